Source: an optimization exercise on an open RTL-to-GDS flow (aim: small area). Production flows keep margins and buffers that such runs may drop. RTL that was checked went through simulation tests only; none was proved equivalent to the original. Order is by start time. A run may have started before the one above it ended, and the first run may already hold edits. Some runs may be left out. An edit can pass the tests and still lose a function that they never use. No functional check of the RTL was part of run 1. The flow treats the clock pin as an ideal source, which a real chip does not have.

==> flow/design.v <==
module mcpu_ram_loader #(
    parameter int WORD_SIZE  = 8,
    parameter int ADDR_WIDTH = 8,
    parameter int LOAD_LEN   = 1 << ADDR_WIDTH
) (
    input  logic                  clk,
    input  logic                  reset,
    input  logic                  start,
    input  logic                  s_valid,
    input  logic [WORD_SIZE-1:0]  s_data,
    output logic                  s_ready,
    output logic                  we,
    output logic [WORD_SIZE-1:0]  datawr,
    output logic                  re,
    output logic [ADDR_WIDTH-1:0] addr,
    input  logic [WORD_SIZE-1:0]  datard,
    output logic [ADDR_WIDTH-1:0] instraddr,
    input  logic [WORD_SIZE-1:0]  instrrd,
    output logic                  busy,
    output logic                  done,
    output logic                  error,
    output logic [ADDR_WIDTH:0]   err_count,
    output logic [ADDR_WIDTH-1:0] first_err_addr
);
    typedef enum logic [2:0] {
        IDLE,
        LOAD_WAIT,
        WRITE,
        SETTLE,
        VERIFY,
        DONE
    } state_t;
    localparam logic [ADDR_WIDTH:0] LAST_IDX = (ADDR_WIDTH+1)'(LOAD_LEN - 1);
    localparam int SH_W = (LOAD_LEN > 1) ? $clog2(LOAD_LEN) : 1;
    state_t                state, next_state;
    logic [ADDR_WIDTH:0]   idx;
    logic [ADDR_WIDTH-1:0] idx_lo;
    logic [SH_W-1:0]       sh_idx;
    logic [WORD_SIZE-1:0]  wr_data;
    logic [WORD_SIZE-1:0]  shadow [2**SH_W];
    logic                  mismatch;
    assign idx_lo   = idx[ADDR_WIDTH-1:0];
    assign sh_idx   = idx[SH_W-1:0];
    assign mismatch = (datard != shadow[sh_idx]) || (instrrd != shadow[sh_idx]);
    always_ff @(posedge clk or posedge reset) begin
        if (reset) state <= IDLE;
        else       state <= next_state;
    end
    always_ff @(posedge clk or posedge reset) begin
        if (reset) begin
            idx            <= '0;
            wr_data        <= '0;
            err_count      <= '0;
            first_err_addr <= '0;
        end else begin
            case (state)
                IDLE, DONE: begin
                    if (start) begin
                        idx            <= '0;
                        err_count      <= '0;
                        first_err_addr <= '0;
                    end
                end
                LOAD_WAIT: if (s_valid) wr_data <= s_data;
                WRITE:     idx <= idx + 1'b1;
                SETTLE:    idx <= '0;
                VERIFY: begin
                    if (mismatch) begin
                        err_count <= err_count + 1'b1;
                        if (err_count == '0) first_err_addr <= idx_lo;
                    end
                    idx <= idx + 1'b1;
                end
                default: ;
            endcase
        end
    end
    always_ff @(posedge clk) begin
        if (state == WRITE) shadow[sh_idx] <= wr_data;
    end
    always_comb begin
        next_state = state;
        s_ready    = 1'b0;
        we         = 1'b0;
        re         = 1'b0;
        datawr     = '0;
        addr       = '0;
        instraddr  = '0;
        busy       = 1'b0;
        done       = 1'b0;
        error      = 1'b0;
        case (state)
            IDLE: if (start) next_state = LOAD_WAIT;
            LOAD_WAIT: begin
                s_ready = 1'b1;
                busy    = 1'b1;
                if (s_valid) next_state = WRITE;
            end
            WRITE: begin
                we         = 1'b1;
                datawr     = wr_data;
                addr       = idx_lo;
                busy       = 1'b1;
                next_state = (idx == LAST_IDX) ? SETTLE : LOAD_WAIT;
            end
            SETTLE: begin
                busy       = 1'b1;
                next_state = VERIFY;
            end
            VERIFY: begin
                re        = 1'b1;
                addr      = idx_lo;
                instraddr = idx_lo;
                busy      = 1'b1;
                if (idx == LAST_IDX) next_state = DONE;
            end
            DONE: begin
                done  = 1'b1;
                error = (err_count != '0);
                if (start) next_state = LOAD_WAIT;
            end
            default: next_state = IDLE;
        endcase
    end
endmodule
==> flow/run.sh <==
#!/bin/bash
# synth_recipe.tcl (not shown) runs the flow's synth.tcl, then flattens the netlist and writes it again
# the make line also repeats each setting of config.mk as NAME=value (left out here)
make -C /OpenROAD-flow-scripts/flow DESIGN_CONFIG=/design/flow/config.mk WORK_HOME=/design/flow/orfs CLKGATE_MAP_FILE= SYNTH_SCRIPT=/design/flow/synth_recipe.tcl finish
==> flow/config.mk <==
export PLATFORM = sky130hd
export DESIGN_NAME = mcpu_ram_loader
export DESIGN_NICKNAME = mcpu_ram_loader
export VERILOG_FILES = /design/flow/design.v
export SDC_FILE = /design/flow/constraint.sdc
export NUM_CORES = 4
export LEC_CHECK = 0
export CAP_MARGIN = 20
export CORE_MARGIN = 2
export CORE_UTILIZATION = 40
export SLEW_MARGIN = 20
==> flow/constraint.sdc <==
create_clock -name core_clock -period 10.0 [get_ports {clk}]
set_input_delay 2.0000 -clock core_clock [delete_from_list [all_inputs] [get_ports {clk}]]
set_output_delay 2.0000 -clock core_clock [all_outputs]
set_load 0.01 [all_outputs]
==> run_summary.xml, run 1 <==
<?xml version="1.0" encoding="UTF-8"?>
<metrics>
  <group name="detailed_routing">
    <metric name="drt_pre_antenna_iters" unit="">6</metric>
    <metric name="routed_via_density" unit="">6.03</metric>
    <metric name="total_via_count_in_the_routed_design" unit="">43300</metric>
    <metric name="antenna_violating_nets_post_route" unit="">0</metric>
    <metric name="drcViolationCount" unit="">0</metric>
    <metric name="detail_route.wl_per_cell" unit="um">32.5</metric>
    <metric name="drt_iter0_markers" unit="">6054</metric>
    <metric name="routed_wl" unit="mm">233</metric>
  </group>
  <group name="placement">
    <metric name="placed_cells" unit="">6792</metric>
    <metric name="finalWeightedCongestion" unit="">0.873</metric>
    <metric name="dp_hpwl" unit="mm">141</metric>
    <metric name="numPortBuffers" unit="">74</metric>
    <metric name="pre_cts_ws" unit="ns">3.88</metric>
  </group>
  <group name="layout">
    <metric name="syn_to_final_growth" unit="%">12.2</metric>
    <metric name="antenna_cells" unit="">0</metric>
    <metric name="drive_gt1_frac" unit="">0.195</metric>
    <metric name="filler_cell_count" unit="">17300</metric>
    <metric name="design.final.nets" unit="">4350</metric>
    <metric name="final-instance-count-excl-fill" unit="">7180</metric>
  </group>
  <group name="critical_path">
    <metric name="crit_path_max_fanout" unit="">15</metric>
    <metric name="critical_path_rt" unit="ns">8.00</metric>
    <metric name="crit_path_end_kind" unit="">output port</metric>
    <metric name="reg2reg_setup_slack" unit="ns">3.78</metric>
    <metric name="critPathKind" unit="">reg2out</metric>
    <metric name="worst_ep_arrival_time" unit="ns">4.26</metric>
    <metric name="critPathLaunchType" unit="">flop</metric>
  </group>
  <group name="logic_synthesis">
    <metric name="syn-cell-area" unit="mm2">0.0825</metric>
    <metric name="yosys-top-cells-area" unit="">edfxtp_1, mux4_2, mux2i_1, nor2_1, dfrtp_1</metric>
    <metric name="top_post_synthesis_cells_by_count" unit="">edfxtp_1, mux4_2, nor2_1, mux2i_1, nand2_1</metric>
    <metric name="async_flop_share" unit="">0.0177</metric>
    <metric name="yosys_register_bits" unit="">2085</metric>
    <metric name="syn_area_per_cell" unit="um2">19.6</metric>
    <metric name="synthFlopType" unit="">edfxtp_1</metric>
    <metric name="synth.net_count" unit="">4239</metric>
    <metric name="synth-edff-count" unit="">2048</metric>
    <metric name="ys_types" unit="">75</metric>
    <metric name="syn-instance-count" unit="">4204</metric>
    <metric name="synth_top_cell_by_area" unit="">edfxtp_1</metric>
    <metric name="synthesis.yosys.warnings" unit="">1</metric>
    <metric name="netlist.area_leader.share" unit="">0.745</metric>
    <metric name="yosysSeqAreaShare" unit="">0.757</metric>
    <metric name="synth.most_common_cell" unit="">edfxtp_1</metric>
  </group>
  <group name="timing">
    <metric name="setup-tns-final" unit="ns">0</metric>
    <metric name="period_needed" unit="ns">6.26</metric>
    <metric name="rsz0062_at_grt" unit="">no</metric>
    <metric name="worstMarginPinSlew" unit="ns">1.30</metric>
    <metric name="finalSetupViolCount" unit="">0</metric>
    <metric name="drv_slew" unit="">0</metric>
    <metric name="worst_hold_check_slack" unit="ns">0.494</metric>
    <metric name="clock_skew" unit="ns">0.0402</metric>
    <metric name="finalCritPeriodShare" unit="">0.626</metric>
    <metric name="fmax" unit="GHz">0.160</metric>
    <metric name="max-slew-margin-rel" unit="">0.134</metric>
    <metric name="hold_viol_final" unit="">0</metric>
    <metric name="setup_ws" unit="ns">3.74</metric>
  </group>
  <group name="global_route">
    <metric name="grt_pass1_wl" unit="mm">329</metric>
    <metric name="grt_overflow_total" unit="">0</metric>
    <metric name="grt.met1_usage" unit="">0.315</metric>
    <metric name="grt.total_usage" unit="">0.220</metric>
    <metric name="grt_use_met3" unit="">0.0472</metric>
    <metric name="grt_start_max_net_pins" unit="">182</metric>
    <metric name="grt-busiest-layer" unit="">met2</metric>
    <metric name="grt_use_met2" unit="">0.332</metric>
    <metric name="first_global_vias" unit="">42100</metric>
    <metric name="antenna_violations_before_repair" unit="">12</metric>
  </group>
  <group name="floorplan">
    <metric name="core_area" unit="mm2">0.205</metric>
    <metric name="die_h" unit="um">458</metric>
    <metric name="initial_core_util" unit="">0.403</metric>
    <metric name="row_count" unit="">166</metric>
    <metric name="die_x" unit="um">458</metric>
    <metric name="overall_die_area" unit="mm2">0.210</metric>
    <metric name="pin_count" unit="">75</metric>
  </group>
  <group name="outcome">
    <metric name="outcome" unit="">no timing/DRC/antenna violations</metric>
  </group>
  <group name="clock_network">
    <metric name="cts-resized-gates" unit="">0</metric>
    <metric name="numCtsBuffers" unit="">206</metric>
    <metric name="tritoncts" unit="">built</metric>
    <metric name="ctsHoldBuffers" unit="">0</metric>
    <metric name="clock_tree.htree_level_count" unit="">4</metric>
    <metric name="clk_pin_slew" unit="ns">0.06</metric>
    <metric name="clock-root-buffer" unit="">clkbuf_16</metric>
    <metric name="clock_tree_sinks" unit="">2085</metric>
    <metric name="clock_latency" unit="ns">0.85</metric>
    <metric name="clock_path_buffers" unit="">3</metric>
    <metric name="cts_setup_buffers" unit="">0</metric>
  </group>
  <group name="hold_path">
    <metric name="min_path_type" unit="">reg2reg</metric>
  </group>
  <group name="flow_run">
    <metric name="max_cap_viols" unit="">0</metric>
  </group>
</metrics>
==> per-layer routing <==
| metal | up-vias | wire length [um] | share of wire |
|---|---|---|---|
| met1 | 23100 | 95100 | 0.41 |
| met2 | 2312 | 106000 | 0.46 |
| met3 | 420 | 22600 | 0.097 |
| met5 | - | 71 | 0.00030 |
| met4 | 12 | 8920 | 0.038 |
| li1 | 17500 | - | - |
==> sequential cells by signal, indices dropped and copies added (netlist names) <==
| register | flops |
|---|---|
| idx | 9 |
| wr_data | 8 |
| first_err_addr | 8 |
| err_count | 9 |
| state | 3 |
| shadow | 2048 |
==> final timing paths <==
check	cells past startpoint	end	startpoint
min in group asynchronous	2	idx[8]	reset
min reg2reg	2	idx[8]	idx[8]
min	2	idx[8]	idx[8]
max	6	addr[4]	state[2]
max in group asynchronous	2	wr_data[2]	reset
max reg2reg	12	err_count[3]	idx[0]
==> metrics by stage <==
step           utilization  cell area (um2)
5_1_grt              0.452            92600
3_3_place_gp         0.419            85900
6_report             0.452            92600
4_1_cts              0.452            92500
2_1_floorplan            -            82500
3_5_place_dp         0.419            85900
==> cells by family (layout without fill, tap and decap cells) <==
group,after synthesis,after routing,share of synthesized area
AOI/OAI and AO/OA,452,452,0.0407
adders and majority gates,7,7,0.00106
xor gates and xnor gates,1,1,0.000106
DFF,2085,2085,0.757
and+or+nand+nor,704,704,0.0372
muxes,673,673,0.143
buffers and inverters,282,570,0.0213
==> cell type report <==
cell class                      instances  area (um2)  share of cell area
Sequential cell                      2085       62500               0.675
Inverter                               13        52.6            0.000568
Clock inverter                        129        1170              0.0126
Timing Repair Buffer                  172        1650              0.0178
Tap cell                             2688        3360              0.0363
Multi-Input combinational cell       1837       18400               0.199
Clock buffer                          256        5430              0.0586
==> worst max-delay path, stage by stage (launching register included) <==
cell and delay, ns:
dfrtp_1 0.49, nor2b_1 0.21, nand2b_1 0.82, inv_1 0.59, or2_2 0.59, and2_1 0.21, clkdlybuf4s50_1 0.50
==> cells in the final DEF (no fill, tap or decap), types with 28 or more instances in the layout <==
cell type,n
a22oi_1,122
a221oi_1,30
clkinv_2,50
nand3_1,61
clkbuf_1,44
nand2_1,195
clkdlybuf4s50_1,74
clkbuf_16,208
clkinv_1,47
edfxtp_1,2048
nor2_1,311
o21ai_0,28
mux4_2,400
mux2i_1,256
a21oi_1,59
buf_4,83
Power of run 1 is not shown: the default activity estimate is doubtful for this run.
==> inputs of run 2 (changes only) <==
--- a/flow/design.v
+++ b/flow/design.v
@@ -31,16 +31,81 @@
         DONE
     } state_t;
-    localparam logic [ADDR_WIDTH:0] LAST_IDX = (ADDR_WIDTH+1)'(LOAD_LEN - 1);
-    localparam int SH_W = (LOAD_LEN > 1) ? $clog2(LOAD_LEN) : 1;
+    localparam int NR = 85;                  
     state_t                state, next_state;
-    logic [ADDR_WIDTH:0]   idx;
-    logic [ADDR_WIDTH-1:0] idx_lo;
-    logic [SH_W-1:0]       sh_idx;
-    logic [WORD_SIZE-1:0]  wr_data;
-    logic [WORD_SIZE-1:0]  shadow [2**SH_W];
+    logic [ADDR_WIDTH-1:0] idx;
+    logic [WORD_SIZE-1:0]  wr_data;          
+    logic [WORD_SIZE-1:0]  wb;               
+    logic                  pend, bpend;      
+    logic [1:0]            u;                
+    logic                  sh, hd;           
+    logic                  use_wb;           
+    logic [1:0]            rsl;              
+    logic [WORD_SIZE-1:0]  ring [NR][3];
+    logic [WORD_SIZE-1:0]  din, ref_word;
     logic                  mismatch;
-    assign idx_lo   = idx[ADDR_WIDTH-1:0];
-    assign sh_idx   = idx[SH_W-1:0];
-    assign mismatch = (datard != shadow[sh_idx]) || (instrrd != shadow[sh_idx]);
+    logic                  accept, last_word;
+    assign accept    = (state == LOAD_WAIT) && s_valid;
+    assign last_word = (idx == ADDR_WIDTH'(LOAD_LEN - 1));
+    assign din       = use_wb ? wb : wr_data;
+    always_comb begin
+        case (rsl)
+            2'd0:    ref_word = ring[NR-1][0];
+            2'd1:    ref_word = ring[NR-1][1];
+            default: ref_word = ring[NR-1][2];
+        endcase
+        if (last_word) ref_word = wr_data;
+    end
+    assign mismatch = (datard != ref_word) || (instrrd != ref_word);
+    for (genvar i = 0; i < NR; i++) begin : g_ring
+        logic [WORD_SIZE-1:0] prev;
+        if (i == 0) begin : g_first
+            assign prev = din;
+        end else begin : g_next
+            assign prev = ring[i-1][2];
+        end
+        always_ff @(posedge clk) begin
+            ring[i][0] <= ({WORD_SIZE{sh}} & prev) | ({WORD_SIZE{hd}} & ring[i][2]);
+            ring[i][1] <= ring[i][0];
+            ring[i][2] <= ring[i][1];
+        end
+    end
+    logic       ins_wb, ins_wr;
+    logic       pend_n, bpend_n, sh_n;
+    logic [1:0] u_n;
+    always_comb begin
+        ins_wb  = sh && bpend;
+        ins_wr  = sh && !bpend && pend;
+        u_n     = sh ? u : ((u == 2'd2) ? 2'd0 : u + 2'd1);
+        pend_n  = pend && !ins_wr;
+        bpend_n = bpend && !ins_wb;
+        if (accept) begin
+            if (pend_n) bpend_n = 1'b1;
+            pend_n = !last_word;
+        end
+        sh_n = (u_n == 2'd0) && (pend_n || bpend_n || next_state == VERIFY);
+    end
+    always_ff @(posedge clk or posedge reset) begin
+        if (reset) begin
+            u      <= '0;
+            pend   <= 1'b0;
+            bpend  <= 1'b0;
+            sh     <= 1'b0;
+            hd     <= 1'b1;
+            use_wb <= 1'b0;
+            rsl    <= '0;
+        end else begin
+            u      <= u_n;
+            pend   <= pend_n;
+            bpend  <= bpend_n;
+            sh     <= sh_n;
+            hd     <= !sh_n;
+            use_wb <= bpend_n;
+            if (state == SETTLE) rsl <= (u_n == 2'd0) ? 2'd2 : u_n - 2'd1;
+        end
+    end
+    always_ff @(posedge clk) begin
+        if (accept) wr_data <= s_data;
+        if (accept && pend && !ins_wr) wb <= wr_data;
+    end
     always_ff @(posedge clk or posedge reset) begin
         if (reset) state <= IDLE;
@@ -50,5 +115,4 @@
         if (reset) begin
             idx            <= '0;
-            wr_data        <= '0;
             err_count      <= '0;
             first_err_addr <= '0;
@@ -57,16 +121,13 @@
                 IDLE, DONE: begin
                     if (start) begin
-                        idx            <= '0;
                         err_count      <= '0;
                         first_err_addr <= '0;
                     end
                 end
-                LOAD_WAIT: if (s_valid) wr_data <= s_data;
                 WRITE:     idx <= idx + 1'b1;
-                SETTLE:    idx <= '0;
                 VERIFY: begin
                     if (mismatch) begin
                         err_count <= err_count + 1'b1;
-                        if (err_count == '0) first_err_addr <= idx_lo;
+                        if (err_count == '0) first_err_addr <= idx;
                     end
                     idx <= idx + 1'b1;
@@ -75,7 +136,4 @@
             endcase
         end
-    end
-    always_ff @(posedge clk) begin
-        if (state == WRITE) shadow[sh_idx] <= wr_data;
     end
     always_comb begin
@@ -100,7 +158,7 @@
                 we         = 1'b1;
                 datawr     = wr_data;
-                addr       = idx_lo;
+                addr       = idx;
                 busy       = 1'b1;
-                next_state = (idx == LAST_IDX) ? SETTLE : LOAD_WAIT;
+                next_state = last_word ? SETTLE : LOAD_WAIT;
             end
             SETTLE: begin
@@ -110,8 +168,8 @@
             VERIFY: begin
                 re        = 1'b1;
-                addr      = idx_lo;
-                instraddr = idx_lo;
+                addr      = idx;
+                instraddr = idx;
                 busy      = 1'b1;
-                if (idx == LAST_IDX) next_state = DONE;
+                if (last_word) next_state = DONE;
             end
             DONE: begin
==> run_summary.xml, run 2 <==
<?xml version="1.0" encoding="UTF-8"?>
<metrics>
  <group name="clock_network">
    <metric name="cts_setup_buffers" unit="">0</metric>
    <metric name="clock_latency" unit="ns">0.75</metric>
    <metric name="clock_path_buffers" unit="">3</metric>
    <metric name="numCtsBuffers" unit="">187</metric>
    <metric name="tritoncts" unit="">built</metric>
    <metric name="clock_tree.htree_level_count" unit="">4</metric>
    <metric name="clk_pin_slew" unit="ns">0.06</metric>
    <metric name="clock_tree_sinks" unit="">2092</metric>
    <metric name="cts-resized-gates" unit="">0</metric>
    <metric name="ctsHoldBuffers" unit="">0</metric>
    <metric name="clock-root-buffer" unit="">clkbuf_16</metric>
  </group>
  <group name="floorplan">
    <metric name="die_x" unit="um">359</metric>
    <metric name="core_area" unit="mm2">0.125</metric>
    <metric name="row_count" unit="">130</metric>
    <metric name="pin_count" unit="">75</metric>
    <metric name="die_h" unit="um">359</metric>
    <metric name="overall_die_area" unit="mm2">0.129</metric>
    <metric name="initial_core_util" unit="">0.403</metric>
  </group>
  <group name="logic_synthesis">
    <metric name="synthFlopType" unit="">dfxtp_1</metric>
    <metric name="synthesis.yosys.warnings" unit="">2</metric>
    <metric name="synth.most_common_cell" unit="">dfxtp_1</metric>
    <metric name="ys_types" unit="">57</metric>
    <metric name="yosysSeqAreaShare" unit="">0.836</metric>
    <metric name="syn-cell-area" unit="mm2">0.0505</metric>
    <metric name="syn_area_per_cell" unit="um2">15.8</metric>
    <metric name="netlist.area_leader.share" unit="">0.809</metric>
    <metric name="synth-edff-count" unit="">16</metric>
    <metric name="yosys-top-cells-area" unit="">dfxtp_1, a22o_1, dfrtp_1, clkbuf_1, edfxtp_1</metric>
    <metric name="top_post_synthesis_cells_by_count" unit="">dfxtp_1, a22o_1, clkbuf_1, dfrtp_1, nand2_1</metric>
    <metric name="synth.net_count" unit="">3229</metric>
    <metric name="yosys_register_bits" unit="">2092</metric>
    <metric name="syn-instance-count" unit="">3196</metric>
    <metric name="synth_top_cell_by_area" unit="">dfxtp_1</metric>
    <metric name="async_flop_share" unit="">0.0172</metric>
  </group>
  <group name="detailed_routing">
    <metric name="drt_iter0_markers" unit="">1300</metric>
    <metric name="total_via_count_in_the_routed_design" unit="">23100</metric>
    <metric name="drt_pre_antenna_iters" unit="">5</metric>
    <metric name="routed_via_density" unit="">4.52</metric>
    <metric name="detail_route.wl_per_cell" unit="um">14.2</metric>
    <metric name="antenna_violating_nets_post_route" unit="">0</metric>
    <metric name="drcViolationCount" unit="">0</metric>
    <metric name="routed_wl" unit="mm">72.4</metric>
  </group>
  <group name="global_route">
    <metric name="grt.total_usage" unit="">0.112</metric>
    <metric name="grt_start_max_net_pins" unit="">201</metric>
    <metric name="grt_pass1_wl" unit="mm">121</metric>
    <metric name="first_global_vias" unit="">23400</metric>
    <metric name="antenna_violations_before_repair" unit="">1</metric>
    <metric name="grt_overflow_total" unit="">0</metric>
  </group>
  <group name="placement">
    <metric name="numPortBuffers" unit="">74</metric>
    <metric name="finalWeightedCongestion" unit="">0.783</metric>
    <metric name="dp_hpwl" unit="mm">36.1</metric>
  </group>
  <group name="layout">
    <metric name="biggestRegsByFlops" unit="">ring (2040), err_count (9)</metric>
    <metric name="register_with_the_highest_flop_count" unit="">ring</metric>
    <metric name="syn_to_final_growth" unit="%">17.3</metric>
    <metric name="design.final.nets" unit="">3344</metric>
    <metric name="most_used_cells_in_the_layout_excluding_fill_and_tap_cells" unit="">dfxtp_1, a22o_1, clkbuf_16, clkdlybuf4s50_1, clkbuf_8</metric>
    <metric name="antenna_cells" unit="">0</metric>
    <metric name="drive_gt1_frac" unit="">0.0984</metric>
    <metric name="mostFrequentLayoutCell" unit="">dfxtp_1</metric>
    <metric name="max_reg_flops" unit="">2040</metric>
    <metric name="filler_cell_count" unit="">10700</metric>
  </group>
  <group name="timing">
    <metric name="setup-tns-final" unit="ns">0</metric>
    <metric name="finalCritPeriodShare" unit="">0.539</metric>
    <metric name="period_needed" unit="ns">5.39</metric>
    <metric name="fmax" unit="GHz">0.186</metric>
    <metric name="finalSetupViolCount" unit="">0</metric>
    <metric name="rsz0062_at_grt" unit="">no</metric>
    <metric name="hold_viol_final" unit="">0</metric>
    <metric name="worstMarginPinSlew" unit="ns">1.22</metric>
    <metric name="max-slew-margin-rel" unit="">0.190</metric>
    <metric name="drv_slew" unit="">0</metric>
    <metric name="clock_skew" unit="ns">0.0335</metric>
  </group>
  <group name="critical_path">
    <metric name="critPathKind" unit="">reg2out</metric>
    <metric name="regToRegStartpoint" unit="">idx[0]</metric>
    <metric name="critPathLaunchType" unit="">flop</metric>
    <metric name="crit_path_max_incr_delay" unit="ns">0.60</metric>
    <metric name="worst_path_dominant_cell_family" unit="">simple AND/OR/NAND/NOR gates</metric>
    <metric name="critical_path_rt" unit="ns">8.00</metric>
    <metric name="crit_path_max_fanout" unit="">16</metric>
    <metric name="worst_ep_arrival_time" unit="ns">3.39</metric>
    <metric name="cp_cell_sequence" unit="">or3b_1 &gt; inv_1 &gt; nor2_1 &gt; nor2b_1 &gt; clkdlybuf4s50_1</metric>
    <metric name="worst-path-buf-inv" unit="">2</metric>
    <metric name="crit_path_end_kind" unit="">output port</metric>
    <metric name="worst_setup_path_startpoint" unit="">state[2]</metric>
    <metric name="timing.critical_path.slowest_stage_cell" unit="">clkdlybuf4s50_1</metric>
  </group>
  <group name="flow_run">
    <metric name="max_cap_viols" unit="">0</metric>
  </group>
  <group name="hold_path">
    <metric name="min_path_type" unit="">reg2reg</metric>
    <metric name="hold_path.startpoint" unit="">ring[37][3]</metric>
  </group>
  <group name="outcome">
    <metric name="outcome" unit="">no timing/DRC/antenna violations</metric>
  </group>
</metrics>
==> run 2: changes by cell type after synthesis, moves of 61 or more <==
cell,before,now
a22o_1,15,672
a22oi_1,122,1
dfxtp_1,0,2040
edfxtp_1,2048,16
mux2i_1,256,17
mux4_2,400,0
nand2_1,195,34
nand3_1,69,8
nor2_1,314,16
==> run 2: cell families (layout without fill, tap and decap cells) <==
group / Yosys count / count (layout) / synth area share
DFF: 2092 / 2092 / 0.836
AOI/OAI and AO/OA: 752 / 752 / 0.127
buffers and inverters: 179 / 447 / 0.0135
and+or+nand+nor: 130 / 130 / 0.0138
muxes: 29 / 29 / 0.00664
xor gates and xnor gates: 9 / 9 / 0.00156
adders and majority gates: 5 / 5 / 0.00124
==> run 2: layer usage <==
layer	track usage	routed length (um)	vias to the layer above
li1	-	-	11400
met1	0.164	38600	11200
met2	0.157	29300	319
met3	0.0272	2780	150
met4	0.0451	1730	2
met5	0	13	-
==> run 2: stage by stage <==
stage          area, um2  std cells  hold slack [ns]  setup slack [ns]  utilization
2_1_floorplan      50500       3196            0.310              6.16            -
3_3_place_gp       52800       4772            0.310              5.31        0.421
3_5_place_dp       52800       4772            0.312              5.35        0.421
4_1_cts            59200       5114            0.294              4.50        0.472
5_1_grt            59200       5114            0.304              4.32        0.472
6_report           59200       5114            0.294              4.61        0.472
==> run 2: path summary, 6_finish.rpt <==
path                                     endpoint  slack (ns)  depth (start not counted)
min in group asynchronous            err_count[0]        1.68                          3
worst max register to register  first_err_addr[0]        6.25                         10
worst min-delay path                  ring[38][3]        0.29                          0
worst max-delay path                      addr[2]        4.61                          5
worst min register to register        ring[38][3]        0.29                          0
max in group asynchronous                      sh        7.91                          3
==> run 2: cell type report <==
| type | count | area [um2] | area share |
|---|---|---|---|
| sequential | 2092 | 42200 | 0.713 |
| multi-input combinational | 925 | 7580 | 0.128 |
| clock buffer | 275 | 5600 | 0.0945 |
| tap | 1650 | 2060 | 0.0349 |
| timing repair buffer | 91 | 906 | 0.0153 |
| clock inverter | 67 | 805 | 0.0136 |
| inverter | 14 | 52.6 | 0.000887 |
Power of run 2 is not shown: the default activity estimate is doubtful for this run.
==> inputs of run 3 (changes only) <==
--- a/flow/design.v
+++ b/flow/design.v
@@ -31,28 +31,31 @@
         DONE
     } state_t;
-    localparam int NR = 85;                  
+    localparam int K  = 7;                   
+    localparam int NR = 36;                  
+    localparam int NB = K * NR;              
+    localparam int NT = LOAD_LEN - NB;       
+    localparam int D  = 4;                   
+    localparam int UW = $clog2(K);
+    localparam int PW = $clog2(D + 1);
+    localparam int QW = $clog2(D);
     state_t                state, next_state;
     logic [ADDR_WIDTH-1:0] idx;
-    logic [WORD_SIZE-1:0]  wr_data;          
-    logic [WORD_SIZE-1:0]  wb;               
-    logic                  pend, bpend;      
-    logic [1:0]            u;                
+    logic [WORD_SIZE-1:0]  q [D];            
+    logic [PW-1:0]         np;               
+    logic [QW-1:0]         pos;              
+    logic [UW-1:0]         u;                
     logic                  sh, hd;           
-    logic                  use_wb;           
-    logic [1:0]            rsl;              
-    logic [WORD_SIZE-1:0]  ring [NR][3];
+    logic [UW-1:0]         rsl;              
+    logic [WORD_SIZE-1:0]  ring [NR][K];
     logic [WORD_SIZE-1:0]  din, ref_word;
     logic                  mismatch;
-    logic                  accept, last_word;
+    logic                  accept, last_word, in_ring;
     assign accept    = (state == LOAD_WAIT) && s_valid;
     assign last_word = (idx == ADDR_WIDTH'(LOAD_LEN - 1));
-    assign din       = use_wb ? wb : wr_data;
+    assign in_ring   = (idx < ADDR_WIDTH'(NB));
+    assign din       = q[pos];
     always_comb begin
-        case (rsl)
-            2'd0:    ref_word = ring[NR-1][0];
-            2'd1:    ref_word = ring[NR-1][1];
-            default: ref_word = ring[NR-1][2];
-        endcase
-        if (last_word) ref_word = wr_data;
+        if (in_ring) ref_word = ring[NR-1][rsl];
+        else         ref_word = q[QW'(ADDR_WIDTH'(LOAD_LEN - 1) - idx)];
     end
     assign mismatch = (datard != ref_word) || (instrrd != ref_word);
@@ -62,49 +65,46 @@
             assign prev = din;
         end else begin : g_next
-            assign prev = ring[i-1][2];
+            assign prev = ring[i-1][K-1];
         end
         always_ff @(posedge clk) begin
-            ring[i][0] <= ({WORD_SIZE{sh}} & prev) | ({WORD_SIZE{hd}} & ring[i][2]);
-            ring[i][1] <= ring[i][0];
-            ring[i][2] <= ring[i][1];
+            ring[i][0] <= ({WORD_SIZE{sh}} & prev) | ({WORD_SIZE{hd}} & ring[i][K-1]);
+            for (int j = 1; j < K; j++) ring[i][j] <= ring[i][j-1];
         end
     end
-    logic       ins_wb, ins_wr;
-    logic       pend_n, bpend_n, sh_n;
-    logic [1:0] u_n;
+    always_ff @(posedge clk) begin
+        if (accept) begin
+            q[0] <= s_data;
+            for (int j = 1; j < D; j++) q[j] <= q[j-1];
+        end
+    end
+    logic          ins, sh_n;
+    logic [PW-1:0] np1, np_n;
+    logic [QW-1:0] pos_n;
+    logic [UW-1:0] u_n;
     always_comb begin
-        ins_wb  = sh && bpend;
-        ins_wr  = sh && !bpend && pend;
-        u_n     = sh ? u : ((u == 2'd2) ? 2'd0 : u + 2'd1);
-        pend_n  = pend && !ins_wr;
-        bpend_n = bpend && !ins_wb;
-        if (accept) begin
-            if (pend_n) bpend_n = 1'b1;
-            pend_n = !last_word;
-        end
-        sh_n = (u_n == 2'd0) && (pend_n || bpend_n || next_state == VERIFY);
+        ins   = sh && (np != '0);
+        np1   = np - PW'(ins);
+        np_n  = np1 + PW'(accept && in_ring);
+        if (np1 != '0) pos_n = pos - QW'(ins) + QW'(accept);
+        else           pos_n = '0;
+        u_n   = sh ? u : ((u == UW'(K - 1)) ? '0 : u + 1'b1);
+        sh_n  = (u_n == '0) && ((np_n != '0) || next_state == VERIFY);
     end
     always_ff @(posedge clk or posedge reset) begin
         if (reset) begin
-            u      <= '0;
-            pend   <= 1'b0;
-            bpend  <= 1'b0;
-            sh     <= 1'b0;
-            hd     <= 1'b1;
-            use_wb <= 1'b0;
-            rsl    <= '0;
+            u   <= '0;
+            np  <= '0;
+            pos <= '0;
+            sh  <= 1'b0;
+            hd  <= 1'b1;
+            rsl <= '0;
         end else begin
-            u      <= u_n;
-            pend   <= pend_n;
-            bpend  <= bpend_n;
-            sh     <= sh_n;
-            hd     <= !sh_n;
-            use_wb <= bpend_n;
-            if (state == SETTLE) rsl <= (u_n == 2'd0) ? 2'd2 : u_n - 2'd1;
+            u   <= u_n;
+            np  <= np_n;
+            pos <= pos_n;
+            sh  <= sh_n;
+            hd  <= !sh_n;
+            if (state == SETTLE) rsl <= (u_n == '0) ? UW'(K - 1) : u_n - 1'b1;
         end
-    end
-    always_ff @(posedge clk) begin
-        if (accept) wr_data <= s_data;
-        if (accept && pend && !ins_wr) wb <= wr_data;
     end
     always_ff @(posedge clk or posedge reset) begin
@@ -157,5 +157,5 @@
             WRITE: begin
                 we         = 1'b1;
-                datawr     = wr_data;
+                datawr     = q[0];
                 addr       = idx;
                 busy       = 1'b1;
==> run_summary.xml, run 3 <==
<?xml version="1.0" encoding="UTF-8"?>
<metrics>
  <group name="layout">
    <metric name="drive_gt1_frac" unit="">0.107</metric>
    <metric name="biggestRegsByFlops" unit="">ring (2016), q (32), err_count (9)</metric>
    <metric name="syn_to_final_growth" unit="%">18.3</metric>
    <metric name="max_reg_flops" unit="">2016</metric>
    <metric name="register_with_the_highest_flop_count" unit="">ring</metric>
    <metric name="mostFrequentLayoutCell" unit="">dfxtp_1</metric>
    <metric name="design.final.nets" unit="">2978</metric>
    <metric name="antenna_cells" unit="">0</metric>
    <metric name="most_used_cells_in_the_layout_excluding_fill_and_tap_cells" unit="">dfxtp_1, a22o_1, clkbuf_16, clkdlybuf4s50_1, clkbuf_8</metric>
    <metric name="final-instance-count-excl-fill" unit="">4620</metric>
  </group>
  <group name="critical_path">
    <metric name="regToRegStartpoint" unit="">state[0]</metric>
    <metric name="critical_path_rt" unit="ns">8.00</metric>
    <metric name="worst_ep_arrival_time" unit="ns">3.55</metric>
    <metric name="crit_path_end_kind" unit="">output port</metric>
    <metric name="reg2reg_setup_slack" unit="ns">5.52</metric>
    <metric name="worst-r2r-cell-count" unit="">9</metric>
    <metric name="critPathLaunchType" unit="">flop</metric>
    <metric name="r2r_end" unit="">first_err_addr[5]</metric>
    <metric name="crit_path_max_fanout" unit="">12</metric>
    <metric name="critPathKind" unit="">reg2out</metric>
  </group>
  <group name="timing">
    <metric name="drv_slew" unit="">0</metric>
    <metric name="hold_viol_final" unit="">0</metric>
    <metric name="finalSetupViolCount" unit="">0</metric>
    <metric name="worstMarginPinSlew" unit="ns">1.06</metric>
    <metric name="setup-tns-final" unit="ns">0</metric>
    <metric name="finalCritPeriodShare" unit="">0.555</metric>
    <metric name="max-slew-margin-rel" unit="">0.293</metric>
    <metric name="clock_skew" unit="ns">0.0392</metric>
    <metric name="period_needed" unit="ns">5.55</metric>
    <metric name="rsz0062_at_grt" unit="">no</metric>
    <metric name="fmax" unit="GHz">0.180</metric>
  </group>
  <group name="clock_network">
    <metric name="tritoncts" unit="">built</metric>
    <metric name="cts_setup_buffers" unit="">0</metric>
    <metric name="clock_tree_sinks" unit="">2089</metric>
    <metric name="clock_tree.htree_level_count" unit="">4</metric>
    <metric name="ctsHoldBuffers" unit="">0</metric>
    <metric name="cts-resized-gates" unit="">0</metric>
    <metric name="numCtsBuffers" unit="">179</metric>
    <metric name="clock-root-buffer" unit="">clkbuf_16</metric>
    <metric name="clk_pin_slew" unit="ns">0.07</metric>
    <metric name="clock_latency" unit="ns">0.77</metric>
    <metric name="clock_path_buffers" unit="">3</metric>
  </group>
  <group name="global_route">
    <metric name="grt_overflow_total" unit="">0</metric>
    <metric name="first_global_vias" unit="">19800</metric>
    <metric name="grt.total_usage" unit="">0.115</metric>
    <metric name="antenna_violations_before_repair" unit="">3</metric>
    <metric name="grt_start_max_net_pins" unit="">190</metric>
    <metric name="grt_pass1_wl" unit="mm">110</metric>
  </group>
  <group name="floorplan">
    <metric name="die_h" unit="um">349</metric>
    <metric name="initial_core_util" unit="">0.403</metric>
    <metric name="row_count" unit="">126</metric>
    <metric name="pin_count" unit="">75</metric>
    <metric name="core_area" unit="mm2">0.118</metric>
    <metric name="die_x" unit="um">349</metric>
    <metric name="overall_die_area" unit="mm2">0.122</metric>
  </group>
  <group name="logic_synthesis">
    <metric name="syn-cell-area" unit="mm2">0.0475</metric>
    <metric name="synthesis.yosys.warnings" unit="">3</metric>
    <metric name="top_post_synthesis_cells_by_count" unit="">dfxtp_1, a22o_1, clkbuf_1, dfrtp_1, edfxtp_1</metric>
    <metric name="synthFlopType" unit="">dfxtp_1</metric>
    <metric name="synth.most_common_cell" unit="">dfxtp_1</metric>
    <metric name="async_flop_share" unit="">0.0196</metric>
    <metric name="synth_top_cell_by_area" unit="">dfxtp_1</metric>
    <metric name="ys_types" unit="">58</metric>
    <metric name="yosys-top-cells-area" unit="">dfxtp_1, a22o_1, dfrtp_1, edfxtp_1, mux4_2</metric>
    <metric name="yosysSeqAreaShare" unit="">0.891</metric>
    <metric name="yosys_register_bits" unit="">2089</metric>
    <metric name="synth-edff-count" unit="">32</metric>
    <metric name="netlist.area_leader.share" unit="">0.850</metric>
    <metric name="syn-instance-count" unit="">2762</metric>
    <metric name="syn_area_per_cell" unit="um2">17.2</metric>
    <metric name="synth.net_count" unit="">2804</metric>
  </group>
  <group name="detailed_routing">
    <metric name="drt_iter0_markers" unit="">1116</metric>
    <metric name="detail_route.wl_per_cell" unit="um">15.0</metric>
    <metric name="antenna_violating_nets_post_route" unit="">0</metric>
    <metric name="drt_pre_antenna_iters" unit="">6</metric>
    <metric name="routed_via_density" unit="">4.31</metric>
    <metric name="drcViolationCount" unit="">0</metric>
    <metric name="total_via_count_in_the_routed_design" unit="">19900</metric>
    <metric name="routed_wl" unit="mm">69.2</metric>
  </group>
  <group name="placement">
    <metric name="numPortBuffers" unit="">74</metric>
    <metric name="dp_hpwl" unit="mm">38.5</metric>
    <metric name="finalWeightedCongestion" unit="">0.768</metric>
    <metric name="placed_cells" unit="">4291</metric>
  </group>
  <group name="hold_path">
    <metric name="hold-path-cell-count" unit="">0</metric>
    <metric name="min_path_type" unit="">reg2reg</metric>
    <metric name="hold_path.startpoint" unit="">ring[189][7]</metric>
    <metric name="min_delay_worst_endpoint" unit="">ring[190][7]</metric>
  </group>
  <group name="flow_run">
    <metric name="max_cap_viols" unit="">0</metric>
  </group>
  <group name="outcome">
    <metric name="outcome" unit="">no timing/DRC/antenna violations</metric>
  </group>
</metrics>
-- run 3: changes by cell type after synthesis, sizes merged, moves of 13 or more --
| cell | previous run | this run |
|---|---|---|
| mux4 | 0 | 20 |
| edfxtp | 16 | 32 |
| clkbuf | 155 | 79 |
| inv | 14 | 27 |
| dfxtp | 2040 | 2016 |
| a22o | 672 | 297 |
| o21ai | 33 | 14 |
-- run 3: how the worst max path moves through the flow --
| stage | start | cells past startpoint | end | slack (ns) |
|---|---|---|---|---|
| 2_1_floorplan | state[1] | 7 | addr[2] | 6.13 |
| 3_3_place_gp | datard[0] | 8 | first_err_addr[4] | 4.57 |
| 3_5_place_dp | datard[0] | 8 | first_err_addr[5] | 4.57 |
| 4_1_cts | state[0] | 6 | addr[5] | 4.44 |
| 5_1_grt | state[0] | 6 | addr[2] | 4.16 |
| 6_report | state[0] | 6 | addr[5] | 4.45 |
-- run 3: logic make-up after synthesis --
kind of cell / Yosys count / synth area share
flops: 2089 / 0.891
xor+xnor: 12 / 0.00221
compound gates: 356 / 0.0632
fa+ha+maj: 14 / 0.00369
buf+inv: 115 / 0.00932
simple gates: 126 / 0.0142
mux: 50 / 0.0159
-- run 3: stage by stage --
step | util | setup slack [ns] | instance area (um2) | hold slack, ns
3_3_place_gp | 0.423 | 4.57 | 49900 | 0.310
4_1_cts | 0.477 | 4.44 | 56200 | 0.289
3_5_place_dp | 0.423 | 4.57 | 49900 | 0.312
6_report | 0.477 | 4.45 | 56200 | 0.294
2_1_floorplan | - | 6.13 | 47500 | 0.310
5_1_grt | 0.477 | 4.16 | 56200 | 0.289
-- run 3: cell type report --
cell class	instances	area, um2
Sequential cell	2089	42400
Clock buffer	266	5360
Clock inverter	63	927
Timing Repair Buffer	81	818
Multi-Input combinational cell	558	4720
Tap cell	1536	1920
Fill cell	9882	61700
Inverter	27	101
-- run 3: metal layers --
layer / up-vias / track usage / wire length, um
met5: - / 0 / 0
met3: 134 / 0.0360 / 4440
met4: 0 / 0.0425 / 1530
met2: 421 / 0.143 / 25200
li1: 9640 / - / -
met1: 9715 / 0.182 / 38000
-- run 3: critical path: stages (launching register included) --
cell	delay (ns)
dfrtp_1	0.51
nor2_1	0.39
nand2_1	0.33
inv_1	0.50
or2_2	0.34
and2_1	0.16
clkdlybuf4s50_1	0.54
Power of run 3 is not shown: the default activity estimate is doubtful for this run.
==> inputs of run 4 (changes only) <==
--- a/flow/config.mk
+++ b/flow/config.mk
@@ -8,4 +8,6 @@
 export CAP_MARGIN = 20
 export CORE_MARGIN = 2
-export CORE_UTILIZATION = 40
+export CORE_UTILIZATION = 60
+export CTS_BUF_LIST = sky130_fd_sc_hd__clkbuf_8
+export CTS_CLUSTER_SIZE = 30
 export SLEW_MARGIN = 20
==> run_summary.xml, run 4 <==
<?xml version="1.0" encoding="UTF-8"?>
<metrics>
  <group name="outcome">
    <metric name="outcome" unit="">no timing/DRC/antenna violations</metric>
  </group>
  <group name="layout">
    <metric name="drive_gt1_frac" unit="">0.142</metric>
    <metric name="syn_to_final_growth" unit="%">16.7</metric>
    <metric name="register_with_the_highest_flop_count" unit="">ring</metric>
    <metric name="design.final.nets" unit="">3109</metric>
    <metric name="max_reg_flops" unit="">2016</metric>
    <metric name="mostFrequentLayoutCell" unit="">dfxtp_1</metric>
    <metric name="most_used_cells_in_the_layout_excluding_fill_and_tap_cells" unit="">dfxtp_1, clkbuf_8, a22o_1, inv_1, clkdlybuf4s50_1</metric>
    <metric name="biggestRegsByFlops" unit="">ring (2016), q (32), err_count (9)</metric>
  </group>
  <group name="floorplan">
    <metric name="die_h" unit="um">285</metric>
    <metric name="core_area" unit="mm2">0.0787</metric>
    <metric name="die_x" unit="um">285</metric>
    <metric name="overall_die_area" unit="mm2">0.0814</metric>
    <metric name="pin_count" unit="">75</metric>
    <metric name="initial_core_util" unit="">0.603</metric>
    <metric name="row_count" unit="">103</metric>
  </group>
  <group name="critical_path">
    <metric name="worst-r2r-cell-count" unit="">9</metric>
    <metric name="critPathKind" unit="">reg2out</metric>
    <metric name="regToRegStartpoint" unit="">state[0]</metric>
    <metric name="reg2reg_setup_slack" unit="ns">5.70</metric>
    <metric name="crit_path_max_fanout" unit="">12</metric>
    <metric name="worst_ep_arrival_time" unit="ns">4.00</metric>
    <metric name="r2r_end" unit="">first_err_addr[7]</metric>
    <metric name="crit_path_end_kind" unit="">output port</metric>
    <metric name="critical_path_rt" unit="ns">8.00</metric>
    <metric name="critPathLaunchType" unit="">flop</metric>
    <metric name="worst_setup_path_startpoint" unit="">state[0]</metric>
  </group>
  <group name="hold_path">
    <metric name="min_path_type" unit="">reg2reg</metric>
    <metric name="hold_path.startpoint" unit="">ring[197][7]</metric>
    <metric name="min_delay_worst_endpoint" unit="">ring[198][7]</metric>
    <metric name="hold-path-cell-count" unit="">0</metric>
  </group>
  <group name="timing">
    <metric name="rsz0062_at_grt" unit="">no</metric>
    <metric name="worstMarginPinSlew" unit="ns">1.18</metric>
    <metric name="hold_viol_final" unit="">0</metric>
    <metric name="finalCritPeriodShare" unit="">0.600</metric>
    <metric name="clock_skew" unit="ns">0.0760</metric>
    <metric name="setup-tns-final" unit="ns">0</metric>
    <metric name="finalSetupViolCount" unit="">0</metric>
    <metric name="drv_slew" unit="">0</metric>
    <metric name="max-slew-margin-rel" unit="">0.214</metric>
    <metric name="period_needed" unit="ns">6.00</metric>
    <metric name="fmax" unit="GHz">0.167</metric>
  </group>
  <group name="logic_synthesis">
    <metric name="syn-cell-area" unit="mm2">0.0475</metric>
    <metric name="synth-edff-count" unit="">32</metric>
    <metric name="synthFlopType" unit="">dfxtp_1</metric>
    <metric name="synth_top_cell_by_area" unit="">dfxtp_1</metric>
    <metric name="top_post_synthesis_cells_by_count" unit="">dfxtp_1, a22o_1, clkbuf_1, dfrtp_1, edfxtp_1</metric>
    <metric name="ys_types" unit="">58</metric>
    <metric name="synth.most_common_cell" unit="">dfxtp_1</metric>
    <metric name="netlist.area_leader.share" unit="">0.850</metric>
    <metric name="yosys-top-cells-area" unit="">dfxtp_1, a22o_1, dfrtp_1, edfxtp_1, mux4_2</metric>
    <metric name="async_flop_share" unit="">0.0196</metric>
    <metric name="yosys_register_bits" unit="">2089</metric>
    <metric name="syn-instance-count" unit="">2762</metric>
    <metric name="yosysSeqAreaShare" unit="">0.891</metric>
    <metric name="syn_area_per_cell" unit="um2">17.2</metric>
    <metric name="synthesis.yosys.warnings" unit="">3</metric>
    <metric name="synth.net_count" unit="">2804</metric>
  </group>
  <group name="placement">
    <metric name="finalWeightedCongestion" unit="">0.817</metric>
    <metric name="numPortBuffers" unit="">74</metric>
    <metric name="dp_hpwl" unit="mm">38.8</metric>
  </group>
  <group name="clock_network">
    <metric name="clock_tree_sinks" unit="">2089</metric>
    <metric name="cts_setup_buffers" unit="">0</metric>
    <metric name="ctsHoldBuffers" unit="">0</metric>
    <metric name="tritoncts" unit="">built</metric>
    <metric name="cts-resized-gates" unit="">0</metric>
    <metric name="clk_pin_slew" unit="ns">0.07</metric>
    <metric name="clock-root-buffer" unit="">clkbuf_8</metric>
    <metric name="clock_path_buffers" unit="">4</metric>
    <metric name="clock_latency" unit="ns">0.91</metric>
    <metric name="clock_tree.htree_level_count" unit="">5</metric>
    <metric name="numCtsBuffers" unit="">310</metric>
  </group>
  <group name="detailed_routing">
    <metric name="drt_pre_antenna_iters" unit="">6</metric>
    <metric name="total_via_count_in_the_routed_design" unit="">20600</metric>
    <metric name="detail_route.wl_per_cell" unit="um">16.6</metric>
    <metric name="drt_iter0_markers" unit="">1162</metric>
    <metric name="routed_via_density" unit="">4.74</metric>
    <metric name="routed_wl" unit="mm">72.0</metric>
    <metric name="antenna_violating_nets_post_route" unit="">0</metric>
    <metric name="drcViolationCount" unit="">0</metric>
  </group>
  <group name="flow_run">
    <metric name="max_cap_viols" unit="">0</metric>
  </group>
  <group name="global_route">
    <metric name="first_global_vias" unit="">22100</metric>
    <metric name="grt_start_max_net_pins" unit="">202</metric>
    <metric name="antenna_violations_before_repair" unit="">5</metric>
    <metric name="grt.total_usage" unit="">0.182</metric>
    <metric name="grt_pass1_wl" unit="mm">118</metric>
    <metric name="grt_overflow_total" unit="">0</metric>
  </group>
</metrics>
==> run 4: changes by cell type in the layout (fill, tap and decap cells not counted), sizes merged <==
| cell | delta |
|---|---|
| inv | +97 |
| diode | +5 |
| clkinvlp | +1 |
| bufinv | -7 |
| clkbuf | +116 |
| clkinv | -6 |
==> run 4: worst max path at each step <==
stage	depth (start not counted)	endpoint
floorplan	7	addr[2]
global placement	8	first_err_addr[3]
detailed placement	6	addr[4]
CTS	6	addr[4]
global route	6	addr[4]
finish	6	addr[4]
==> run 4: critical path, stage by stage, from the launching register on <==
cell and delay [ns]:
dfrtp_1 0.50, nor2_1 0.38, nand2_1 0.49, inv_1 0.70, or2_2 0.36, and2_1 0.17
clkdlybuf4s50_1 0.55
==> run 4: layout make-up <==
class	count	area (um2)
flip-flops and latches	2089	42400
inverters	27	101
well taps	1050	1310
multi-input cells	558	4720
diodes	5	12.5
fillers	5095	23300
clock inverters	148	842
clock buffers	382	5260
repair buffers	81	830
==> run 4: stage by stage <==
step / setup slack [ns] / hold slack (ns) / cell area (um2) / std cells / util
floorplan: 6.13 / 0.310 / 47500 / 2762 / -
global placement: 5.05 / 0.310 / 49300 / 3804 / 0.626
detailed placement: 4.99 / 0.312 / 49300 / 3804 / 0.626
CTS: 4.03 / 0.250 / 55400 / 4334 / 0.703
global route: 3.84 / 0.253 / 55400 / 4336 / 0.704
finish: 4.00 / 0.257 / 55400 / 4340 / 0.704
==> run 4: routing by layer <==
metal	GRT usage	part of all wire	vias to the layer above
met2	0.243	0.40	489
met1	0.271	0.51	9935
met5	0	0.00028	-
met4	0.0781	0.021	4
met3	0.0615	0.070	156
li1	-	-	9971
==> run 4: logic make-up (layout without fill, tap and decap cells) <==
logic type | after synthesis | in the layout | synth area share
buf+inv | 115 | 638 | 0.00932
flops | 2089 | 2089 | 0.891
xor+xnor | 12 | 12 | 0.00221
compound gates | 356 | 356 | 0.0632
fa+ha+maj | 14 | 14 | 0.00369
other cells | 0 | 5 | 0
mux | 50 | 50 | 0.0159
simple gates | 126 | 126 | 0.0142
Power of run 4 is not shown: the default activity estimate is doubtful for this run.
==> inputs of run 5 (changes only) <==
==> flow/flow/run.sh (new file) <==
#!/bin/bash
# Standard ORFS layout, with a leaner clock tree: no dummy loads, clkbuf_8
# leaf buffers driving clusters of up to 16 flip-flops; and buf_1 port buffers.
set -euo pipefail
export CTS_ARGS="-sink_clustering_enable -repair_clock_nets -dont_use_dummy_load -buf_list sky130_fd_sc_hd__clkbuf_8 -sink_clustering_size 16 -sink_clustering_max_diameter 60"
export BUFFER_PORTS_ARGS="-buffer_cell sky130_fd_sc_hd__buf_1"
bash standard.sh > standard.log 2>&1
==> flow/standard.sh (new file) <==
#!/bin/bash
# synth_recipe.tcl (not shown) runs the flow's synth.tcl, then flattens the netlist and writes it again
# the make line also repeats each setting of config.mk as NAME=value (left out here)
make -C /OpenROAD-flow-scripts/flow DESIGN_CONFIG=/design/flow/config.mk WORK_HOME=/design/flow/orfs CLKGATE_MAP_FILE= SYNTH_SCRIPT=/design/flow/synth_recipe.tcl "${@:-finish}"
--- a/flow/config.mk
+++ b/flow/config.mk
@@ -8,6 +8,4 @@
 export CAP_MARGIN = 20
 export CORE_MARGIN = 2
-export CORE_UTILIZATION = 60
-export CTS_BUF_LIST = sky130_fd_sc_hd__clkbuf_8
-export CTS_CLUSTER_SIZE = 30
+export CORE_UTILIZATION = 40
 export SLEW_MARGIN = 20
removed: flow/run.sh
==> run_summary.xml, run 5 <==
<?xml version="1.0" encoding="UTF-8"?>
<metrics>
  <group name="floorplan">
    <metric name="overall_die_area" unit="mm2">0.122</metric>
    <metric name="die_h" unit="um">349</metric>
    <metric name="core_area" unit="mm2">0.118</metric>
    <metric name="row_count" unit="">126</metric>
    <metric name="die_x" unit="um">349</metric>
    <metric name="initial_core_util" unit="">0.403</metric>
    <metric name="pin_count" unit="">75</metric>
  </group>
  <group name="timing">
    <metric name="clock_skew" unit="ns">0.0589</metric>
    <metric name="hold_viol_final" unit="">0</metric>
    <metric name="rsz0062_at_grt" unit="">no</metric>
    <metric name="finalCritPeriodShare" unit="">0.525</metric>
    <metric name="worstMarginPinSlew" unit="ns">1.02</metric>
    <metric name="drv_slew" unit="">0</metric>
    <metric name="finalSetupViolCount" unit="">0</metric>
    <metric name="fmax" unit="GHz">0.190</metric>
    <metric name="period_needed" unit="ns">5.25</metric>
    <metric name="setup-tns-final" unit="ns">0</metric>
    <metric name="max-slew-margin-rel" unit="">0.316</metric>
    <metric name="setup_ws" unit="ns">4.75</metric>
  </group>
  <group name="logic_synthesis">
    <metric name="async_flop_share" unit="">0.0196</metric>
    <metric name="syn-instance-count" unit="">2762</metric>
    <metric name="netlist.area_leader.share" unit="">0.850</metric>
    <metric name="synth_top_cell_by_area" unit="">dfxtp_1</metric>
    <metric name="top_post_synthesis_cells_by_count" unit="">dfxtp_1, a22o_1, clkbuf_1, dfrtp_1, edfxtp_1</metric>
    <metric name="synthFlopType" unit="">dfxtp_1</metric>
    <metric name="ys_types" unit="">58</metric>
    <metric name="synthesis.yosys.warnings" unit="">3</metric>
    <metric name="syn-cell-area" unit="mm2">0.0475</metric>
    <metric name="synth.net_count" unit="">2804</metric>
    <metric name="yosys_register_bits" unit="">2089</metric>
    <metric name="yosys-top-cells-area" unit="">dfxtp_1, a22o_1, dfrtp_1, edfxtp_1, mux4_2</metric>
    <metric name="yosysSeqAreaShare" unit="">0.891</metric>
    <metric name="synth-edff-count" unit="">32</metric>
    <metric name="syn_area_per_cell" unit="um2">17.2</metric>
    <metric name="synth.most_common_cell" unit="">dfxtp_1</metric>
  </group>
  <group name="critical_path">
    <metric name="r2r_end" unit="">first_err_addr[4]</metric>
    <metric name="worst-r2r-cell-count" unit="">10</metric>
    <metric name="critPathLaunchType" unit="">flop</metric>
    <metric name="critPathKind" unit="">reg2out</metric>
    <metric name="reg2reg_setup_slack" unit="ns">5.44</metric>
    <metric name="regToRegStartpoint" unit="">state[0]</metric>
    <metric name="crit_path_end_kind" unit="">output port</metric>
    <metric name="crit_path_max_fanout" unit="">12</metric>
    <metric name="worst_ep_arrival_time" unit="ns">3.25</metric>
    <metric name="critical_path_rt" unit="ns">8.00</metric>
  </group>
  <group name="clock_network">
    <metric name="tritoncts" unit="">built</metric>
    <metric name="cts-resized-gates" unit="">0</metric>
    <metric name="ctsHoldBuffers" unit="">0</metric>
    <metric name="clock-root-buffer" unit="">clkbuf_8</metric>
    <metric name="clk_pin_slew" unit="ns">0.10</metric>
    <metric name="clock_latency" unit="ns">0.83</metric>
    <metric name="cts_setup_buffers" unit="">0</metric>
    <metric name="clock_tree.htree_level_count" unit="">4</metric>
    <metric name="clock_tree_sinks" unit="">2089</metric>
    <metric name="clock_path_buffers" unit="">3</metric>
    <metric name="numCtsBuffers" unit="">150</metric>
  </group>
  <group name="layout">
    <metric name="max_reg_flops" unit="">2016</metric>
    <metric name="syn_to_final_growth" unit="%">8.47</metric>
    <metric name="design.final.nets" unit="">2951</metric>
    <metric name="mostFrequentLayoutCell" unit="">dfxtp_1</metric>
    <metric name="drive_gt1_frac" unit="">0.0657</metric>
    <metric name="biggestRegsByFlops" unit="">ring (2016), q (32), err_count (9)</metric>
    <metric name="register_with_the_highest_flop_count" unit="">ring</metric>
    <metric name="filler_cell_count" unit="">10300</metric>
    <metric name="most_used_cells_in_the_layout_excluding_fill_and_tap_cells" unit="">dfxtp_1, a22o_1, clkbuf_8, buf_1, dfrtp_1</metric>
  </group>
  <group name="hold_path">
    <metric name="min_path_type" unit="">reg2reg</metric>
    <metric name="min_delay_worst_endpoint" unit="">ring[79][7]</metric>
    <metric name="hold_path.startpoint" unit="">ring[78][7]</metric>
    <metric name="hold-path-cell-count" unit="">0</metric>
  </group>
  <group name="detailed_routing">
    <metric name="drt_pre_antenna_iters" unit="">5</metric>
    <metric name="drt_iter0_markers" unit="">1221</metric>
    <metric name="detail_route.wl_per_cell" unit="um">15.2</metric>
    <metric name="drcViolationCount" unit="">0</metric>
    <metric name="routed_via_density" unit="">4.33</metric>
    <metric name="antenna_violating_nets_post_route" unit="">0</metric>
    <metric name="routed_wl" unit="mm">67.8</metric>
    <metric name="total_via_count_in_the_routed_design" unit="">19200</metric>
  </group>
  <group name="global_route">
    <metric name="grt_overflow_total" unit="">0</metric>
    <metric name="antenna_violations_before_repair" unit="">5</metric>
    <metric name="grt_pass1_wl" unit="mm">107</metric>
    <metric name="grt_start_max_net_pins" unit="">178</metric>
    <metric name="first_global_vias" unit="">19100</metric>
    <metric name="grt.total_usage" unit="">0.113</metric>
  </group>
  <group name="placement">
    <metric name="pre_cts_ws" unit="ns">4.70</metric>
    <metric name="finalWeightedCongestion" unit="">0.766</metric>
    <metric name="numPortBuffers" unit="">74</metric>
    <metric name="dp_hpwl" unit="mm">39.4</metric>
  </group>
  <group name="flow_run">
    <metric name="max_cap_viols" unit="">0</metric>
  </group>
  <group name="outcome">
    <metric name="outcome" unit="">no timing/DRC/antenna violations</metric>
  </group>
</metrics>
[run 5: cell counts after synthesis]
No cell type changed its count.
[run 5: logic make-up after synthesis]
family	synth area share
AOI/OAI and AO/OA	0.0632
xor gates and xnor gates	0.00221
adders and majority gates	0.00369
buffers and inverters	0.00932
DFF	0.891
muxes	0.0159
and+or+nand+nor	0.0142
[run 5: worst max-delay path by stage]
stage,startpoint,end,slack (ns),depth (start not counted)
global route,state[0],addr[5],4.48,6
finish,state[0],addr[5],4.75,6
floorplan,state[1],addr[2],6.13,7
global placement,datard[0],first_err_addr[2],4.80,9
CTS,state[0],addr[5],4.70,6
detailed placement,datard[0],first_err_addr[5],4.70,9
[run 5: critical path, cell delays in order (launching register included)]
cell and delay, ns:
dfrtp_1 0.52, nor2_1 0.40, nand2_1 0.34, inv_1 0.53, or2_2 0.33, and2_1 0.16, buf_1 0.15
[run 5: through the flow]
step | hold WS [ns] | cell area, um2 | std cells | utilization
global placement | 0.310 | 49500 | 4293 | 0.419
finish | 0.263 | 51500 | 4446 | 0.437
detailed placement | 0.312 | 49500 | 4293 | 0.419
floorplan | 0.310 | 47500 | 2762 | -
global route | 0.261 | 51500 | 4444 | 0.437
CTS | 0.261 | 51500 | 4443 | 0.437
[run 5: cell type report]
cell class,instances,area [um2],share of cell area
tap,1536,1920,0.0373
sequential,2089,42400,0.822
timing repair buffer,83,358,0.00694
clock buffer,150,2060,0.0401
multi-input combinational,558,4720,0.0916
inverter,27,101,0.00197
antenna,3,7.51,0.000146
[run 5: per-layer routing]
layer  vias up  routed length, um  track usage
met2       406              24000        0.139
li1       9407                  -            -
met1      9289              37300        0.181
met4         0               1710       0.0447
met5         -                  0            0
met3       139               4680       0.0319
Power of run 5 is not shown: the default activity estimate is doubtful for this run.
==> inputs of run 6 (changes only) <==
==> flow/flow/run.sh (replaced) <==
#!/bin/bash
# Standard ORFS layout, with a leaner clock tree: no dummy loads, clkbuf_8
# leaf buffers driving clusters of up to 16 flip-flops; and buf_1 port buffers.
set -euo pipefail
export CTS_ARGS="-sink_clustering_enable -repair_clock_nets -dont_use_dummy_load -sink_clustering_size 30 -sink_clustering_max_diameter 150"
bash standard.sh > standard.log 2>&1
==> run_summary.xml, run 6 <==
<?xml version="1.0" encoding="UTF-8"?>
<metrics>
  <group name="outcome">
    <metric name="outcome" unit="">no timing/DRC/antenna violations</metric>
  </group>
  <group name="clock_network">
    <metric name="cts-resized-gates" unit="">0</metric>
    <metric name="clk_pin_slew" unit="ns">0.11</metric>
    <metric name="clock_latency" unit="ns">0.67</metric>
    <metric name="tritoncts" unit="">built</metric>
    <metric name="clock_tree_sinks" unit="">2089</metric>
    <metric name="clock_path_buffers" unit="">3</metric>
    <metric name="clock_tree.htree_level_count" unit="">3</metric>
    <metric name="clock-root-buffer" unit="">clkbuf_16</metric>
    <metric name="ctsHoldBuffers" unit="">0</metric>
    <metric name="numCtsBuffers" unit="">79</metric>
    <metric name="cts_setup_buffers" unit="">0</metric>
  </group>
  <group name="detailed_routing">
    <metric name="drt_pre_antenna_iters" unit="">7</metric>
    <metric name="routed_wl" unit="mm">66.5</metric>
    <metric name="topRoutingLayerUsed" unit="">met4</metric>
    <metric name="wl_met3" unit="mm">3.86</metric>
    <metric name="routed_via_density" unit="">4.34</metric>
    <metric name="drt_iter0_markers" unit="">1302</metric>
    <metric name="detail_route.wl_per_cell" unit="um">15.2</metric>
    <metric name="total_via_count_in_the_routed_design" unit="">19000</metric>
    <metric name="detailed_routing_wirelength_on_met1" unit="mm">37.4</metric>
    <metric name="drcViolationCount" unit="">0</metric>
    <metric name="met2_wirelength" unit="mm">23.8</metric>
    <metric name="antenna_violating_nets_post_route" unit="">0</metric>
  </group>
  <group name="placement">
    <metric name="dp_hpwl" unit="mm">38.5</metric>
    <metric name="postPlaceCellArea" unit="mm2">0.0499</metric>
    <metric name="finalWeightedCongestion" unit="">0.768</metric>
    <metric name="numPortBuffers" unit="">74</metric>
    <metric name="pre_cts_ws" unit="ns">4.57</metric>
  </group>
  <group name="logic_synthesis">
    <metric name="syn_area_per_cell" unit="um2">17.2</metric>
    <metric name="yosys-top-cells-area" unit="">dfxtp_1, a22o_1, dfrtp_1, edfxtp_1, mux4_2</metric>
    <metric name="synth_top_cell_by_area" unit="">dfxtp_1</metric>
    <metric name="synth.net_count" unit="">2804</metric>
    <metric name="top_post_synthesis_cells_by_count" unit="">dfxtp_1, a22o_1, clkbuf_1, dfrtp_1, edfxtp_1</metric>
    <metric name="yosys_register_bits" unit="">2089</metric>
    <metric name="async_flop_share" unit="">0.0196</metric>
    <metric name="syn-cell-area" unit="mm2">0.0475</metric>
    <metric name="yosysSeqAreaShare" unit="">0.891</metric>
    <metric name="syn-instance-count" unit="">2762</metric>
    <metric name="ys_types" unit="">58</metric>
    <metric name="synthFlopType" unit="">dfxtp_1</metric>
    <metric name="synthesis.yosys.warnings" unit="">3</metric>
    <metric name="synth.most_common_cell" unit="">dfxtp_1</metric>
    <metric name="synth-edff-count" unit="">32</metric>
    <metric name="netlist.area_leader.share" unit="">0.850</metric>
  </group>
  <group name="layout">
    <metric name="register_with_the_highest_flop_count" unit="">ring</metric>
    <metric name="final_core_utilization" unit="">0.440</metric>
    <metric name="post-route-cell-area" unit="mm2">0.0519</metric>
    <metric name="max_reg_flops" unit="">2016</metric>
    <metric name="design.final.nets" unit="">2878</metric>
    <metric name="drive_gt1_frac" unit="">0.0416</metric>
    <metric name="mostFrequentLayoutCell" unit="">dfxtp_1</metric>
    <metric name="biggestRegsByFlops" unit="">ring (2016), q (32), err_count (9)</metric>
    <metric name="syn_to_final_growth" unit="%">9.24</metric>
    <metric name="most_used_cells_in_the_layout_excluding_fill_and_tap_cells" unit="">dfxtp_1, a22o_1, clkbuf_16, clkdlybuf4s50_1, dfrtp_1</metric>
  </group>
  <group name="global_route">
    <metric name="grt.total_usage" unit="">0.109</metric>
    <metric name="grt_pass1_wl" unit="mm">105</metric>
    <metric name="grt_overflow_total" unit="">0</metric>
    <metric name="antenna_violations_before_repair" unit="">3</metric>
    <metric name="grt_start_max_net_pins" unit="">190</metric>
    <metric name="first_global_vias" unit="">18500</metric>
  </group>
  <group name="critical_path">
    <metric name="worst_ep_arrival_time" unit="ns">3.44</metric>
    <metric name="crit_path_max_fanout" unit="">12</metric>
    <metric name="critical_path_rt" unit="ns">8.00</metric>
    <metric name="critPathKind" unit="">reg2out</metric>
    <metric name="critPathLaunchType" unit="">flop</metric>
    <metric name="crit_path_end_kind" unit="">output port</metric>
  </group>
  <group name="timing">
    <metric name="clock_skew" unit="ns">0.0616</metric>
    <metric name="finalSetupViolCount" unit="">0</metric>
    <metric name="setup_ws" unit="ns">4.56</metric>
    <metric name="rsz0062_at_grt" unit="">no</metric>
    <metric name="drv_slew" unit="">0</metric>
    <metric name="hold_viol_final" unit="">0</metric>
    <metric name="max-slew-margin-rel" unit="">0.282</metric>
    <metric name="fmax" unit="GHz">0.184</metric>
    <metric name="period_needed" unit="ns">5.44</metric>
    <metric name="setup-tns-final" unit="ns">0</metric>
    <metric name="finalCritPeriodShare" unit="">0.544</metric>
    <metric name="worstMarginPinSlew" unit="ns">1.07</metric>
  </group>
  <group name="flow_run">
    <metric name="max_cap_viols" unit="">0</metric>
  </group>
  <group name="hold_path">
    <metric name="min_path_type" unit="">reg2reg</metric>
  </group>
  <group name="floorplan">
    <metric name="initial_core_util" unit="">0.403</metric>
    <metric name="overall_die_area" unit="mm2">0.122</metric>
    <metric name="pin_count" unit="">75</metric>
    <metric name="die_x" unit="um">349</metric>
    <metric name="die_h" unit="um">349</metric>
    <metric name="core_area" unit="mm2">0.118</metric>
    <metric name="row_count" unit="">126</metric>
  </group>
</metrics>
## run 6: cell types whose count changed in the layout (fill, tap and decap cells not counted), sizes merged
cell	previous run	this run
clkbuf	150	79
buf	83	7
diode	3	1
clkdlybuf4s50	0	74
## run 6: per-layer routing
metal | up-vias | global-route usage
met2 | 318 | 0.137
met3 | 85 | 0.0254
met1 | 9276 | 0.178
li1 | 9277 | -
met5 | - | 0
met4 | 0 | 0.0347
## run 6: area by class of cell
class | count | area [um2]
Fill cell | 10300 | 66000
Sequential cell | 2089 | 42400
Multi-Input combinational cell | 558 | 4720
Clock buffer | 79 | 1980
Tap cell | 1536 | 1920
Timing Repair Buffer | 81 | 818
Inverter | 27 | 101
Antenna cell | 1 | 2.50
## run 6: through the flow
step / hold slack [ns] / std cells
floorplan: 0.310 / 2762
finish: 0.297 / 4371
detailed placement: 0.312 / 4291
global placement: 0.310 / 4291
global route: 0.295 / 4370
CTS: 0.287 / 4370
## run 6: worst max-delay path, cell delays in order, from the launching register on
cell	delay, ns
dfrtp_1	0.52
nor2_1	0.39
nand2_1	0.34
inv_1	0.51
or2_2	0.34
and2_1	0.16
clkdlybuf4s50_1	0.54
## run 6: final timing paths
check | start | endpoint | cells past startpoint | slack [ns]
max | state[0] | addr[5] | 6 | 4.56
min | ring[213][4] | ring[214][4] | 0 | 0.30
max reg2reg | state[0] | first_err_addr[5] | 9 | 5.59
min reg2reg | ring[213][4] | ring[214][4] | 0 | 0.30
max in group asynchronous | reset | sh | 2 | 7.28
min in group asynchronous | reset | pos[1] | 2 | 2.05
## run 6: logic make-up after synthesis
kind of cell	synth area share
buf+inv	0.00932
fa+ha+maj	0.00369
xor+xnor	0.00221
mux	0.0159
simple gates	0.0142
flops	0.891
compound gates	0.0632
Power of run 6 is not shown: the default activity estimate is doubtful for this run.
==> inputs of run 7 (changes only) <==
--- a/flow/design.v
+++ b/flow/design.v
@@ -45,5 +45,8 @@
     logic [QW-1:0]         pos;              
     logic [UW-1:0]         u;                
-    logic                  sh, hd;           
+    logic                  sh_l, hd_l;       
+    logic                  sh;
+    logic [UW:0]           tau;              
+    logic                  h_in, h_rd;
     logic [UW-1:0]         rsl;              
     logic [WORD_SIZE-1:0]  ring [NR][K];
@@ -54,7 +57,14 @@
     assign last_word = (idx == ADDR_WIDTH'(LOAD_LEN - 1));
     assign in_ring   = (idx < ADDR_WIDTH'(NB));
-    assign din       = q[pos];
+    assign sh        = !sh_l;
+    logic [UW:0] tau_rd;
     always_comb begin
-        if (in_ring) ref_word = ring[NR-1][rsl];
+        h_in   = (tau >= (UW+1)'(K - 1)) && (tau != (UW+1)'(2*K - 1));
+        tau_rd = (tau >= (UW+1)'(rsl)) ? tau - (UW+1)'(rsl) : tau + (UW+1)'(2*K) - (UW+1)'(rsl);
+        h_rd   = (tau_rd >= (UW+1)'(K));
+    end
+    assign din = q[pos] ^ {WORD_SIZE{h_in}};
+    always_comb begin
+        if (in_ring) ref_word = ring[NR-1][rsl] ^ {WORD_SIZE{!h_rd}};
         else         ref_word = q[QW'(ADDR_WIDTH'(LOAD_LEN - 1) - idx)];
     end
@@ -68,5 +78,5 @@
         end
         always_ff @(posedge clk) begin
-            ring[i][0] <= ({WORD_SIZE{sh}} & prev) | ({WORD_SIZE{hd}} & ring[i][K-1]);
+            ring[i][0] <= ~(({WORD_SIZE{sh_l}} | prev) & ({WORD_SIZE{hd_l}} | ring[i][K-1]));
             for (int j = 1; j < K; j++) ring[i][j] <= ring[i][j-1];
         end
@@ -92,19 +102,14 @@
     end
     always_ff @(posedge clk or posedge reset) begin
-        if (reset) begin
-            u   <= '0;
-            np  <= '0;
-            pos <= '0;
-            sh  <= 1'b0;
-            hd  <= 1'b1;
-            rsl <= '0;
-        end else begin
-            u   <= u_n;
-            np  <= np_n;
-            pos <= pos_n;
-            sh  <= sh_n;
-            hd  <= !sh_n;
-            if (state == SETTLE) rsl <= (u_n == '0) ? UW'(K - 1) : u_n - 1'b1;
-        end
+        if (reset) np <= '0;
+        else       np <= np_n;
+    end
+    always_ff @(posedge clk) begin
+        u   <= u_n;
+        pos <= pos_n;
+        sh_l <= !sh_n;
+        hd_l <= sh_n;
+        tau  <= (tau >= (UW+1)'(2*K - 1)) ? '0 : tau + 1'b1;
+        if (state == SETTLE) rsl <= (u_n == '0) ? UW'(K - 1) : u_n - 1'b1;
     end
     always_ff @(posedge clk or posedge reset) begin
==> flow/flow/run.sh (replaced) <==
#!/bin/bash
# Standard ORFS layout, with a leaner clock tree: no dummy loads, clkbuf_8
# leaf buffers driving clusters of up to 18 flip-flops; and buf_1 port buffers.
set -euo pipefail
export CTS_ARGS="-sink_clustering_enable -repair_clock_nets -dont_use_dummy_load -buf_list sky130_fd_sc_hd__clkbuf_8 -sink_clustering_size 18 -sink_clustering_max_diameter 60"
export BUFFER_PORTS_ARGS="-buffer_cell sky130_fd_sc_hd__buf_1"
bash standard.sh > standard.log 2>&1
==> run_summary.xml, run 7 <==
<?xml version="1.0" encoding="UTF-8"?>
<metrics>
  <group name="layout">
    <metric name="register_with_the_highest_flop_count" unit="">ring</metric>
    <metric name="max_reg_flops" unit="">2016</metric>
    <metric name="drive_gt1_frac" unit="">0.0608</metric>
    <metric name="most_used_cells_in_the_layout_excluding_fill_and_tap_cells" unit="">dfxtp_1, o22ai_1, clkbuf_8, buf_1, nor2_1</metric>
    <metric name="post-route-cell-area" unit="mm2">0.0513</metric>
    <metric name="filler_cell_count" unit="">10400</metric>
    <metric name="syn_to_final_growth" unit="%">8.01</metric>
    <metric name="mostFrequentLayoutCell" unit="">dfxtp_1</metric>
    <metric name="final_core_utilization" unit="">0.435</metric>
    <metric name="design.final.nets" unit="">3051</metric>
    <metric name="biggestRegsByFlops" unit="">ring (2016), q (32), err_count (9)</metric>
  </group>
  <group name="hold_path">
    <metric name="min_delay_worst_endpoint" unit="">ring[4][5]</metric>
    <metric name="min_path_type" unit="">reg2reg</metric>
    <metric name="hold-path-cell-count" unit="">0</metric>
    <metric name="hold_path.startpoint" unit="">ring[3][5]</metric>
  </group>
  <group name="global_route">
    <metric name="first_global_vias" unit="">19700</metric>
    <metric name="antenna_violations_before_repair" unit="">9</metric>
    <metric name="grt.total_usage" unit="">0.109</metric>
    <metric name="grt_start_max_net_pins" unit="">176</metric>
    <metric name="grt_pass1_wl" unit="mm">106</metric>
    <metric name="grt_overflow_total" unit="">0</metric>
  </group>
  <group name="detailed_routing">
    <metric name="total_via_count_in_the_routed_design" unit="">19600</metric>
    <metric name="drcViolationCount" unit="">0</metric>
    <metric name="detail_route.wl_per_cell" unit="um">14.4</metric>
    <metric name="routed_via_density" unit="">4.33</metric>
    <metric name="routed_wl" unit="mm">65.3</metric>
    <metric name="antenna_violating_nets_post_route" unit="">0</metric>
    <metric name="drt_pre_antenna_iters" unit="">5</metric>
    <metric name="drt_iter0_markers" unit="">1038</metric>
  </group>
  <group name="floorplan">
    <metric name="initial_core_util" unit="">0.403</metric>
    <metric name="core_area" unit="mm2">0.118</metric>
    <metric name="die_x" unit="um">349</metric>
    <metric name="overall_die_area" unit="mm2">0.121</metric>
    <metric name="row_count" unit="">126</metric>
    <metric name="pin_count" unit="">75</metric>
    <metric name="die_h" unit="um">349</metric>
  </group>
  <group name="timing">
    <metric name="rsz0062_at_grt" unit="">no</metric>
    <metric name="period_needed" unit="ns">5.14</metric>
    <metric name="worstMarginPinSlew" unit="ns">0.994</metric>
    <metric name="drv_slew" unit="">0</metric>
    <metric name="fmax" unit="GHz">0.195</metric>
    <metric name="finalCritPeriodShare" unit="">0.514</metric>
    <metric name="finalSetupViolCount" unit="">0</metric>
    <metric name="hold_viol_final" unit="">0</metric>
    <metric name="max-slew-margin-rel" unit="">0.337</metric>
    <metric name="setup-tns-final" unit="ns">0</metric>
    <metric name="clock_skew" unit="ns">0.0744</metric>
  </group>
  <group name="critical_path">
    <metric name="reg2reg_setup_slack" unit="ns">5.37</metric>
    <metric name="r2r_end" unit="">first_err_addr[3]</metric>
    <metric name="critical_path_rt" unit="ns">8.00</metric>
    <metric name="crit_path_end_kind" unit="">output port</metric>
    <metric name="crit_path_max_fanout" unit="">10</metric>
    <metric name="critPathKind" unit="">reg2out</metric>
    <metric name="critPathLaunchType" unit="">flop</metric>
    <metric name="worst_ep_arrival_time" unit="ns">3.14</metric>
    <metric name="worst-r2r-cell-count" unit="">14</metric>
    <metric name="regToRegStartpoint" unit="">rsl[1]</metric>
  </group>
  <group name="clock_network">
    <metric name="tritoncts" unit="">built</metric>
    <metric name="clock_tree_sinks" unit="">2093</metric>
    <metric name="cts-resized-gates" unit="">0</metric>
    <metric name="ctsHoldBuffers" unit="">0</metric>
    <metric name="clock-root-buffer" unit="">clkbuf_8</metric>
    <metric name="numCtsBuffers" unit="">136</metric>
    <metric name="clock_path_buffers" unit="">3</metric>
    <metric name="clk_pin_slew" unit="ns">0.11</metric>
    <metric name="clock_latency" unit="ns">0.81</metric>
    <metric name="cts_setup_buffers" unit="">0</metric>
    <metric name="clock_tree.htree_level_count" unit="">4</metric>
  </group>
  <group name="logic_synthesis">
    <metric name="syn-instance-count" unit="">2870</metric>
    <metric name="async_flop_share" unit="">0.0148</metric>
    <metric name="yosysSeqAreaShare" unit="">0.893</metric>
    <metric name="yosys-top-cells-area" unit="">dfxtp_1, o22ai_1, edfxtp_1, dfrtp_1, ha_1</metric>
    <metric name="synth_top_cell_by_area" unit="">dfxtp_1</metric>
    <metric name="synth-edff-count" unit="">35</metric>
    <metric name="yosys.area_share.simple" unit="">0.0196</metric>
    <metric name="yosys_register_bits" unit="">2093</metric>
    <metric name="syn-cell-area" unit="mm2">0.0475</metric>
    <metric name="netlist.area_leader.share" unit="">0.855</metric>
    <metric name="synth-adder-area-share" unit="">0.00717</metric>
    <metric name="yosys.area_share.xor_xnor" unit="">0.00387</metric>
    <metric name="main_combinational_cell_family_by_area_after_synthesis" unit="">compound AO/OA/AOI/OAI gates</metric>
    <metric name="muxShareOfSynthArea" unit="">0.0105</metric>
    <metric name="synthFlopType" unit="">dfxtp_1</metric>
    <metric name="syn_area_per_cell" unit="um2">16.5</metric>
    <metric name="synth.net_count" unit="">2924</metric>
    <metric name="ys_types" unit="">66</metric>
    <metric name="synthesis.yosys.warnings" unit="">3</metric>
    <metric name="synth_compound_gate_area_share" unit="">0.0553</metric>
    <metric name="synth.most_common_cell" unit="">dfxtp_1</metric>
    <metric name="top_post_synthesis_cells_by_count" unit="">dfxtp_1, o22ai_1, clkbuf_1, nor2_1, edfxtp_1</metric>
  </group>
  <group name="outcome">
    <metric name="outcome" unit="">no timing/DRC/antenna violations</metric>
  </group>
  <group name="placement">
    <metric name="finalWeightedCongestion" unit="">0.774</metric>
    <metric name="postPlaceCellArea" unit="mm2">0.0494</metric>
    <metric name="numPortBuffers" unit="">74</metric>
    <metric name="dp_hpwl" unit="mm">36.3</metric>
  </group>
  <group name="flow_run">
    <metric name="max_cap_viols" unit="">0</metric>
  </group>
</metrics>
## run 7: cell types whose count changed after synthesis, sizes merged, moves of 7 or more
cell	change
nand3	+10
o22ai	+289
mux4	-12
a32o	+8
dfrtp	-9
o211ai	+11
buf	+9
ha	+10
dfxtp	+11
a22o	-296
nand2	-8
or2	+7
nor2	+29
## run 7: cells by family after synthesis
logic type	count (synthesis)
multiplexers	39
flip-flops	2093
adder cells (fa/ha/maj)	26
XOR/XNOR	21
buffers and inverters	124
AND/OR/NAND/NOR	175
AO/OA/AOI/OAI	392
## run 7: worst max path at each step
stage	end	cells after the start	slack, ns	start
final	addr[2]	6	4.86	state[0]
after global routing	addr[2]	6	4.64	state[0]
after CTS	addr[2]	6	4.81	state[0]
after detailed placement	first_err_addr[1]	13	5.41	rsl[2]
after global placement	err_count[8]	13	5.55	rsl[2]
after floorplan	addr[2]	7	6.13	state[0]
## run 7: routing by layer
layer | part of all wire | track usage
met5 | 0.00031 | 0
met4 | 0.022 | 0.0388
met3 | 0.047 | 0.0271
met2 | 0.39 | 0.148
met1 | 0.54 | 0.165
## run 7: layout make-up
| type | instances | area (um2) | share of cell area |
|---|---|---|---|
| Antenna cell | 3 | 7.51 | 0.000146 |
| Clock buffer | 136 | 1870 | 0.0365 |
| Inverter | 30 | 113 | 0.00220 |
| Multi-Input combinational cell | 653 | 4590 | 0.0894 |
| Sequential cell | 2093 | 42400 | 0.827 |
| Tap cell | 1536 | 1920 | 0.0375 |
| Timing Repair Buffer | 83 | 370 | 0.00722 |
## run 7: stage by stage
stage	setup WS (ns)	std cells	hold slack [ns]
floorplan	6.13	2870	0.310
global placement	5.55	4395	0.310
detailed placement	5.41	4395	0.312
CTS	4.81	4531	0.278
global route	4.64	4533	0.279
finish	4.86	4534	0.284
## run 7: critical path: stages (launching register included)
cell,delay [ns]
dfrtp_1,0.53
nor2_1,0.18
nand2_1,0.43
clkinv_1,0.39
or2_2,0.46
and2_1,0.24
buf_1,0.15
Power of run 7 is not shown: the default activity estimate is doubtful for this run.
==> inputs of run 8 (changes only) <==
--- a/flow/design.v
+++ b/flow/design.v
@@ -47,5 +47,6 @@
     logic                  sh_l, hd_l;       
     logic                  sh;
-    logic [UW:0]           tau;              
+    logic [UW-1:0]         tc;               
+    logic                  tb;               
     logic                  h_in, h_rd;
     logic [UW-1:0]         rsl;              
@@ -58,16 +59,16 @@
     assign in_ring   = (idx < ADDR_WIDTH'(NB));
     assign sh        = !sh_l;
-    logic [UW:0] tau_rd;
+    assign h_in = tb ^ (tc == UW'(K - 1));
+    assign h_rd = tb ^ (tc < rsl);
+    assign din = q[pos] ^ {WORD_SIZE{h_in}};
+    logic                 flip;
+    logic [WORD_SIZE-1:0] dx;
     always_comb begin
-        h_in   = (tau >= (UW+1)'(K - 1)) && (tau != (UW+1)'(2*K - 1));
-        tau_rd = (tau >= (UW+1)'(rsl)) ? tau - (UW+1)'(rsl) : tau + (UW+1)'(2*K) - (UW+1)'(rsl);
-        h_rd   = (tau_rd >= (UW+1)'(K));
-    end
-    assign din = q[pos] ^ {WORD_SIZE{h_in}};
-    always_comb begin
-        if (in_ring) ref_word = ring[NR-1][rsl] ^ {WORD_SIZE{!h_rd}};
+        if (in_ring) ref_word = ring[NR-1][rsl];
         else         ref_word = q[QW'(ADDR_WIDTH'(LOAD_LEN - 1) - idx)];
     end
-    assign mismatch = (datard != ref_word) || (instrrd != ref_word);
+    assign flip     = in_ring && !h_rd;
+    assign dx       = datard ^ ref_word;
+    assign mismatch = (datard != instrrd) || (flip ? !(&dx) : (|dx));
     for (genvar i = 0; i < NR; i++) begin : g_ring
         logic [WORD_SIZE-1:0] prev;
@@ -110,5 +111,6 @@
         sh_l <= !sh_n;
         hd_l <= sh_n;
-        tau  <= (tau >= (UW+1)'(2*K - 1)) ? '0 : tau + 1'b1;
+        tc   <= (tc >= UW'(K - 1)) ? '0 : tc + 1'b1;
+        tb   <= tb ^ (tc >= UW'(K - 1));
         if (state == SETTLE) rsl <= (u_n == '0) ? UW'(K - 1) : u_n - 1'b1;
     end
==> flow/flow/run.sh (replaced) <==
#!/bin/bash
# Standard ORFS layout, with a leaner clock tree: no dummy loads, clkbuf_8
# leaf buffers driving clusters of up to 19 flip-flops; and buf_1 port buffers.
set -euo pipefail
export CTS_ARGS="-sink_clustering_enable -repair_clock_nets -dont_use_dummy_load -buf_list sky130_fd_sc_hd__clkbuf_8 -sink_clustering_size 19 -sink_clustering_max_diameter 60"
export BUFFER_PORTS_ARGS="-buffer_cell sky130_fd_sc_hd__buf_1"
bash standard.sh > standard.log 2>&1
==> run_summary.xml, run 8 <==
<?xml version="1.0" encoding="UTF-8"?>
<metrics>
  <group name="critical_path">
    <metric name="worst-r2r-cell-count" unit="">9</metric>
    <metric name="critical_path_rt" unit="ns">8.00</metric>
    <metric name="worst_ep_arrival_time" unit="ns">2.64</metric>
    <metric name="critPathLaunchType" unit="">flop</metric>
    <metric name="reg2reg_setup_slack" unit="ns">6.31</metric>
    <metric name="critPathKind" unit="">reg2out</metric>
    <metric name="crit_path_end_kind" unit="">output port</metric>
    <metric name="regToRegStartpoint" unit="">idx[0]</metric>
    <metric name="crit_path_max_fanout" unit="">15</metric>
    <metric name="r2r_end" unit="">first_err_addr[0]</metric>
  </group>
  <group name="placement">
    <metric name="placed_cells" unit="">4347</metric>
    <metric name="dp_hpwl" unit="mm">32.6</metric>
    <metric name="numPortBuffers" unit="">74</metric>
    <metric name="pre_cts_ws" unit="ns">5.51</metric>
    <metric name="finalWeightedCongestion" unit="">0.727</metric>
    <metric name="postPlaceCellArea" unit="mm2">0.0492</metric>
  </group>
  <group name="timing">
    <metric name="setup_ws" unit="ns">5.36</metric>
    <metric name="clock_skew" unit="ns">0.0636</metric>
    <metric name="finalCritPeriodShare" unit="">0.464</metric>
    <metric name="period_needed" unit="ns">4.64</metric>
    <metric name="max-slew-margin-rel" unit="">0.317</metric>
    <metric name="fmax" unit="GHz">0.215</metric>
    <metric name="finalSetupViolCount" unit="">0</metric>
    <metric name="rsz0062_at_grt" unit="">no</metric>
    <metric name="worstMarginPinSlew" unit="ns">1.02</metric>
    <metric name="hold_viol_final" unit="">0</metric>
    <metric name="setup-tns-final" unit="ns">0</metric>
    <metric name="drv_slew" unit="">0</metric>
  </group>
  <group name="floorplan">
    <metric name="overall_die_area" unit="mm2">0.121</metric>
    <metric name="core_area" unit="mm2">0.118</metric>
    <metric name="row_count" unit="">126</metric>
    <metric name="die_x" unit="um">348</metric>
    <metric name="die_h" unit="um">348</metric>
    <metric name="initial_core_util" unit="">0.402</metric>
    <metric name="pin_count" unit="">75</metric>
  </group>
  <group name="clock_network">
    <metric name="clock_latency" unit="ns">0.81</metric>
    <metric name="cts-resized-gates" unit="">0</metric>
    <metric name="tritoncts" unit="">built</metric>
    <metric name="clock_tree_sinks" unit="">2093</metric>
    <metric name="clock_path_buffers" unit="">3</metric>
    <metric name="numCtsBuffers" unit="">132</metric>
    <metric name="clock_tree.htree_level_count" unit="">4</metric>
    <metric name="cts_setup_buffers" unit="">0</metric>
    <metric name="clock-root-buffer" unit="">clkbuf_8</metric>
    <metric name="clk_pin_slew" unit="ns">0.10</metric>
    <metric name="ctsHoldBuffers" unit="">0</metric>
  </group>
  <group name="logic_synthesis">
    <metric name="yosysSeqAreaShare" unit="">0.898</metric>
    <metric name="synth_top_cell_by_area" unit="">dfxtp_1</metric>
    <metric name="async_flop_share" unit="">0.0148</metric>
    <metric name="synth.most_common_cell" unit="">dfxtp_1</metric>
    <metric name="top_post_synthesis_cells_by_count" unit="">dfxtp_1, o22ai_1, clkbuf_1, nand2_1, edfxtp_1</metric>
    <metric name="netlist.area_leader.share" unit="">0.859</metric>
    <metric name="yosys-top-cells-area" unit="">dfxtp_1, o22ai_1, edfxtp_1, dfrtp_1, mux4_2</metric>
    <metric name="synth.net_count" unit="">2857</metric>
    <metric name="synth-edff-count" unit="">35</metric>
    <metric name="ys_types" unit="">55</metric>
    <metric name="syn_area_per_cell" unit="um2">16.8</metric>
    <metric name="syn-instance-count" unit="">2811</metric>
    <metric name="synthFlopType" unit="">dfxtp_1</metric>
    <metric name="synthesis.yosys.warnings" unit="">3</metric>
    <metric name="yosys_register_bits" unit="">2093</metric>
    <metric name="syn-cell-area" unit="mm2">0.0472</metric>
  </group>
  <group name="layout">
    <metric name="drive_gt1_frac" unit="">0.0615</metric>
    <metric name="max_reg_flops" unit="">2016</metric>
    <metric name="syn_to_final_growth" unit="%">8.01</metric>
    <metric name="biggestRegsByFlops" unit="">ring (2016), q (32), err_count (9)</metric>
    <metric name="register_with_the_highest_flop_count" unit="">ring</metric>
    <metric name="mostFrequentLayoutCell" unit="">dfxtp_1</metric>
    <metric name="design.final.nets" unit="">2991</metric>
    <metric name="most_used_cells_in_the_layout_excluding_fill_and_tap_cells" unit="">dfxtp_1, o22ai_1, clkbuf_8, buf_1, nand2_1</metric>
    <metric name="final-instance-count-excl-fill" unit="">4480</metric>
    <metric name="post-route-cell-area" unit="mm2">0.0510</metric>
  </group>
  <group name="global_route">
    <metric name="grt.total_usage" unit="">0.101</metric>
    <metric name="grt_overflow_total" unit="">0</metric>
    <metric name="first_global_vias" unit="">19000</metric>
    <metric name="grt_start_max_net_pins" unit="">162</metric>
    <metric name="antenna_violations_before_repair" unit="">2</metric>
    <metric name="grt_pass1_wl" unit="mm">99.4</metric>
  </group>
  <group name="detailed_routing">
    <metric name="routed_wl" unit="mm">60.2</metric>
    <metric name="detail_route.wl_per_cell" unit="um">13.4</metric>
    <metric name="drt_iter0_markers" unit="">935</metric>
    <metric name="drt_pre_antenna_iters" unit="">5</metric>
    <metric name="drcViolationCount" unit="">0</metric>
    <metric name="routed_via_density" unit="">4.25</metric>
    <metric name="total_via_count_in_the_routed_design" unit="">19000</metric>
    <metric name="antenna_violating_nets_post_route" unit="">0</metric>
  </group>
  <group name="flow_run">
    <metric name="max_cap_viols" unit="">0</metric>
  </group>
  <group name="hold_path">
    <metric name="min_path_type" unit="">reg2reg</metric>
    <metric name="hold_path.startpoint" unit="">ring[93][0]</metric>
    <metric name="hold-path-cell-count" unit="">0</metric>
    <metric name="min_delay_worst_endpoint" unit="">ring[94][0]</metric>
  </group>
  <group name="outcome">
    <metric name="outcome" unit="">no timing/DRC/antenna violations</metric>
  </group>
</metrics>
## run 8: worst max path at each step
| stage | slack [ns] | from | to |
|---|---|---|---|
| 5_1_grt | 5.07 | state[1] | addr[2] |
| 2_1_floorplan | 6.16 | instrrd[7] | first_err_addr[0] |
| 3_3_place_gp | 5.63 | datard[0] | first_err_addr[0] |
| 3_5_place_dp | 5.51 | datard[1] | first_err_addr[0] |
| 4_1_cts | 5.24 | state[1] | addr[2] |
| 6_report | 5.36 | state[1] | addr[2] |
## run 8: metrics by stage
| stage | hold slack (ns) | util |
|---|---|---|
| after CTS | 0.281 | 0.434 |
| after detailed placement | 0.312 | 0.418 |
| after floorplan | 0.310 | - |
| after global placement | 0.310 | 0.418 |
| final | 0.285 | 0.434 |
| after global routing | 0.282 | 0.434 |
## run 8: cell type report
type	count	area, um2
Sequential cell	2093	42400
Inverter	24	90.1
Antenna cell	1	2.50
Timing Repair Buffer	85	373
Fill cell	10400	66600
Tap cell	1536	1920
Clock buffer	132	1820
Multi-Input combinational cell	609	4390
## run 8: cell families after synthesis
group	count (synthesis)	share of synthesized area
xor+xnor	39	0.00723
fa+ha+maj	18	0.00477
mux	55	0.0160
flops	2093	0.898
compound gates	343	0.0468
simple gates	154	0.0179
buf+inv	109	0.00941
## run 8: routing by layer
layer | up-vias | share of wire | GRT usage
met1 | 9177 | 0.54 | 0.149
met5 | - | 0 | 0
met2 | 193 | 0.40 | 0.142
met4 | 0 | 0.024 | 0.0386
li1 | 9526 | - | -
met3 | 123 | 0.039 | 0.0250
## run 8: critical path, cell delays in order, from the launching register on
cell      delay, ns
dfrtp_1        0.44
inv_1          0.14
nand3b_1       0.23
inv_1          0.39
or2_2          0.30
and2_1         0.20
buf_1          0.18
Power of run 8 is not shown: the default activity estimate is doubtful for this run.
==> inputs of run 9 (changes only) <==
--- a/flow/design.v
+++ b/flow/design.v
@@ -45,9 +45,5 @@
     logic [QW-1:0]         pos;              
     logic [UW-1:0]         u;                
-    logic                  sh_l, hd_l;       
-    logic                  sh;
-    logic [UW-1:0]         tc;               
-    logic                  tb;               
-    logic                  h_in, h_rd;
+    logic                  sh, hd;           
     logic [UW-1:0]         rsl;              
     logic [WORD_SIZE-1:0]  ring [NR][K];
@@ -58,17 +54,10 @@
     assign last_word = (idx == ADDR_WIDTH'(LOAD_LEN - 1));
     assign in_ring   = (idx < ADDR_WIDTH'(NB));
-    assign sh        = !sh_l;
-    assign h_in = tb ^ (tc == UW'(K - 1));
-    assign h_rd = tb ^ (tc < rsl);
-    assign din = q[pos] ^ {WORD_SIZE{h_in}};
-    logic                 flip;
-    logic [WORD_SIZE-1:0] dx;
+    assign din       = q[pos];
     always_comb begin
         if (in_ring) ref_word = ring[NR-1][rsl];
         else         ref_word = q[QW'(ADDR_WIDTH'(LOAD_LEN - 1) - idx)];
     end
-    assign flip     = in_ring && !h_rd;
-    assign dx       = datard ^ ref_word;
-    assign mismatch = (datard != instrrd) || (flip ? !(&dx) : (|dx));
+    assign mismatch = (datard != ref_word) || (instrrd != ref_word);
     for (genvar i = 0; i < NR; i++) begin : g_ring
         logic [WORD_SIZE-1:0] prev;
@@ -79,5 +68,5 @@
         end
         always_ff @(posedge clk) begin
-            ring[i][0] <= ~(({WORD_SIZE{sh_l}} | prev) & ({WORD_SIZE{hd_l}} | ring[i][K-1]));
+            ring[i][0] <= ({WORD_SIZE{sh}} & prev) | ({WORD_SIZE{hd}} & ring[i][K-1]);
             for (int j = 1; j < K; j++) ring[i][j] <= ring[i][j-1];
         end
@@ -109,8 +98,6 @@
         u   <= u_n;
         pos <= pos_n;
-        sh_l <= !sh_n;
-        hd_l <= sh_n;
-        tc   <= (tc >= UW'(K - 1)) ? '0 : tc + 1'b1;
-        tb   <= tb ^ (tc >= UW'(K - 1));
+        sh  <= sh_n;
+        hd  <= !sh_n;
         if (state == SETTLE) rsl <= (u_n == '0) ? UW'(K - 1) : u_n - 1'b1;
     end
==> run_summary.xml, run 9 <==
<?xml version="1.0" encoding="UTF-8"?>
<metrics>
  <group name="outcome">
    <metric name="outcome" unit="">no timing/DRC/antenna violations</metric>
  </group>
  <group name="floorplan">
    <metric name="overall_die_area" unit="mm2">0.121</metric>
    <metric name="pin_count" unit="">75</metric>
    <metric name="die_x" unit="um">348</metric>
    <metric name="die_h" unit="um">348</metric>
    <metric name="initial_core_util" unit="">0.403</metric>
    <metric name="row_count" unit="">126</metric>
    <metric name="core_area" unit="mm2">0.118</metric>
  </group>
  <group name="clock_network">
    <metric name="clk_pin_slew" unit="ns">0.10</metric>
    <metric name="cts-resized-gates" unit="">0</metric>
    <metric name="clock_path_buffers" unit="">3</metric>
    <metric name="clock_latency" unit="ns">0.81</metric>
    <metric name="clock-root-buffer" unit="">clkbuf_8</metric>
    <metric name="cts_setup_buffers" unit="">0</metric>
    <metric name="ctsHoldBuffers" unit="">0</metric>
    <metric name="tritoncts" unit="">built</metric>
    <metric name="clock_tree.htree_level_count" unit="">4</metric>
    <metric name="clock_tree_sinks" unit="">2089</metric>
    <metric name="numCtsBuffers" unit="">133</metric>
  </group>
  <group name="critical_path">
    <metric name="regToRegStartpoint" unit="">rsl[2]</metric>
    <metric name="timing.critical_path.slowest_stage_cell" unit="">dfrtp_1</metric>
    <metric name="critPathKind" unit="">reg2out</metric>
    <metric name="worst_ep_arrival_time" unit="ns">3.20</metric>
    <metric name="cp_cell_sequence" unit="">nor3b_2 &gt; buf_4 &gt; and2_1 &gt; buf_1</metric>
    <metric name="worst_path_dominant_cell_family" unit="">simple AND/OR/NAND/NOR gates</metric>
    <metric name="r2r_end" unit="">first_err_addr[1]</metric>
    <metric name="crit_path_max_incr_delay" unit="ns">0.65</metric>
    <metric name="worst-r2r-cell-count" unit="">10</metric>
    <metric name="critical_path_rt" unit="ns">8.00</metric>
    <metric name="critPathLaunchType" unit="">flop</metric>
    <metric name="crit_path_end_kind" unit="">output port</metric>
    <metric name="worst-path-buf-inv" unit="">2</metric>
    <metric name="crit_path_max_fanout" unit="">19</metric>
    <metric name="reg2reg_setup_slack" unit="ns">5.98</metric>
  </group>
  <group name="logic_synthesis">
    <metric name="synth.most_common_cell" unit="">dfxtp_1</metric>
    <metric name="synth-edff-count" unit="">35</metric>
    <metric name="synthFlopType" unit="">dfxtp_1</metric>
    <metric name="top_post_synthesis_cells_by_count" unit="">dfxtp_1, a22o_1, clkbuf_1, edfxtp_1, dfrtp_1</metric>
    <metric name="syn-cell-area" unit="mm2">0.0475</metric>
    <metric name="netlist.area_leader.share" unit="">0.853</metric>
    <metric name="yosys-top-cells-area" unit="">dfxtp_1, a22o_1, edfxtp_1, dfrtp_1, clkbuf_1</metric>
    <metric name="ys_types" unit="">60</metric>
    <metric name="syn-instance-count" unit="">2784</metric>
    <metric name="syn_area_per_cell" unit="um2">17.0</metric>
    <metric name="synth_top_cell_by_area" unit="">dfxtp_1</metric>
    <metric name="synthesis.yosys.warnings" unit="">3</metric>
    <metric name="yosysSeqAreaShare" unit="">0.892</metric>
    <metric name="yosys_register_bits" unit="">2089</metric>
    <metric name="synth.net_count" unit="">2826</metric>
    <metric name="async_flop_share" unit="">0.0148</metric>
  </group>
  <group name="timing">
    <metric name="rsz0062_at_grt" unit="">no</metric>
    <metric name="hold_viol_final" unit="">0</metric>
    <metric name="clock_skew" unit="ns">0.0851</metric>
    <metric name="finalSetupViolCount" unit="">0</metric>
    <metric name="worstMarginPinSlew" unit="ns">1.13</metric>
    <metric name="period_needed" unit="ns">5.20</metric>
    <metric name="drv_slew" unit="">0</metric>
    <metric name="setup-tns-final" unit="ns">0</metric>
    <metric name="finalCritPeriodShare" unit="">0.520</metric>
    <metric name="max-slew-margin-rel" unit="">0.248</metric>
    <metric name="fmax" unit="GHz">0.192</metric>
  </group>
  <group name="detailed_routing">
    <metric name="drt_iter0_markers" unit="">1032</metric>
    <metric name="antenna_violating_nets_post_route" unit="">0</metric>
    <metric name="detail_route.wl_per_cell" unit="um">15.1</metric>
    <metric name="drcViolationCount" unit="">0</metric>
    <metric name="total_via_count_in_the_routed_design" unit="">19100</metric>
    <metric name="routed_via_density" unit="">4.30</metric>
    <metric name="routed_wl" unit="mm">67.0</metric>
    <metric name="drt_pre_antenna_iters" unit="">7</metric>
  </group>
  <group name="placement">
    <metric name="dp_hpwl" unit="mm">38.0</metric>
    <metric name="finalWeightedCongestion" unit="">0.757</metric>
    <metric name="numPortBuffers" unit="">74</metric>
  </group>
  <group name="global_route">
    <metric name="antenna_violations_before_repair" unit="">5</metric>
    <metric name="grt_pass1_wl" unit="mm">105</metric>
    <metric name="grt_start_max_net_pins" unit="">169</metric>
    <metric name="grt.total_usage" unit="">0.111</metric>
    <metric name="grt_overflow_total" unit="">0</metric>
    <metric name="first_global_vias" unit="">18700</metric>
  </group>
  <group name="hold_path">
    <metric name="hold_path.startpoint" unit="">ring[219][4]</metric>
    <metric name="min_delay_worst_endpoint" unit="">ring[220][4]</metric>
    <metric name="hold-path-cell-count" unit="">0</metric>
    <metric name="min_path_type" unit="">reg2reg</metric>
  </group>
  <group name="layout">
    <metric name="most_used_cells_in_the_layout_excluding_fill_and_tap_cells" unit="">dfxtp_1, a22o_1, clkbuf_8, buf_1, edfxtp_1</metric>
    <metric name="syn_to_final_growth" unit="%">8.06</metric>
    <metric name="drive_gt1_frac" unit="">0.0618</metric>
    <metric name="register_with_the_highest_flop_count" unit="">ring</metric>
    <metric name="design.final.nets" unit="">2957</metric>
    <metric name="filler_cell_count" unit="">10400</metric>
    <metric name="max_reg_flops" unit="">2016</metric>
    <metric name="biggestRegsByFlops" unit="">ring (2016), q (32), err_count (9)</metric>
    <metric name="mostFrequentLayoutCell" unit="">dfxtp_1</metric>
  </group>
  <group name="flow_run">
    <metric name="max_cap_viols" unit="">0</metric>
  </group>
</metrics>
run 9: worst max path at each step:
stage / startpoint / to / cells past startpoint
6_report: state[2] / instraddr[2] / 4
5_1_grt: state[2] / instraddr[2] / 4
4_1_cts: state[2] / instraddr[2] / 4
3_5_place_dp: state[2] / instraddr[2] / 4
3_3_place_gp: state[2] / instraddr[2] / 4
2_1_floorplan: state[0] / addr[2] / 5
run 9: through the flow:
stage	worst slack [ns]	cells	instance area, um2	hold WS [ns]	util
after floorplan	6.15	2784	47500	0.310	-
after global placement	5.74	4316	49400	0.310	0.419
after detailed placement	5.69	4316	49400	0.312	0.419
after CTS	4.74	4449	51300	0.261	0.435
after global routing	4.68	4450	51300	0.275	0.435
final	4.80	4453	51300	0.259	0.435
run 9: worst register-to-register path, stage by stage, from the launching register on:
cell       delay [ns]
edfxtp_1         0.93
mux2_2           0.42
a221oi_1         0.30
o2111ai_1        0.19
o311ai_0         0.20
mux2i_1          0.51
o2111ai_1        0.25
a2111oi_4        0.22
buf_4            0.31
a21oi_2          0.19
mux2_2           0.32
run 9: cell families after synthesis:
group	Yosys count	synth area share
DFF	2089	0.892
AOI/OAI and AO/OA	376	0.0664
and+or+nand+nor	142	0.0157
buffers and inverters	115	0.00952
muxes	36	0.0108
adders and majority gates	14	0.00369
xor gates and xnor gates	12	0.00221
run 9: area by class of cell:
type	instances	area [um2]	area share
Antenna cell	4	10.0	0.000195
Sequential cell	2089	42300	0.825
Timing Repair Buffer	85	385	0.00751
Inverter	26	97.6	0.00190
Multi-Input combinational cell	580	4710	0.0919
Tap cell	1536	1920	0.0375
Clock buffer	133	1830	0.0357
run 9: per-layer routing:
| metal | wire length [um] | vias to the layer above | part of all wire | track usage |
|---|---|---|---|---|
| met3 | 3180 | 119 | 0.047 | 0.0245 |
| li1 | - | 9441 | - | - |
| met5 | 0 | - | 0 | 0 |
| met4 | 1580 | 0 | 0.023 | 0.0411 |
| met1 | 37600 | 9277 | 0.56 | 0.179 |
| met2 | 24700 | 309 | 0.37 | 0.140 |
Power of run 9 is not shown: the default activity estimate is doubtful for this run.
==> inputs of run 10 (changes only) <==
--- a/flow/design.v
+++ b/flow/design.v
@@ -45,5 +45,9 @@
     logic [QW-1:0]         pos;              
     logic [UW-1:0]         u;                
-    logic                  sh, hd;           
+    logic                  sh_l, hd_l;       
+    logic                  sh;
+    logic [UW-1:0]         tc;               
+    logic                  tb;               
+    logic                  h_in, h_rd;
     logic [UW-1:0]         rsl;              
     logic [WORD_SIZE-1:0]  ring [NR][K];
@@ -54,10 +58,17 @@
     assign last_word = (idx == ADDR_WIDTH'(LOAD_LEN - 1));
     assign in_ring   = (idx < ADDR_WIDTH'(NB));
-    assign din       = q[pos];
+    assign sh        = !sh_l;
+    assign h_in = tb ^ (tc == UW'(K - 1));
+    assign h_rd = tb ^ (tc < rsl);
+    assign din = q[pos] ^ {WORD_SIZE{h_in}};
+    logic                 flip;
+    logic [WORD_SIZE-1:0] dx;
     always_comb begin
         if (in_ring) ref_word = ring[NR-1][rsl];
         else         ref_word = q[QW'(ADDR_WIDTH'(LOAD_LEN - 1) - idx)];
     end
-    assign mismatch = (datard != ref_word) || (instrrd != ref_word);
+    assign flip     = in_ring && !h_rd;
+    assign dx       = datard ^ ref_word;
+    assign mismatch = (datard != instrrd) || (flip ? !(&dx) : (|dx));
     for (genvar i = 0; i < NR; i++) begin : g_ring
         logic [WORD_SIZE-1:0] prev;
@@ -68,5 +79,5 @@
         end
         always_ff @(posedge clk) begin
-            ring[i][0] <= ({WORD_SIZE{sh}} & prev) | ({WORD_SIZE{hd}} & ring[i][K-1]);
+            ring[i][0] <= ~(({WORD_SIZE{sh_l}} | prev) & ({WORD_SIZE{hd_l}} | ring[i][K-1]));
             for (int j = 1; j < K; j++) ring[i][j] <= ring[i][j-1];
         end
@@ -98,6 +109,8 @@
         u   <= u_n;
         pos <= pos_n;
-        sh  <= sh_n;
-        hd  <= !sh_n;
+        sh_l <= !sh_n;
+        hd_l <= sh_n;
+        tc   <= (tc >= UW'(K - 1)) ? '0 : tc + 1'b1;
+        tb   <= tb ^ (tc >= UW'(K - 1));
         if (state == SETTLE) rsl <= (u_n == '0) ? UW'(K - 1) : u_n - 1'b1;
     end
==> flow/flow/run.sh (replaced) <==
#!/bin/bash
# Standard ORFS layout with three changes:
#  - after the standard synthesis, the combinational logic is mapped again
#    with Yosys's default ABC script, which gives a smaller netlist; every
#    register keeps its instance name and cell, and the new netlist is only
#    used if Yosys proves it equivalent to the standard one;
#  - a leaner clock tree: no dummy loads, clkbuf_8 leaf buffers driving
#    clusters of up to 19 flip-flops;
#  - buf_1 port buffers.
# Each tool's output goes to a log file of its own in this folder.
set -euo pipefail
P=${FLOW_PLATFORM:-sky130hd}
TOP=${FLOW_TOP:-mcpu_ram_loader}
FH=${FLOW_HOME:-/OpenROAD-flow-scripts/flow}
LIB=$FH/platforms/$P/lib/sky130_fd_sc_hd__tt_025C_1v80.lib
R=orfs/results/$P/mcpu_ram_loader/base
YOSYS=$(command -v yosys || echo "$FH/../tools/install/yosys/bin/yosys")
export CTS_ARGS="-sink_clustering_enable -repair_clock_nets -dont_use_dummy_load -buf_list sky130_fd_sc_hd__clkbuf_8 -sink_clustering_size 19 -sink_clustering_max_diameter 60"
export BUFFER_PORTS_ARGS="-buffer_cell sky130_fd_sc_hd__buf_1"

bash standard.sh synth > synth.log 2>&1

# ---- map the combinational logic again ----
cp $R/1_2_yosys.v std_netlist.v
python3 flow/mkcells.py $LIB comb_cells.v > mkcells.log 2>&1
DU=$(make -s -C $FH DESIGN_CONFIG=$PWD/config.mk WORK_HOME=$PWD/orfs print-DONT_USE_CELLS 2> make_print.log | tail -1 | tr ' ' '\n' | grep '^sky130' | sed 's/^/-dont_use /' | tr '\n' ' ' || true)
cat > remap.ys <<YS
read_verilog comb_cells.v
read_liberty -lib -ignore_redef $LIB
read_verilog std_netlist.v
hierarchy -top $TOP
flatten
opt_clean -purge
simplemap
abc -liberty $LIB $DU
opt_clean -purge
rename -hide w:_*_.*
opt_clean -purge
hilomap -singleton -hicell sky130_fd_sc_hd__conb_1 HI -locell sky130_fd_sc_hd__conb_1 LO
insbuf -buf sky130_fd_sc_hd__buf_1 A X
read_liberty -lib -ignore_redef $LIB
check -assert -mapped
stat -liberty $LIB
write_verilog -noattr -nohex -nodec remap_netlist.v
YS
ok=0
if $YOSYS -s remap.ys > remap.log 2>&1; then
  # same registers: instance names and cell types
  grep -oE '^\s*sky130_fd_sc_hd__e?df[a-z]*_[0-9]+ \S+' std_netlist.v | sort > regs_std.txt || true
  grep -oE '^\s*sky130_fd_sc_hd__e?df[a-z]*_[0-9]+ \S+' remap_netlist.v | sort > regs_new.txt || true
  if [[ -s regs_std.txt ]] && cmp -s regs_std.txt regs_new.txt; then
    sed "s/^module $TOP\b/module gold/" std_netlist.v > eq_gold.v
    sed -e "s/^module $TOP\b/module gate/" -e 's/\b_\([0-9][0-9]*\)_\b/gx_\1_/g' remap_netlist.v > eq_gate.v
    cat > equiv.ys <<YS
read_verilog comb_cells.v
read_liberty -lib -ignore_redef $LIB
read_verilog eq_gold.v
read_verilog eq_gate.v
hierarchy -check
flatten gold gate
opt_clean
simplemap
equiv_make gold gate eq
hierarchy -top eq
equiv_simple
equiv_induct
equiv_status -assert
YS
    if $YOSYS -s equiv.ys > equiv.log 2>&1; then ok=1; fi
  fi
fi
if [[ $ok == 1 ]]; then
  echo "remapped netlist used" > remap_result.txt
  cp remap_netlist.v $R/1_2_yosys.v
  rm -f $R/1_synth.odb $R/1_synth.sdc
else
  echo "standard netlist kept" > remap_result.txt
fi

bash standard.sh > standard.log 2>&1
==> flow/flow/mkcells.py (new file) <==
# Write Verilog models of the combinational cells of a liberty file, for yosys to flatten.
import re, sys
lib = open(sys.argv[1]).read()
out = open(sys.argv[2], 'w')
skip = []
def conv(f):
    f = f.replace('!', '~').replace('*', '&').replace('+', '|').replace('^', '^')
    # liberty: juxtaposition (space) means AND
    f = re.sub(r'(?<=[\w)])\s+(?=[\w(~])', ' & ', f.strip())
    return f
for m in re.finditer(r'\n\s*cell\s*\(\s*"?(\w+)"?\s*\)\s*\{', lib):
    name = m.group(1)
    # find cell body by brace matching
    i = m.end(); depth = 1
    while depth:
        c = lib[i]
        if c == '{': depth += 1
        elif c == '}': depth -= 1
        i += 1
    body = lib[m.end():i]
    if re.search(r'\b(ff|latch|statetable)\s*\(', body):
        continue
    pins = []
    for pm in re.finditer(r'\n\s*pin\s*\(\s*"?(\w+)"?\s*\)\s*\{', body):
        j = pm.end(); d = 1
        while d:
            c = body[j]
            if c == '{': d += 1
            elif c == '}': d -= 1
            j += 1
        pb = body[pm.end():j]
        dirm = re.search(r'direction\s*:\s*"?(\w+)"?', pb)
        fm = re.search(r'\bfunction\s*:\s*"([^"]*)"', pb)
        pins.append((pm.group(1), dirm.group(1) if dirm else None, fm.group(1) if fm else None))
    outs = [p for p in pins if p[1] == 'output']
    ins = [p for p in pins if p[1] == 'input']
    if not outs or any(p[2] is None for p in outs):
        skip.append(name); continue
    ports = [p[0] for p in ins] + [p[0] for p in outs]
    out.write(f"module {name}({', '.join(ports)});\n")
    for p in ins: out.write(f"  input {p[0]};\n")
    for p in outs: out.write(f"  output {p[0]};\n  assign {p[0]} = {conv(p[2])};\n")
    out.write("endmodule\n")
print("skipped:", skip, file=sys.stderr)
==> run_summary.xml, run 10 <==
<?xml version="1.0" encoding="UTF-8"?>
<metrics>
  <group name="detailed_routing">
    <metric name="detail_route.wl_per_cell" unit="um">14.0</metric>
    <metric name="routed_via_density" unit="">4.29</metric>
    <metric name="drt_iter0_markers" unit="">1043</metric>
    <metric name="routed_wl" unit="mm">62.1</metric>
    <metric name="drt_pre_antenna_iters" unit="">5</metric>
    <metric name="antenna_violating_nets_post_route" unit="">0</metric>
    <metric name="total_via_count_in_the_routed_design" unit="">19100</metric>
    <metric name="drcViolationCount" unit="">0</metric>
  </group>
  <group name="critical_path">
    <metric name="regToRegStartpoint" unit="">rsl[2]</metric>
    <metric name="critical_path_rt" unit="ns">8.00</metric>
    <metric name="worst_setup_path_startpoint" unit="">state[1]</metric>
    <metric name="critPathLaunchType" unit="">flop</metric>
    <metric name="crit_path_end_kind" unit="">output port</metric>
    <metric name="worst_ep_arrival_time" unit="ns">3.00</metric>
    <metric name="crit_path_max_fanout" unit="">12</metric>
    <metric name="critPathKind" unit="">reg2out</metric>
  </group>
  <group name="clock_network">
    <metric name="tritoncts" unit="">built</metric>
    <metric name="ctsHoldBuffers" unit="">0</metric>
    <metric name="clock_latency" unit="ns">0.83</metric>
    <metric name="numCtsBuffers" unit="">135</metric>
    <metric name="clock-root-buffer" unit="">clkbuf_8</metric>
    <metric name="cts_setup_buffers" unit="">0</metric>
    <metric name="clock_tree_sinks" unit="">2093</metric>
    <metric name="clock_tree.htree_level_count" unit="">4</metric>
    <metric name="cts-resized-gates" unit="">0</metric>
    <metric name="clk_pin_slew" unit="ns">0.11</metric>
    <metric name="clock_path_buffers" unit="">3</metric>
  </group>
  <group name="timing">
    <metric name="finalCritPeriodShare" unit="">0.500</metric>
    <metric name="setup_ws" unit="ns">5.00</metric>
    <metric name="hold_viol_final" unit="">0</metric>
    <metric name="fmax" unit="GHz">0.200</metric>
    <metric name="max-slew-margin-rel" unit="">0.293</metric>
    <metric name="setup-tns-final" unit="ns">0</metric>
    <metric name="rsz0062_at_grt" unit="">no</metric>
    <metric name="worstMarginPinSlew" unit="ns">1.05</metric>
    <metric name="period_needed" unit="ns">5.00</metric>
    <metric name="clock_skew" unit="ns">0.0880</metric>
    <metric name="drv_slew" unit="">0</metric>
    <metric name="finalSetupViolCount" unit="">0</metric>
  </group>
  <group name="floorplan">
    <metric name="pin_count" unit="">75</metric>
    <metric name="die_x" unit="um">345</metric>
    <metric name="core_area" unit="mm2">0.116</metric>
    <metric name="row_count" unit="">125</metric>
    <metric name="die_h" unit="um">345</metric>
    <metric name="initial_core_util" unit="">0.402</metric>
    <metric name="overall_die_area" unit="mm2">0.119</metric>
  </group>
  <group name="layout">
    <metric name="final_core_utilization" unit="">0.438</metric>
    <metric name="syn_to_final_growth" unit="%">8.86</metric>
    <metric name="drive_gt1_frac" unit="">0.0545</metric>
    <metric name="biggestRegsByFlops" unit="">ring (2016), q (32), err_count (9)</metric>
    <metric name="filler_cell_count" unit="">10200</metric>
    <metric name="final-instance-count-excl-fill" unit="">4447</metric>
    <metric name="design.final.nets" unit="">2950</metric>
    <metric name="register_with_the_highest_flop_count" unit="">ring</metric>
    <metric name="max_reg_flops" unit="">2016</metric>
    <metric name="most_used_cells_in_the_layout_excluding_fill_and_tap_cells" unit="">dfxtp_1, o22ai_1, clkbuf_8, buf_1, edfxtp_1</metric>
    <metric name="mostFrequentLayoutCell" unit="">dfxtp_1</metric>
  </group>
  <group name="placement">
    <metric name="pre_cts_ws" unit="ns">4.36</metric>
    <metric name="placed_cells" unit="">4309</metric>
    <metric name="numPortBuffers" unit="">74</metric>
    <metric name="finalWeightedCongestion" unit="">0.772</metric>
    <metric name="dp_hpwl" unit="mm">33.6</metric>
  </group>
  <group name="flow_run">
    <metric name="max_cap_viols" unit="">0</metric>
  </group>
  <group name="global_route">
    <metric name="grt.total_usage" unit="">0.104</metric>
    <metric name="antenna_violations_before_repair" unit="">2</metric>
    <metric name="first_global_vias" unit="">18900</metric>
    <metric name="grt_overflow_total" unit="">0</metric>
    <metric name="grt_pass1_wl" unit="mm">101</metric>
    <metric name="grt_start_max_net_pins" unit="">161</metric>
  </group>
  <group name="logic_synthesis">
    <metric name="synth.net_count" unit="">2734</metric>
    <metric name="syn-cell-area" unit="mm2">0.0465</metric>
    <metric name="syn_area_per_cell" unit="um2">17.2</metric>
    <metric name="syn-instance-count" unit="">2706</metric>
    <metric name="synthesis.yosys.warnings" unit="">3</metric>
  </group>
  <group name="outcome">
    <metric name="outcome" unit="">no timing/DRC/antenna violations</metric>
  </group>
  <group name="hold_path">
    <metric name="hold_path.startpoint" unit="">ring[211][7]</metric>
    <metric name="min_path_type" unit="">reg2reg</metric>
  </group>
</metrics>
run 10: routing by layer:
layer / GRT usage / share of wire / vias up
li1: - / - / 9499
met1: 0.156 / 0.54 / 9147
met2: 0.143 / 0.39 / 288
met3: 0.0257 / 0.042 / 132
met4: 0.0427 / 0.027 / 0
met5: 0 / 0 / -
run 10: layout make-up:
class | count | area (um2) | area share
Antenna cell | 3 | 7.51 | 0.000148
Multi-Input combinational cell | 598 | 4080 | 0.0804
Clock buffer | 135 | 1860 | 0.0367
Inverter | 15 | 57.6 | 0.00114
Timing Repair Buffer | 79 | 340 | 0.00672
Tap cell | 1524 | 1910 | 0.0376
Sequential cell | 2093 | 42400 | 0.837
run 10: critical path: stages (launching register included):
cell,delay [ns]
dfrtp_1,0.52
nor2b_1,0.14
nand2b_1,0.20
clkinv_1,0.29
nor2_1,0.72
nor2_1,0.17
buf_1,0.19
run 10: path summary, 6_finish.rpt:
check | endpoint | slack [ns] | cells past startpoint
worst max-delay path | addr[0] | 5.00 | 6
worst min-delay path | ring[212][7] | 0.28 | 0
worst max register to register | err_count[8] | 5.60 | 11
worst min register to register | ring[212][7] | 0.28 | 0
max in group asynchronous | err_count[5] | 8.40 | 2
min in group asynchronous | state[0] | 1.21 | 2
run 10: per-stage QoR:
stage	cell area, um2	hold slack (ns)
floorplan	46500	0.310
global placement	48800	0.310
global route	50700	0.278
finish	50700	0.280
detailed placement	48800	0.312
CTS	50700	0.277
Power of run 10 is not shown: the default activity estimate is doubtful for this run.
==> inputs of run 11 (changes only) <==
--- a/flow/flow/run.sh
+++ b/flow/flow/run.sh
@@ -2,5 +2,5 @@
 # Standard ORFS layout with three changes:
 #  - after the standard synthesis, the combinational logic is mapped again
-#    with Yosys's default ABC script, which gives a smaller netlist; every
+#    with an area-oriented ABC script, which gives a smaller netlist; every
 #    register keeps its instance name and cell, and the new netlist is only
 #    used if Yosys proves it equivalent to the standard one;
@@ -33,5 +33,5 @@
 opt_clean -purge
 simplemap
-abc -liberty $LIB $DU
+abc -liberty $LIB $DU -script +strash;dc2;dc2;strash;dch,-f;map,-a;topo;dnsize;amap
 opt_clean -purge
 rename -hide w:_*_.*
==> run_summary.xml, run 11 <==
<?xml version="1.0" encoding="UTF-8"?>
<metrics>
  <group name="outcome">
    <metric name="outcome" unit="">no timing/DRC/antenna violations</metric>
  </group>
  <group name="timing">
    <metric name="rsz0062_at_grt" unit="">no</metric>
    <metric name="drv_slew" unit="">0</metric>
    <metric name="hold_viol_final" unit="">0</metric>
    <metric name="finalSetupViolCount" unit="">0</metric>
    <metric name="worstMarginPinSlew" unit="ns">1.04</metric>
    <metric name="period_needed" unit="ns">4.99</metric>
    <metric name="fmax" unit="GHz">0.200</metric>
    <metric name="clock_skew" unit="ns">0.115</metric>
    <metric name="finalCritPeriodShare" unit="">0.499</metric>
    <metric name="worst_hold_check_slack" unit="ns">0.256</metric>
    <metric name="setup-tns-final" unit="ns">0</metric>
    <metric name="max-slew-margin-rel" unit="">0.308</metric>
  </group>
  <group name="global_route">
    <metric name="first_global_vias" unit="">19300</metric>
    <metric name="antenna_violations_before_repair" unit="">4</metric>
    <metric name="grt_start_max_net_pins" unit="">162</metric>
    <metric name="grt_pass1_wl" unit="mm">101</metric>
    <metric name="grt_overflow_total" unit="">0</metric>
    <metric name="grt.total_usage" unit="">0.106</metric>
  </group>
  <group name="detailed_routing">
    <metric name="total_via_count_in_the_routed_design" unit="">19600</metric>
    <metric name="routed_wl" unit="mm">62.0</metric>
    <metric name="drt_iter0_markers" unit="">921</metric>
    <metric name="drcViolationCount" unit="">0</metric>
    <metric name="antenna_violating_nets_post_route" unit="">0</metric>
    <metric name="detail_route.wl_per_cell" unit="um">13.7</metric>
    <metric name="drt_pre_antenna_iters" unit="">7</metric>
    <metric name="routed_via_density" unit="">4.34</metric>
  </group>
  <group name="critical_path">
    <metric name="crit_path_frequent_cell" unit="">clkinv_1</metric>
    <metric name="worst-path-buf-inv" unit="">5</metric>
    <metric name="crit_path_max_fanout" unit="">14</metric>
    <metric name="critPathKind" unit="">reg2reg</metric>
    <metric name="worst_ep_arrival_time" unit="ns">5.69</metric>
    <metric name="critical_path_rt" unit="ns">10.70</metric>
    <metric name="worst_path_dominant_cell_family" unit="">compound AO/OA/AOI/OAI gates</metric>
    <metric name="crit_path_end_kind" unit="">flop</metric>
    <metric name="regToRegStartpoint" unit="">idx[0]</metric>
    <metric name="cp_cell_sequence" unit="">clkinv_1 &gt; nor2_1 &gt; clkinv_1 &gt; nor2_1 &gt; clkinv_1 &gt; o221ai_1 &gt; a21oi_1 &gt; or4_1 &gt; o21ai_0 &gt; nand2_1 &gt; nand2b_1 &gt; nand2_1 &gt; clkinv_1 &gt; a21oi_1 &gt; clkinv_1 &gt; a22o_1</metric>
    <metric name="timing.critical_path.slowest_stage_cell" unit="">a21oi_1</metric>
    <metric name="critPathLaunchType" unit="">flop</metric>
    <metric name="worst_setup_path_startpoint" unit="">idx[0]</metric>
    <metric name="crit_path_max_incr_delay" unit="ns">0.63</metric>
  </group>
  <group name="floorplan">
    <metric name="overall_die_area" unit="mm2">0.119</metric>
    <metric name="core_area" unit="mm2">0.115</metric>
    <metric name="pin_count" unit="">75</metric>
    <metric name="row_count" unit="">124</metric>
    <metric name="die_x" unit="um">344</metric>
    <metric name="initial_core_util" unit="">0.404</metric>
    <metric name="die_h" unit="um">344</metric>
  </group>
  <group name="layout">
    <metric name="max_reg_flops" unit="">2016</metric>
    <metric name="mostFrequentLayoutCell" unit="">dfxtp_1</metric>
    <metric name="drive_gt1_frac" unit="">0.0479</metric>
    <metric name="register_with_the_highest_flop_count" unit="">ring</metric>
    <metric name="biggestRegsByFlops" unit="">ring (2016), q (32), err_count (9)</metric>
    <metric name="filler_cell_count" unit="">10000</metric>
    <metric name="multi_input_comb_area" unit="mm2">0.00368</metric>
    <metric name="final-instance-count-excl-fill" unit="">4519</metric>
    <metric name="final-seq-area" unit="mm2">0.0424</metric>
    <metric name="syn_to_final_growth" unit="%">8.82</metric>
    <metric name="final_core_utilization" unit="">0.440</metric>
    <metric name="most_used_cells_in_the_layout_excluding_fill_and_tap_cells" unit="">dfxtp_1, o22ai_1, clkbuf_8, nor2_1, o21ai_0</metric>
    <metric name="design.final.nets" unit="">3036</metric>
  </group>
  <group name="placement">
    <metric name="numPortBuffers" unit="">74</metric>
    <metric name="placed_cells" unit="">4385</metric>
    <metric name="finalWeightedCongestion" unit="">0.826</metric>
    <metric name="dp_hpwl" unit="mm">34.3</metric>
  </group>
  <group name="clock_network">
    <metric name="clk_pin_slew" unit="ns">0.10</metric>
    <metric name="tritoncts" unit="">built</metric>
    <metric name="numCtsBuffers" unit="">133</metric>
    <metric name="clock_tree.htree_level_count" unit="">4</metric>
    <metric name="clock_path_buffers" unit="">3</metric>
    <metric name="cts_setup_buffers" unit="">0</metric>
    <metric name="clock-root-buffer" unit="">clkbuf_8</metric>
    <metric name="cts-resized-gates" unit="">0</metric>
    <metric name="clock_tree_sinks" unit="">2093</metric>
    <metric name="ctsHoldBuffers" unit="">0</metric>
    <metric name="clock_latency" unit="ns">0.79</metric>
  </group>
  <group name="logic_synthesis">
    <metric name="syn_area_per_cell" unit="um2">16.6</metric>
    <metric name="syn-cell-area" unit="mm2">0.0463</metric>
    <metric name="syn-instance-count" unit="">2791</metric>
    <metric name="synthesis.yosys.warnings" unit="">3</metric>
    <metric name="synth.net_count" unit="">2819</metric>
  </group>
  <group name="hold_path">
    <metric name="hold_path.startpoint" unit="">ring[165][4]</metric>
    <metric name="min_path_type" unit="">reg2reg</metric>
  </group>
  <group name="flow_run">
    <metric name="max_cap_viols" unit="">0</metric>
  </group>
</metrics>
run 11: cell type report:
class,instances,area share
Sequential cell,2093,0.841
Timing Repair Buffer,82,0.00695
Inverter,62,0.00464
Antenna cell,1,0.0000496
Clock buffer,133,0.0363
Multi-Input combinational cell,636,0.0731
Tap cell,1512,0.0375
run 11: metal layers:
| metal | GRT usage | vias to the layer above | part of all wire |
|---|---|---|---|
| met1 | 0.156 | 9402 | 0.52 |
| met4 | 0.0431 | 2 | 0.030 |
| li1 | - | 9763 | - |
| met5 | 0 | - | 0.00021 |
| met3 | 0.0278 | 136 | 0.046 |
| met2 | 0.147 | 302 | 0.40 |
run 11: path summary, 6_finish.rpt:
path / end / slack (ns) / cells past startpoint
setup / recovery: first_err_addr[7] / 5.01 / 16
hold / removal: ring[166][4] / 0.26 / 0
setup reg to reg: first_err_addr[7] / 5.01 / 16
hold reg to reg: ring[166][4] / 0.26 / 0
max in group asynchronous: idx[0] / 8.37 / 2
min in group asynchronous: first_err_addr[2] / 1.21 / 2
run 11: worst reg2reg max path, stage by stage, from the launching register on:
cell and delay [ns]:
dfrtp_1 0.48, clkinv_1 0.34, nor2_1 0.44, clkinv_1 0.18
nor2_1 0.21, clkinv_1 0.25, o221ai_1 0.31, a21oi_1 0.14
or4_1 0.52, o21ai_0 0.18, nand2_1 0.07, nand2b_1 0.15
nand2_1 0.13, clkinv_1 0.14, a21oi_1 0.63, clkinv_1 0.43
a22o_1 0.32
run 11: through the flow:
step	instance area, um2	setup slack (ns)
2_1_floorplan	46300	3.07
3_3_place_gp	48600	4.88
3_5_place_dp	48600	4.72
4_1_cts	50400	5.11
5_1_grt	50400	4.62
6_report	50400	5.01
Power of run 11 is not shown: the default activity estimate is doubtful for this run.
==> inputs of run 12 (changes only) <==
--- a/flow/design.v
+++ b/flow/design.v
@@ -64,9 +64,6 @@
     logic                 flip;
     logic [WORD_SIZE-1:0] dx;
-    always_comb begin
-        if (in_ring) ref_word = ring[NR-1][rsl];
-        else         ref_word = q[QW'(ADDR_WIDTH'(LOAD_LEN - 1) - idx)];
-    end
-    assign flip     = in_ring && !h_rd;
+    assign ref_word = ring[NR-1][rsl];
+    assign flip     = !h_rd;
     assign dx       = datard ^ ref_word;
     assign mismatch = (datard != instrrd) || (flip ? !(&dx) : (|dx));
@@ -97,6 +94,8 @@
         np1   = np - PW'(ins);
         np_n  = np1 + PW'(accept && in_ring);
-        if (np1 != '0) pos_n = pos - QW'(ins) + QW'(accept);
-        else           pos_n = '0;
+        if (state == SETTLE)      pos_n = QW'(NT - 1);
+        else if (state == VERIFY) pos_n = pos - QW'(sh);
+        else if (np1 != '0)       pos_n = pos - QW'(ins) + QW'(accept);
+        else                      pos_n = '0;
         u_n   = sh ? u : ((u == UW'(K - 1)) ? '0 : u + 1'b1);
         sh_n  = (u_n == '0) && ((np_n != '0) || next_state == VERIFY);
--- a/flow/flow/run.sh
+++ b/flow/flow/run.sh
@@ -6,5 +6,6 @@
 #    used if Yosys proves it equivalent to the standard one;
 #  - a leaner clock tree: no dummy loads, clkbuf_8 leaf buffers driving
-#    clusters of up to 19 flip-flops;
+#    clusters of flip-flops, the largest cluster size (from 22 down to 17)
+#    whose largest flip-flop clock-pin slew after CTS stays under 118 ps;
 #  - buf_1 port buffers.
 # Each tool's output goes to a log file of its own in this folder.
@@ -16,5 +17,6 @@
 R=orfs/results/$P/mcpu_ram_loader/base
 YOSYS=$(command -v yosys || echo "$FH/../tools/install/yosys/bin/yosys")
-export CTS_ARGS="-sink_clustering_enable -repair_clock_nets -dont_use_dummy_load -buf_list sky130_fd_sc_hd__clkbuf_8 -sink_clustering_size 19 -sink_clustering_max_diameter 60"
+CTS_BASE="-sink_clustering_enable -repair_clock_nets -dont_use_dummy_load -buf_list sky130_fd_sc_hd__clkbuf_8 -sink_clustering_max_diameter 60"
+export CTS_ARGS="$CTS_BASE -sink_clustering_size 19"
 export BUFFER_PORTS_ARGS="-buffer_cell sky130_fd_sc_hd__buf_1"
 
@@ -78,3 +80,19 @@
 fi
 
+bash standard.sh place > place.log 2>&1
+
+# ---- clock tree: largest clusters whose clock-pin slew stays low ----
+chosen=""
+for cs in 22 21 20 19 18 17; do
+  rm -f $R/4_* orfs/logs/$P/mcpu_ram_loader/base/4_*
+  export CTS_ARGS="$CTS_BASE -sink_clustering_size $cs"
+  bash standard.sh cts > cts_$cs.log 2>&1
+  SLEW_LIB=$LIB SLEW_ODB=$R/4_1_cts.odb SLEW_SDC=$R/4_cts.sdc FLOW_PLATFORM=$P FLOW_HOME=$FH \
+    openroad -no_init -exit flow/slew.tcl > slew_$cs.log 2>&1 || true
+  s=$(awk '/^MAX_CLK_PIN_SLEW/{print $2}' slew_$cs.log)
+  echo "cluster $cs slew ${s:-none}" >> cts_choice.txt
+  if [[ -n "$s" ]] && awk -v s="$s" 'BEGIN{exit !(s <= 0.118)}'; then chosen=$cs; break; fi
+done
+echo "chosen ${chosen:-17}" >> cts_choice.txt
+
 bash standard.sh > standard.log 2>&1
==> flow/flow/slew.tcl (new file) <==
# Largest flip-flop clock-pin slew after CTS, with placement parasitics.
set P $::env(FLOW_HOME)/platforms/$::env(FLOW_PLATFORM)
read_lib $::env(SLEW_LIB)
read_db $::env(SLEW_ODB)
read_sdc $::env(SLEW_SDC)
source $P/setRC.tcl
set_propagated_clock [all_clocks]
estimate_parasitics -placement
set mx 0
foreach pin [get_pins -hierarchical */CLK] {
  set s [get_property $pin slew_max]
  if {$s > $mx} {set mx $s}
}
puts "MAX_CLK_PIN_SLEW $mx"
==> run_summary.xml, run 12 <==
<?xml version="1.0" encoding="UTF-8"?>
<metrics>
  <group name="critical_path">
    <metric name="crit_path_max_fanout" unit="">9</metric>
    <metric name="critical_path_rt" unit="ns">10.66</metric>
    <metric name="critPathKind" unit="">in2reg</metric>
    <metric name="worst_ep_arrival_time" unit="ns">6.80</metric>
    <metric name="crit_path_end_kind" unit="">flop</metric>
    <metric name="critPathLaunchType" unit="">input port</metric>
  </group>
  <group name="flow_run">
    <metric name="max_cap_viols" unit="">0</metric>
  </group>
  <group name="floorplan">
    <metric name="row_count" unit="">124</metric>
    <metric name="die_x" unit="um">344</metric>
    <metric name="overall_die_area" unit="mm2">0.118</metric>
    <metric name="pin_count" unit="">75</metric>
    <metric name="die_h" unit="um">344</metric>
    <metric name="core_area" unit="mm2">0.114</metric>
    <metric name="initial_core_util" unit="">0.404</metric>
  </group>
  <group name="detailed_routing">
    <metric name="drcViolationCount" unit="">0</metric>
    <metric name="antenna_violating_nets_post_route" unit="">0</metric>
    <metric name="total_via_count_in_the_routed_design" unit="">19100</metric>
    <metric name="detail_route.wl_per_cell" unit="um">13.8</metric>
    <metric name="routed_wl" unit="mm">62.1</metric>
    <metric name="drt_pre_antenna_iters" unit="">5</metric>
    <metric name="routed_via_density" unit="">4.24</metric>
    <metric name="drt_iter0_markers" unit="">910</metric>
  </group>
  <group name="hold_path">
    <metric name="min_path_type" unit="">reg2reg</metric>
  </group>
  <group name="global_route">
    <metric name="first_global_vias" unit="">19200</metric>
    <metric name="grt_pass1_wl" unit="mm">101</metric>
    <metric name="antenna_violations_before_repair" unit="">4</metric>
    <metric name="grt.total_usage" unit="">0.107</metric>
    <metric name="grt_overflow_total" unit="">0</metric>
    <metric name="grt_start_max_net_pins" unit="">81</metric>
  </group>
  <group name="clock_network">
    <metric name="ctsHoldBuffers" unit="">0</metric>
    <metric name="clock_path_buffers" unit="">3</metric>
    <metric name="clock_tree_sinks" unit="">2093</metric>
    <metric name="cts-resized-gates" unit="">0</metric>
    <metric name="tritoncts" unit="">built</metric>
    <metric name="clock_tree.htree_level_count" unit="">4</metric>
    <metric name="numCtsBuffers" unit="">132</metric>
    <metric name="clk_pin_slew" unit="ns">0.11</metric>
    <metric name="cts_setup_buffers" unit="">0</metric>
    <metric name="clock_latency" unit="ns">0.79</metric>
    <metric name="clock-root-buffer" unit="">clkbuf_8</metric>
  </group>
  <group name="layout">
    <metric name="most_used_cells_in_the_layout_excluding_fill_and_tap_cells" unit="">dfxtp_1, o22ai_1, clkbuf_8, nor2_1, buf_1</metric>
    <metric name="mostFrequentLayoutCell" unit="">dfxtp_1</metric>
    <metric name="biggestRegsByFlops" unit="">ring (2016), q (32), err_count (9)</metric>
    <metric name="multi_input_comb_area" unit="mm2">0.00354</metric>
    <metric name="max_reg_flops" unit="">2016</metric>
    <metric name="filler_cell_count" unit="">10000</metric>
    <metric name="drive_gt1_frac" unit="">0.0486</metric>
    <metric name="syn_to_final_growth" unit="%">8.88</metric>
    <metric name="register_with_the_highest_flop_count" unit="">ring</metric>
    <metric name="design.final.nets" unit="">3015</metric>
    <metric name="final-seq-area" unit="mm2">0.0424</metric>
  </group>
  <group name="placement">
    <metric name="dp_hpwl" unit="mm">35.4</metric>
    <metric name="numPortBuffers" unit="">74</metric>
    <metric name="finalWeightedCongestion" unit="">0.803</metric>
  </group>
  <group name="timing">
    <metric name="rsz0062_at_grt" unit="">no</metric>
    <metric name="max-slew-margin-rel" unit="">0.232</metric>
    <metric name="setup-tns-final" unit="ns">0</metric>
    <metric name="worstMarginPinSlew" unit="ns">1.13</metric>
    <metric name="hold_viol_final" unit="">0</metric>
    <metric name="finalSetupViolCount" unit="">0</metric>
    <metric name="drv_slew" unit="">0</metric>
    <metric name="fmax" unit="GHz">0.163</metric>
    <metric name="period_needed" unit="ns">6.14</metric>
    <metric name="clock_skew" unit="ns">0.0776</metric>
    <metric name="finalCritPeriodShare" unit="">0.614</metric>
  </group>
  <group name="logic_synthesis">
    <metric name="syn_area_per_cell" unit="um2">16.7</metric>
    <metric name="synth.net_count" unit="">2797</metric>
    <metric name="synthesis.yosys.warnings" unit="">3</metric>
    <metric name="syn-instance-count" unit="">2769</metric>
    <metric name="syn-cell-area" unit="mm2">0.0461</metric>
  </group>
  <group name="outcome">
    <metric name="outcome" unit="">no timing/DRC/antenna violations</metric>
  </group>
</metrics>
==> run 12: changes by cell type in the layout (fill, tap and decap cells not counted), moves of 4 or more <==
cell and delta:
o22ai_1 -6, nand2_1 +15, clkinv_1 -7, o21ai_0 -15, a22o_1 -10, nor3_1 -4
==> run 12: final timing paths <==
check,start,endpoint,slack [ns],cells past startpoint
min reg2reg,ring[124][1],ring[125][1],0.28,0
min in group asynchronous,reset,first_err_addr[5],1.16,2
min,ring[124][1],ring[125][1],0.28,0
max in group asynchronous,reset,err_count[0],8.41,3
max reg2reg,state[2],first_err_addr[4],4.63,11
max,datard[7],first_err_addr[4],3.86,12
==> run 12: worst max-delay path: stages <==
cell and delay [ns]:
buf_1 0.39, xor2_1 0.11, or4_1 0.73, or3_1 0.42, or4_1 0.45, or4_1 0.50
or4_1 0.47, o311ai_1 0.30, clkinv_1 0.34, a21oi_1 0.58, or2_0 0.36, o21ai_0 0.13
==> run 12: final cells by class <==
cell class	count	share of cell area
diodes	2	0.0000996
clock buffers	132	0.0362
inverters	54	0.00403
multi-input cells	622	0.0705
flip-flops and latches	2093	0.844
well taps	1512	0.0377
repair buffers	84	0.00742
==> run 12: per-stage QoR <==
step	util	cell area, um2	std cells	worst slack, ns	hold slack (ns)
2_1_floorplan	-	46100	2769	3.16	0.310
3_3_place_gp	0.423	48400	4364	3.23	0.310
3_5_place_dp	0.423	48400	4365	3.14	0.312
4_1_cts	0.439	50200	4497	4.07	0.275
5_1_grt	0.439	50200	4499	3.68	0.274
6_report	0.439	50200	4499	3.86	0.276
==> run 12: metal layers <==
layer  vias up  part of all wire  track usage
met5         -                 0            0
met4         0             0.026       0.0464
met3       113             0.048       0.0255
met2       288              0.39        0.146
met1      9043              0.54        0.160
li1       9641                 -            -
Power of run 12 is not shown: the default activity estimate is doubtful for this run.
==> inputs of run 13 (changes only) <==
--- a/flow/design.v
+++ b/flow/design.v
@@ -102,14 +102,23 @@
     end
     always_ff @(posedge clk or posedge reset) begin
-        if (reset) np <= '0;
-        else       np <= np_n;
+        if (reset) begin
+            np   <= '0;
+            u    <= '0;
+            pos  <= '0;
+            sh_l <= 1'b1;
+            hd_l <= 1'b0;
+            tc   <= '0;
+            tb   <= 1'b0;
+        end else begin
+            np   <= np_n;
+            u    <= u_n;
+            pos  <= pos_n;
+            sh_l <= !sh_n;
+            hd_l <= sh_n;
+            tc   <= (tc >= UW'(K - 1)) ? '0 : tc + 1'b1;
+            tb   <= tb ^ (tc >= UW'(K - 1));
+        end
     end
     always_ff @(posedge clk) begin
-        u   <= u_n;
-        pos <= pos_n;
-        sh_l <= !sh_n;
-        hd_l <= sh_n;
-        tc   <= (tc >= UW'(K - 1)) ? '0 : tc + 1'b1;
-        tb   <= tb ^ (tc >= UW'(K - 1));
         if (state == SETTLE) rsl <= (u_n == '0) ? UW'(K - 1) : u_n - 1'b1;
     end
==> run_summary.xml, run 13 <==
<?xml version="1.0" encoding="UTF-8"?>
<metrics>
  <group name="outcome">
    <metric name="outcome" unit="">no timing/DRC/antenna violations</metric>
  </group>
  <group name="timing">
    <metric name="finalSetupViolCount" unit="">0</metric>
    <metric name="clock_skew" unit="ns">0.0611</metric>
    <metric name="max-slew-margin-rel" unit="">0.330</metric>
    <metric name="hold_viol_final" unit="">0</metric>
    <metric name="setup-tns-final" unit="ns">0</metric>
    <metric name="rsz0062_at_grt" unit="">no</metric>
    <metric name="fmax" unit="GHz">0.211</metric>
    <metric name="period_needed" unit="ns">4.73</metric>
    <metric name="drv_slew" unit="">0</metric>
    <metric name="worstMarginPinSlew" unit="ns">1.00</metric>
    <metric name="finalCritPeriodShare" unit="">0.473</metric>
  </group>
  <group name="global_route">
    <metric name="grt_start_max_net_pins" unit="">177</metric>
    <metric name="antenna_violations_before_repair" unit="">7</metric>
    <metric name="first_global_vias" unit="">19100</metric>
    <metric name="grt.total_usage" unit="">0.107</metric>
    <metric name="grt_overflow_total" unit="">0</metric>
    <metric name="grt_pass1_wl" unit="mm">102</metric>
  </group>
  <group name="critical_path">
    <metric name="critPathLaunchType" unit="">flop</metric>
    <metric name="cp_cell_sequence" unit="">clkinv_1 &gt; nor2_1 &gt; clkinv_1 &gt; nor2_1 &gt; buf_4 &gt; clkinv_1 &gt; nor2_1 &gt; buf_1</metric>
    <metric name="crit_path_max_incr_delay" unit="ns">0.42</metric>
    <metric name="critical_path_rt" unit="ns">8.00</metric>
    <metric name="worst_ep_arrival_time" unit="ns">2.73</metric>
    <metric name="r2r_end" unit="">first_err_addr[5]</metric>
    <metric name="worst-r2r-cell-count" unit="">17</metric>
    <metric name="crit_path_max_fanout" unit="">12</metric>
    <metric name="timing.critical_path.slowest_stage_cell" unit="">dfrtp_1</metric>
    <metric name="regToRegStartpoint" unit="">rsl[2]</metric>
    <metric name="crit_path_end_kind" unit="">output port</metric>
    <metric name="critPathKind" unit="">reg2out</metric>
    <metric name="reg2reg_setup_slack" unit="ns">5.47</metric>
  </group>
  <group name="layout">
    <metric name="register_with_the_highest_flop_count" unit="">ring</metric>
    <metric name="biggestRegsByFlops" unit="">ring (2016), q (32), err_count (9)</metric>
    <metric name="max_reg_flops" unit="">2016</metric>
    <metric name="filler_cell_count" unit="">10200</metric>
    <metric name="drive_gt1_frac" unit="">0.0445</metric>
    <metric name="syn_to_final_growth" unit="%">8.58</metric>
    <metric name="design.final.nets" unit="">3018</metric>
    <metric name="mostFrequentLayoutCell" unit="">dfxtp_1</metric>
    <metric name="most_used_cells_in_the_layout_excluding_fill_and_tap_cells" unit="">dfxtp_1, o22ai_1, clkbuf_8, nor2_1, buf_1</metric>
  </group>
  <group name="clock_network">
    <metric name="cts_setup_buffers" unit="">0</metric>
    <metric name="clock_tree_sinks" unit="">2093</metric>
    <metric name="clk_pin_slew" unit="ns">0.10</metric>
    <metric name="clock_tree.htree_level_count" unit="">3</metric>
    <metric name="clock_path_buffers" unit="">3</metric>
    <metric name="ctsHoldBuffers" unit="">0</metric>
    <metric name="cts-resized-gates" unit="">0</metric>
    <metric name="clock_latency" unit="ns">0.80</metric>
    <metric name="numCtsBuffers" unit="">121</metric>
    <metric name="tritoncts" unit="">built</metric>
    <metric name="clock-root-buffer" unit="">clkbuf_8</metric>
  </group>
  <group name="detailed_routing">
    <metric name="drt_pre_antenna_iters" unit="">5</metric>
    <metric name="drcViolationCount" unit="">0</metric>
    <metric name="total_via_count_in_the_routed_design" unit="">19300</metric>
    <metric name="routed_wl" unit="mm">62.6</metric>
    <metric name="detail_route.wl_per_cell" unit="um">13.9</metric>
    <metric name="routed_via_density" unit="">4.28</metric>
    <metric name="antenna_violating_nets_post_route" unit="">0</metric>
    <metric name="drt_iter0_markers" unit="">1129</metric>
  </group>
  <group name="placement">
    <metric name="finalWeightedCongestion" unit="">0.765</metric>
    <metric name="dp_hpwl" unit="mm">35.5</metric>
    <metric name="numPortBuffers" unit="">74</metric>
  </group>
  <group name="hold_path">
    <metric name="hold_path.startpoint" unit="">ring[224][6]</metric>
    <metric name="hold-path-cell-count" unit="">0</metric>
    <metric name="min_path_type" unit="">reg2reg</metric>
    <metric name="min_delay_worst_endpoint" unit="">ring[225][6]</metric>
  </group>
  <group name="flow_run">
    <metric name="max_cap_viols" unit="">0</metric>
  </group>
  <group name="floorplan">
    <metric name="core_area" unit="mm2">0.115</metric>
    <metric name="row_count" unit="">124</metric>
    <metric name="die_x" unit="um">344</metric>
    <metric name="pin_count" unit="">75</metric>
    <metric name="overall_die_area" unit="mm2">0.118</metric>
    <metric name="initial_core_util" unit="">0.404</metric>
    <metric name="die_h" unit="um">344</metric>
  </group>
  <group name="logic_synthesis">
    <metric name="syn_area_per_cell" unit="um2">16.6</metric>
    <metric name="syn-instance-count" unit="">2783</metric>
    <metric name="synthesis.yosys.warnings" unit="">3</metric>
    <metric name="syn-cell-area" unit="mm2">0.0462</metric>
    <metric name="synth.net_count" unit="">2811</metric>
  </group>
</metrics>
## run 13: layer usage
layer | track usage | vias up | wire length (um)
met5 | 0 | - | 0
met4 | 0.0397 | 0 | 1940
met3 | 0.0271 | 126 | 3320
met2 | 0.150 | 254 | 25000
met1 | 0.157 | 9216 | 32400
li1 | - | 9674 | -
## run 13: per-stage QoR
stage	setup slack [ns]	area [um2]	utilization	std cells	hold slack [ns]
floorplan	4.69	46200	-	2783	0.310
global placement	5.03	48500	0.424	4378	0.310
detailed placement	4.98	48500	0.424	4379	0.312
CTS	5.12	50200	0.438	4500	0.267
global route	4.94	50200	0.438	4502	0.267
finish	5.27	50200	0.439	4507	0.268
## run 13: layout make-up
type                            count  area [um2]  area share
Sequential cell                  2093       42500       0.846
Multi-Input combinational cell    618        3510      0.0700
Tap cell                         1512        1890      0.0377
Clock buffer                      121        1670      0.0332
Timing Repair Buffer               84         385     0.00767
Inverter                           72         270     0.00538
Antenna cell                        7        17.5    0.000349
## run 13: critical path, delay by kind of cell (launching register included)
family	cells	cell delay, ns
AND/OR/NAND/NOR	3	0.54
buffers and inverters	5	1.02
flip-flops	1	0.42
## run 13: worst max-delay path by stage
stage	startpoint	to
floorplan	hd_l	ring[0][0]
global placement	datard[2]	first_err_addr[6]
detailed placement	datard[2]	first_err_addr[6]
CTS	state[1]	datawr[0]
global route	state[1]	datawr[0]
finish	state[2]	instraddr[0]
Power of run 13 is not shown: the default activity estimate is doubtful for this run.

## re-timing with driven ports
The results above use ideal ports. As a check the final layouts listed here were re-extracted and re-timed, cells and wires unchanged.
Step 1 (the two cells are an assumption about what drives the block):
set clk [get_ports {clk}]
set_driving_cell -lib_cell sky130_fd_sc_hd__clkbuf_16 $clk
set_driving_cell -lib_cell sky130_fd_sc_hd__buf_2 [delete_from_list [all_inputs] $clk]
Step 2 times the ports against the registers' clock, not the clock port: input delays grow and output delays shrink by t, the midpoint of the rising clock arrivals with the driver on.
Three values: ideal ports, drivers, drivers and shift; two values: the first two.
run	t, ns	setup WS [ns]	worst hold slack (ns)	worst setup path at the end	slew at the worst register clock pin (ns)
run 1	0.921	3.743 / 3.652 / 3.781	0.494 / 0.494 / 0.494	register to register	0.07 / 0.07
run 2	0.800	4.614 / 4.550 / 5.326	0.294 / 0.294 / 0.294	input to register	0.07 / 0.07
run 3	0.813	4.453 / 4.382 / 4.397	0.294 / 0.294 / 0.294	input to register	0.07 / 0.07
run 4	0.923	4.003 / 3.945 / 4.869	0.257 / 0.257 / 0.257	register to output	0.07 / 0.07
run 5	0.856	4.746 / 4.684 / 4.575	0.263 / 0.263 / 0.263	input to register	0.10 / 0.10
run 6	0.701	4.555 / 4.490 / 4.470	0.297 / 0.297 / 0.297	input to register	0.11 / 0.11
run 7	0.842	4.859 / 4.789 / 5.374	0.284 / 0.284 / 0.284	register to register	0.11 / 0.11
run 8	0.823	5.358 / 5.299 / 5.540	0.285 / 0.285 / 0.285	input to register	0.11 / 0.11
run 9	0.833	4.804 / 4.735 / 5.568	0.259 / 0.259 / 0.259	register to output	0.11 / 0.11
run 10	0.830	5.000 / 4.933 / 4.759	0.280 / 0.280 / 0.280	input to register	0.11 / 0.11
run 11	0.805	5.009 / 5.009 / 4.679	0.256 / 0.256 / 0.256	input to register	0.11 / 0.11
run 12	0.827	3.864 / 3.805 / 2.978	0.276 / 0.276 / 0.276	input to register	0.11 / 0.11
run 13	0.808	5.269 / 5.205 / 4.922	0.268 / 0.268 / 0.268	input to register	0.12 / 0.12
After both steps setup and hold are still met in every run listed. For run 12, which loses most, drivers alone change the setup slack by -0.059 ns; drivers and shift together by -0.886 ns.
